From an optimization exercise on the open Yosys and OpenROAD flow, aimed at a short achievable clock period and few clock cycles; shortcuts taken in it are not production practice. RTL that was checked went through simulation tests only; none was proved equivalent to the original. Runs are listed by start time; runs that overlapped did not see each other's results, and the first one shown may already differ from the original design. Not every run is shown, and edits may drop behaviour that the tests do not exercise. The RTL of run 3 was laid out without a check of its function. No activity file was given, so power comes from the tool's default toggle rates.

==> flow/run.sh <==
#!/bin/bash
# synth_recipe.tcl (not shown) runs the flow's synth.tcl, then flattens the netlist and writes it again
# the make line also repeats each setting of config.mk as NAME=value (left out here)
make -C /OpenROAD-flow-scripts/flow DESIGN_CONFIG=/design/flow/config.mk WORK_HOME=/design/flow/orfs CLKGATE_MAP_FILE= SYNTH_SCRIPT=/design/flow/synth_recipe.tcl finish
==> flow/config.mk <==
export PLATFORM = sky130hd
export DESIGN_NAME = mult_div_unit
export DESIGN_NICKNAME = mult_div_unit
export VERILOG_FILES = /design/flow/design.v
export SDC_FILE = /design/flow/constraint.sdc
export NUM_CORES = 4
export LEC_CHECK = 0
export CAP_MARGIN = 20
export CORE_MARGIN = 2
export CORE_UTILIZATION = 40
export SLEW_MARGIN = 20
==> flow/constraint.sdc <==
create_clock -name core_clock -period 10.0 [get_ports {clk}]
set_input_delay 2.0000 -clock core_clock [delete_from_list [all_inputs] [get_ports {clk}]]
set_output_delay 2.0000 -clock core_clock [all_outputs]
set_load 0.01 [all_outputs]
==> flow/design.v <==
package mult_div_unit_pkg;
  localparam int MD_DATA_W = 32;
  localparam logic [5:0] FUNCT_MFHI  = 6'h10;
  localparam logic [5:0] FUNCT_MTHI  = 6'h11;
  localparam logic [5:0] FUNCT_MFLO  = 6'h12;
  localparam logic [5:0] FUNCT_MTLO  = 6'h13;
  localparam logic [5:0] FUNCT_MULT  = 6'h18;
  localparam logic [5:0] FUNCT_MULTU = 6'h19;
  localparam logic [5:0] FUNCT_DIV   = 6'h1A;
  localparam logic [5:0] FUNCT_DIVU  = 6'h1B;
  function automatic logic [5:0] md_bitlen(input logic [31:0] v);
    md_bitlen = 6'd0;
    for (int i = 0; i < 32; i++) begin
      if (v[i]) md_bitlen = 6'(i + 1);
    end
  endfunction
endpackage
module mult_div_unit_div_iter (
  input  logic [35:0]     rin,
  input  logic [35:0]     mul_1,
  input  logic [35:0]     mul_3,
  input  logic [35:0]     mul_5,
  input  logic [35:0]     mul_7,
  input  logic [35:0]     mul_9,
  input  logic [35:0]     mul_11,
  input  logic [35:0]     mul_13,
  input  logic [35:0]     mul_15,
  output logic [3:0]      q_digit,
  output logic [31:0]     rem_out,
  output logic [31:0]     rem_neg
);
  logic [35:0] mult [16];
  logic [36:0] diff [16];
  logic [31:0] ndiff [16];
  logic [15:0] ge;
  logic [15:0] sel;
  always_comb begin
    mult[0]  = '0;
    mult[1]  = mul_1;
    mult[2]  = {mul_1[34:0], 1'b0};
    mult[3]  = mul_3;
    mult[4]  = {mul_1[33:0], 2'b0};
    mult[5]  = mul_5;
    mult[6]  = {mul_3[34:0], 1'b0};
    mult[7]  = mul_7;
    mult[8]  = {mul_1[32:0], 3'b0};
    mult[9]  = mul_9;
    mult[10] = {mul_5[34:0], 1'b0};
    mult[11] = mul_11;
    mult[12] = {mul_3[33:0], 2'b0};
    mult[13] = mul_13;
    mult[14] = {mul_7[34:0], 1'b0};
    mult[15] = mul_15;
    for (int m = 0; m < 16; m++) begin
      diff[m]  = {1'b0, rin} - {1'b0, mult[m]};
      ndiff[m] = mult[m][31:0] - rin[31:0];
      ge[m]    = ~diff[m][36];
    end
    for (int m = 0; m < 15; m++) sel[m] = ge[m] & ~ge[m+1];
    sel[15] = ge[15];
    q_digit = '0;
    rem_out = '0;
    rem_neg = '0;
    for (int m = 0; m < 16; m++) begin
      q_digit = q_digit | ({4{sel[m]}} & 4'(m));
      rem_out = rem_out | ({32{sel[m]}} & diff[m][31:0]);
      rem_neg = rem_neg | ({32{sel[m]}} & ndiff[m]);
    end
  end
endmodule
module mult_div_unit #(
  parameter int DATA_W = mult_div_unit_pkg::MD_DATA_W
) (
  input  logic              clk,
  input  logic              rst,
  input  logic              flush,
  input  logic              en,
  input  logic [5:0]        funct,
  input  logic [DATA_W-1:0] operand_1,
  input  logic [DATA_W-1:0] operand_2,
  output logic              busy,
  output logic [DATA_W-1:0] hi,
  output logic [DATA_W-1:0] lo,
  output logic              done
);
  logic        busy_q;       
  logic        last_q;       
  logic        mul_q;        
  logic        dz_q;         
  logic        first_q;      
  logic [2:0]  cnt_q;        
  logic        neg_q_q;
  logic        neg_r_q;
  logic [31:0] hi_q;
  logic [31:0] lo_q;
  logic        is_long;
  logic        is_signed;
  assign is_long   = (funct[5:2] == 4'b0110);
  assign is_signed = ~funct[0];
  logic [32:0] ma;
  logic [33:0] mb;
  logic [63:0] r0 [18];
  logic [63:0] r1 [12];
  logic [63:0] r2 [8];
  logic [63:0] r3 [6];
  logic [63:0] mrow_q [6];
  logic [63:0] r4 [4];
  logic [63:0] r5 [3];
  logic [63:0] r6 [2];
  logic [63:0] product;
  localparam logic [63:0] SIGN_BIAS = 64'h5555_5555_5555_5555 << 33;
  always_comb begin
    logic [2:0]  t;
    logic        neg;
    logic        one;
    logic        two;
    logic [33:0] mag;
    logic [33:0] pp;
    logic [16:0] negs;
    ma = {is_signed & operand_1[31], operand_1};
    mb = {{2{is_signed & operand_2[31]}}, operand_2};
    for (int i = 0; i < 17; i++) begin
      t   = {mb[2*i+1], mb[2*i], (i == 0) ? 1'b0 : mb[2*i-1]};
      neg = t[2] & ~(t[1] & t[0]);
      one = t[1] ^ t[0];
      two = (t == 3'b011) | (t == 3'b100);
      mag = ({34{one}} & {ma[32], ma}) | ({34{two}} & {ma, 1'b0});
      pp  = mag ^ {34{neg}};
      negs[i] = neg;
      r0[i] = 64'({~pp[33], pp[32:0]}) << (2 * i);
    end
    for (int i = 1; i < 17; i++) r0[i] = r0[i] | (64'(negs[i-1]) << (2 * i - 2));
    r0[17] = (-SIGN_BIAS) | (64'(negs[16]) << 32);
    for (int g = 0; g < 6; g++) begin
      r1[2*g]   = r0[3*g] ^ r0[3*g+1] ^ r0[3*g+2];
      r1[2*g+1] = ((r0[3*g] & r0[3*g+1]) | (r0[3*g] & r0[3*g+2]) | (r0[3*g+1] & r0[3*g+2])) << 1;
    end
    for (int g = 0; g < 4; g++) begin
      r2[2*g]   = r1[3*g] ^ r1[3*g+1] ^ r1[3*g+2];
      r2[2*g+1] = ((r1[3*g] & r1[3*g+1]) | (r1[3*g] & r1[3*g+2]) | (r1[3*g+1] & r1[3*g+2])) << 1;
    end
    for (int g = 0; g < 2; g++) begin
      r3[2*g]   = r2[3*g] ^ r2[3*g+1] ^ r2[3*g+2];
      r3[2*g+1] = ((r2[3*g] & r2[3*g+1]) | (r2[3*g] & r2[3*g+2]) | (r2[3*g+1] & r2[3*g+2])) << 1;
    end
    r3[4] = r2[6];
    r3[5] = r2[7];
  end
  always_comb begin
    for (int g = 0; g < 2; g++) begin
      r4[2*g]   = mrow_q[3*g] ^ mrow_q[3*g+1] ^ mrow_q[3*g+2];
      r4[2*g+1] = ((mrow_q[3*g] & mrow_q[3*g+1]) | (mrow_q[3*g] & mrow_q[3*g+2]) |
                   (mrow_q[3*g+1] & mrow_q[3*g+2])) << 1;
    end
    r5[0] = r4[0] ^ r4[1] ^ r4[2];
    r5[1] = ((r4[0] & r4[1]) | (r4[0] & r4[2]) | (r4[1] & r4[2])) << 1;
    r5[2] = r4[3];
    r6[0] = r5[0] ^ r5[1] ^ r5[2];
    r6[1] = ((r5[0] & r5[1]) | (r5[0] & r5[2]) | (r5[1] & r5[2])) << 1;
    product = r6[0] + r6[1];
  end
  logic        sa;
  logic        sb;
  logic [31:0] xa;
  logic [31:0] xb;
  logic [31:0] abs_a;
  logic [35:0] xb36;
  logic [35:0] m1, m3, m5, m7, m9, m11, m13, m15;
  logic [5:0]  len_a;
  logic [5:0]  len_b;
  logic [7:0]  gsum;
  logic [3:0]  groups;
  always_comb begin
    sa    = is_signed & operand_1[31];
    sb    = is_signed & operand_2[31];
    xa    = operand_1 ^ {32{sa}};
    xb    = operand_2 ^ {32{sb}};
    abs_a = xa + 32'(sa);
    xb36  = {4'b0, xb};
    m1  = xb36 + 36'(sb);
    m3  = (xb36 << 1) + xb36 + 36'({sb, sb});
    m5  = (xb36 << 2) + xb36 + 36'({sb, 1'b0, sb});
    m7  = (xb36 << 3) - xb36 + 36'({sb, sb, sb});
    m9  = (xb36 << 3) + xb36 + 36'({sb, 2'b0, sb});
    m11 = (xb36 << 3) + (xb36 << 1) + xb36 + 36'({sb, 1'b0, sb, sb});
    m13 = (xb36 << 3) + (xb36 << 2) + xb36 + 36'({sb, sb, 1'b0, sb});
    m15 = (xb36 << 4) - xb36 + 36'({sb, sb, sb, sb});
    len_a = mult_div_unit_pkg::md_bitlen(xa);
    len_b = mult_div_unit_pkg::md_bitlen(xb);
    gsum  = {2'b0, len_a} + 8'(sa) - {2'b0, len_b} + 8'd4;
    if (gsum[7] || gsum[6:2] == 5'd0) groups = 4'd1;
    else if (gsum[6:2] > 5'd8)        groups = 4'd8;
    else                               groups = 4'(gsum[6:2]);
  end
  logic [31:0] abs_a_q;
  logic [35:0] m1_q, m3_q, m5_q, m7_q, m9_q, m11_q, m13_q, m15_q;
  logic [31:0] rem_q;
  logic [31:0] quo_q;
  logic [31:0] nquo_q;       
  logic [35:0] rin;
  logic [3:0]  q_digit;
  logic [31:0] rem_next;
  logic [31:0] rem_neg;
  logic [31:0] quo_next;
  logic [31:0] nquo_next;
  logic [31:0] quo_final;
  logic [31:0] rem_final;
  always_comb begin
    if (first_q) rin = 36'(abs_a_q >> (4 * cnt_q));
    else         rin = {rem_q, abs_a_q[4*cnt_q +: 4]};
  end
  mult_div_unit_div_iter u_div_iter (
    .rin     (rin),
    .mul_1   (m1_q),
    .mul_3   (m3_q),
    .mul_5   (m5_q),
    .mul_7   (m7_q),
    .mul_9   (m9_q),
    .mul_11  (m11_q),
    .mul_13  (m13_q),
    .mul_15  (m15_q),
    .q_digit (q_digit),
    .rem_out (rem_next),
    .rem_neg (rem_neg)
  );
  always_comb begin
    quo_next  = {quo_q[27:0], q_digit};
    nquo_next = (q_digit != 4'd0) ? {~quo_q[27:0], 4'(5'd16 - 5'(q_digit))} : {nquo_q[27:0], 4'd0};
    quo_final = neg_q_q ? nquo_next : quo_next;
    rem_final = neg_r_q ? rem_neg : rem_next;
  end
  always_ff @(posedge clk) begin
    for (int i = 0; i < 6; i++) mrow_q[i] <= r3[i];
    if (!busy_q) begin
      abs_a_q <= abs_a;
      m1_q    <= m1;
      m3_q    <= m3;
      m5_q    <= m5;
      m7_q    <= m7;
      m9_q    <= m9;
      m11_q   <= m11;
      m13_q   <= m13;
      m15_q   <= m15;
      cnt_q   <= 3'(groups - 4'd1);
      neg_q_q <= sa ^ sb;
      neg_r_q <= sa;
      dz_q    <= funct[1] & (operand_2 == 32'd0);
      mul_q   <= ~funct[1];
      last_q  <= ~funct[1] | (operand_2 == 32'd0) | (groups == 4'd1);
      first_q <= 1'b1;
      quo_q   <= '0;
      nquo_q  <= '0;
    end else begin
      first_q <= 1'b0;
      cnt_q   <= cnt_q - 3'd1;
      last_q  <= (cnt_q == 3'd1);
      rem_q   <= rem_next;
      quo_q   <= quo_next;
      nquo_q  <= nquo_next;
    end
    if (rst || flush) busy_q <= 1'b0;
    else if (busy_q)  busy_q <= ~last_q;
    else              busy_q <= en & is_long;
    if (rst) begin
      hi_q <= '0;
      lo_q <= '0;
    end else if (!flush) begin
      if (busy_q) begin
        if (last_q && !dz_q) begin
          hi_q <= mul_q ? product[63:32] : rem_final;
          lo_q <= mul_q ? product[31:0]  : quo_final;
        end
      end else if (en && funct == mult_div_unit_pkg::FUNCT_MTHI) begin
        hi_q <= operand_1;
      end else if (en && funct == mult_div_unit_pkg::FUNCT_MTLO) begin
        lo_q <= operand_1;
      end
    end
  end
  assign busy = busy_q ? ~last_q : is_long;
  assign done = busy_q & last_q & ~flush;
  assign hi   = hi_q;
  assign lo   = lo_q;
endmodule
==> results of run 1 <==
## logic make-up (layout without fill, tap and decap cells)
family	Yosys count	after routing	share of synthesized area (%)
fa+ha+maj	1965	1965	24.2
flops	713	713	15.1
xor+xnor	1666	1666	12.5
mux	109	109	1.06
other cells	0	37	0
simple gates	3322	3322	13.7
buf+inv	2111	2093	6.87
compound gates	4627	4627	26.5
## final cells by class
type	count	area, um2
Tap cell	3900	4880
Inverter	1165	4380
Timing Repair Buffer	775	6470
Fill cell	29840	163000
Clock inverter	48	488
Clock buffer	105	2250
Antenna cell	37	92.6
Multi-Input combinational cell	11689	91400
Sequential cell	713	17600
## how the worst max path moves through the flow
stage	end
detailed placement	m13_q[35]
global route	lo_q[17]
floorplan	m11_q[35]
finish	lo_q[16]
CTS	lo_q[16]
global placement	m13_q[35]
## sequential cells by signal (all words and copies together), names as in the netlist, 3 cells and up
name and cells:
nquo_q 28, m7_q 33, abs_a_q 32, rem_q 32, hi_q 32, m15_q 36, quo_q 28, m13_q 35
m3_q 31, cnt_q 3, m11_q 35, m5_q 32, lo_q 32, m1_q 30, mrow_q 253, m9_q 34
## placed cells by master (no fill, tap or decap), drive strengths merged, types with 84 or more instances in the layout
cell type      synthesis  final
xor2                 426    426
inv                 1146   1164
o22ai                111    111
nand3                222    222
and2                  94     94
clkbuf               793    105
nand2b               195    195
buf                  153    673
nand4                145    145
a211oi               125    125
o211ai                84     84
fa                   480    480
nand2                816    816
and3                 104    104
o21bai               222    222
a31oi                105    105
xnor2               1238   1238
ha                  1482   1482
dfxtp                379    379
nor3                 269    269
a21boi                94     94
or2                  101    101
o21ai                752    752
nor2                 972    972
o21a                 159    159
a21oi               1141   1141
nor2b                171    171
clkdlybuf4s50          0    102
edfxtp               334    334
a221oi               138    138
a21o                 516    516
o31ai                 84     84
a22oi                536    536
## metal layers
| layer | vias to the layer above | share of wire (%) | global-route usage [%] |
|---|---|---|---|
| met5 | - | 0.079 | 0 |
| met4 | 80 | 9.2 | 36.3 |
| met3 | 2182 | 12 | 15.9 |
| met2 | 7845 | 40 | 68.9 |
| met1 | 59955 | 39 | 59.6 |
| li1 | 51543 | - | - |
## worst register-to-register path: cells and delay by family (launching register included)
| family | cells | cell delay, ns |
|---|---|---|
| compound gates | 15 | 4.39 |
| fa+ha+maj | 2 | 0.62 |
| buf+inv | 5 | 0.98 |
| flops | 1 | 0.88 |
| mux | 3 | 0.85 |
| simple gates | 7 | 1.94 |
## cell usage after synthesis, types with 170 or more instances
cell	instances
sky130_fd_sc_hd__a22oi_1	536
sky130_fd_sc_hd__nor2b_1	170
sky130_fd_sc_hd__nor3_1	268
sky130_fd_sc_hd__nand2_1	815
sky130_fd_sc_hd__nand3_1	221
sky130_fd_sc_hd__xnor2_1	1237
sky130_fd_sc_hd__nand2b_1	195
sky130_fd_sc_hd__o21ai_0	699
sky130_fd_sc_hd__fa_1	480
sky130_fd_sc_hd__a21oi_1	1141
sky130_fd_sc_hd__inv_1	1141
sky130_fd_sc_hd__dfxtp_1	379
sky130_fd_sc_hd__ha_1	1482
sky130_fd_sc_hd__a21o_1	516
sky130_fd_sc_hd__edfxtp_1	334
sky130_fd_sc_hd__clkbuf_1	793
sky130_fd_sc_hd__o21bai_1	222
sky130_fd_sc_hd__nor2_1	971
sky130_fd_sc_hd__xor2_1	426
## through the flow
stage	util [%]	hold WS (ns)
after floorplan	-	0.424
after global placement	42.9	0.432
after detailed placement	43.0	0.435
after global routing	43.9	0.470
final	43.9	0.450
after CTS	43.9	0.447
==> run_results.csv, run 1 <==
group,metric,value,unit
outcome,status,"complete, no violations",
clock_tree,post_cts_resize_count,0,
floorplan,ioPinCount,140,
sta,total_setup_violations_reported_at_the_end_of_the_flow,0,
final_layout,final_area,128000,um2
sta,maxClockFrequency,102,MHz
setup_path,critical_path_cell_count,32,
sta,slew_headroom,14.6,%
sta,number_of_pins_exceeding_their_max_slew_limit_in_the_final_report,0,
min_path,whs_endpoint,"quo_q[17]",
sta,final.period_utilization,97.9,%
setup_path,critical_path.endpoint_type,"flip-flop",
sta,final_hold_viol_count,0,
route,wl_per_cell,39.8,um
floorplan,floorplan.die.height,544,um
logic_synthesis,synth_async_sr_flop_share,0,%
logic_synthesis,yosys_register_bits,713,
sta,min_period,9.79,ns
final_layout,nNetsFinal,16463,
floorplan,floorplan.rows,198,
clock_tree,cts_setup_buffers,0,
final_layout,post_route_cells_drive_above_1_share,7.60,%
setup_path,critical_path.reg2reg.startpoint,"cnt_q[1]",
logic_synthesis,synthDominantCellAreaShare,15.9,%
logic_synthesis,netlist_area,117000,um2
route,post_detailed_routing_wire_length,733000,um
job,drv_cap,0,
route,via_count,121605,
place,placed_cell_area,125000,um2
route,avgViaCountPerCell,6.60,
place,pre_cts_ws,0.599,ns
sta,timing_worst_slew_pin_value,1.27,ns
logic_synthesis,synth.yosys.warnings,13,
min_path,worstHoldPathCells,2,
route,drt_pre_antenna_iters,8,
place,final_hpwl_from_detailed_placement,603000,um
clock_tree,cts_tree,"done",
route,final_antenna_net_count,0,
logic_synthesis,synth.distinct_cells,115,
floorplan,floorplan.die_area,296000,um2
route,detailedRoute.firstIterationViolations,16895,
sta,finalClockSkew,0.0455,ns
setup_path,worst_path_dominant_cell_family,"compound AO/OA/AOI/OAI gates",
clock_tree,worstSkewPairLatency,0.74,ns
setup_path,cp.required,10.62,ns
logic_synthesis,synth_ff_type,"sky130_fd_sc_hd__dfxtp_1",
grt,first_pass_grt_wire_length,983000,um
logic_synthesis,ys_seq_area_share,15.1,%
sta,finalWorstSetupSlack,0.210,ns
setup_path,crit_buf_inv,5,
clock_tree,cts-root-to-sink-buffers,3,
place,port_buffers,139,
setup_path,crit_type,"reg2reg",
grt,grt_overflow_total,0,
route,drc,0,
setup_path,r2r_setup_slack,0.21,ns
clock_tree,ctsRootBufferMaster,"sky130_fd_sc_hd__clkbuf_16",
setup_path,worst_ep_arrival_time,10.41,ns
grt,antenna_violations_before_repair,112,
place,routability_cong,1.10,
place,post-place-cells,18242,
grt,first_global_vias,116137,
floorplan,die_w,544,um
setup_path,critical-path-slowest-cell,"sky130_fd_sc_hd__dfxtp_1",
clock_tree,cts_buffers,83,
grt,grt_util_all_layers,48.1,%
clock_tree,clkSinkCount,713,
setup_path,worstSetupStartpoint,"cnt_q[1]",
floorplan,fp.coreArea,290000,um2
grt,grt_max_degree,80,
min_path,hold_path_startpoint,"quo_q[13]",
clock_tree,cts_htree_levels,3,
logic_synthesis,avgSynthCellArea,8.03,um2
floorplan,initial_util,40.1,%
final_layout,finalNonFillerCells,18432,
setup_path,crit-reg2reg-capture,"lo_q[16]",
logic_synthesis,synth.area.top_cells,"sky130_fd_sc_hd__ha_1 16%, sky130_fd_sc_hd__xnor2_1 9.3%, sky130_fd_sc_hd__edfxtp_1 8.6%",
setup_path,timing.critical_path.slowest_cell_delay,0.88,ns
clock_tree,cts_hold_buffers,0,
setup_path,rr_worst_depth,32,
logic_synthesis,number_of_enable_type_register_cells_in_the_synthesized_netlist,334,
sta,setup_total_negative_slack,0,ns
sta,rsz_0062_raised_after_global_routing,"no",
final_layout,area_growth,9.44,%
setup_path,critical_path_peak_fanout,27,
logic_synthesis,synth_top_cell_by_area,"sky130_fd_sc_hd__ha_1",
min_path,holdCritPathClass,"reg2reg",
logic_synthesis,postSynthCellCount,14513,
setup_path,startpoint_class_of_the_critical_path,"flip-flop",
clock_tree,clkSlewWorstSetupHoldPaths,0.07,ns
Testbench counts, summed over its fixed seeds: cycles 13,253.
Power of run 1 is not shown: default switching activity piles up to over one toggle a cycle in this logic, so the estimate is an artifact.
==> inputs of run 2 (changes only) <==
--- a/flow/config.mk
+++ b/flow/config.mk
@@ -6,6 +6,9 @@
 export NUM_CORES = 4
 export LEC_CHECK = 0
+export ABC_CLOCK_PERIOD_IN_PS = 3000
 export CAP_MARGIN = 20
 export CORE_MARGIN = 2
 export CORE_UTILIZATION = 40
+export SETUP_SLACK_MARGIN = 5
 export SLEW_MARGIN = 20
+export TNS_END_PERCENT = 100
==> run 2 against run 1 <==
Effect of this change:
- worst setup slack improved by 2.4 ns
- via count increased by 6.0%
- routed wire length increased by 4.0%
- critical path depth increased by 7
- synthesized cell count unchanged
- synthesized area unchanged
- final cell count increased by 5.2%
==> run_results.csv, run 2 <==
group,metric,value,unit
logic_synthesis,synthDominantCellAreaShare,15.9,%
sta,total_setup_violations_reported_at_the_end_of_the_flow,0,
route,wl_per_cell,39.3,um
logic_synthesis,netlist_area,117000,um2
final_layout,regMostFlops,"mrow_q",
setup_path,cp.required,10.58,ns
logic_synthesis,synth.yosys.warnings,13,
place,final_hpwl_from_detailed_placement,584000,um
final_layout,num-fill-cells,27670,
logic_synthesis,ys_seq_area_share,15.1,%
sta,maxClockFrequency,136,MHz
grt,antenna_violations_before_repair,79,
sta,timing_worst_slew_pin_value,1.34,ns
setup_path,critical_path_peak_fanout,4,
floorplan,floorplan.die.height,544,um
logic_synthesis,synth.distinct_cells,115,
logic_synthesis,synth_async_sr_flop_share,0,%
route,post_detailed_routing_wire_length,762000,um
logic_synthesis,postSynthCellCount,14513,
clock_tree,ctsRootBufferMaster,"sky130_fd_sc_hd__clkbuf_16",
sta,finalClockSkew,0.0520,ns
place,port_buffers,139,
logic_synthesis,synth_top_cell_by_area,"sky130_fd_sc_hd__ha_1",
outcome,status,"complete, no violations",
final_layout,largest_register_ff_count,253,
final_layout,largestRegisters,"mrow_q: 253 flops, m15_q: 36 flops",
clock_tree,worstSkewPairLatency,0.74,ns
clock_tree,clkSinkCount,713,
final_layout,final_cell_mix,"1397 x sky130_fd_sc_hd__ha_1, 1131 x sky130_fd_sc_hd__xnor2_1, 1089 x sky130_fd_sc_hd__inv_1",
clock_tree,cts_hold_buffers,0,
sta,slew_headroom,10.2,%
setup_path,critical-path-slowest-cell,"sky130_fd_sc_hd__o211ai_1",
min_path,holdCritPathClass,"reg2reg",
route,drt_pre_antenna_iters,9,
final_layout,area_growth,28.1,%
floorplan,floorplan.rows,198,
floorplan,fp.coreArea,290000,um2
setup_path,worst_ep_arrival_time,7.95,ns
setup_path,top_cell_by_count_worst_path,"sky130_fd_sc_hd__buf_4",
sta,min_period,7.37,ns
final_layout,finalNonFillerCells,19395,
grt,grt_util_all_layers,49.3,%
final_layout,most_common_library_cell_in_the_layout_ignoring_fill_and_taps,"sky130_fd_sc_hd__ha_1",
logic_synthesis,synth_ff_type,"sky130_fd_sc_hd__dfxtp_1",
clock_tree,clkSlewWorstSetupHoldPaths,0.08,ns
floorplan,die_w,544,um
clock_tree,cts-root-to-sink-buffers,3,
final_layout,nNetsFinal,17414,
setup_path,crit_buf_inv,15,
sta,final_hold_viol_count,0,
grt,grt_overflow_total,0,
logic_synthesis,avgSynthCellArea,8.03,um2
logic_synthesis,yosysMostFrequentCell,"sky130_fd_sc_hd__ha_1",
floorplan,floorplan.die_area,296000,um2
setup_path,timing.critical_path.slowest_cell_delay,0.57,ns
place,post-place-cells,18179,
setup_path,crit_type,"reg2reg",
floorplan,ioPinCount,140,
logic_synthesis,synth.area.top_cells,"sky130_fd_sc_hd__ha_1 16%, sky130_fd_sc_hd__xnor2_1 9.3%, sky130_fd_sc_hd__edfxtp_1 8.6%",
route,avgViaCountPerCell,6.64,
logic_synthesis,yosys_register_bits,713,
grt,first_global_vias,122262,
route,via_count,128847,
logic_synthesis,synth_commonest_cells,"1482 x sky130_fd_sc_hd__ha_1, 1237 x sky130_fd_sc_hd__xnor2_1, 1141 x sky130_fd_sc_hd__a21oi_1, 1141 x sky130_fd_sc_hd__inv_1, 971 x sky130_fd_sc_hd__nor2_1",
floorplan,initial_util,40.1,%
clock_tree,cts_tree,"done",
place,routability_cong,1.11,
clock_tree,cts_htree_levels,3,
clock_tree,cts_buffers,83,
final_layout,post_route_cells_drive_above_1_share,22.5,%
setup_path,startpoint_class_of_the_critical_path,"flip-flop",
route,final_antenna_net_count,0,
route,drc,0,
grt,grt_max_degree,86,
route,detailedRoute.firstIterationViolations,17485,
sta,rsz_0062_raised_after_global_routing,"yes",
sta,final.period_utilization,73.7,%
logic_synthesis,number_of_enable_type_register_cells_in_the_synthesized_netlist,334,
job,drv_cap,0,
sta,number_of_pins_exceeding_their_max_slew_limit_in_the_final_report,0,
setup_path,worst_path_dominant_cell_family,"compound AO/OA/AOI/OAI gates",
grt,first_pass_grt_wire_length,1010000,um
setup_path,critical_path.endpoint_type,"flip-flop",
## run 2: worst paths after layout
| path | startpoint | endpoint | slack, ns | depth (start not counted) |
|---|---|---|---|---|
| setup / recovery | cnt_q[1] | hi_q[16] | 2.63 | 39 |
| hold / removal | lo_q[31] | lo_q[31] | 0.46 | 2 |
| setup reg to reg | cnt_q[1] | hi_q[16] | 2.63 | 39 |
| hold reg to reg | lo_q[31] | lo_q[31] | 0.46 | 2 |
## run 2: logic make-up (layout without fill, tap and decap cells)
logic type                 Yosys count  in the layout  share of synthesized area (%)
AOI/OAI and AO/OA                 4627           4627                           26.5
muxes                              109            113                           1.06
and+or+nand+nor                   3322           3323                           13.7
xor gates and xnor gates          1666           1666                           12.5
DFF                                713            713                           15.1
adders and majority gates         1965           1965                           24.2
buffers and inverters             2111           3040                           6.87
other                                0             48                              0
## run 2: cell type report
cell class,count,area (um2),share of cell area (%)
multi-input combinational,11694,102000,68.3
sequential,713,17600,11.8
timing repair buffer,1721,17300,11.6
tap,3900,4880,3.27
inverter,1165,4560,3.06
clock buffer,111,2300,1.54
clock inverter,43,458,0.307
antenna,48,120,0.0805
## run 2: worst min-delay path, cell delays in order, from the launching register on
cell	delay, ns
sky130_fd_sc_hd__dfxtp_1	0.31
sky130_fd_sc_hd__nand2_1	0.05
sky130_fd_sc_hd__a21oi_1	0.05
## run 2: what timing repair did
action | in CTS | in global routing
cloned | 36 | 8
setup buffers | 727 | 242
setup endpoints to repair | 561 | 417
pin swaps | 658 | 570
resized for setup | 1989 | 733
## run 2: through the flow
stage	utilization (%)	TNS [ns]	hold slack, ns	setup WS (ns)	area [um2]
after global placement	43.0	-0.0136	0.440	-0.0136	125000
after detailed placement	43.0	0	0.441	0.186	125000
after global routing	51.4	0	0.482	2.66	149000
after floorplan	-	0	0.424	1.22	118000
after CTS	49.5	0	0.456	2.75	144000
final	51.4	0	0.456	2.63	149000
## run 2: per-layer routing
metal | share of wire [%] | vias to the layer above | track usage (%)
met5 | 0.071 | - | 0.0162
met4 | 11 | 50 | 41.8
met3 | 12 | 2836 | 16.6
met1 | 36 | 63334 | 58.6
li1 | - | 53512 | -
met2 | 40 | 9115 | 71.3
Power of run 2 is not shown: the default activity estimate is doubtful for this run.
==> inputs of run 3 (changes only) <==
==> flow/design.v (replaced) <==
package mult_div_unit_pkg;
  localparam int MD_DATA_W = 32;
  localparam logic [5:0] FUNCT_MFHI  = 6'h10;
  localparam logic [5:0] FUNCT_MTHI  = 6'h11;
  localparam logic [5:0] FUNCT_MFLO  = 6'h12;
  localparam logic [5:0] FUNCT_MTLO  = 6'h13;
  localparam logic [5:0] FUNCT_MULT  = 6'h18;
  localparam logic [5:0] FUNCT_MULTU = 6'h19;
  localparam logic [5:0] FUNCT_DIV   = 6'h1A;
  localparam logic [5:0] FUNCT_DIVU  = 6'h1B;
  function automatic logic [5:0] md_bitlen(input logic [31:0] v);
    md_bitlen = 6'd0;
    for (int i = 0; i < 32; i++) begin
      if (v[i]) md_bitlen = 6'(i + 1);
    end
  endfunction
  function automatic logic [3:0] md_enc16(input logic [15:0] oh);
    md_enc16 = 4'd0;
    for (int m = 0; m < 16; m++) begin
      md_enc16 = md_enc16 | ({4{oh[m]}} & 4'(m));
    end
  endfunction
endpackage
module mult_div_unit_div_iter (
  input  logic [35:0]      rin,
  input  logic             d_neg,
  input  logic [16*38-1:0] mul,
  input  logic [16*38-1:0] mulm1,
  output logic [15:0]      sel,
  output logic [16*32-1:0] diff,
  output logic [16*32-1:0] ndiff
);
  logic [37:0] y;
  logic [37:0] w;
  logic [38:0] d;
  logic [38:0] nd;
  logic [15:0] ge;
  always_comb begin
    for (int m = 0; m < 16; m++) begin
      y  = d_neg ? mul[m*38 +: 38] : ~mul[m*38 +: 38];
      d  = {2'b00, rin, 1'b1} + {y, ~d_neg};       
      w  = d_neg ? ~mulm1[m*38 +: 38] : mul[m*38 +: 38];
      nd = {w, 1'b1} + {2'b11, ~rin, 1'b1};
      ge[m]             = ~d[38];
      diff[m*32 +: 32]  = d[32:1];
      ndiff[m*32 +: 32] = nd[32:1];
    end
    for (int m = 0; m < 15; m++) sel[m] = ge[m] & ~ge[m+1];
    sel[15] = ge[15];
  end
endmodule
module mult_div_unit #(
  parameter int DATA_W = mult_div_unit_pkg::MD_DATA_W
) (
  input  logic              clk,
  input  logic              rst,
  input  logic              flush,
  input  logic              en,
  input  logic [5:0]        funct,
  input  logic [DATA_W-1:0] operand_1,
  input  logic [DATA_W-1:0] operand_2,
  output logic              busy,
  output logic [DATA_W-1:0] hi,
  output logic [DATA_W-1:0] lo,
  output logic              done
);
  logic        busy_q;       
  logic        last_q;       
  logic        ret_q;        
  logic        wait_q;       
  logic        mul_q;        
  logic        dz_q;         
  logic        dneg_q;       
  logic        negq_q;       
  logic        negr_q;       
  logic        is_long;
  logic        is_signed;
  assign is_long   = (funct[5:2] == 4'b0110);
  assign is_signed = ~funct[0];
  logic [32:0] ma;
  logic [33:0] mb;
  logic [63:0] r0 [18];
  logic [63:0] r1 [12];
  logic [63:0] r2 [8];
  logic [63:0] r3 [6];
  logic [63:0] mrow_q [6];
  logic [63:0] r4 [4];
  logic [63:0] r5 [3];
  logic [63:0] r6 [2];
  logic [32:0] lo_sum;
  logic [31:0] hi_sum0;
  logic [31:0] hi_sum1;
  localparam logic [63:0] SIGN_BIAS = 64'h5555_5555_5555_5555 << 33;
  always_comb begin
    logic [2:0]  t;
    logic        neg;
    logic        one;
    logic        two;
    logic [33:0] mag;
    logic [33:0] pp;
    logic [16:0] negs;
    ma = {is_signed & operand_1[31], operand_1};
    mb = {{2{is_signed & operand_2[31]}}, operand_2};
    for (int i = 0; i < 17; i++) begin
      t   = {mb[2*i+1], mb[2*i], (i == 0) ? 1'b0 : mb[2*i-1]};
      neg = t[2] & ~(t[1] & t[0]);
      one = t[1] ^ t[0];
      two = (t == 3'b011) | (t == 3'b100);
      mag = ({34{one}} & {ma[32], ma}) | ({34{two}} & {ma, 1'b0});
      pp  = mag ^ {34{neg}};
      negs[i] = neg;
      r0[i] = 64'({~pp[33], pp[32:0]}) << (2 * i);
    end
    for (int i = 1; i < 17; i++) r0[i] = r0[i] | (64'(negs[i-1]) << (2 * i - 2));
    r0[17] = (-SIGN_BIAS) | (64'(negs[16]) << 32);
    for (int g = 0; g < 6; g++) begin
      r1[2*g]   = r0[3*g] ^ r0[3*g+1] ^ r0[3*g+2];
      r1[2*g+1] = ((r0[3*g] & r0[3*g+1]) | (r0[3*g] & r0[3*g+2]) | (r0[3*g+1] & r0[3*g+2])) << 1;
    end
    for (int g = 0; g < 4; g++) begin
      r2[2*g]   = r1[3*g] ^ r1[3*g+1] ^ r1[3*g+2];
      r2[2*g+1] = ((r1[3*g] & r1[3*g+1]) | (r1[3*g] & r1[3*g+2]) | (r1[3*g+1] & r1[3*g+2])) << 1;
    end
    for (int g = 0; g < 2; g++) begin
      r3[2*g]   = r2[3*g] ^ r2[3*g+1] ^ r2[3*g+2];
      r3[2*g+1] = ((r2[3*g] & r2[3*g+1]) | (r2[3*g] & r2[3*g+2]) | (r2[3*g+1] & r2[3*g+2])) << 1;
    end
    r3[4] = r2[6];
    r3[5] = r2[7];
  end
  always_comb begin
    for (int g = 0; g < 2; g++) begin
      r4[2*g]   = mrow_q[3*g] ^ mrow_q[3*g+1] ^ mrow_q[3*g+2];
      r4[2*g+1] = ((mrow_q[3*g] & mrow_q[3*g+1]) | (mrow_q[3*g] & mrow_q[3*g+2]) |
                   (mrow_q[3*g+1] & mrow_q[3*g+2])) << 1;
    end
    r5[0] = r4[0] ^ r4[1] ^ r4[2];
    r5[1] = ((r4[0] & r4[1]) | (r4[0] & r4[2]) | (r4[1] & r4[2])) << 1;
    r5[2] = r4[3];
    r6[0] = r5[0] ^ r5[1] ^ r5[2];
    r6[1] = ((r5[0] & r5[1]) | (r5[0] & r5[2]) | (r5[1] & r5[2])) << 1;
    lo_sum  = {1'b0, r6[0][31:0]} + {1'b0, r6[1][31:0]};
    hi_sum0 = r6[0][63:32] + r6[1][63:32];
    hi_sum1 = 32'(({r6[0][63:32], 1'b1} + {r6[1][63:32], 1'b1}) >> 1);
  end
  logic        sa;
  logic        sb;
  logic [31:0] xa;
  logic [31:0] xb;
  logic [31:0] abs_a;
  logic [37:0] bs;
  logic [37:0] ones;
  logic [37:0] cs_s;
  logic [37:0] cs_c;
  logic [16*38-1:0] mul_d;     
  logic [16*38-1:0] mulm1_d;   
  logic [5:0]  len_a;
  logic [5:0]  len_b;
  logic [7:0]  gsum;
  logic [2:0]  cnt0;
  function automatic logic [37:0] add_c(input logic [37:0] x, input logic [37:0] y, input logic c);
    logic [38:0] s;
    s = {x, 1'b1} + {y, c};
    add_c = s[38:1];
  endfunction
  function automatic logic [37:0] add3_c(input logic [37:0] x, input logic [37:0] y,
                                         input logic [37:0] z, input logic c);
    logic [37:0] s;
    logic [37:0] k;
    s = x ^ y ^ z;
    k = ((x & y) | (x & z) | (y & z)) << 1;
    add3_c = add_c(s, k, c);
  endfunction
  always_comb begin
    sa    = is_signed & operand_1[31];
    sb    = is_signed & operand_2[31];
    xa    = operand_1 ^ {32{sa}};
    xb    = operand_2 ^ {32{sb}};
    abs_a = xa + 32'(sa);
    bs    = {{6{sb}}, operand_2};
    ones  = '1;
    mul_d   = '0;
    mulm1_d = '0;
    mul_d  [1*38 +: 38] = bs;
    mulm1_d[1*38 +: 38] = add_c(bs, ones, 1'b0);
    mul_d  [3*38 +: 38] = add_c(bs << 1, bs, 1'b0);
    mulm1_d[3*38 +: 38] = add_c(bs << 2, ~bs, 1'b0);
    mul_d  [5*38 +: 38] = add_c(bs << 2, bs, 1'b0);
    mulm1_d[5*38 +: 38] = add3_c(bs << 2, bs, ones, 1'b0);
    mul_d  [7*38 +: 38] = add_c(bs << 3, ~bs, 1'b1);
    mulm1_d[7*38 +: 38] = add_c(bs << 3, ~bs, 1'b0);
    mul_d  [9*38 +: 38] = add_c(bs << 3, bs, 1'b0);
    mulm1_d[9*38 +: 38] = add3_c(bs << 3, bs, ones, 1'b0);
    mul_d  [11*38 +: 38] = add3_c(bs << 3, bs << 1, bs, 1'b0);
    mulm1_d[11*38 +: 38] = add3_c(bs << 3, bs << 2, ~bs, 1'b0);
    mul_d  [13*38 +: 38] = add3_c(bs << 3, bs << 2, bs, 1'b0);
    mulm1_d[13*38 +: 38] = add3_c(bs << 4, ~(bs << 1), ~bs, 1'b1);
    mul_d  [15*38 +: 38] = add_c(bs << 4, ~bs, 1'b1);
    mulm1_d[15*38 +: 38] = add_c(bs << 4, ~bs, 1'b0);
    len_a = mult_div_unit_pkg::md_bitlen(xa);
    len_b = mult_div_unit_pkg::md_bitlen(xb);
    gsum  = {2'b0, len_a} + 8'(sa) - {2'b0, len_b} + 8'd4;
    if (gsum[7] || gsum[6:2] == 5'd0) cnt0 = 3'd0;
    else if (gsum[6:2] > 5'd8)        cnt0 = 3'd7;
    else                               cnt0 = 3'(gsum[6:2] - 5'd1);
  end
  logic [31:0]      abs_a_q;
  logic [37:0]      dmul_q   [16];
  logic [37:0]      dmulm1_q [16];
  logic [16*38-1:0] mul_all;
  logic [16*38-1:0] mulm1_all;
  logic [7:0]       fsel_q;      
  logic [7:0]       nsel_q;      
  logic [15:0]      sel_q;       
  logic [31:0]      cand_q [16]; 
  logic [31:0]      qd_q;        
  logic [31:0]      nqd_q;       
  logic [35:0]      rin;
  logic [15:0]      sel;
  logic [16*32-1:0] diff;
  logic [16*32-1:0] ndiff;
  logic [3:0]       dprev;
  logic [31:0]      qc;          
  logic [31:0]      nqc;         
  always_comb begin
    for (int m = 0; m < 16; m++) begin
      mul_all  [m*38 +: 38] = dmul_q[m];
      mulm1_all[m*38 +: 38] = dmulm1_q[m];
    end
    rin = '0;
    for (int m = 0; m < 16; m++) rin[35:4] = rin[35:4] | ({32{sel_q[m]}} & cand_q[m]);
    for (int c = 0; c < 8; c++) begin
      rin[35:4] = rin[35:4] | ({32{fsel_q[c]}} & (abs_a_q >> (4 * c + 4)));
      rin[3:0]  = rin[3:0]  | ({4{nsel_q[c]}} & abs_a_q[4*c +: 4]);
    end
    dprev = mult_div_unit_pkg::md_enc16(sel_q);
    qc    = {qd_q[27:0], dprev};
    nqc   = (dprev != 4'd0) ? {~qd_q[27:0], 4'(5'd16 - 5'(dprev))} : {nqd_q[27:0], 4'd0};
  end
  mult_div_unit_div_iter u_div_iter (
    .rin   (rin),
    .d_neg (dneg_q),
    .mul   (mul_all),
    .mulm1 (mulm1_all),
    .sel   (sel),
    .diff  (diff),
    .ndiff (ndiff)
  );
  logic [31:0] hcand_q [16];   
  logic [15:0] hsel_q;
  logic [31:0] lplain_q;       
  logic        lmode_q;        
  logic [27:0] lupa_q;         
  logic [27:0] lupb_q;         
  logic [15:0] lsel_q;         
  logic        lneg_q;         
  logic        retire;
  logic        wr_mul;
  logic        wr_div;
  logic        wr_mthi;
  logic        wr_mtlo;
  assign retire  = ret_q & ~flush;
  assign wr_mul  = retire & mul_q;
  assign wr_div  = retire & ~mul_q & ~dz_q;
  assign wr_mthi = ~busy_q & en & ~flush & (funct == mult_div_unit_pkg::FUNCT_MTHI);
  assign wr_mtlo = ~busy_q & en & ~flush & (funct == mult_div_unit_pkg::FUNCT_MTLO);
  always_ff @(posedge clk) begin
    for (int i = 0; i < 6; i++) mrow_q[i] <= r3[i];
    abs_a_q <= abs_a;
    for (int m = 0; m < 16; m++) begin
      if (m == 0) begin
        dmul_q[m]   <= '0;
        dmulm1_q[m] <= '1;
      end else if (m % 8 == 0) begin
        dmul_q[m]   <= mul_d[(m/8)*38 +: 38] << 3;
        dmulm1_q[m] <= {mulm1_d[(m/8)*38 +: 35], 3'b111};
      end else if (m % 4 == 0) begin
        dmul_q[m]   <= mul_d[(m/4)*38 +: 38] << 2;
        dmulm1_q[m] <= {mulm1_d[(m/4)*38 +: 36], 2'b11};
      end else if (m % 2 == 0) begin
        dmul_q[m]   <= mul_d[(m/2)*38 +: 38] << 1;
        dmulm1_q[m] <= {mulm1_d[(m/2)*38 +: 37], 1'b1};
      end else begin
        dmul_q[m]   <= mul_d[m*38 +: 38];
        dmulm1_q[m] <= mulm1_d[m*38 +: 38];
      end
    end
    for (int m = 0; m < 16; m++) cand_q[m] <= diff[m*32 +: 32];
    if (!busy_q) begin
      dneg_q <= sb;
      negq_q <= sa ^ sb;
      negr_q <= sa;
      mul_q  <= ~funct[1];
      dz_q   <= funct[1] & (operand_2 == 32'd0);
      last_q <= ~funct[1] | (operand_2 == 32'd0) | (cnt0 == 3'd0);
      fsel_q <= 8'(1) << cnt0;
      nsel_q <= 8'(1) << cnt0;
      sel_q  <= '0;
      qd_q   <= '0;
      nqd_q  <= '0;
    end else begin
      last_q <= nsel_q[1];
      fsel_q <= '0;
      nsel_q <= nsel_q >> 1;
      sel_q  <= sel;
      qd_q   <= qc;
      nqd_q  <= nqc;
    end
    if (rst || flush) begin
      busy_q <= 1'b0;
      ret_q  <= 1'b0;
      wait_q <= 1'b0;
    end else if (busy_q) begin
      busy_q <= ~last_q;
      ret_q  <= ~last_q & nsel_q[1];
      wait_q <= ~last_q & ~nsel_q[1];
    end else begin
      busy_q <= en & is_long;
      ret_q  <= en & is_long & (~funct[1] | (operand_2 == 32'd0) | (cnt0 == 3'd0));
      wait_q <= en & is_long & ~(~funct[1] | (operand_2 == 32'd0) | (cnt0 == 3'd0));
    end
    if (rst) begin
      hcand_q[0] <= '0;
      hsel_q     <= 16'd1;
      lplain_q   <= '0;
      lmode_q    <= 1'b0;
    end else begin
      if (wr_mul) begin
        hcand_q[0] <= hi_sum0;
        hcand_q[1] <= hi_sum1;
        hsel_q     <= lo_sum[32] ? 16'd2 : 16'd1;
        lplain_q   <= lo_sum[31:0];
        lmode_q    <= 1'b0;
      end else if (wr_div) begin
        for (int m = 0; m < 16; m++) begin
          hcand_q[m] <= negr_q ? ndiff[m*32 +: 32] : diff[m*32 +: 32];
        end
        hsel_q  <= sel;
        lupa_q  <= negq_q ? ~qc[27:0] : qc[27:0];
        lupb_q  <= negq_q ? nqc[27:0] : qc[27:0];
        lsel_q  <= sel;
        lneg_q  <= negq_q;
        lmode_q <= 1'b1;
      end else if (wr_mthi) begin
        hcand_q[0] <= operand_1;
        hsel_q     <= 16'd1;
      end else if (wr_mtlo) begin
        lplain_q <= operand_1;
        lmode_q  <= 1'b0;
      end
    end
  end
  always_comb begin
    logic [3:0] low;
    hi = '0;
    for (int m = 0; m < 16; m++) hi = hi | ({32{hsel_q[m]}} & hcand_q[m]);
    low = '0;
    for (int m = 0; m < 16; m++) begin
      low = low | ({4{lsel_q[m]}} & (lneg_q ? 4'(16 - m) : 4'(m)));
    end
    if (lmode_q) lo = {lsel_q[0] ? lupb_q : lupa_q, low};
    else         lo = lplain_q;
  end
  assign busy = wait_q | (~busy_q & is_long);
  assign done = ret_q & ~flush;
endmodule
--- a/flow/config.mk
+++ b/flow/config.mk
@@ -6,5 +6,4 @@
 export NUM_CORES = 4
 export LEC_CHECK = 0
-export ABC_CLOCK_PERIOD_IN_PS = 3000
 export CAP_MARGIN = 20
 export CORE_MARGIN = 2
==> run 3 against run 2 <==
Effect of this change:
- synthesized cell count grew 25%
- critical endpoint is now last_q
- sequential share of layout area grew 9.5 points
- global-route usage shrank 3.2 points
- worst setup slack gained 0.62 ns
- routed wire length grew 31%
- clock skew grew 0.079 ns
- first-iteration DRC count grew 41%
- critical path depth shrank 11
- design area grew 41%
- count of clock-buffer cells in the layout grew 212
- utilization grew 0.51 points
- still clean
- largest cell class unchanged
- highest routed layer unchanged
- synthesized area grew 40%
==> run_results.csv, run 3 <==
group,metric,value,unit
clock_tree,cts_tree,"done",
final_layout,most_common_library_cell_in_the_layout_ignoring_fill_and_taps,"sky130_fd_sc_hd__xnor2_1",
place,final_hpwl_from_detailed_placement,753000,um
setup_path,r2r_setup_slack,4.20,ns
place,post-place-cells,23411,
sta,final.period_utilization,67.6,%
logic_synthesis,synth.yosys.warnings,14,
logic_synthesis,synth_async_sr_flop_share,0,%
final_layout,final_area,211000,um2
sta,final_hold_viol_count,0,
min_path,hold_path_startpoint,"mrow_q[0][0]",
job,drv_cap,0,
route,via_count,164916,
logic_synthesis,yosysMostFrequentCell,"sky130_fd_sc_hd__xnor2_1",
floorplan,initial_util,40.1,%
sta,timing_worst_slew_pin_value,1.38,ns
final_layout,nNetsFinal,21692,
final_layout,largest_register_ff_count,486,
clock_tree,cts-root-to-sink-buffers,4,
clock_tree,clkSinkCount,1971,
logic_synthesis,synth_ff_type,"sky130_fd_sc_hd__dfxtp_1",
setup_path,worst_ep_arrival_time,7.71,ns
logic_synthesis,synth.distinct_cells,119,
setup_path,crit_type,"in2reg",
floorplan,die_w,642,um
logic_synthesis,ys_seq_area_share,27.5,%
sta,hold_ws,0.451,ns
place,port_buffers,139,
route,avgViaCountPerCell,6.58,
logic_synthesis,synthDominantCellAreaShare,17.7,%
final_layout,final_cell_mix,"1685 x sky130_fd_sc_hd__xnor2_1, 1384 x sky130_fd_sc_hd__dfxtp_1, 1370 x sky130_fd_sc_hd__ha_1",
final_layout,regMostFlops,"hcand_q",
grt,first_pass_grt_wire_length,1310000,um
floorplan,ioPinCount,140,
route,detailedRoute.firstIterationViolations,24573,
setup_path,worstSetupStartpoint,"funct[0]",
sta,min_period,6.76,ns
place,pre_cts_ws,0.00392,ns
logic_synthesis,postSynthCellCount,18181,
final_layout,area_growth,29.4,%
setup_path,critical_path_peak_fanout,7,
grt,antenna_violations_before_repair,113,
logic_synthesis,number_of_enable_type_register_cells_in_the_synthesized_netlist,532,
clock_tree,clkSlewWorstSetupHoldPaths,0.06,ns
place,routability_cong,1.08,
grt,grt_util_all_layers,46.1,%
clock_tree,cts_htree_levels,4,
grt,grt_max_degree,124,
route,drt_pre_antenna_iters,7,
route,final_antenna_net_count,0,
min_path,holdCritPathClass,"reg2reg",
grt,first_global_vias,152682,
floorplan,floorplan.die_area,412000,um2
route,wl_per_cell,40.0,um
floorplan,floorplan.rows,234,
setup_path,rr_worst_depth,30,
setup_path,worst_path_dominant_cell_family,"compound AO/OA/AOI/OAI gates",
setup_path,startpoint_class_of_the_critical_path,"input pin",
setup_path,timing.critical_path.slowest_cell_delay,0.52,ns
logic_synthesis,avgSynthCellArea,8.95,um2
final_layout,post_route_cells_drive_above_1_share,23.5,%
final_layout,largestRegisters,"hcand_q: 486 flops, cand_q: 478 flops, dmul_q: 271 flops",
route,drc,0,
clock_tree,cts_hold_buffers,0,
outcome,status,"complete, no violations",
sta,total_setup_violations_reported_at_the_end_of_the_flow,0,
setup_path,critical_path_cell_count,28,
logic_synthesis,netlist_area,163000,um2
floorplan,floorplan.die.height,642,um
logic_synthesis,synth_top_cell_by_area,"sky130_fd_sc_hd__dfxtp_1",
sta,finalWorstSetupSlack,3.24,ns
clock_tree,cts_buffers,244,
setup_path,critical_path.reg2reg.startpoint,"sel_q[14]",
setup_path,cp.required,10.95,ns
clock_tree,worstSkewPairLatency,1.09,ns
sta,number_of_pins_exceeding_their_max_slew_limit_in_the_final_report,0,
logic_synthesis,synth_commonest_cells,"1805 x sky130_fd_sc_hd__xnor2_1, 1649 x sky130_fd_sc_hd__ha_1, 1578 x sky130_fd_sc_hd__a21oi_1",
setup_path,top_cell_by_count_worst_path,"sky130_fd_sc_hd__buf_4",
setup_path,crit-reg2reg-capture,"hcand_q[9][30]",
sta,slew_headroom,7.88,%
setup_path,crit_buf_inv,9,
grt,grt_overflow_total,0,
final_layout,finalNonFillerCells,25063,
sta,maxClockFrequency,148,MHz
logic_synthesis,synth.area.top_cells,"sky130_fd_sc_hd__dfxtp_1 18%, sky130_fd_sc_hd__ha_1 13%, sky130_fd_sc_hd__edfxtp_1 9.8%",
setup_path,critical-path-slowest-cell,"sky130_fd_sc_hd__a41oi_4",
setup_path,critical_path.endpoint_type,"flip-flop",
clock_tree,ctsRootBufferMaster,"sky130_fd_sc_hd__clkbuf_16",
place,placed_cell_area,173000,um2
floorplan,fp.coreArea,406000,um2
sta,rsz_0062_raised_after_global_routing,"yes",
setup_path,worstSetupEndpoint,"last_q",
logic_synthesis,yosys_register_bits,1971,
sta,finalClockSkew,0.131,ns
route,post_detailed_routing_wire_length,1000000,um
-- run 3: changes by cell type in the layout (fill, tap and decap cells not counted), sizes merged, moves of 114 or more --
cell,change
a21oi,+439
a22o,+192
a22oi,+115
clkbuf,+201
dfxtp,+1060
edfxtp,+198
fa,+114
ha,+167
mux2,+179
nand2,+178
nor2,+331
o21ai,+157
xnor2,+567
-- run 3: metrics by stage --
step	TNS, ns	util, %
floorplan	0	-
global route	0	51.9
finish	0	51.9
detailed placement	0	42.6
global placement	-0.806	42.6
CTS	0	49.5
-- run 3: worst min path at each step --
stage | endpoint | slack, ns | depth (start not counted)
after floorplan | lplain_q[0] | 0.42 | 2
after global placement | lplain_q[2] | 0.43 | 2
after detailed placement | lplain_q[0] | 0.43 | 2
after CTS | lplain_q[2] | 0.45 | 2
after global routing | lplain_q[2] | 0.46 | 2
final | lplain_q[0] | 0.45 | 2
-- run 3: cells by family (layout without fill, tap and decap cells) --
group | Yosys count | count (layout) | share of synthesized area (%)
DFF | 1971 | 1971 | 27.5
and+or+nand+nor | 3921 | 3922 | 11.3
buffers and inverters | 1938 | 3345 | 4.49
other | 0 | 46 | 0
muxes | 273 | 273 | 1.84
AOI/OAI and AO/OA | 5592 | 5592 | 22.8
adders and majority gates | 2243 | 2243 | 20.0
xor gates and xnor gates | 2243 | 2243 | 12.1
-- run 3: metal layers --
metal	GRT usage (%)	vias up	share of wire (%)
met1	58.1	81334	37
met4	31.5	74	9.1
met3	19.4	3313	15
met2	63.1	12355	38
met5	0.960	-	0.12
li1	-	67840	-
-- run 3: final cells by class --
type / count / area, um2
Timing Repair inverter: 5 / 41.3
Antenna cell: 46 / 115
Multi-Input combinational cell: 14273 / 127000
Tap cell: 5428 / 6790
Inverter: 1107 / 4520
Clock inverter: 137 / 1590
Clock buffer: 323 / 6960
Fill cell: 37589 / 195000
Timing Repair Buffer: 1773 / 18600
Sequential cell: 1971 / 44900
-- run 3: repair_timing --
action / CTS / global route
setup endpoints to repair: 1310 / 609
setup buffers: 668 / 443
pin swaps: 635 / 819
resized for setup: 2749 / 1247
cloned: 25 / 7
-- run 3: tightest hold or removal path, stage by stage, from the launching register on --
cell	delay, ns
sky130_fd_sc_hd__dfxtp_1	0.30
sky130_fd_sc_hd__nand2_1	0.05
sky130_fd_sc_hd__a21oi_1	0.05
Power of run 3 is not shown: the default activity estimate is doubtful for this run.
==> inputs of run 4 (changes only) <==
==> flow/design.v (replaced) <==
package mult_div_unit_pkg;
  localparam int MD_DATA_W = 32;
  localparam logic [5:0] FUNCT_MFHI  = 6'h10;
  localparam logic [5:0] FUNCT_MTHI  = 6'h11;
  localparam logic [5:0] FUNCT_MFLO  = 6'h12;
  localparam logic [5:0] FUNCT_MTLO  = 6'h13;
  localparam logic [5:0] FUNCT_MULT  = 6'h18;
  localparam logic [5:0] FUNCT_MULTU = 6'h19;
  localparam logic [5:0] FUNCT_DIV   = 6'h1A;
  localparam logic [5:0] FUNCT_DIVU  = 6'h1B;
  function automatic logic [5:0] md_bitlen(input logic [31:0] v);
    md_bitlen = 6'd0;
    for (int i = 0; i < 32; i++) begin
      if (v[i]) md_bitlen = 6'(i + 1);
    end
  endfunction
  function automatic logic [3:0] md_enc16(input logic [15:0] oh);
    md_enc16 = 4'd0;
    for (int m = 0; m < 16; m++) begin
      md_enc16 = md_enc16 | ({4{oh[m]}} & 4'(m));
    end
  endfunction
endpackage
module mult_div_unit_div_iter (
  input  logic [35:0]      rin,
  input  logic [16*36-1:0] pmul,
  output logic [15:0]      ge,
  output logic [15:0]      sel,
  output logic [16*32-1:0] diff
);
  logic [37:0] d;
  always_comb begin
    ge[0]       = 1'b1;
    diff[31:0]  = rin[31:0];
    for (int m = 1; m < 16; m++) begin
      d  = {1'b0, rin, 1'b1} + {1'b0, ~pmul[m*36 +: 36], 1'b1};
      ge[m]             = d[37];
      diff[m*32 +: 32]  = d[32:1];
    end
    for (int m = 0; m < 15; m++) sel[m] = ge[m] & ~ge[m+1];
    sel[15] = ge[15];
  end
endmodule
module mult_div_unit #(
  parameter int DATA_W = mult_div_unit_pkg::MD_DATA_W
) (
  input  logic              clk,
  input  logic              rst,
  input  logic              flush,
  input  logic              en,
  input  logic [5:0]        funct,
  input  logic [DATA_W-1:0] operand_1,
  input  logic [DATA_W-1:0] operand_2,
  output logic              busy,
  output logic [DATA_W-1:0] hi,
  output logic [DATA_W-1:0] lo,
  output logic              done
);
  logic        busy_q;       
  logic        last_q;       
  logic        ret_q;        
  logic        wait_q;       
  logic        fix_q;        
  logic        mul_q;        
  logic        dz_q;         
  logic        negq_q;       
  logic        negr_q;       
  logic        is_long;
  logic        is_signed;
  logic        b_zero;
  assign is_long   = (funct[5:2] == 4'b0110);
  assign is_signed = ~funct[0];
  assign b_zero    = (operand_2 == 32'd0);
  logic [32:0] ma;
  logic [33:0] mb;
  logic [63:0] r0 [18];
  logic [63:0] r1 [12];
  logic [63:0] r2 [8];
  logic [63:0] r3 [6];
  logic [63:0] r4 [4];
  logic [63:0] mrow_q [4];
  logic [63:0] r5 [3];
  logic [63:0] r6 [2];
  logic [32:0] lo_sum;
  logic [31:0] hi_sum0;
  logic [31:0] hi_sum1;
  function automatic logic [127:0] csa(input logic [63:0] x, input logic [63:0] y,
                                       input logic [63:0] z);
    csa = {((x & y) | (x & z) | (y & z)) << 1, x ^ y ^ z};
  endfunction
  localparam logic [63:0] SIGN_BIAS = 64'h5555_5555_5555_5555 << 33;
  always_comb begin
    logic [2:0]  t;
    logic        neg;
    logic        one;
    logic        two;
    logic [33:0] mag;
    logic [33:0] pp;
    logic [16:0] negs;
    ma = {is_signed & operand_1[31], operand_1};
    mb = {{2{is_signed & operand_2[31]}}, operand_2};
    for (int i = 0; i < 17; i++) begin
      t   = {mb[2*i+1], mb[2*i], (i == 0) ? 1'b0 : mb[2*i-1]};
      neg = t[2] & ~(t[1] & t[0]);
      one = t[1] ^ t[0];
      two = (t == 3'b011) | (t == 3'b100);
      mag = ({34{one}} & {ma[32], ma}) | ({34{two}} & {ma, 1'b0});
      pp  = mag ^ {34{neg}};
      negs[i] = neg;
      r0[i] = 64'({~pp[33], pp[32:0]}) << (2 * i);
    end
    for (int i = 1; i < 17; i++) r0[i] = r0[i] | (64'(negs[i-1]) << (2 * i - 2));
    r0[17] = (-SIGN_BIAS) | (64'(negs[16]) << 32);
    for (int g = 0; g < 6; g++) {r1[2*g+1], r1[2*g]} = csa(r0[3*g], r0[3*g+1], r0[3*g+2]);
    for (int g = 0; g < 4; g++) {r2[2*g+1], r2[2*g]} = csa(r1[3*g], r1[3*g+1], r1[3*g+2]);
    for (int g = 0; g < 2; g++) {r3[2*g+1], r3[2*g]} = csa(r2[3*g], r2[3*g+1], r2[3*g+2]);
    r3[4] = r2[6];
    r3[5] = r2[7];
    for (int g = 0; g < 2; g++) {r4[2*g+1], r4[2*g]} = csa(r3[3*g], r3[3*g+1], r3[3*g+2]);
  end
  always_comb begin
    {r5[1], r5[0]} = csa(mrow_q[0], mrow_q[1], mrow_q[2]);
    r5[2] = mrow_q[3];
    {r6[1], r6[0]} = csa(r5[0], r5[1], r5[2]);
    lo_sum  = {1'b0, r6[0][31:0]} + {1'b0, r6[1][31:0]};
    hi_sum0 = r6[0][63:32] + r6[1][63:32];
    hi_sum1 = 32'(({r6[0][63:32], 1'b1} + {r6[1][63:32], 1'b1}) >> 1);
  end
  logic        sa;
  logic        sb;
  logic [31:0] xa;
  logic [31:0] xb;
  logic [31:0] abs_a;
  logic [35:0] x36;
  logic [16*36-1:0] pmul_d;    
  logic [7:0]  nza;
  logic [7:0]  nzb;
  logic [7:0]  ta;
  logic [7:0]  tb;
  logic [7:0]  fsel0;
  logic [31:0] rin_first;
  function automatic logic [35:0] add_c(input logic [35:0] x, input logic [35:0] y, input logic c);
    logic [36:0] s;
    s = {x, 1'b1} + {y, c};
    add_c = s[36:1];
  endfunction
  function automatic logic [35:0] add3(input logic [35:0] x, input logic [35:0] y,
                                       input logic [35:0] z, input logic c);
    add3 = add_c(x ^ y ^ z, ((x & y) | (x & z) | (y & z)) << 1, c);
  endfunction
  always_comb begin
    sa    = is_signed & operand_1[31];
    sb    = is_signed & operand_2[31];
    xa    = operand_1 ^ {32{sa}};
    xb    = operand_2 ^ {32{sb}};
    abs_a = xa + 32'(sa);
    x36   = {4'b0, xb};
    pmul_d = '0;
    pmul_d[1*36 +: 36]  = add_c(x36, 36'd0, sb);
    pmul_d[3*36 +: 36]  = add_c((x36 << 2) | 36'({sb, sb}), ~x36, 1'b1);
    pmul_d[5*36 +: 36]  = add3(x36 << 2, x36, 36'({sb, 1'b0, sb}), 1'b0);
    pmul_d[7*36 +: 36]  = add_c((x36 << 3) | 36'({sb, sb, sb}), ~x36, 1'b1);
    pmul_d[9*36 +: 36]  = add3(x36 << 3, x36, 36'({sb, 2'b0, sb}), 1'b0);
    pmul_d[11*36 +: 36] = add3((x36 << 4) | 36'({sb, sb, 1'b0, ~sb}), ~(x36 << 2), ~x36, 1'b1);
    pmul_d[13*36 +: 36] = add3((x36 << 4) | 36'({sb, sb, sb, ~sb}), ~(x36 << 1), ~x36, 1'b1);
    pmul_d[15*36 +: 36] = add_c((x36 << 4) | 36'({sb, sb, sb, sb}), ~x36, 1'b1);
    for (int k = 0; k < 8; k++) begin
      nza[k] = (|xa[4*k +: 4]) | (sa && ((k == 0) || ((xa | ~(32'hFFFF_FFFF >> (32 - 4 * k))) == 32'hFFFF_FFFF)));
      nzb[k] = (|xb[4*k +: 4]) | ((k == 0) && sb);
    end
    for (int k = 0; k < 8; k++) begin
      ta[k] = nza[k] & ~(|(nza >> (k + 1)));
      tb[k] = nzb[k] & ~(|(nzb >> (k + 1)));
    end
    fsel0 = '0;
    for (int i = 0; i < 8; i++) begin
      for (int j = 0; j < 8; j++) begin
        if (i > j) fsel0[i-j] = fsel0[i-j] | (ta[i] & tb[j]);
      end
    end
    fsel0[0] = ~(|fsel0[7:1]);
    rin_first = '0;
    for (int c = 0; c < 8; c++) rin_first = rin_first | ({32{fsel0[c]}} & (abs_a >> (4 * c)));
  end
  logic [31:0]      abs_a_q;
  logic [35:0]      pmul_q [16];
  logic [16*36-1:0] pmul_all;
  logic [31:0]      rinf_q;      
  logic [7:0]       nsel_q;      
  logic [15:0]      sel_q;       
  logic [31:0]      cand_q [16]; 
  logic [31:0]      qd_q;        
  logic [31:0]      nqd_q;       
  logic [35:0]      rin;
  logic [15:0]      ge;
  logic [15:0]      sel;
  logic [16*32-1:0] diff;
  logic [3:0]       dprev;
  logic [31:0]      qc;          
  logic [31:0]      nqc;         
  logic [31:0]      rem_neg;     
  always_comb begin
    for (int m = 0; m < 16; m++) pmul_all[m*36 +: 36] = pmul_q[m];
    rin = {rinf_q, 4'b0} >> 4;
    for (int m = 0; m < 16; m++) rin[35:4] = rin[35:4] | ({32{sel_q[m]}} & cand_q[m]);
    for (int c = 0; c < 8; c++) rin[3:0] = rin[3:0] | ({4{nsel_q[c]}} & abs_a_q[4*c +: 4]);
    rin[31:0] = rin[31:0] | rinf_q;
    dprev   = mult_div_unit_pkg::md_enc16(sel_q);
    qc      = {qd_q[27:0], dprev};
    nqc     = (dprev != 4'd0) ? {~qd_q[27:0], 4'(5'd16 - 5'(dprev))} : {nqd_q[27:0], 4'd0};
    rem_neg = ~rin[35:4] + 32'd1;
  end
  mult_div_unit_div_iter u_div_iter (
    .rin  (rin),
    .pmul (pmul_all),
    .ge   (ge),
    .sel  (sel),
    .diff (diff)
  );
  logic [31:0] hg_q [16];      
  logic [15:0] hgsel_q;
  logic [31:0] lplain_q;       
  logic        lmode_q;        
  logic [27:0] lupa_q;         
  logic [27:0] lupb_q;         
  logic [15:0] lsel_q;         
  logic [15:0] lself_q;        
  logic        lfix_q;         
  logic        lneg_q;         
  logic [31:0] qb;             
  logic [31:0] nqb;            
  logic        retire;
  logic        wr_mul;
  logic        wr_div;
  logic        wr_fix;
  logic        wr_mthi;
  logic        wr_mtlo;
  assign retire  = ret_q & ~flush;
  assign wr_mul  = retire & mul_q;
  assign wr_div  = retire & ~mul_q & ~dz_q & ~fix_q;
  assign wr_fix  = retire & fix_q;
  assign wr_mthi = ~busy_q & en & ~flush & (funct == mult_div_unit_pkg::FUNCT_MTHI);
  assign wr_mtlo = ~busy_q & en & ~flush & (funct == mult_div_unit_pkg::FUNCT_MTLO);
  always_comb begin
    qb  = fix_q ? qd_q  : qc;
    nqb = fix_q ? nqd_q : nqc;
  end
  always_ff @(posedge clk) begin
    for (int i = 0; i < 4; i++) mrow_q[i] <= r4[i];
    abs_a_q <= abs_a;
    for (int m = 0; m < 16; m++) begin
      if (m == 0)          pmul_q[m] <= '0;
      else if (m % 8 == 0) pmul_q[m] <= pmul_d[(m/8)*36 +: 36] << 3;
      else if (m % 4 == 0) pmul_q[m] <= pmul_d[(m/4)*36 +: 36] << 2;
      else if (m % 2 == 0) pmul_q[m] <= pmul_d[(m/2)*36 +: 36] << 1;
      else                 pmul_q[m] <= pmul_d[m*36 +: 36];
    end
    for (int m = 0; m < 16; m++) cand_q[m] <= diff[m*32 +: 32];
    if (!busy_q) begin
      negq_q <= sa ^ sb;
      negr_q <= sa;
      mul_q  <= ~funct[1];
      dz_q   <= funct[1] & b_zero;
      fix_q  <= 1'b0;
      last_q <= ~funct[1] | b_zero | (fsel0[0] & ~sa);
      rinf_q <= rin_first;
      nsel_q <= fsel0;
      sel_q  <= '0;
      qd_q   <= '0;
      nqd_q  <= '0;
    end else begin
      fix_q  <= nsel_q[0] & negr_q;
      last_q <= (nsel_q[1] & ~negr_q) | (nsel_q[0] & negr_q);
      rinf_q <= '0;
      nsel_q <= nsel_q >> 1;
      sel_q  <= sel;
      qd_q   <= qc;
      nqd_q  <= nqc;
    end
    if (rst || flush) begin
      busy_q <= 1'b0;
      ret_q  <= 1'b0;
      wait_q <= 1'b0;
    end else if (busy_q) begin
      busy_q <= ~last_q;
      ret_q  <= ~last_q & ((nsel_q[1] & ~negr_q) | (nsel_q[0] & negr_q));
      wait_q <= ~last_q & ~((nsel_q[1] & ~negr_q) | (nsel_q[0] & negr_q));
    end else begin
      busy_q <= en & is_long;
      ret_q  <= en & is_long & (~funct[1] | b_zero | (fsel0[0] & ~sa));
      wait_q <= en & is_long & ~(~funct[1] | b_zero | (fsel0[0] & ~sa));
    end
    if (rst) begin
      hg_q[0]  <= '0;
      hgsel_q  <= 16'd1;
      lplain_q <= '0;
      lmode_q  <= 1'b0;
    end else begin
      if (wr_mul) begin
        hg_q[0]  <= hi_sum0;
        hg_q[1]  <= hi_sum1;
        hgsel_q  <= lo_sum[32] ? 16'd2 : 16'd1;
        lplain_q <= lo_sum[31:0];
        lmode_q  <= 1'b0;
      end else if (wr_div || wr_fix) begin
        if (wr_fix) begin
          hg_q[0] <= rem_neg;
          hgsel_q <= 16'd1;
          lself_q <= sel_q;
        end else begin
          for (int m = 0; m < 16; m++) hg_q[m] <= diff[m*32 +: 32];
          hgsel_q <= sel;
          lsel_q  <= sel;
        end
        lfix_q  <= fix_q;
        lupa_q  <= negq_q ? ~qb[27:0] : qb[27:0];
        lupb_q  <= negq_q ? nqb[27:0] : qb[27:0];
        lneg_q  <= negq_q;
        lmode_q <= 1'b1;
      end else if (wr_mthi) begin
        hg_q[0] <= operand_1;
        hgsel_q <= 16'd1;
      end else if (wr_mtlo) begin
        lplain_q <= operand_1;
        lmode_q  <= 1'b0;
      end
    end
  end
  always_comb begin
    logic [3:0]  low;
    logic [15:0] ls;
    hi = '0;
    for (int m = 0; m < 16; m++) hi = hi | ({32{hgsel_q[m]}} & hg_q[m]);
    ls  = lfix_q ? lself_q : lsel_q;
    low = '0;
    for (int m = 0; m < 16; m++) begin
      low = low | ({4{ls[m]}} & (lneg_q ? 4'(16 - m) : 4'(m)));
    end
    if (lmode_q) lo = {ls[0] ? lupb_q : lupa_q, low};
    else         lo = lplain_q;
  end
  assign busy = wait_q | (~busy_q & is_long);
  assign done = ret_q & ~flush;
endmodule
==> run 4 against run 3 <==
Effect of this change:
- still clean
- die area is 26% lower
- synthesized cell count is 30% lower
- clock skew is 0.035 ns lower
- critical endpoint is now pmul_q[15][33]
==> run_results.csv, run 4 <==
group,metric,value,unit
clock_tree,clkSinkCount,1726,
logic_synthesis,synthDominantCellAreaShare,19.7,%
route,wl_per_cell,32.2,um
logic_synthesis,synth_ff_type,"sky130_fd_sc_hd__dfxtp_1",
final_layout,regMostFlops,"hg_q",
clock_tree,ctsRootBufferMaster,"sky130_fd_sc_hd__clkbuf_16",
final_layout,largest_register_ff_count,488,
floorplan,fp.coreArea,297000,um2
logic_synthesis,yosys_register_bits,1726,
sta,maxClockFrequency,152,MHz
route,drt_pre_antenna_iters,10,
logic_synthesis,netlist_area,119000,um2
final_layout,nNetsFinal,15204,
floorplan,die_w,550,um
floorplan,floorplan.die.height,550,um
power_and_ir_drop,p_leak,64.7,nW
clock_tree,cts_tree,"done",
logic_synthesis,synth.area.mux_share,1.56,%
sta,final.period_utilization,65.7,%
grt,first_pass_grt_wire_length,772000,um
setup_path,critical_path.endpoint_type,"flip-flop",
sta,timing_worst_slew_pin_value,1.32,ns
setup_path,critical-path-slowest-cell,"sky130_fd_sc_hd__nor4bb_1",
grt,antenna_violations_before_repair,82,
clock_tree,cts_hold_buffers,0,
sta,setup_total_negative_slack,0,ns
route,drc,0,
final_layout,final_cell_mix,"1138 x sky130_fd_sc_hd__dfxtp_1, 1046 x sky130_fd_sc_hd__inv_1, 886 x sky130_fd_sc_hd__ha_1",
setup_path,worst_path_dominant_cell_family,"compound AO/OA/AOI/OAI gates",
logic_synthesis,avgSynthCellArea,9.40,um2
route,detailedRoute.firstIterationViolations,15523,
setup_path,critical_path_peak_fanout,6,
logic_synthesis,synth_top_cell_by_area,"sky130_fd_sc_hd__dfxtp_1",
setup_path,crit_buf_inv,5,
clock_tree,cts-root-to-sink-buffers,4,
power_and_ir_drop,vdd_drop_max,0.000853,V
floorplan,initial_util,40.2,%
grt,grt_overflow_total,0,
setup_path,crit_type,"in2reg",
logic_synthesis,synth-xor-area-share,10.2,%
sta,min_period,6.57,ns
route,via_count,112347,
final_layout,area_growth,30.9,%
outcome,status,"complete, no violations",
grt,grt_util_all_layers,35.5,%
setup_path,cp.required,10.83,ns
clock_tree,worstSkewPairLatency,0.95,ns
sta,finalClockSkew,0.0951,ns
logic_synthesis,synth_fa_ha_area_share,18.5,%
logic_synthesis,yosysMostFrequentCell,"sky130_fd_sc_hd__dfxtp_1",
floorplan,ioPinCount,140,
logic_synthesis,synth-compound-area-share,19.5,%
final_layout,post_route_cells_drive_above_1_share,26.2,%
sta,slew_headroom,11.4,%
logic_synthesis,number_of_enable_type_register_cells_in_the_synthesized_netlist,550,
logic_synthesis,yosys.area_share.simple,10.8,%
logic_synthesis,synth_commonest_cells,"1176 x sky130_fd_sc_hd__dfxtp_1, 1104 x sky130_fd_sc_hd__inv_1, 1053 x sky130_fd_sc_hd__xnor2_1",
min_path,holdCritPathClass,"reg2reg",
route,post_detailed_routing_wire_length,573000,um
route,avgViaCountPerCell,6.30,
grt,first_global_vias,103305,
clock_tree,cts_buffers,200,
setup_path,timing.critical_path.slowest_cell_delay,0.52,ns
place,routability_cong,1.04,
final_layout,largestRegisters,"hg_q: 488 flops, cand_q: 483 flops, pmul_q: 271 flops",
logic_synthesis,synth.area.top_cells,"sky130_fd_sc_hd__dfxtp_1 20%, sky130_fd_sc_hd__edfxtp_1 14%, sky130_fd_sc_hd__ha_1 9.9%",
route,final_antenna_net_count,0,
sta,final_hold_viol_count,0,
job,drv_cap,0,
final_layout,num-fill-cells,26127,
sta,total_setup_violations_reported_at_the_end_of_the_flow,0,
sta,number_of_pins_exceeding_their_max_slew_limit_in_the_final_report,0,
setup_path,worst_ep_arrival_time,7.41,ns
place,port_buffers,139,
floorplan,floorplan.die_area,303000,um2
logic_synthesis,synth_comb_area_leader,"compound AO/OA/AOI/OAI gates",
setup_path,startpoint_class_of_the_critical_path,"input pin",
power_and_ir_drop,total_power,0.0550,W
logic_synthesis,synth.distinct_cells,119,
grt,grt_max_degree,162,
final_layout,most_common_library_cell_in_the_layout_ignoring_fill_and_taps,"sky130_fd_sc_hd__dfxtp_1",
logic_synthesis,synth_async_sr_flop_share,0,%
place,final_hpwl_from_detailed_placement,379000,um
setup_path,r2r_setup_slack,3.45,ns
sta,rsz_0062_raised_after_global_routing,"yes",
floorplan,floorplan.rows,200,
clock_tree,cts_htree_levels,4,
power_and_ir_drop,cellPowerDensity,352,nW/um2
clock_tree,clkSlewWorstSetupHoldPaths,0.06,ns
logic_synthesis,synth.yosys.warnings,13,
setup_path,top_cell_by_count_worst_path,"sky130_fd_sc_hd__a21oi_2",
logic_synthesis,postSynthCellCount,12696,
logic_synthesis,ys_seq_area_share,33.6,%
## run 4: metal layers
layer	vias up	share of wire, %	routed length, um	track usage (%)
li1	47122	-	-	-
met2	8109	40	232000	51.3
met1	54816	37	212000	45.5
met5	-	0.14	792	0
met3	2230	14	79800	11.9
met4	70	8.6	49000	22.0
## run 4: final cells by class
| class | instances | area [um2] | area share [%] |
|---|---|---|---|
| clock inverters | 95 | 1050 | 0.671 |
| flip-flops and latches | 1726 | 40200 | 25.7 |
| clock buffers | 270 | 5700 | 3.64 |
| repair buffers | 1473 | 15100 | 9.65 |
| repair inverters | 3 | 58.8 | 0.0376 |
| inverters | 1140 | 4460 | 2.85 |
| diodes | 44 | 110 | 0.0705 |
| multi-input cells | 9138 | 84700 | 54.2 |
| well taps | 3939 | 4930 | 3.15 |
## run 4: worst reg2reg max path: cells and delay by family, from the launching register on
family                   cells  cell delay [ns]
AND/OR/NAND/NOR              3             1.34
AO/OA/AOI/OAI               17             4.05
buffers and inverters        3             0.50
flip-flops                   1             0.35
adder cells (fa/ha/maj)      1             0.22
## run 4: worst paths after layout
path              cells past startpoint             end         start
hold reg to reg                       2     lplain_q[2]  mrow_q[0][2]
setup / recovery                     26  pmul_q[15][33]      funct[0]
hold / removal                        2     lplain_q[2]  mrow_q[0][2]
setup reg to reg                     24      hgsel_q[1]      sel_q[9]
## run 4: cell families after synthesis
| logic type | after synthesis |
|---|---|
| AND/OR/NAND/NOR | 2723 |
| XOR/XNOR | 1388 |
| AO/OA/AOI/OAI | 3380 |
| other | 1 |
| multiplexers | 151 |
| adder cells (fa/ha/maj) | 1470 |
| flip-flops | 1726 |
| buffers and inverters | 1857 |
## run 4: where the power goes
part | switching (W) | leakage (nW) | internal, W
combinational | 0.0237 | 46.6 | 0.0130
sequential | 0.000840 | 14.8 | 0.00974
clock | 0.00327 | 3.26 | 0.00440
total | 0.0279 | 64.7 | 0.0271
## run 4: through the flow
stage / instances / worst slack [ns] / cell area (um2) / util (%) / hold WS (ns)
after floorplan: 12696 / 0.505 / 120000 / - / 0.406
after global placement: 16333 / 1.27 / 126000 / 42.4 / 0.461
after detailed placement: 16337 / 1.72 / 126000 / 42.4 / 0.478
after CTS: 17316 / 3.67 / 147000 / 49.6 / 0.482
after global routing: 17794 / 3.29 / 156000 / 52.6 / 0.500
final: 17828 / 3.43 / 156000 / 52.7 / 0.458
## run 4: what timing repair did
item	4_1_cts	5_1_grt
cloned	44	29
gates resized for setup	2099	1039
endpoints found under the setup margin	1134	814
pin swaps	817	875
setup buffers	570	439
Testbench counts for the RTL of run 4, summed over its fixed seeds: cycles 13,669.
==> inputs of run 5 (changes only) <==
--- a/flow/design.v
+++ b/flow/design.v
@@ -22,4 +22,204 @@
   endfunction
 endpackage
+module mult_div_unit_pc_pg (
+  input  logic a,
+  input  logic b,
+  output logic gn,
+  output logic pn,
+  output logic x
+);
+  assign gn = ~(a & b);
+  assign pn = ~(a | b);
+  assign x  = a ^ b;
+endmodule
+module mult_div_unit_pc_pg1 (
+  input  logic a,
+  input  logic b,
+  output logic gn,
+  output logic x
+);
+  assign gn = ~(a | b);
+  assign x  = a ^ b;
+endmodule
+module mult_div_unit_pc_n2p (
+  input  logic gn_hi,
+  input  logic pn_hi,
+  input  logic gn_lo,
+  input  logic pn_lo,
+  output logic g,
+  output logic p
+);
+  assign g = ~(gn_hi & (pn_hi | gn_lo));
+  assign p = ~(pn_hi | pn_lo);
+endmodule
+module mult_div_unit_pc_p2n (
+  input  logic g_hi,
+  input  logic p_hi,
+  input  logic g_lo,
+  input  logic p_lo,
+  output logic gn,
+  output logic pn
+);
+  assign gn = ~(g_hi | (p_hi & g_lo));
+  assign pn = ~(p_hi & p_lo);
+endmodule
+module mult_div_unit_pc_gn2p (
+  input  logic gn_hi,
+  input  logic pn_hi,
+  input  logic gn_lo,
+  output logic g
+);
+  assign g = ~(gn_hi & (pn_hi | gn_lo));
+endmodule
+module mult_div_unit_pc_gp2n (
+  input  logic g_hi,
+  input  logic p_hi,
+  input  logic g_lo,
+  output logic gn
+);
+  assign gn = ~(g_hi | (p_hi & g_lo));
+endmodule
+module mult_div_unit_pc_inv (
+  input  logic a,
+  output logic y
+);
+  assign y = ~a;
+endmodule
+module mult_div_unit_pc_xor (
+  input  logic a,
+  input  logic b,
+  output logic y
+);
+  assign y = a ^ b;
+endmodule
+module mult_div_unit_pc_xnor (
+  input  logic a,
+  input  logic b,
+  output logic y
+);
+  assign y = ~(a ^ b);
+endmodule
+module mult_div_unit_sc_a22oi (
+  input  logic s0,
+  input  logic d0,
+  input  logic s1,
+  input  logic d1,
+  output logic yn
+);
+  assign yn = ~((s0 & d0) | (s1 & d1));
+endmodule
+module mult_div_unit_sc_nand2 (
+  input  logic a,
+  input  logic b,
+  output logic y
+);
+  assign y = ~(a & b);
+endmodule
+module mult_div_unit_sc_nor2 (
+  input  logic a,
+  input  logic b,
+  output logic y
+);
+  assign y = ~(a | b);
+endmodule
+module mult_div_unit_sc_nand3 (
+  input  logic a,
+  input  logic b,
+  input  logic c,
+  output logic y
+);
+  assign y = ~(a & b & c);
+endmodule
+module mult_div_unit_sel16 (
+  input  logic [15:0] s,
+  input  logic [15:0] d,
+  input  logic        en,
+  output logic        y
+);
+  logic [7:0] t1;    
+  logic [3:0] t2;    
+  logic [1:0] t3;    
+  genvar k;
+  generate
+    for (k = 0; k < 8; k++) begin : g_1
+      mult_div_unit_sc_a22oi u_c (.s0(s[2*k]), .d0(d[2*k]), .s1(s[2*k+1]), .d1(d[2*k+1]), .yn(t1[k]));
+    end
+    for (k = 0; k < 4; k++) begin : g_2
+      mult_div_unit_sc_nand2 u_c (.a(t1[2*k]), .b(t1[2*k+1]), .y(t2[k]));
+    end
+    for (k = 0; k < 2; k++) begin : g_3
+      mult_div_unit_sc_nor2 u_c (.a(t2[2*k]), .b(t2[2*k+1]), .y(t3[k]));
+    end
+  endgenerate
+  mult_div_unit_sc_nand3 u_o (.a(t3[0]), .b(t3[1]), .c(en), .y(y));
+endmodule
+module mult_div_unit_ks_add #(
+  parameter int W  = 32,
+  parameter int CI = 0
+) (
+  input  logic [W-1:0] a,
+  input  logic [W-1:0] b,
+  output logic [W-1:0] s,
+  output logic         co
+);
+  localparam int L = $clog2(W);
+  logic [W-1:0] g [L+1];
+  logic [W-1:0] p [L+1];
+  logic [W-1:0] x;
+  genvar i, l;
+  generate
+    for (i = 0; i < W; i++) begin : g_bit0
+      if (i == 0 && CI == 1) begin : g_ci
+        mult_div_unit_pc_pg1 u_pg (.a(a[i]), .b(b[i]), .gn(g[0][i]), .x(x[i]));
+        assign p[0][i] = 1'b1;
+      end else begin : g_pg
+        mult_div_unit_pc_pg u_pg (.a(a[i]), .b(b[i]), .gn(g[0][i]), .pn(p[0][i]), .x(x[i]));
+      end
+    end
+    for (l = 0; l < L; l++) begin : g_lvl
+      for (i = 0; i < W; i++) begin : g_bit
+        if (i < (1 << l)) begin : g_pass
+          mult_div_unit_pc_inv u_g (.a(g[l][i]), .y(g[l+1][i]));
+          assign p[l+1][i] = 1'b0;
+        end else if (i < (2 << l)) begin : g_gray
+          if (l % 2 == 0) begin : g_n
+            mult_div_unit_pc_gn2p u_c (.gn_hi(g[l][i]), .pn_hi(p[l][i]), .gn_lo(g[l][i-(1<<l)]),
+                                       .g(g[l+1][i]));
+          end else begin : g_p
+            mult_div_unit_pc_gp2n u_c (.g_hi(g[l][i]), .p_hi(p[l][i]), .g_lo(g[l][i-(1<<l)]),
+                                       .gn(g[l+1][i]));
+          end
+          assign p[l+1][i] = 1'b0;
+        end else begin : g_black
+          if (l % 2 == 0) begin : g_n
+            mult_div_unit_pc_n2p u_c (.gn_hi(g[l][i]), .pn_hi(p[l][i]), .gn_lo(g[l][i-(1<<l)]),
+                                      .pn_lo(p[l][i-(1<<l)]), .g(g[l+1][i]), .p(p[l+1][i]));
+          end else begin : g_p
+            mult_div_unit_pc_p2n u_c (.g_hi(g[l][i]), .p_hi(p[l][i]), .g_lo(g[l][i-(1<<l)]),
+                                      .p_lo(p[l][i-(1<<l)]), .gn(g[l+1][i]), .pn(p[l+1][i]));
+          end
+        end
+      end
+    end
+    for (i = 0; i < W; i++) begin : g_sum
+      if (i == 0) begin : g_s0
+        if (CI == 1) begin : g_c
+          mult_div_unit_pc_inv u_s (.a(x[0]), .y(s[0]));
+        end else begin : g_n
+          assign s[0] = x[0];
+        end
+      end else if (L % 2 == 1) begin : g_odd
+        mult_div_unit_pc_xor u_s (.a(x[i]), .b(g[L][i-1]), .y(s[i]));
+      end else begin : g_even
+        mult_div_unit_pc_xnor u_s (.a(x[i]), .b(g[L][i-1]), .y(s[i]));
+      end
+    end
+    if (L % 2 == 1) begin : g_co_p
+      assign co = g[L][W-1];
+    end else begin : g_co_n
+      mult_div_unit_pc_inv u_co (.a(g[L][W-1]), .y(co));
+    end
+  endgenerate
+endmodule
 module mult_div_unit_div_iter (
   input  logic [35:0]      rin,
@@ -29,14 +229,21 @@
   output logic [16*32-1:0] diff
 );
-  logic [37:0] d;
-  always_comb begin
-    ge[0]       = 1'b1;
-    diff[31:0]  = rin[31:0];
-    for (int m = 1; m < 16; m++) begin
-      d  = {1'b0, rin, 1'b1} + {1'b0, ~pmul[m*36 +: 36], 1'b1};
-      ge[m]             = d[37];
-      diff[m*32 +: 32]  = d[32:1];
+  logic [35:0] d [16];
+  assign ge[0]      = 1'b1;
+  assign diff[31:0] = rin[31:0];
+  genvar m;
+  generate
+    for (m = 1; m < 16; m++) begin : g_m
+      mult_div_unit_ks_add #(.W(36), .CI(1)) u_sub (
+        .a  (rin),
+        .b  (~pmul[m*36 +: 36]),
+        .s  (d[m]),
+        .co (ge[m])
+      );
+      assign diff[m*32 +: 32] = d[m][31:0];
     end
-    for (int m = 0; m < 15; m++) sel[m] = ge[m] & ~ge[m+1];
+  endgenerate
+  always_comb begin
+    for (int k = 0; k < 15; k++) sel[k] = ge[k] & ~ge[k+1];
     sel[15] = ge[15];
   end
@@ -123,8 +330,11 @@
     r5[2] = mrow_q[3];
     {r6[1], r6[0]} = csa(r5[0], r5[1], r5[2]);
-    lo_sum  = {1'b0, r6[0][31:0]} + {1'b0, r6[1][31:0]};
-    hi_sum0 = r6[0][63:32] + r6[1][63:32];
-    hi_sum1 = 32'(({r6[0][63:32], 1'b1} + {r6[1][63:32], 1'b1}) >> 1);
   end
+  mult_div_unit_ks_add #(.W(32), .CI(0)) u_lo_sum (
+    .a (r6[0][31:0]), .b (r6[1][31:0]), .s (lo_sum[31:0]), .co (lo_sum[32]));
+  mult_div_unit_ks_add #(.W(32), .CI(0)) u_hi_sum0 (
+    .a (r6[0][63:32]), .b (r6[1][63:32]), .s (hi_sum0), .co ());
+  mult_div_unit_ks_add #(.W(32), .CI(1)) u_hi_sum1 (
+    .a (r6[0][63:32]), .b (r6[1][63:32]), .s (hi_sum1), .co ());
   logic        sa;
   logic        sb;
@@ -140,12 +350,10 @@
   logic [7:0]  fsel0;
   logic [31:0] rin_first;
-  function automatic logic [35:0] add_c(input logic [35:0] x, input logic [35:0] y, input logic c);
-    logic [36:0] s;
-    s = {x, 1'b1} + {y, c};
-    add_c = s[36:1];
-  endfunction
-  function automatic logic [35:0] add3(input logic [35:0] x, input logic [35:0] y,
-                                       input logic [35:0] z, input logic c);
-    add3 = add_c(x ^ y ^ z, ((x & y) | (x & z) | (y & z)) << 1, c);
+  logic [35:0] pm_a [16];
+  logic [35:0] pm_b [16];
+  localparam logic [15:0] PM_CI = 16'b1010_1000_1000_1000;   
+  function automatic logic [71:0] csa36(input logic [35:0] x, input logic [35:0] y,
+                                        input logic [35:0] z);
+    csa36 = {((x & y) | (x & z) | (y & z)) << 1, x ^ y ^ z};
   endfunction
   always_comb begin
@@ -156,13 +364,18 @@
     abs_a = xa + 32'(sa);
     x36   = {4'b0, xb};
-    pmul_d = '0;
-    pmul_d[1*36 +: 36]  = add_c(x36, 36'd0, sb);
-    pmul_d[3*36 +: 36]  = add_c((x36 << 2) | 36'({sb, sb}), ~x36, 1'b1);
-    pmul_d[5*36 +: 36]  = add3(x36 << 2, x36, 36'({sb, 1'b0, sb}), 1'b0);
-    pmul_d[7*36 +: 36]  = add_c((x36 << 3) | 36'({sb, sb, sb}), ~x36, 1'b1);
-    pmul_d[9*36 +: 36]  = add3(x36 << 3, x36, 36'({sb, 2'b0, sb}), 1'b0);
-    pmul_d[11*36 +: 36] = add3((x36 << 4) | 36'({sb, sb, 1'b0, ~sb}), ~(x36 << 2), ~x36, 1'b1);
-    pmul_d[13*36 +: 36] = add3((x36 << 4) | 36'({sb, sb, sb, ~sb}), ~(x36 << 1), ~x36, 1'b1);
-    pmul_d[15*36 +: 36] = add_c((x36 << 4) | 36'({sb, sb, sb, sb}), ~x36, 1'b1);
+    for (int m = 0; m < 16; m++) begin
+      pm_a[m] = '0;
+      pm_b[m] = '0;
+    end
+    pm_a[3] = (x36 << 2) | 36'({sb, sb});           
+    pm_b[3] = ~x36;
+    {pm_b[5], pm_a[5]}   = csa36(x36 << 2, x36, 36'({sb, 1'b0, sb}));
+    pm_a[7] = (x36 << 3) | 36'({sb, sb, sb});       
+    pm_b[7] = ~x36;
+    {pm_b[9], pm_a[9]}   = csa36(x36 << 3, x36, 36'({sb, 2'b0, sb}));
+    {pm_b[11], pm_a[11]} = csa36((x36 << 4) | 36'({sb, sb, 1'b0, ~sb}), ~(x36 << 2), ~x36);
+    {pm_b[13], pm_a[13]} = csa36((x36 << 4) | 36'({sb, sb, sb, ~sb}), ~(x36 << 1), ~x36);
+    pm_a[15] = (x36 << 4) | 36'({sb, sb, sb, sb});  
+    pm_b[15] = ~x36;
     for (int k = 0; k < 8; k++) begin
       nza[k] = (|xa[4*k +: 4]) | (sa && ((k == 0) || ((xa | ~(32'hFFFF_FFFF >> (32 - 4 * k))) == 32'hFFFF_FFFF)));
@@ -183,4 +396,17 @@
     for (int c = 0; c < 8; c++) rin_first = rin_first | ({32{fsel0[c]}} & (abs_a >> (4 * c)));
   end
+  assign pmul_d[0 +: 36]   = '0;
+  assign pmul_d[36 +: 36]  = x36 + 36'(sb);
+  genvar gm;
+  generate
+    for (gm = 2; gm < 16; gm++) begin : g_pmul
+      if (gm % 2 == 1) begin : g_odd
+        mult_div_unit_ks_add #(.W(36), .CI(PM_CI[gm])) u_add (
+          .a (pm_a[gm]), .b (pm_b[gm]), .s (pmul_d[gm*36 +: 36]), .co ());
+      end else begin : g_even
+        assign pmul_d[gm*36 +: 36] = '0;
+      end
+    end
+  endgenerate
   logic [31:0]      abs_a_q;
   logic [35:0]      pmul_q [16];
@@ -193,4 +419,6 @@
   logic [31:0]      nqd_q;       
   logic [35:0]      rin;
+  logic [15:0]      cand_t [32]; 
+  logic [3:0]       rin_lo;
   logic [15:0]      ge;
   logic [15:0]      sel;
@@ -202,8 +430,9 @@
   always_comb begin
     for (int m = 0; m < 16; m++) pmul_all[m*36 +: 36] = pmul_q[m];
-    rin = {rinf_q, 4'b0} >> 4;
-    for (int m = 0; m < 16; m++) rin[35:4] = rin[35:4] | ({32{sel_q[m]}} & cand_q[m]);
-    for (int c = 0; c < 8; c++) rin[3:0] = rin[3:0] | ({4{nsel_q[c]}} & abs_a_q[4*c +: 4]);
-    rin[31:0] = rin[31:0] | rinf_q;
+    for (int m = 0; m < 16; m++) begin
+      for (int b = 0; b < 32; b++) cand_t[b][m] = cand_q[m][b];
+    end
+    rin_lo = rinf_q[3:0];
+    for (int c = 0; c < 8; c++) rin_lo = rin_lo | ({4{nsel_q[c]}} & abs_a_q[4*c +: 4]);
     dprev   = mult_div_unit_pkg::md_enc16(sel_q);
     qc      = {qd_q[27:0], dprev};
@@ -211,4 +440,15 @@
     rem_neg = ~rin[35:4] + 32'd1;
   end
+  genvar gb;
+  generate
+    for (gb = 0; gb < 32; gb++) begin : g_rin
+      if (gb < 28) begin : g_f
+        mult_div_unit_sel16 u_sel (.s (sel_q), .d (cand_t[gb]), .en (~rinf_q[gb+4]), .y (rin[gb+4]));
+      end else begin : g_n
+        mult_div_unit_sel16 u_sel (.s (sel_q), .d (cand_t[gb]), .en (1'b1), .y (rin[gb+4]));
+      end
+    end
+  endgenerate
+  assign rin[3:0] = rin_lo;
   mult_div_unit_div_iter u_div_iter (
     .rin  (rin),
@@ -220,12 +460,15 @@
   logic [31:0] hg_q [16];      
   logic [15:0] hgsel_q;
-  logic [31:0] lplain_q;       
-  logic        lmode_q;        
+  logic [31:0] lplain_q;
+  logic        lps_q;
+  logic        las_q;
+  logic        lbs_q;
   logic [27:0] lupa_q;         
   logic [27:0] lupb_q;         
-  logic [15:0] lsel_q;         
-  logic [15:0] lself_q;        
-  logic        lfix_q;         
+  logic [15:0] lsel_q;
   logic        lneg_q;         
+  logic        lpos_q;         
+  logic [15:0] hg_t [32];      
+  logic [15:0] lk_t [4];       
   logic [31:0] qb;             
   logic [31:0] nqb;            
@@ -295,5 +538,8 @@
       hgsel_q  <= 16'd1;
       lplain_q <= '0;
-      lmode_q  <= 1'b0;
+      lps_q    <= 1'b1;
+      las_q    <= 1'b0;
+      lbs_q    <= 1'b0;
+      lsel_q   <= '0;
     end else begin
       if (wr_mul) begin
@@ -302,20 +548,24 @@
         hgsel_q  <= lo_sum[32] ? 16'd2 : 16'd1;
         lplain_q <= lo_sum[31:0];
-        lmode_q  <= 1'b0;
+        lps_q    <= 1'b1;
+        las_q    <= 1'b0;
+        lbs_q    <= 1'b0;
+        lsel_q   <= '0;
       end else if (wr_div || wr_fix) begin
         if (wr_fix) begin
           hg_q[0] <= rem_neg;
           hgsel_q <= 16'd1;
-          lself_q <= sel_q;
         end else begin
           for (int m = 0; m < 16; m++) hg_q[m] <= diff[m*32 +: 32];
           hgsel_q <= sel;
-          lsel_q  <= sel;
         end
-        lfix_q  <= fix_q;
+        lsel_q  <= fix_q ? sel_q : sel;
+        las_q   <= fix_q ? ~sel_q[0] : ~sel[0];
+        lbs_q   <= fix_q ? sel_q[0] : sel[0];
+        lps_q   <= 1'b0;
         lupa_q  <= negq_q ? ~qb[27:0] : qb[27:0];
         lupb_q  <= negq_q ? nqb[27:0] : qb[27:0];
         lneg_q  <= negq_q;
-        lmode_q <= 1'b1;
+        lpos_q  <= ~negq_q;
       end else if (wr_mthi) begin
         hg_q[0] <= operand_1;
@@ -323,21 +573,45 @@
       end else if (wr_mtlo) begin
         lplain_q <= operand_1;
-        lmode_q  <= 1'b0;
+        lps_q    <= 1'b1;
+        las_q    <= 1'b0;
+        lbs_q    <= 1'b0;
+        lsel_q   <= '0;
       end
     end
   end
   always_comb begin
-    logic [3:0]  low;
-    logic [15:0] ls;
-    hi = '0;
-    for (int m = 0; m < 16; m++) hi = hi | ({32{hgsel_q[m]}} & hg_q[m]);
-    ls  = lfix_q ? lself_q : lsel_q;
-    low = '0;
+    logic [3:0] kp;
+    logic [3:0] kn;
+    for (int m = 0; m < 16; m++) begin
+      for (int b = 0; b < 32; b++) hg_t[b][m] = hg_q[m][b];
+    end
     for (int m = 0; m < 16; m++) begin
-      low = low | ({4{ls[m]}} & (lneg_q ? 4'(16 - m) : 4'(m)));
+      kp = 4'(m);
+      kn = 4'(16 - m);
+      for (int b = 0; b < 4; b++) begin
+        if (kp[b] && kn[b])  lk_t[b][m] = 1'b1;
+        else if (kp[b])      lk_t[b][m] = lpos_q;
+        else if (kn[b])      lk_t[b][m] = lneg_q;
+        else                 lk_t[b][m] = 1'b0;
+      end
     end
-    if (lmode_q) lo = {ls[0] ? lupb_q : lupa_q, low};
-    else         lo = lplain_q;
   end
+  generate
+    for (gb = 0; gb < 4; gb++) begin : g_lo_low
+      mult_div_unit_sel16 u_sel (.s (lsel_q), .d (lk_t[gb]), .en (~(lps_q & lplain_q[gb])), .y (lo[gb]));
+    end
+    for (gb = 4; gb < 32; gb++) begin : g_lo_up
+      logic t_n;
+      logic u_n;
+      mult_div_unit_sc_a22oi u_t (.s0 (lps_q), .d0 (lplain_q[gb]), .s1 (las_q), .d1 (lupa_q[gb-4]), .yn (t_n));
+      mult_div_unit_sc_nand2 u_u (.a (lbs_q), .b (lupb_q[gb-4]), .y (u_n));
+      mult_div_unit_sc_nand2 u_y (.a (t_n), .b (u_n), .y (lo[gb]));
+    end
+  endgenerate
+  generate
+    for (gb = 0; gb < 32; gb++) begin : g_hi
+      mult_div_unit_sel16 u_sel (.s (hgsel_q), .d (hg_t[gb]), .en (1'b1), .y (hi[gb]));
+    end
+  endgenerate
   assign busy = wait_q | (~busy_q & is_long);
   assign done = ret_q & ~flush;
--- a/flow/config.mk
+++ b/flow/config.mk
@@ -6,8 +6,10 @@
 export NUM_CORES = 4
 export LEC_CHECK = 0
-export CAP_MARGIN = 20
+export CAP_MARGIN = 40
 export CORE_MARGIN = 2
 export CORE_UTILIZATION = 40
 export SETUP_SLACK_MARGIN = 5
-export SLEW_MARGIN = 20
+export SLEW_MARGIN = 40
+export SYNTH_HIERARCHICAL = 1
+export SYNTH_MINIMUM_KEEP_SIZE = 0
 export TNS_END_PERCENT = 100
==> run 5 against run 4 <==
Effect of this change:
- still clean
- final cell count is 52% higher
- synthesized cell count rose by 63%
- hold slack better by 0.013 ns
- synthesized area is 44% higher
- clock power increased by 7.7%
- sequential share of layout area down 4.6 points
- fmax rose by 29%
- sequential power is 21% higher
- critical endpoint is now hg_q[5][24]
- largest power group unchanged
==> run_results.csv, run 5 <==
group,metric,value,unit
clock_tree,cts_buffers,206,
sta,number_of_pins_exceeding_their_max_slew_limit_in_the_final_report,0,
sta,final_hold_viol_count,0,
clock_tree,clkSlewWorstSetupHoldPaths,0.07,ns
sta,rsz_0062_raised_after_global_routing,"yes",
sta,finalClockSkew,0.112,ns
route,avgViaCountPerCell,5.50,
setup_path,worst_path_dominant_cell_family,"buffers and inverters",
sta,maxClockFrequency,197,MHz
floorplan,fp.coreArea,427000,um2
sta,setup_total_negative_slack,0,ns
grt,first_pass_grt_wire_length,1110000,um
power_and_ir_drop,p_leak,91.2,nW
route,detailedRoute.firstIterationViolations,18261,
setup_path,critical_path_peak_fanout,32,
sta,hold_ws,0.470,ns
clock_tree,worstSkewPairLatency,1.00,ns
clock_tree,clkSinkCount,1777,
route,final_antenna_net_count,0,
sta,slew_headroom,33.5,%
place,final_hpwl_from_detailed_placement,631000,um
setup_path,crit_type,"reg2reg",
setup_path,crit_chain,"buf_4 -> a22oi_2 -> nand2_1 -> nor2_1 -> nand3_4 -> buf_4 -> buf_4 -> inv_1 -> ha_1 -> nor2_1 -> nand2_1 -> o21ai_1 -> inv_1 -> o21ai_1 -> inv_1 -> xnor2_2",
final_layout,finalNonFillerCells,27155,
route,post_detailed_routing_wire_length,814000,um
route,wl_per_cell,30.0,um
route,drt_pre_antenna_iters,7,
clock_tree,cts_tree,"done",
route,drc,0,
outcome,status,"complete, no violations",
clock_tree,cts-root-to-sink-buffers,4,
floorplan,initial_util,40.1,%
floorplan,floorplan.rows,240,
grt,grt_overflow_total,0,
floorplan,die_w,658,um
route,via_count,149352,
clock_tree,cts_htree_levels,4,
sta,total_setup_violations_reported_at_the_end_of_the_flow,0,
floorplan,floorplan.die.height,658,um
floorplan,ioPinCount,140,
power_and_ir_drop,cellPowerDensity,352,nW/um2
place,routability_cong,1.08,
place,port_buffers,139,
sta,min_period,5.08,ns
place,post-place-cells,26500,
power_and_ir_drop,vdd_drop_max,0.000487,V
grt,grt_util_all_layers,36.4,%
logic_synthesis,synth.yosys.warnings,61,
min_path,holdCritPathClass,"reg2reg",
job,drv_cap,0,
setup_path,critical-path-slowest-cell,"sky130_fd_sc_hd__xnor2_2",
logic_synthesis,netlist_area,171000,um2
final_layout,area_growth,13.9,%
setup_path,worst_ep_arrival_time,5.73,ns
grt,antenna_violations_before_repair,103,
floorplan,floorplan.die_area,433000,um2
setup_path,cp.required,10.65,ns
logic_synthesis,avgSynthCellArea,8.25,um2
setup_path,timing.critical_path.slowest_cell_delay,0.56,ns
setup_path,critical_path.endpoint_type,"flip-flop",
grt,first_global_vias,142539,
clock_tree,cts_hold_buffers,0,
final_layout,final_cell_mix,"5219 x sky130_fd_sc_hd__inv_1, 1928 x sky130_fd_sc_hd__ha_1, 1704 x sky130_fd_sc_hd__nor2_1",
setup_path,crit_buf_inv,6,
sta,final.period_utilization,50.8,%
clock_tree,ctsRootBufferMaster,"sky130_fd_sc_hd__clkbuf_16",
logic_synthesis,postSynthCellCount,20756,
final_layout,largestRegisters,"cand_q: 512 flops, hg_q: 512 flops, pmul_q: 284 flops",
setup_path,startpoint_class_of_the_critical_path,"flip-flop",
final_layout,nNetsFinal,23777,
final_layout,most_common_library_cell_in_the_layout_ignoring_fill_and_taps,"sky130_fd_sc_hd__inv_1",
grt,grt_max_degree,142,
final_layout,post_route_cells_drive_above_1_share,24.0,%
sta,timing_worst_slew_pin_value,0.996,ns
[run 5: per-layer routing]
metal / part of all wire, % / up-vias / wire length (um) / global-route usage, %
met1: 41 / 72427 / 331000 / 48.1
met2: 40 / 8246 / 327000 / 52.1
li1: - / 66681 / - / -
met5: 0.047 / - / 380 / 0.0332
met4: 7.9 / 42 / 64200 / 23.2
met3: 11 / 1956 / 91500 / 9.74
[run 5: path summary, 6_finish.rpt]
| path | start | end | slack (ns) | depth (start not counted) |
|---|---|---|---|---|
| worst max-delay path | sel_q[4] | hg_q[5][24] | 4.92 | 16 |
| worst min-delay path | hg_q[0][13] | hg_q[0][13] | 0.47 | 2 |
| worst max register to register | sel_q[4] | hg_q[5][24] | 4.92 | 16 |
| worst min register to register | hg_q[0][13] | hg_q[0][13] | 0.47 | 2 |
[run 5: tightest hold or removal path, delay by kind of cell (launching register included)]
family | cells | cell delay [ns]
AO/OA/AOI/OAI | 1 | 0.05
flip-flops | 1 | 0.32
AND/OR/NAND/NOR | 1 | 0.05
[run 5: layout make-up]
class	count	area [um2]
clock inverters	105	1300
diodes	51	128
clock buffers	278	5940
well taps	5687	7120
multi-input cells	13384	114000
fillers	42139	232000
repair inverters	3	33.8
repair buffers	590	5960
flip-flops and latches	1777	41100
inverters	5280	20000
[run 5: power by group]
part | total (W) | switching (W) | internal (W)
Sequential | 0.0128 | 0.00235 | 0.0104
Clock | 0.00827 | 0.00353 | 0.00474
Combinational | 0.0477 | 0.0327 | 0.0150
Total | 0.0687 | 0.0386 | 0.0302
[run 5: per-stage QoR]
stage	area (um2)	total power (W)	setup slack [ns]	util, %
floorplan	173000	0.0418	0.198	-
finish	195000	0.0687	4.92	45.7
global route	195000	0.0723	4.95	45.7
CTS	194000	0.0673	4.91	45.4
global placement	182000	0.0582	2.59	42.7
detailed placement	183000	0.0586	2.56	42.8
[run 5: timing repair]
item / CTS / global route
setup buffers: 115 / 58
gates cloned: 37 / 9
endpoints found under the setup margin: 823 / 336
gates resized for setup: 578 / 231
pin swaps: 118 / 57
Testbench counts for the RTL of run 5, summed over its fixed seeds: cycles 13,669.
==> inputs of run 6 (changes only) <==
--- a/flow/design.v
+++ b/flow/design.v
@@ -154,4 +154,29 @@
   mult_div_unit_sc_nand3 u_o (.a(t3[0]), .b(t3[1]), .c(en), .y(y));
 endmodule
+module mult_div_unit_sel4 (
+  input  logic [3:0] s,
+  input  logic [3:0] d,
+  output logic       y
+);
+  logic [1:0] t;
+  mult_div_unit_sc_a22oi u_0 (.s0(s[0]), .d0(d[0]), .s1(s[1]), .d1(d[1]), .yn(t[0]));
+  mult_div_unit_sc_a22oi u_1 (.s0(s[2]), .d0(d[2]), .s1(s[3]), .d1(d[3]), .yn(t[1]));
+  mult_div_unit_sc_nand2 u_o (.a(t[0]), .b(t[1]), .y(y));
+endmodule
+module mult_div_unit_busy_cell (
+  input  logic       wait_q,
+  input  logic       busy_q,
+  input  logic [3:0] funct,    
+  output logic       busy
+);
+  assign busy = wait_q | (~busy_q & (funct == 4'b0110));
+endmodule
+module mult_div_unit_done_cell (
+  input  logic ret_q,
+  input  logic flush,
+  output logic done
+);
+  assign done = ret_q & ~flush;
+endmodule
 module mult_div_unit_ks_add #(
   parameter int W  = 32,
@@ -227,7 +252,10 @@
   output logic [15:0]      ge,
   output logic [15:0]      sel,
-  output logic [16*32-1:0] diff
+  output logic [16*32-1:0] diff,
+  output logic [16*32-1:0] ndiff
 );
   logic [35:0] d [16];
+  logic [35:0] dm1 [16];
+  logic [31:0] rm1;
   assign ge[0]      = 1'b1;
   assign diff[31:0] = rin[31:0];
@@ -242,6 +270,20 @@
       );
       assign diff[m*32 +: 32] = d[m][31:0];
+      mult_div_unit_ks_add #(.W(36), .CI(0)) u_sub0 (
+        .a  (rin),
+        .b  (~pmul[m*36 +: 36]),
+        .s  (dm1[m]),
+        .co ()
+      );
+      assign ndiff[m*32 +: 32] = ~dm1[m][31:0];
     end
   endgenerate
+  mult_div_unit_ks_add #(.W(32), .CI(0)) u_dec (
+    .a  (rin[31:0]),
+    .b  (32'hFFFF_FFFF),
+    .s  (rm1),
+    .co ()
+  );
+  assign ndiff[31:0] = ~rm1;
   always_comb begin
     for (int k = 0; k < 15; k++) sel[k] = ge[k] & ~ge[k+1];
@@ -268,5 +310,4 @@
   logic        ret_q;        
   logic        wait_q;       
-  logic        fix_q;        
   logic        mul_q;        
   logic        dz_q;         
@@ -285,6 +326,6 @@
   logic [63:0] r2 [8];
   logic [63:0] r3 [6];
+  logic [63:0] mrow_q [6];
   logic [63:0] r4 [4];
-  logic [63:0] mrow_q [4];
   logic [63:0] r5 [3];
   logic [63:0] r6 [2];
@@ -324,9 +365,9 @@
     r3[4] = r2[6];
     r3[5] = r2[7];
-    for (int g = 0; g < 2; g++) {r4[2*g+1], r4[2*g]} = csa(r3[3*g], r3[3*g+1], r3[3*g+2]);
   end
   always_comb begin
-    {r5[1], r5[0]} = csa(mrow_q[0], mrow_q[1], mrow_q[2]);
-    r5[2] = mrow_q[3];
+    for (int g = 0; g < 2; g++) {r4[2*g+1], r4[2*g]} = csa(mrow_q[3*g], mrow_q[3*g+1], mrow_q[3*g+2]);
+    {r5[1], r5[0]} = csa(r4[0], r4[1], r4[2]);
+    r5[2] = r4[3];
     {r6[1], r6[0]} = csa(r5[0], r5[1], r5[2]);
   end
@@ -424,8 +465,8 @@
   logic [15:0]      sel;
   logic [16*32-1:0] diff;
+  logic [16*32-1:0] ndiff;
   logic [3:0]       dprev;
   logic [31:0]      qc;          
   logic [31:0]      nqc;         
-  logic [31:0]      rem_neg;     
   always_comb begin
     for (int m = 0; m < 16; m++) pmul_all[m*36 +: 36] = pmul_q[m];
@@ -438,5 +479,4 @@
     qc      = {qd_q[27:0], dprev};
     nqc     = (dprev != 4'd0) ? {~qd_q[27:0], 4'(5'd16 - 5'(dprev))} : {nqd_q[27:0], 4'd0};
-    rem_neg = ~rin[35:4] + 32'd1;
   end
   genvar gb;
@@ -456,8 +496,12 @@
     .ge   (ge),
     .sel  (sel),
-    .diff (diff)
+    .diff (diff),
+    .ndiff(ndiff)
   );
-  logic [31:0] hg_q [16];      
-  logic [15:0] hgsel_q;
+  logic [31:0] hg_q [4];       
+  logic [3:0]  hgsel_q;
+  logic [31:0] hrem [16];      
+  logic [31:0] hgrp [4];       
+  logic [3:0]  hgsel;
   logic [31:0] lplain_q;
   logic        lps_q;
@@ -469,5 +513,5 @@
   logic        lneg_q;         
   logic        lpos_q;         
-  logic [15:0] hg_t [32];      
+  logic [3:0]  hg_t [32];      
   logic [15:0] lk_t [4];       
   logic [31:0] qb;             
@@ -476,19 +520,31 @@
   logic        wr_mul;
   logic        wr_div;
-  logic        wr_fix;
   logic        wr_mthi;
   logic        wr_mtlo;
   assign retire  = ret_q & ~flush;
   assign wr_mul  = retire & mul_q;
-  assign wr_div  = retire & ~mul_q & ~dz_q & ~fix_q;
-  assign wr_fix  = retire & fix_q;
+  assign wr_div  = retire & ~mul_q & ~dz_q;
   assign wr_mthi = ~busy_q & en & ~flush & (funct == mult_div_unit_pkg::FUNCT_MTHI);
   assign wr_mtlo = ~busy_q & en & ~flush & (funct == mult_div_unit_pkg::FUNCT_MTLO);
   always_comb begin
-    qb  = fix_q ? qd_q  : qc;
-    nqb = fix_q ? nqd_q : nqc;
+    qb  = qc;
+    nqb = nqc;
+    for (int m = 0; m < 16; m++) hrem[m] = negr_q ? ndiff[m*32 +: 32] : diff[m*32 +: 32];
+    for (int g = 0; g < 4; g++) hgsel[g] = (g == 3) ? ge[12] : (ge[4*g] & ~ge[4*g+4]);
   end
+  genvar gg, gj;
+  generate
+    for (gb = 0; gb < 32; gb++) begin : g_hgrp
+      for (gg = 0; gg < 4; gg++) begin : g_g
+        logic [3:0] dsel;
+        for (gj = 0; gj < 4; gj++) begin : g_j
+          assign dsel[gj] = hrem[4*gg+gj][gb];
+        end
+        mult_div_unit_sel4 u_sel (.s (sel[4*gg +: 4]), .d (dsel), .y (hgrp[gg][gb]));
+      end
+    end
+  endgenerate
   always_ff @(posedge clk) begin
-    for (int i = 0; i < 4; i++) mrow_q[i] <= r4[i];
+    for (int i = 0; i < 6; i++) mrow_q[i] <= r3[i];
     abs_a_q <= abs_a;
     for (int m = 0; m < 16; m++) begin
@@ -505,6 +561,5 @@
       mul_q  <= ~funct[1];
       dz_q   <= funct[1] & b_zero;
-      fix_q  <= 1'b0;
-      last_q <= ~funct[1] | b_zero | (fsel0[0] & ~sa);
+      last_q <= ~funct[1] | b_zero | fsel0[0];
       rinf_q <= rin_first;
       nsel_q <= fsel0;
@@ -513,6 +568,5 @@
       nqd_q  <= '0;
     end else begin
-      fix_q  <= nsel_q[0] & negr_q;
-      last_q <= (nsel_q[1] & ~negr_q) | (nsel_q[0] & negr_q);
+      last_q <= nsel_q[1];
       rinf_q <= '0;
       nsel_q <= nsel_q >> 1;
@@ -527,14 +581,14 @@
     end else if (busy_q) begin
       busy_q <= ~last_q;
-      ret_q  <= ~last_q & ((nsel_q[1] & ~negr_q) | (nsel_q[0] & negr_q));
-      wait_q <= ~last_q & ~((nsel_q[1] & ~negr_q) | (nsel_q[0] & negr_q));
+      ret_q  <= ~last_q & nsel_q[1];
+      wait_q <= ~last_q & ~nsel_q[1];
     end else begin
       busy_q <= en & is_long;
-      ret_q  <= en & is_long & (~funct[1] | b_zero | (fsel0[0] & ~sa));
-      wait_q <= en & is_long & ~(~funct[1] | b_zero | (fsel0[0] & ~sa));
+      ret_q  <= en & is_long & (~funct[1] | b_zero | fsel0[0]);
+      wait_q <= en & is_long & ~(~funct[1] | b_zero | fsel0[0]);
     end
     if (rst) begin
       hg_q[0]  <= '0;
-      hgsel_q  <= 16'd1;
+      hgsel_q  <= 4'd1;
       lplain_q <= '0;
       lps_q    <= 1'b1;
@@ -546,5 +600,5 @@
         hg_q[0]  <= hi_sum0;
         hg_q[1]  <= hi_sum1;
-        hgsel_q  <= lo_sum[32] ? 16'd2 : 16'd1;
+        hgsel_q  <= lo_sum[32] ? 4'd2 : 4'd1;
         lplain_q <= lo_sum[31:0];
         lps_q    <= 1'b1;
@@ -552,15 +606,10 @@
         lbs_q    <= 1'b0;
         lsel_q   <= '0;
-      end else if (wr_div || wr_fix) begin
-        if (wr_fix) begin
-          hg_q[0] <= rem_neg;
-          hgsel_q <= 16'd1;
-        end else begin
-          for (int m = 0; m < 16; m++) hg_q[m] <= diff[m*32 +: 32];
-          hgsel_q <= sel;
-        end
-        lsel_q  <= fix_q ? sel_q : sel;
-        las_q   <= fix_q ? ~sel_q[0] : ~sel[0];
-        lbs_q   <= fix_q ? sel_q[0] : sel[0];
+      end else if (wr_div) begin
+        for (int g = 0; g < 4; g++) hg_q[g] <= hgrp[g];
+        hgsel_q <= hgsel;
+        lsel_q  <= sel;
+        las_q   <= ~sel[0];
+        lbs_q   <= sel[0];
         lps_q   <= 1'b0;
         lupa_q  <= negq_q ? ~qb[27:0] : qb[27:0];
@@ -570,5 +619,5 @@
       end else if (wr_mthi) begin
         hg_q[0] <= operand_1;
-        hgsel_q <= 16'd1;
+        hgsel_q <= 4'd1;
       end else if (wr_mtlo) begin
         lplain_q <= operand_1;
@@ -583,6 +632,6 @@
     logic [3:0] kp;
     logic [3:0] kn;
-    for (int m = 0; m < 16; m++) begin
-      for (int b = 0; b < 32; b++) hg_t[b][m] = hg_q[m][b];
+    for (int g = 0; g < 4; g++) begin
+      for (int b = 0; b < 32; b++) hg_t[b][g] = hg_q[g][b];
     end
     for (int m = 0; m < 16; m++) begin
@@ -611,8 +660,8 @@
   generate
     for (gb = 0; gb < 32; gb++) begin : g_hi
-      mult_div_unit_sel16 u_sel (.s (hgsel_q), .d (hg_t[gb]), .en (1'b1), .y (hi[gb]));
+      mult_div_unit_sel4 u_sel (.s (hgsel_q), .d (hg_t[gb]), .y (hi[gb]));
     end
   endgenerate
-  assign busy = wait_q | (~busy_q & is_long);
-  assign done = ret_q & ~flush;
+  mult_div_unit_busy_cell u_busy (.wait_q (wait_q), .busy_q (busy_q), .funct (funct[5:2]), .busy (busy));
+  mult_div_unit_done_cell u_done (.ret_q (ret_q), .flush (flush), .done (done));
 endmodule
==> flow/flow/run.sh (new file) <==
#!/bin/bash
set -euo pipefail
bash standard.sh SETUP_SLACK_MARGIN=6.5 finish > flow_standard.log 2>&1
==> flow/standard.sh (new file) <==
#!/bin/bash
# synth_recipe.tcl (not shown) runs the flow's synth.tcl, then flattens the netlist and writes it again
# the make line also repeats each setting of config.mk as NAME=value (left out here)
make -C /OpenROAD-flow-scripts/flow DESIGN_CONFIG=/design/flow/config.mk WORK_HOME=/design/flow/orfs CLKGATE_MAP_FILE= SYNTH_SCRIPT=/design/flow/synth_recipe.tcl "${@:-finish}"
--- a/flow/config.mk
+++ b/flow/config.mk
@@ -9,5 +9,4 @@
 export CORE_MARGIN = 2
 export CORE_UTILIZATION = 40
-export SETUP_SLACK_MARGIN = 5
 export SLEW_MARGIN = 40
 export SYNTH_HIERARCHICAL = 1
removed: flow/run.sh
==> run 6 against run 5 <==
Effect of this change:
- highest routed layer unchanged
- worst setup slack lost 0.071 ns
- critical path depth grew 9
- critical path type unchanged
- final cell count increased by 42%
- hold slack improved by 0.0052 ns
- non-clock buffer count up 1855
==> run_results.csv, run 6 <==
group,metric,value,unit
clock_tree,cts-root-to-sink-buffers,4,
min_path,holdCritPathClass,"reg2reg",
route,drc,0,
route,post_detailed_routing_wire_length,1300000,um
clock_tree,clkSlewWorstSetupHoldPaths,0.07,ns
floorplan,fp.coreArea,536000,um2
logic_synthesis,synth.yosys.warnings,69,
final_layout,finalNonFillerCells,38568,
final_layout,area_growth,37.2,%
clock_tree,worstSkewPairLatency,1.04,ns
setup_path,worst_ep_arrival_time,5.87,ns
outcome,status,"complete, no violations",
sta,setup_total_negative_slack,0,ns
place,routability_cong,1.07,
sta,final.period_utilization,51.5,%
grt,first_global_vias,206491,
route,avgViaCountPerCell,5.63,
sta,maxClockFrequency,194,MHz
clock_tree,cts_buffers,189,
clock_tree,clkSinkCount,1434,
final_layout,seqCellArea,30500,um2
setup_path,critical_path.endpoint_type,"flip-flop",
final_layout,largestRegisters,"cand_q: 512 flops, pmul_q: 284 flops, mrow_q: 253 flops",
setup_path,critical_path_peak_fanout,8,
route,detailedRoute.firstIterationViolations,25451,
sta,rsz_0062_raised_after_global_routing,"yes",
final_layout,final_cell_mix,"7011 x sky130_fd_sc_hd__inv_1, 2249 x sky130_fd_sc_hd__ha_1, 2197 x sky130_fd_sc_hd__o21ai_2",
floorplan,floorplan.rows,269,
place,post-place-cells,36037,
floorplan,floorplan.die_area,544000,um2
clock_tree,cts_tree,"done",
final_layout,multi_input_combinational_cell_area,186000,um2
final_layout,regMostFlops,"cand_q",
sta,finalClockSkew,0.131,ns
grt,grt_util_all_layers,45.5,%
sta,total_setup_violations_reported_at_the_end_of_the_flow,0,
logic_synthesis,postSynthCellCount,28818,
sta,timing_worst_slew_pin_value,1.18,ns
place,port_buffers,139,
clock_tree,cts_htree_levels,4,
logic_synthesis,avgSynthCellArea,7.47,um2
route,via_count,217004,
grt,antenna_violations_before_repair,137,
sta,slew_headroom,21.0,%
place,final_hpwl_from_detailed_placement,942000,um
final_layout,num-fill-cells,49918,
job,drv_cap,0,
grt,grt_overflow_total,0,
route,drt_pre_antenna_iters,9,
floorplan,floorplan.die.height,738,um
grt,first_pass_grt_wire_length,1710000,um
logic_synthesis,netlist_area,215000,um2
setup_path,crit_type,"reg2reg",
sta,min_period,5.15,ns
floorplan,ioPinCount,140,
clock_tree,cts_hold_buffers,0,
final_layout,largest_register_ff_count,512,
route,wl_per_cell,33.8,um
clock_tree,ctsRootBufferMaster,"sky130_fd_sc_hd__clkbuf_16",
floorplan,die_w,738,um
setup_path,startpoint_class_of_the_critical_path,"flip-flop",
sta,final_hold_viol_count,0,
final_layout,nNetsFinal,34673,
final_layout,post_route_cells_drive_above_1_share,44.8,%
grt,grt_max_degree,125,
final_layout,most_common_library_cell_in_the_layout_ignoring_fill_and_taps,"sky130_fd_sc_hd__inv_1",
sta,number_of_pins_exceeding_their_max_slew_limit_in_the_final_report,0,
route,final_antenna_net_count,0,
floorplan,initial_util,40.1,%
setup_path,r2r_setup_slack,4.85,ns
setup_path,cp.required,10.72,ns
-- run 6: repair_timing --
action | in CTS | in global routing
setup buffers | 1432 | 449
setup endpoints to repair | 1467 | 1154
pin swaps | 2006 | 1429
resized for setup | 5985 | 1925
gates cloned | 172 | 19
-- run 6: cell type report --
| type | instances | share of cell area (%) |
|---|---|---|
| Inverter | 8230 | 10.8 |
| Multi-Input combinational cell | 18824 | 63.0 |
| Antenna cell | 94 | 0.0796 |
| Clock buffer | 247 | 1.80 |
| Tap cell | 7181 | 3.04 |
| Timing Repair Buffer | 2445 | 10.4 |
| Sequential cell | 1434 | 10.3 |
| Clock inverter | 105 | 0.425 |
| Timing Repair inverter | 8 | 0.0364 |
-- run 6: worst max-delay path: stages, from the launching register on --
cell,delay [ns]
sky130_fd_sc_hd__dfxtp_4,0.41
sky130_fd_sc_hd__buf_6,0.15
sky130_fd_sc_hd__buf_16,0.14
sky130_fd_sc_hd__a22oi_2,0.40
sky130_fd_sc_hd__nand2_2,0.14
sky130_fd_sc_hd__nor2_4,0.28
sky130_fd_sc_hd__nand3_4,0.16
sky130_fd_sc_hd__buf_12,0.18
sky130_fd_sc_hd__buf_16,0.16
sky130_fd_sc_hd__ha_2,0.19
sky130_fd_sc_hd__inv_2,0.07
sky130_fd_sc_hd__o21ai_2,0.09
sky130_fd_sc_hd__a21oi_2,0.24
sky130_fd_sc_hd__o21ai_2,0.12
sky130_fd_sc_hd__a21oi_2,0.18
sky130_fd_sc_hd__o21ai_2,0.09
sky130_fd_sc_hd__a21oi_4,0.31
sky130_fd_sc_hd__inv_4,0.05
sky130_fd_sc_hd__nor2b_4,0.15
sky130_fd_sc_hd__buf_4,0.13
sky130_fd_sc_hd__buf_6,0.11
sky130_fd_sc_hd__buf_12,0.13
sky130_fd_sc_hd__a22oi_2,0.49
sky130_fd_sc_hd__nand2_2,0.27
sky130_fd_sc_hd__nand2_2,0.13
sky130_fd_sc_hd__nand2_1,0.06
-- run 6: final timing paths --
check | start | end | depth (start not counted)
max | sel_q[14] | hg_q[1][30] | 25
max reg2reg | sel_q[14] | hg_q[1][30] | 25
min | hg_q[0][30] | hg_q[0][30] | 2
min reg2reg | hg_q[0][30] | hg_q[0][30] | 2
-- run 6: per-layer routing --
metal	up-vias	part of all wire [%]	routed length [um]	GRT usage, %
met5	-	0.090	1170	1.23
met2	13135	39	510000	64.2
li1	94630	-	-	-
met1	105072	39	508000	56.9
met3	4115	11	149000	14.4
met4	52	10	135000	35.9
-- run 6: metrics by stage --
| step | worst slack (ns) | instance area, um2 | utilization (%) | hold WS [ns] |
|---|---|---|---|---|
| after detailed placement | 2.28 | 234000 | 43.6 | 0.461 |
| after global routing | 5.07 | 295000 | 55.0 | 0.504 |
| after floorplan | 3.72 | 225000 | - | 0.424 |
| after global placement | 1.87 | 233000 | 43.5 | 0.458 |
| final | 4.85 | 295000 | 55.1 | 0.476 |
| after CTS | 5.28 | 282000 | 52.6 | 0.469 |
Testbench counts for the RTL of run 6, summed over its fixed seeds: cycles 13,357.
Power of run 6 is not shown: the default activity estimate is doubtful for this run.
==> inputs of run 7 (changes only) <==
--- a/flow/design.v
+++ b/flow/design.v
@@ -154,4 +154,18 @@
   mult_div_unit_sc_nand3 u_o (.a(t3[0]), .b(t3[1]), .c(en), .y(y));
 endmodule
+module mult_div_unit_sc_buf (
+  input  logic a,
+  output logic y
+);
+  assign y = a;
+endmodule
+module mult_div_unit_sc_mux2 (
+  input  logic s,
+  input  logic a,
+  input  logic b,
+  output logic y
+);
+  assign y = s ? b : a;
+endmodule
 module mult_div_unit_sel4 (
   input  logic [3:0] s,
@@ -545,4 +559,72 @@
     end
   endgenerate
+  logic [31:0] hg_e    [4];
+  logic [31:0] hg_d    [4];
+  logic [3:0]  hgsel_e;
+  logic [3:0]  hgsel_d;
+  logic [31:0] lplain_e;
+  logic [31:0] lplain_d;
+  logic        lps_e;
+  logic        lps_d;
+  logic        lpl_clr;      
+  logic [15:0] lsel_e;
+  logic [15:0] lsel_d;
+  logic        las_d;
+  logic        lbs_d;
+  logic [27:0] lupa_d;
+  logic [27:0] lupb_d;
+  logic        lneg_d;
+  logic        lpos_d;
+  logic        wr_divx;      
+  always_comb begin
+    wr_divx = wr_div & ~rst;
+    lpl_clr = rst | wr_mul | wr_mtlo;
+    for (int g = 0; g < 4; g++) hg_e[g] = hg_q[g];
+    hgsel_e = hgsel_q;
+    if (rst) begin
+      hg_e[0] = '0;
+      hgsel_e = 4'd1;
+    end else if (wr_mul) begin
+      hg_e[0] = hi_sum0;
+      hg_e[1] = hi_sum1;
+      hgsel_e = lo_sum[32] ? 4'd2 : 4'd1;
+    end else if (wr_mthi) begin
+      hg_e[0] = operand_1;
+      hgsel_e = 4'd1;
+    end
+    if (rst)           lplain_e = '0;
+    else if (wr_mul)   lplain_e = lo_sum[31:0];
+    else if (wr_mtlo)  lplain_e = operand_1;
+    else               lplain_e = lplain_q;
+    lps_e  = lpl_clr | lps_q;
+    lsel_e = lpl_clr ? 16'd0 : lsel_q;
+  end
+  generate
+    for (gb = 0; gb < 32; gb++) begin : g_hgd
+      for (gg = 0; gg < 4; gg++) begin : g_g
+        mult_div_unit_sc_mux2 u_m (.s (wr_divx), .a (hg_e[gg][gb]), .b (hgrp[gg][gb]), .y (hg_d[gg][gb]));
+      end
+    end
+    for (gb = 0; gb < 4; gb++) begin : g_hgseld
+      mult_div_unit_sc_mux2 u_m (.s (wr_divx), .a (hgsel_e[gb]), .b (hgsel[gb]), .y (hgsel_d[gb]));
+    end
+    for (gb = 0; gb < 16; gb++) begin : g_lseld
+      mult_div_unit_sc_mux2 u_m (.s (wr_divx), .a (lsel_e[gb]), .b (sel[gb]), .y (lsel_d[gb]));
+    end
+    for (gb = 0; gb < 28; gb++) begin : g_lupd
+      mult_div_unit_sc_mux2 u_a (.s (wr_divx), .a (lupa_q[gb]), .b (negq_q ? ~qb[gb] : qb[gb]), .y (lupa_d[gb]));
+      mult_div_unit_sc_mux2 u_b (.s (wr_divx), .a (lupb_q[gb]), .b (negq_q ? nqb[gb] : qb[gb]), .y (lupb_d[gb]));
+    end
+  endgenerate
+  generate
+    for (gb = 0; gb < 32; gb++) begin : g_lpld
+      mult_div_unit_sc_buf u_b (.a (lplain_e[gb]), .y (lplain_d[gb]));
+    end
+  endgenerate
+  mult_div_unit_sc_mux2 u_lps  (.s (wr_divx), .a (lps_e), .b (1'b0), .y (lps_d));
+  mult_div_unit_sc_mux2 u_las  (.s (wr_divx), .a (~lpl_clr & las_q), .b (~sel[0]), .y (las_d));
+  mult_div_unit_sc_mux2 u_lbs  (.s (wr_divx), .a (~lpl_clr & lbs_q), .b (sel[0]), .y (lbs_d));
+  mult_div_unit_sc_mux2 u_lneg (.s (wr_divx), .a (lneg_q), .b (negq_q), .y (lneg_d));
+  mult_div_unit_sc_mux2 u_lpos (.s (wr_divx), .a (lpos_q), .b (~negq_q), .y (lpos_d));
   always_ff @(posedge clk) begin
     for (int i = 0; i < 6; i++) mrow_q[i] <= r3[i];
@@ -588,44 +670,15 @@
       wait_q <= en & is_long & ~(~funct[1] | b_zero | fsel0[0]);
     end
-    if (rst) begin
-      hg_q[0]  <= '0;
-      hgsel_q  <= 4'd1;
-      lplain_q <= '0;
-      lps_q    <= 1'b1;
-      las_q    <= 1'b0;
-      lbs_q    <= 1'b0;
-      lsel_q   <= '0;
-    end else begin
-      if (wr_mul) begin
-        hg_q[0]  <= hi_sum0;
-        hg_q[1]  <= hi_sum1;
-        hgsel_q  <= lo_sum[32] ? 4'd2 : 4'd1;
-        lplain_q <= lo_sum[31:0];
-        lps_q    <= 1'b1;
-        las_q    <= 1'b0;
-        lbs_q    <= 1'b0;
-        lsel_q   <= '0;
-      end else if (wr_div) begin
-        for (int g = 0; g < 4; g++) hg_q[g] <= hgrp[g];
-        hgsel_q <= hgsel;
-        lsel_q  <= sel;
-        las_q   <= ~sel[0];
-        lbs_q   <= sel[0];
-        lps_q   <= 1'b0;
-        lupa_q  <= negq_q ? ~qb[27:0] : qb[27:0];
-        lupb_q  <= negq_q ? nqb[27:0] : qb[27:0];
-        lneg_q  <= negq_q;
-        lpos_q  <= ~negq_q;
-      end else if (wr_mthi) begin
-        hg_q[0] <= operand_1;
-        hgsel_q <= 4'd1;
-      end else if (wr_mtlo) begin
-        lplain_q <= operand_1;
-        lps_q    <= 1'b1;
-        las_q    <= 1'b0;
-        lbs_q    <= 1'b0;
-        lsel_q   <= '0;
-      end
-    end
+    for (int g = 0; g < 4; g++) hg_q[g] <= hg_d[g];
+    hgsel_q  <= hgsel_d;
+    lplain_q <= lplain_d;
+    lps_q    <= lps_d;
+    las_q    <= las_d;
+    lbs_q    <= lbs_d;
+    lsel_q   <= lsel_d;
+    lupa_q   <= lupa_d;
+    lupb_q   <= lupb_d;
+    lneg_q   <= lneg_d;
+    lpos_q   <= lpos_d;
   end
   always_comb begin
==> run 7 against run 6 <==
Effect of this change:
- flip-flop and latch count grew 1
- design area shrank 2.1%
- hold slack gained 0.0090 ns
- largest cell class unchanged
- first-iteration DRC count grew 13%
- still clean on timing, DRC and antenna
- clock skew grew 0.0011 ns
==> run_results.csv, run 7 <==
group,metric,value,unit
floorplan,fp.coreArea,541000,um2
setup_path,critical_path.endpoint_type,"flip-flop",
sta,total_setup_violations_reported_at_the_end_of_the_flow,0,
job,drv_cap,0,
grt,antenna_violations_before_repair,121,
final_layout,num-fill-cells,49469,
place,routability_cong,1.11,
floorplan,ioPinCount,140,
sta,rsz_0062_raised_after_global_routing,"yes",
sta,hold_ws,0.485,ns
final_layout,final_cell_mix,"7253 x sky130_fd_sc_hd__inv_1, 2426 x sky130_fd_sc_hd__ha_1, 2181 x sky130_fd_sc_hd__o21ai_2",
sta,final_hold_viol_count,0,
place,pre_cts_ws,2.37,ns
final_layout,largest_register_ff_count,512,
floorplan,floorplan.rows,270,
grt,first_global_vias,206185,
route,final_antenna_net_count,0,
setup_path,cp.required,10.86,ns
final_layout,post_route_cells_drive_above_1_share,41.9,%
sta,min_period,5.39,ns
sta,maxClockFrequency,186,MHz
final_layout,nNetsFinal,34666,
place,port_buffers,139,
logic_synthesis,avgSynthCellArea,7.51,um2
floorplan,initial_util,40.1,%
logic_synthesis,synth.yosys.warnings,72,
sta,number_of_pins_exceeding_their_max_slew_limit_in_the_final_report,0,
sta,timing_worst_slew_pin_value,1.08,ns
grt,first_pass_grt_wire_length,1630000,um
clock_tree,cts-root-to-sink-buffers,4,
sta,finalWorstSetupSlack,4.61,ns
floorplan,floorplan.die.height,740,um
sta,slew_headroom,27.9,%
floorplan,die_w,740,um
route,post_detailed_routing_wire_length,1240000,um
setup_path,critical_path_peak_fanout,13,
final_layout,finalNonFillerCells,38566,
clock_tree,cts_tree,"done",
route,drc,0,
final_layout,final_area,289000,um2
clock_tree,clkSlewWorstSetupHoldPaths,0.06,ns
clock_tree,clkSinkCount,1435,
final_layout,most_common_library_cell_in_the_layout_ignoring_fill_and_taps,"sky130_fd_sc_hd__inv_1",
grt,grt_overflow_total,0,
place,placed_cell_area,231000,um2
setup_path,worst_ep_arrival_time,6.25,ns
place,final_hpwl_from_detailed_placement,860000,um
route,wl_per_cell,32.1,um
grt,grt_max_degree,120,
route,via_count,219257,
clock_tree,worstSkewPairLatency,1.05,ns
final_layout,regMostFlops,"cand_q",
logic_synthesis,netlist_area,217000,um2
logic_synthesis,postSynthCellCount,28888,
place,post-place-cells,36122,
clock_tree,cts_buffers,188,
sta,final.period_utilization,53.9,%
min_path,holdCritPathClass,"reg2reg",
floorplan,floorplan.die_area,548000,um2
clock_tree,cts_hold_buffers,0,
route,drt_pre_antenna_iters,28,
clock_tree,cts_htree_levels,4,
final_layout,area_growth,33.2,%
final_layout,largestRegisters,"cand_q: 512 flops, pmul_q: 284 flops, mrow_q: 253 flops",
outcome,status,"complete, no violations",
setup_path,startpoint_class_of_the_critical_path,"flip-flop",
setup_path,crit_type,"reg2reg",
clock_tree,ctsRootBufferMaster,"sky130_fd_sc_hd__clkbuf_16",
grt,grt_util_all_layers,42.5,%
route,avgViaCountPerCell,5.69,
sta,finalClockSkew,0.132,ns
route,detailedRoute.firstIterationViolations,28736,
## run 7: cell count changes in the layout (fill, tap and decap cells not counted), sizes merged, moves of 20 or more
cell      delta
mux2       +253
a21oi       -35
clkinvlp    +26
a211oi      +84
edfxtp     -154
dfxtp      +155
inv         -33
a311oi      -62
mux2i       +64
and3        +20
nand2      -191
buf         -96
o22ai       -21
## run 7: area by class of cell
cell class / count / area (um2) / share of cell area, %
Multi-Input combinational cell: 18888 / 182000 / 63.0
Inverter: 8234 / 31800 / 11.0
Timing Repair Buffer: 2376 / 30600 / 10.6
Sequential cell: 1435 / 28900 / 10.0
Tap cell: 7208 / 9020 / 3.12
Clock buffer: 248 / 5270 / 1.82
Clock inverter: 94 / 1180 / 0.409
Antenna cell: 81 / 203 / 0.0701
Timing Repair inverter: 2 / 50.0 / 0.0173
## run 7: critical path: stages, from the launching register on
cell and delay [ns]:
sky130_fd_sc_hd__dfxtp_4 0.40, sky130_fd_sc_hd__buf_4 0.17, sky130_fd_sc_hd__buf_16 0.15, sky130_fd_sc_hd__a22oi_2 0.60, sky130_fd_sc_hd__nand2_2 0.14, sky130_fd_sc_hd__nor2_4 0.29, sky130_fd_sc_hd__nand3_4 0.18, sky130_fd_sc_hd__buf_12 0.25
sky130_fd_sc_hd__buf_16 0.16, sky130_fd_sc_hd__ha_2 0.20, sky130_fd_sc_hd__inv_2 0.08, sky130_fd_sc_hd__o21ai_4 0.07, sky130_fd_sc_hd__a21oi_2 0.19, sky130_fd_sc_hd__o21ai_4 0.10, sky130_fd_sc_hd__a21oi_2 0.15, sky130_fd_sc_hd__o21ai_2 0.08
sky130_fd_sc_hd__a21oi_4 0.20, sky130_fd_sc_hd__inv_2 0.06, sky130_fd_sc_hd__nor2b_4 0.16, sky130_fd_sc_hd__buf_6 0.13, sky130_fd_sc_hd__buf_12 0.12, sky130_fd_sc_hd__a22oi_2 0.82, sky130_fd_sc_hd__nand2_2 0.19, sky130_fd_sc_hd__mux2_4 0.32
## run 7: metrics by stage
step | TNS (ns) | util, %
after floorplan | -751.47 | -
after global placement | 0 | 42.6
after detailed placement | 0 | 42.7
after CTS | 0 | 50.9
after global routing | 0 | 53.4
final | 0 | 53.5
## run 7: worst paths after layout
path	start	to	slack [ns]	depth (start not counted)
max	sel_q[6]	hg_q[1][8]	4.61	23
min reg2reg	qd_q[8]	qd_q[12]	0.48	2
min	qd_q[8]	qd_q[12]	0.48	2
max reg2reg	sel_q[6]	hg_q[1][8]	4.61	23
## run 7: metal layers
| layer | share of wire (%) | global-route usage, % | routed length (um) |
|---|---|---|---|
| met5 | 0.13 | 1.21 | 1650 |
| met4 | 11 | 34.5 | 132000 |
| met3 | 14 | 18.1 | 173000 |
| met2 | 38 | 58.3 | 471000 |
| met1 | 37 | 51.1 | 460000 |
## run 7: timing repair
| action | in CTS | in global routing |
|---|---|---|
| setup buffers | 1316 | 459 |
| hold endpoints to repair | 0 | 0 |
| setup endpoints to repair | 1325 | 1143 |
| pin swaps | 2036 | 1391 |
| resized for setup | 5581 | 2152 |
| cloned | 218 | 22 |
Testbench counts for the RTL of run 7, summed over its fixed seeds: cycles 13,357.
Power of run 7 is not shown: the default activity estimate is doubtful for this run.
==> inputs of run 8 (changes only) <==
--- a/flow/design.v
+++ b/flow/design.v
@@ -178,4 +178,13 @@
   mult_div_unit_sc_nand2 u_o (.a(t[0]), .b(t[1]), .y(y));
 endmodule
+module mult_div_unit_sel_gen (
+  input  logic [15:0] ge,
+  output logic [15:0] sel
+);
+  always_comb begin
+    for (int k = 0; k < 15; k++) sel[k] = ge[k] & ~ge[k+1];
+    sel[15] = ge[15];
+  end
+endmodule
 module mult_div_unit_busy_cell (
   input  logic       wait_q,
@@ -547,6 +556,10 @@
     for (int g = 0; g < 4; g++) hgsel[g] = (g == 3) ? ge[12] : (ge[4*g] & ~ge[4*g+4]);
   end
+  logic [15:0] selx [4];
   genvar gg, gj;
   generate
+    for (gg = 0; gg < 4; gg++) begin : g_selx
+      mult_div_unit_sel_gen u_sg (.ge (ge), .sel (selx[gg]));
+    end
     for (gb = 0; gb < 32; gb++) begin : g_hgrp
       for (gg = 0; gg < 4; gg++) begin : g_g
@@ -555,5 +568,5 @@
           assign dsel[gj] = hrem[4*gg+gj][gb];
         end
-        mult_div_unit_sel4 u_sel (.s (sel[4*gg +: 4]), .d (dsel), .y (hgrp[gg][gb]));
+        mult_div_unit_sel4 u_sel (.s (selx[gb/8][4*gg +: 4]), .d (dsel), .y (hgrp[gg][gb]));
       end
     end
==> run 8 against run 7 <==
Effect of this change:
- still clean on timing, DRC and antenna
- non-clock buffer count decreased by 97
- via count decreased by 1.1%
- die area increased by 0.28%
- synthesized area increased by 0.28%
- sequential share of layout area decreased by 0.11 points
- critical path type is now reg2out
- highest routed layer unchanged
==> run_results.csv, run 8 <==
group,metric,value,unit
outcome,status,"complete, no violations",
final_layout,largestRegisters,"cand_q: 512 flops, pmul_q: 284 flops, mrow_q: 253 flops",
setup_path,r2r_setup_slack,5.16,ns
sta,total_setup_violations_reported_at_the_end_of_the_flow,0,
min_path,hold_path_startpoint,"nqd_q[8]",
route,detailedRoute.firstIterationViolations,25684,
setup_path,startpoint_class_of_the_critical_path,"flip-flop",
setup_path,critical_path_peak_fanout,9,
floorplan,fp.coreArea,541000,um2
clock_tree,cts_hold_buffers,0,
sta,slew_headroom,27.2,%
setup_path,crit_chain,"buf_12 -> buf_12 -> a22oi_2 -> nand2_2 -> buf_6",
route,avgViaCountPerCell,5.63,
final_layout,area_growth,34.6,%
setup_path,rr_worst_depth,23,
final_layout,regMostFlops,"cand_q",
logic_synthesis,synth.yosys.warnings,74,
job,drv_cap,0,
clock_tree,cts_htree_levels,4,
sta,timing_worst_slew_pin_value,1.09,ns
clock_tree,cts_tree,"done",
route,post_detailed_routing_wire_length,1280000,um
route,drt_pre_antenna_iters,19,
final_layout,final_cell_mix,"7035 x sky130_fd_sc_hd__inv_1, 2374 x sky130_fd_sc_hd__ha_1, 2321 x sky130_fd_sc_hd__o21ai_2",
min_path,holdCritPathClass,"reg2reg",
grt,first_global_vias,206156,
grt,antenna_violations_before_repair,161,
place,routability_cong,1.14,
clock_tree,cts_buffers,190,
setup_path,timing.critical_path.slowest_cell_delay,0.71,ns
sta,maxClockFrequency,205,MHz
route,via_count,216859,
setup_path,crit-reg2reg-capture,"hg_q[0][21]",
clock_tree,worstSkewPairLatency,1.06,ns
floorplan,floorplan.die_area,550000,um2
final_layout,largest_register_ff_count,512,
setup_path,critical_path.reg2reg.startpoint,"sel_q[2]",
sta,finalClockSkew,0.155,ns
setup_path,critical_path.endpoint_type,"output port",
setup_path,top_cell_by_count_worst_path,"sky130_fd_sc_hd__buf_12",
route,final_antenna_net_count,0,
clock_tree,clkSinkCount,1435,
sta,min_period,4.87,ns
floorplan,ioPinCount,140,
min_path,whs_endpoint,"nqd_q[12]",
route,drc,0,
final_layout,nNetsFinal,34611,
final_layout,post_route_cells_drive_above_1_share,44.2,%
grt,first_pass_grt_wire_length,1670000,um
logic_synthesis,avgSynthCellArea,7.51,um2
clock_tree,cts-root-to-sink-buffers,4,
final_layout,num-fill-cells,50647,
clock_tree,ctsRootBufferMaster,"sky130_fd_sc_hd__clkbuf_16",
floorplan,die_w,742,um
route,wl_per_cell,33.1,um
place,pre_cts_ws,3.09,ns
grt,grt_max_degree,121,
logic_synthesis,netlist_area,218000,um2
sta,final.period_utilization,48.7,%
grt,grt_util_all_layers,43.9,%
setup_path,cp.required,8.00,ns
sta,finalWorstSetupSlack,5.13,ns
place,port_buffers,139,
grt,grt_overflow_total,0,
floorplan,initial_util,40.2,%
min_path,worstHoldPathCells,2,
sta,final_hold_viol_count,0,
clock_tree,clkSlewWorstSetupHoldPaths,0.06,ns
logic_synthesis,postSynthCellCount,28963,
setup_path,crit_type,"reg2out",
final_layout,most_common_library_cell_in_the_layout_ignoring_fill_and_taps,"sky130_fd_sc_hd__inv_1",
setup_path,worst_ep_arrival_time,2.87,ns
floorplan,floorplan.rows,270,
sta,number_of_pins_exceeding_their_max_slew_limit_in_the_final_report,0,
sta,rsz_0062_raised_after_global_routing,"yes",
floorplan,floorplan.die.height,742,um
place,final_hpwl_from_detailed_placement,949000,um
setup_path,critical-path-slowest-cell,"sky130_fd_sc_hd__a22oi_2",
==> run 8: cell types whose count changed in the layout (fill, tap and decap cells not counted), moves of 74 or more <==
cell                      before   now
sky130_fd_sc_hd__xnor2_4     143   257
sky130_fd_sc_hd__nand2_2     332   258
sky130_fd_sc_hd__nor2_2      442   604
sky130_fd_sc_hd__o21ai_1     713   569
sky130_fd_sc_hd__inv_1      7253  7035
sky130_fd_sc_hd__nand2_1    1854  1968
sky130_fd_sc_hd__buf_4      1072   966
sky130_fd_sc_hd__nor2_1     1690  1544
sky130_fd_sc_hd__o21ai_2    2181  2321
sky130_fd_sc_hd__inv_2       784   966
sky130_fd_sc_hd__xnor2_1    1170   989
==> run 8: what timing repair did <==
| item | CTS | global route |
|---|---|---|
| cloned | 142 | 19 |
| resized for setup | 6322 | 2284 |
| pin swaps | 2232 | 1460 |
| hold endpoints to repair | 0 | 0 |
| setup buffers | 1356 | 372 |
| endpoints found under the setup margin | 1398 | 1192 |
==> run 8: worst max path at each step <==
stage                        to  cells after the start       start  slack [ns]
CTS                      hi[26]                      6  hgsel_q[2]        5.28
finish                   hi[14]                      5  hgsel_q[2]        5.13
detailed placement       wait_q                     15    funct[0]        3.09
floorplan            hg_q[0][0]                      4         rst       -3.74
global route        hg_q[0][12]                     24    sel_q[2]        5.26
global placement     lsel_q[14]                     18    sel_q[3]        2.45
==> run 8: through the flow <==
stage	cell area, um2	util [%]	setup TNS, ns	std cells	hold slack, ns
after global routing	293000	54.1	0	38448	0.478
after global placement	231000	42.6	0	36167	0.471
after detailed placement	232000	42.8	0	36190	0.469
final	293000	54.1	0	38523	0.469
after CTS	279000	51.6	0	38027	0.451
after floorplan	220000	-	-781.52	29145	0.451
==> run 8: worst max-delay path: cells and delay by family, from the launching register on <==
family,cells,cell delay (ns)
compound gates,1,0.71
buf+inv,3,0.54
flops,1,0.37
simple gates,1,0.27
==> run 8: layout make-up <==
cell class | instances | area, um2 | area share [%]
Inverter | 8236 | 31900 | 10.9
Clock buffer | 255 | 5400 | 1.85
Antenna cell | 98 | 245 | 0.0838
Multi-Input combinational cell | 18920 | 187000 | 63.9
Clock inverter | 84 | 1130 | 0.385
Timing Repair Buffer | 2279 | 29000 | 9.89
Tap cell | 7208 | 9020 | 3.08
Timing Repair inverter | 8 | 92.6 | 0.0316
Sequential cell | 1435 | 29000 | 9.90
==> run 8: per-layer routing <==
layer	up-vias	routed length, um	global-route usage, %
li1	94663	-	-
met1	104902	501000	54.9
met2	13017	501000	61.9
met3	4179	157000	16.3
met4	98	115000	30.1
met5	-	1380	1.29
Testbench counts for the RTL of run 8, summed over its fixed seeds: cycles 13,357.
Power of run 8 is not shown: the default activity estimate is doubtful for this run.
==> inputs of run 9 (changes only) <==
==> flow/run.sh (new file) <==
#!/bin/bash
# synth_recipe.tcl (not shown) runs the flow's synth.tcl, then flattens the netlist and writes it again
# the make line also repeats each setting of config.mk as NAME=value (left out here)
make -C /OpenROAD-flow-scripts/flow DESIGN_CONFIG=/design/flow/config.mk WORK_HOME=/design/flow/orfs CLKGATE_MAP_FILE= SYNTH_SCRIPT=/design/flow/synth_recipe.tcl finish
--- a/flow/config.mk
+++ b/flow/config.mk
@@ -9,4 +9,5 @@
 export CORE_MARGIN = 2
 export CORE_UTILIZATION = 40
+export SETUP_SLACK_MARGIN = 5
 export SLEW_MARGIN = 40
 export SYNTH_HIERARCHICAL = 1
removed: flow/flow/run.sh
removed: flow/standard.sh
==> run 9 against run 8 <==
Effect of this change:
- register-to-register slack lost 0.36 ns
- routed wire length shrank 14%
- synthesized cell count is the same
- non-clock buffer count shrank 1680
- fmax shrank 6.3%
- critical path depth grew 15
- via count shrank 8.5%
- count of clock-buffer cells in the layout shrank 6
- hold slack gained 0.021 ns
- largest cell class unchanged
==> run_results.csv, run 9 <==
group,metric,value,unit
outcome,status,"complete, no violations",
route,wl_per_cell,29.7,um
route,drc,0,
grt,grt_max_degree,139,
final_layout,final_cell_mix,"8164 x sky130_fd_sc_hd__inv_1, 2952 x sky130_fd_sc_hd__ha_1, 2441 x sky130_fd_sc_hd__nor2_1",
sta,total_setup_violations_reported_at_the_end_of_the_flow,0,
floorplan,floorplan.die.height,742,um
final_layout,finalNonFillerCells,36774,
place,placed_cell_area,230000,um2
setup_path,crit_type,"reg2reg",
setup_path,crit_chain,"buf_12 -> a22oi_2 -> nand2_1 -> nor2_4 -> nand3_4 -> buf_12 -> inv_1 -> ha_1 -> nor2_1 -> nand2_1 -> nor2_1 -> nand2_1 -> o21ai_1 -> inv_1 -> xnor2_1 -> inv_1 -> mux2_2 -> a22oi_2 -> nand2_1 -> mux2_4",
final_layout,most_common_library_cell_in_the_layout_ignoring_fill_and_taps,"sky130_fd_sc_hd__inv_1",
grt,first_pass_grt_wire_length,1470000,um
clock_tree,cts_hold_buffers,0,
final_layout,final_area,241000,um2
setup_path,critical_path.endpoint_type,"flip-flop",
final_layout,largest_register_ff_count,512,
setup_path,top_cell_by_count_worst_path,"sky130_fd_sc_hd__nand2_1",
sta,final.period_utilization,52.0,%
route,via_count,198518,
setup_path,startpoint_class_of_the_critical_path,"flip-flop",
sta,number_of_pins_exceeding_their_max_slew_limit_in_the_final_report,0,
clock_tree,ctsRootBufferMaster,"sky130_fd_sc_hd__clkbuf_16",
setup_path,critical_path_peak_fanout,32,
final_layout,largestRegisters,"cand_q: 512 flops, pmul_q: 284 flops, mrow_q: 253 flops",
clock_tree,cts_htree_levels,4,
place,final_hpwl_from_detailed_placement,884000,um
logic_synthesis,synth.yosys.warnings,74,
sta,min_period,5.20,ns
floorplan,ioPinCount,140,
clock_tree,cts_tree,"done",
setup_path,timing.critical_path.slowest_cell_delay,0.48,ns
clock_tree,cts_buffers,188,
final_layout,num-fill-cells,55790,
clock_tree,clkSinkCount,1435,
logic_synthesis,postSynthCellCount,28963,
sta,timing_worst_slew_pin_value,1.04,ns
route,post_detailed_routing_wire_length,1090000,um
route,avgViaCountPerCell,5.40,
final_layout,post_route_cells_drive_above_1_share,25.4,%
route,drt_pre_antenna_iters,8,
final_layout,area_growth,10.9,%
sta,finalClockSkew,0.141,ns
clock_tree,cts-root-to-sink-buffers,4,
floorplan,floorplan.die_area,550000,um2
floorplan,initial_util,40.2,%
clock_tree,worstSkewPairLatency,1.02,ns
final_layout,nNetsFinal,32897,
route,detailedRoute.firstIterationViolations,21870,
place,port_buffers,139,
grt,grt_overflow_total,0,
setup_path,worst_ep_arrival_time,6.02,ns
clock_tree,clkSlewWorstSetupHoldPaths,0.06,ns
sta,final_hold_viol_count,0,
grt,first_global_vias,190410,
floorplan,floorplan.rows,270,
logic_synthesis,avgSynthCellArea,7.51,um2
sta,rsz_0062_raised_after_global_routing,"no",
sta,maxClockFrequency,192,MHz
logic_synthesis,netlist_area,218000,um2
job,drv_cap,0,
place,routability_cong,1.10,
setup_path,critical-path-slowest-cell,"sky130_fd_sc_hd__xnor2_1",
setup_path,cp.required,10.82,ns
grt,grt_util_all_layers,38.1,%
place,post-place-cells,36163,
min_path,holdCritPathClass,"reg2reg",
floorplan,die_w,742,um
sta,slew_headroom,30.6,%
floorplan,fp.coreArea,541000,um2
grt,antenna_violations_before_repair,107,
route,final_antenna_net_count,0,
final_layout,regMostFlops,"cand_q",
## run 9: per-stage QoR
step                      hold slack, ns  util, %  TNS, ns  setup WS (ns)
after CTS                          0.491     44.3        0           5.00
final                              0.490     44.6        0           4.80
after floorplan                    0.451        -  -781.52          -3.74
after detailed placement           0.468     42.6        0           3.08
after global routing               0.507     44.5        0           4.95
after global placement             0.468     42.5        0           3.02
## run 9: area by class of cell
cell class | instances | area [um2] | area share, %
Multi-Input combinational cell | 18893 | 160000 | 66.2
Antenna cell | 58 | 145 | 0.0602
Timing Repair inverter | 3 | 25.0 | 0.0104
Clock inverter | 93 | 1190 | 0.492
Tap cell | 7208 | 9020 | 3.74
Clock buffer | 249 | 5270 | 2.18
Sequential cell | 1435 | 28900 | 12.0
Inverter | 8236 | 31100 | 12.9
Timing Repair Buffer | 599 | 5880 | 2.44
## run 9: what timing repair did
item                                    4_1_cts  5_1_grt
resized for setup                           390      192
endpoints found under the hold margin         0        0
endpoints found under the setup margin      620      304
pin swaps                                    96       38
cloned                                       19        3
setup buffers                               123       60
## run 9: worst max-delay path: cells and delay by family (launching register included)
family | cells | cell delay (ns)
and+or+nand+nor | 8 | 1.79
xor gates and xnor gates | 1 | 0.48
buffers and inverters | 5 | 0.82
DFF | 1 | 0.41
adders and majority gates | 1 | 0.26
muxes | 2 | 0.60
AOI/OAI and AO/OA | 3 | 0.65
## run 9: worst paths after layout
kind                            startpoint           to  slack (ns)  cells past startpoint
worst max-delay path             sel_q[14]  hg_q[1][19]        4.80                     20
worst min-delay path            lupb_q[16]   lupb_q[16]        0.49                      1
worst max register to register   sel_q[14]  hg_q[1][19]        4.80                     20
worst min register to register  lupb_q[16]   lupb_q[16]        0.49                      1
## run 9: metal layers
layer | share of wire (%) | GRT usage (%)
met1 | 41 | 49.5
met2 | 40 | 54.8
met3 | 11 | 10.9
met4 | 8.0 | 25.0
met5 | 0.031 | 0
Power of run 9 is not shown: the default activity estimate is doubtful for this run.

[static timing again, ports no longer ideal]
The results above use ideal ports. As a check the final layouts listed here were re-extracted and re-timed, cells and wires unchanged.
Step 1, drivers: a clkbuf_16 drives clk and a buf_2 each remaining input, both assumed.
Step 2 also shifts input and output timing later by t, the mid clock arrival at the registers, as if the neighbouring blocks saw the same clock.
Three values: ideal, step 1, step 2; two values: the first two.
run	t (ns)	setup WS [ns]	slew at the worst register clock pin (ns)	worst slew at a driven data input, ns
run 1	0.812	0.210 / 0.210 / 0.210	0.10 / 0.10	0.22
run 2	0.813	2.626 / 2.626 / 2.107	0.09 / 0.09	0.35
run 3	1.155	3.241 / 3.294 / 2.139	0.07 / 0.07	0.30
run 4	1.012	3.428 / 3.446 / 2.474	0.07 / 0.07	0.30
run 5	1.071	4.923 / 4.854 / 3.905	0.08 / 0.08	0.33
run 6	1.096	4.852 / 4.852 / 4.225	0.08 / 0.08	0.21
run 7	1.124	4.610 / 4.610 / 4.180	0.08 / 0.08	0.37
run 8	1.117	5.128 / 4.985 / 4.393	0.08 / 0.08	0.12
run 9	1.071	4.802 / 4.740 / 3.993	0.07 / 0.07	0.09
After both steps setup and hold are still met in every run listed. The setup slack of run 3, which loses most, moves by +0.053 ns with the drivers and by -1.102 ns with both steps.
